What follows belongs to an exercise in optimizing a design on an open flow for small area and few clock cycles; a production flow would make more cautious choices.
In this exercise RTL edits were held to simulation tests only and were not proved equivalent to the original.
Order is by start time. A run may have started before the one above it ended, and the first run may already hold edits.
Not every run is shown, and edits may drop behaviour that the tests do not exercise.

===== design/flow/constraint.sdc =====
create_clock -name core_clock -period 9.0 [get_ports {clock}]
set_input_delay 1.8000 -clock core_clock [delete_from_list [all_inputs] [get_ports {clock}]]
set_output_delay 1.8000 -clock core_clock [all_outputs]
set_load 0.01 [all_outputs]

===== design/flow/run.sh =====
#!/bin/bash
# synth_recipe.tcl (not shown) runs the flow's synth.tcl, then flattens the netlist and writes it again
# the make line also repeats each setting of config.mk as NAME=value (left out here)
make -C /OpenROAD-flow-scripts/flow DESIGN_CONFIG=/design/flow/config.mk WORK_HOME=/design/flow/orfs CLKGATE_MAP_FILE= SYNTH_SCRIPT=/design/flow/synth_recipe.tcl finish

===== design/flow/config.mk =====
export PLATFORM = sky130hd
export DESIGN_NAME = lpcm_sample_unpacker
export DESIGN_NICKNAME = lpcm_sample_unpacker
export VERILOG_FILES = /design/flow/design.v
export SDC_FILE = /design/flow/constraint.sdc
export NUM_CORES = 4
export LEC_CHECK = 0
export CAP_MARGIN = 20
export CORE_MARGIN = 2
export CORE_UTILIZATION = 40
export SLEW_MARGIN = 20

===== design/flow/design.v =====
package lpcmu_pkg;
   localparam int MAX_CHANNELS = 8;
   localparam int STORE_DEPTH  = 8 * MAX_CHANNELS;
   localparam int ADDR_W       = $clog2(STORE_DEPTH);
   localparam int FILL_W       = ADDR_W + 1;
   localparam logic [1:0] CSR_SAMPLE_FORMAT = 2'd0;
   localparam logic [1:0] CSR_BLURAY_MODE   = 2'd1;
   localparam logic [1:0] CSR_CHANNEL_COUNT = 2'd2;
   typedef enum logic [1:0] {
      FMT_16 = 2'd0,
      FMT_20 = 2'd1,
      FMT_24 = 2'd2,
      FMT_32 = 2'd3
   } fmt_type;
   typedef struct packed {
      fmt_type    sample_format;
      logic       bluray_mode;
      logic [3:0] channel_count;
   } cfg_type;
   typedef struct packed {
      logic is_error;
      logic bank;
   } job_type;
   typedef struct packed {
      logic              en;
      logic              bank;
      logic [ADDR_W-1:0] addr;
      logic [7:0]        data;
   } store_wr_type;
   typedef struct packed {
      logic              en;
      logic              bank;
      logic [ADDR_W-1:0] addr;
   } store_rd_type;
endpackage
module lpcmu_store (
   input  logic                  clock,
   input  lpcmu_pkg::store_wr_type wr,
   input  lpcmu_pkg::store_rd_type rd,
   output logic [7:0]            rd_data
);
   logic [7:0] mem [0:2*lpcmu_pkg::STORE_DEPTH-1];
   logic [7:0] rd_data_ff;
   always_ff @(posedge clock) begin
      if (wr.en) begin
         mem[{wr.bank, wr.addr}] <= wr.data;
      end
      if (rd.en) begin
         rd_data_ff <= mem[{rd.bank, rd.addr}];
      end
   end
   assign rd_data = rd_data_ff;
endmodule
module lpcmu_queue (
   input  logic               clock,
   input  logic               reset,
   input  logic               push,
   input  lpcmu_pkg::job_type push_job,
   input  logic               pop,
   output lpcmu_pkg::job_type head_job,
   output logic               empty,
   output logic               full
);
   lpcmu_pkg::job_type    entry0_ff;
   lpcmu_pkg::job_type    entry1_ff;
   logic       wr_ptr_ff, wr_ptr_in;
   logic       rd_ptr_ff, rd_ptr_in;
   logic [1:0] count_ff, count_in;
   always_comb begin
      wr_ptr_in = wr_ptr_ff ^ push;
      rd_ptr_in = rd_ptr_ff ^ pop;
      count_in  = count_ff + 2'(push) - 2'(pop);
   end
   always_ff @(posedge clock) begin
      if (reset) begin
         wr_ptr_ff <= 1'b0;
         rd_ptr_ff <= 1'b0;
         count_ff  <= 2'd0;
      end else begin
         wr_ptr_ff <= wr_ptr_in;
         rd_ptr_ff <= rd_ptr_in;
         count_ff  <= count_in;
      end
   end
   always_ff @(posedge clock) begin
      if (push && !wr_ptr_ff) begin
         entry0_ff <= push_job;
      end
      if (push && wr_ptr_ff) begin
         entry1_ff <= push_job;
      end
   end
   assign head_job = rd_ptr_ff ? entry1_ff : entry0_ff;
   assign empty    = (count_ff == 2'd0);
   assign full     = (count_ff == 2'd2);
endmodule
module lpcmu_front (
   input  logic                    clock,
   input  logic                    reset,
   input  lpcmu_pkg::cfg_type      cfg,
   input  logic                    accept,
   input  logic [7:0]              data_byte,
   input  logic                    end_of_frame,
   output logic                    push,
   output lpcmu_pkg::job_type      push_job,
   output lpcmu_pkg::store_wr_type wr
);
   logic [lpcmu_pkg::ADDR_W-1:0] fill_ff, fill_in;
   logic              bank_ff, bank_in;
   logic [lpcmu_pkg::FILL_W-1:0] c_ext;
   logic [lpcmu_pkg::FILL_W-1:0] gsize;
   logic              cfg_bad;
   logic [lpcmu_pkg::ADDR_W-1:0] eff_fill;
   logic [lpcmu_pkg::FILL_W-1:0] next_fill;
   logic              done;
   always_comb begin
      c_ext = lpcmu_pkg::FILL_W'(cfg.channel_count);
      if (cfg.bluray_mode) begin
         unique case (cfg.sample_format)
            lpcmu_pkg::FMT_16:  gsize = c_ext << 1;
            lpcmu_pkg::FMT_24:  gsize = (c_ext << 1) + c_ext;
            lpcmu_pkg::FMT_20,
            lpcmu_pkg::FMT_32:  gsize = c_ext << 2;
            default: gsize = c_ext << 2;
         endcase
      end else begin
         unique case (cfg.sample_format)
            lpcmu_pkg::FMT_16:  gsize = c_ext << 1;
            lpcmu_pkg::FMT_20:  gsize = (c_ext << 2) + c_ext;
            lpcmu_pkg::FMT_24:  gsize = (c_ext << 2) + (c_ext << 1);
            lpcmu_pkg::FMT_32:  gsize = c_ext << 3;
            default: gsize = c_ext << 3;
         endcase
      end
      cfg_bad = (cfg.channel_count == 4'd0)
             || (cfg.channel_count > 4'(lpcmu_pkg::MAX_CHANNELS))
             || ((cfg.sample_format == lpcmu_pkg::FMT_20)
                 && (cfg.bluray_mode || cfg.channel_count[0]));
      eff_fill  = ({1'b0, fill_ff} >= gsize) ? '0 : fill_ff;
      next_fill = {1'b0, eff_fill} + lpcmu_pkg::FILL_W'(1);
      done      = (next_fill == gsize);
      push              = 1'b0;
      push_job.is_error = cfg_bad;
      push_job.bank     = bank_ff;
      wr.en             = 1'b0;
      wr.bank           = bank_ff;
      wr.addr           = eff_fill;
      wr.data           = data_byte;
      fill_in           = fill_ff;
      bank_in           = bank_ff;
      if (accept) begin
         if (cfg_bad) begin
            push    = 1'b1;
            fill_in = '0;
         end else begin
            wr.en = 1'b1;
            if (done) begin
               push    = 1'b1;
               fill_in = '0;
               bank_in = ~bank_ff;
            end else if (end_of_frame) begin
               fill_in = '0;
            end else begin
               fill_in = next_fill[lpcmu_pkg::ADDR_W-1:0];
            end
         end
      end
   end
   always_ff @(posedge clock) begin
      if (reset) begin
         fill_ff <= '0;
         bank_ff <= 1'b0;
      end else begin
         fill_ff <= fill_in;
         bank_ff <= bank_in;
      end
   end
endmodule
module lpcmu_back (
   input  logic                    clock,
   input  logic                    reset,
   input  lpcmu_pkg::cfg_type      cfg,
   input  logic                    head_valid,
   input  lpcmu_pkg::job_type      head_job,
   output logic                    pop,
   output lpcmu_pkg::store_rd_type rd,
   input  logic [7:0]              rd_data,
   output logic                    rsp_valid,
   input  logic                    rsp_stall,
   output logic [7:0]              rsp_out_byte,
   output logic                    rsp_group_last,
   output logic                    rsp_config_error
);
   localparam logic [7:0] HIGH_NIBBLE  = 8'hf0;
   localparam int         NIBBLE_SHIFT = 4;
   typedef enum logic [1:0] {
      OP_COPY,
      OP_NIB_HI,
      OP_NIB_LO,
      OP_ERROR
   } op_type;
   function automatic logic [2:0] br_src_chan(input logic [3:0] c, input logic [2:0] s);
      logic [2:0] k;
      k = s;
      if (c == 4'd6) begin
         if (s == 3'd3) k = 3'd5;
         if (s == 3'd4) k = 3'd3;
         if (s == 3'd5) k = 3'd4;
      end else if (c == 4'd7) begin
         if (s == 3'd3) k = 3'd6;
         if (s == 3'd4) k = 3'd3;
         if (s == 3'd6) k = 3'd4;
      end else if (c == 4'd8) begin
         if (s == 3'd3) k = 3'd7;
         if (s == 3'd4) k = 3'd3;
         if (s == 3'd5) k = 3'd6;
         if (s == 3'd6) k = 3'd4;
         if (s == 3'd7) k = 3'd5;
      end
      br_src_chan = k;
   endfunction
   logic [3:0]        j_ff, j_in;
   logic [2:0]        p_ff, p_in;
   logic              mid_valid_ff, mid_valid_in;
   op_type            mid_op_ff, mid_op_in;
   logic              mid_last_ff, mid_last_in;
   logic              out_valid_ff, out_valid_in;
   logic [7:0]        out_byte_ff, out_byte_in;
   logic              out_last_ff, out_last_in;
   logic              out_error_ff, out_error_in;
   logic [2:0]        sw;           
   logic [3:0]        j_last;       
   logic [4:0]        two_c;
   logic              last;
   logic              move;
   logic              issue;
   logic [lpcmu_pkg::ADDR_W-1:0] j6, c4, addr;
   logic [2:0]        kin;
   logic [lpcmu_pkg::ADDR_W-1:0] k6;
   op_type            op;
   always_comb begin
      two_c = {cfg.channel_count, 1'b0};
      j6    = lpcmu_pkg::ADDR_W'(j_ff);
      c4    = lpcmu_pkg::ADDR_W'({cfg.channel_count, 2'b00});
      kin   = br_src_chan(cfg.channel_count, j_ff[2:0]);
      k6    = lpcmu_pkg::ADDR_W'(kin);
      op    = OP_COPY;
      addr  = '0;
      if (cfg.bluray_mode) begin
         unique case (cfg.sample_format)
            lpcmu_pkg::FMT_16:  sw = 3'd2;
            lpcmu_pkg::FMT_24:  sw = 3'd3;
            lpcmu_pkg::FMT_20,
            lpcmu_pkg::FMT_32:  sw = 3'd4;
            default: sw = 3'd4;
         endcase
         j_last = cfg.channel_count - 4'd1;
         unique case (sw)
            3'd2:    addr = (k6 << 1) + lpcmu_pkg::ADDR_W'(3'd1 - p_ff);
            3'd3:    addr = (k6 << 1) + k6 + lpcmu_pkg::ADDR_W'(3'd2 - p_ff);
            default: addr = (k6 << 2) + lpcmu_pkg::ADDR_W'(3'd3 - p_ff);
         endcase
      end else begin
         unique case (cfg.sample_format)
            lpcmu_pkg::FMT_16: begin
               sw     = 3'd2;
               j_last = cfg.channel_count - 4'd1;
               addr   = (j6 << 1) + lpcmu_pkg::ADDR_W'(p_ff == 3'd0);
            end
            lpcmu_pkg::FMT_20: begin
               sw     = 3'd6;
               j_last = cfg.channel_count - 4'd1;
               unique case (p_ff)
                  3'd0: begin addr = c4 + j6; op = OP_NIB_HI; end
                  3'd1: addr = (j6 << 2) + lpcmu_pkg::ADDR_W'(1);
                  3'd2: addr = (j6 << 2);
                  3'd3: begin addr = c4 + j6; op = OP_NIB_LO; end
                  3'd4: addr = (j6 << 2) + lpcmu_pkg::ADDR_W'(3);
                  default: addr = (j6 << 2) + lpcmu_pkg::ADDR_W'(2);
               endcase
            end
            lpcmu_pkg::FMT_24: begin
               sw     = 3'd3;
               j_last = 4'(two_c - 5'd1);
               unique case (p_ff)
                  3'd0:    addr = c4 + j6;
                  3'd1:    addr = (j6 << 1) + lpcmu_pkg::ADDR_W'(1);
                  default: addr = (j6 << 1);
               endcase
            end
            default: begin
               sw     = 3'd4;
               j_last = 4'(two_c - 5'd1);
               unique case (p_ff)
                  3'd0:    addr = c4 + (j6 << 1) + lpcmu_pkg::ADDR_W'(1);
                  3'd1:    addr = c4 + (j6 << 1);
                  3'd2:    addr = (j6 << 1) + lpcmu_pkg::ADDR_W'(1);
                  default: addr = (j6 << 1);
               endcase
            end
         endcase
      end
      if (head_job.is_error) begin
         op = OP_ERROR;
      end
      last  = (j_ff == j_last) && (p_ff == sw - 3'd1);
      move  = mid_valid_ff && (!out_valid_ff || !rsp_stall);
      issue = head_valid && (!mid_valid_ff || move);
      pop   = issue && (head_job.is_error || last);
      rd.en   = issue && !head_job.is_error;
      rd.bank = head_job.bank;
      rd.addr = addr;
      j_in = j_ff;
      p_in = p_ff;
      if (issue && !head_job.is_error) begin
         if (last) begin
            j_in = '0;
            p_in = '0;
         end else if (p_ff == sw - 3'd1) begin
            j_in = j_ff + 4'd1;
            p_in = '0;
         end else begin
            p_in = p_ff + 3'd1;
         end
      end
      mid_valid_in = issue ? 1'b1 : (move ? 1'b0 : mid_valid_ff);
      mid_op_in    = issue ? op : mid_op_ff;
      mid_last_in  = issue ? (last && !head_job.is_error) : mid_last_ff;
      out_valid_in = move ? 1'b1 : (out_valid_ff && rsp_stall);
      out_byte_in  = out_byte_ff;
      out_last_in  = out_last_ff;
      out_error_in = out_error_ff;
      if (move) begin
         out_last_in  = mid_last_ff;
         out_error_in = (mid_op_ff == OP_ERROR);
         unique case (mid_op_ff)
            OP_COPY:   out_byte_in = rd_data;
            OP_NIB_HI: out_byte_in = rd_data & HIGH_NIBBLE;
            OP_NIB_LO: out_byte_in = 8'(rd_data << NIBBLE_SHIFT);
            default:   out_byte_in = '0;
         endcase
      end
   end
   always_ff @(posedge clock) begin
      if (reset) begin
         j_ff         <= '0;
         p_ff         <= '0;
         mid_valid_ff <= 1'b0;
         out_valid_ff <= 1'b0;
      end else begin
         j_ff         <= j_in;
         p_ff         <= p_in;
         mid_valid_ff <= mid_valid_in;
         out_valid_ff <= out_valid_in;
      end
   end
   always_ff @(posedge clock) begin
      mid_op_ff    <= mid_op_in;
      mid_last_ff  <= mid_last_in;
      out_byte_ff  <= out_byte_in;
      out_last_ff  <= out_last_in;
      out_error_ff <= out_error_in;
   end
   assign rsp_valid        = out_valid_ff;
   assign rsp_out_byte     = out_byte_ff;
   assign rsp_group_last   = out_last_ff;
   assign rsp_config_error = out_error_ff;
endmodule
module lpcm_sample_unpacker (
   input  logic       clock,
   input  logic       reset,
   input  logic       req_valid,
   output logic       req_stall,
   input  logic [7:0] req_data_byte,
   input  logic       req_end_of_frame,
   output logic       rsp_valid,
   input  logic       rsp_stall,
   output logic [7:0] rsp_out_byte,
   output logic       rsp_group_last,
   output logic       rsp_config_error,
   input  logic       csr_wr_en,
   input  logic [1:0] csr_index,
   input  logic [3:0] csr_wr_data
);
   lpcmu_pkg::fmt_type      sample_format_ff;
   logic         bluray_mode_ff;
   logic [3:0]   channel_count_ff;
   lpcmu_pkg::cfg_type      cfg;
   logic         accept;
   logic         push;
   lpcmu_pkg::job_type      push_job;
   logic         pop;
   lpcmu_pkg::job_type      head_job;
   logic         q_empty;
   logic         q_full;
   lpcmu_pkg::store_wr_type wr;
   lpcmu_pkg::store_rd_type rd;
   logic [7:0]   rd_data;
   always_ff @(posedge clock) begin
      if (reset) begin
         sample_format_ff <= lpcmu_pkg::FMT_16;
         bluray_mode_ff   <= 1'b0;
         channel_count_ff <= 4'd2;
      end else if (csr_wr_en) begin
         if (csr_index == lpcmu_pkg::CSR_SAMPLE_FORMAT) begin
            sample_format_ff <= lpcmu_pkg::fmt_type'(csr_wr_data[1:0]);
         end
         if (csr_index == lpcmu_pkg::CSR_BLURAY_MODE) begin
            bluray_mode_ff <= csr_wr_data[0];
         end
         if (csr_index == lpcmu_pkg::CSR_CHANNEL_COUNT) begin
            channel_count_ff <= csr_wr_data;
         end
      end
   end
   assign cfg.sample_format = sample_format_ff;
   assign cfg.bluray_mode   = bluray_mode_ff;
   assign cfg.channel_count = channel_count_ff;
   assign req_stall = q_full;
   assign accept    = req_valid && !q_full;
   lpcmu_front u_front (
      .clock        (clock),
      .reset        (reset),
      .cfg          (cfg),
      .accept       (accept),
      .data_byte    (req_data_byte),
      .end_of_frame (req_end_of_frame),
      .push         (push),
      .push_job     (push_job),
      .wr           (wr)
   );
   lpcmu_queue u_queue (
      .clock    (clock),
      .reset    (reset),
      .push     (push),
      .push_job (push_job),
      .pop      (pop),
      .head_job (head_job),
      .empty    (q_empty),
      .full     (q_full)
   );
   lpcmu_store u_store (
      .clock   (clock),
      .wr      (wr),
      .rd      (rd),
      .rd_data (rd_data)
   );
   lpcmu_back u_back (
      .clock            (clock),
      .reset            (reset),
      .cfg              (cfg),
      .head_valid       (!q_empty),
      .head_job         (head_job),
      .pop              (pop),
      .rd               (rd),
      .rd_data          (rd_data),
      .rsp_valid        (rsp_valid),
      .rsp_stall        (rsp_stall),
      .rsp_out_byte     (rsp_out_byte),
      .rsp_group_last   (rsp_group_last),
      .rsp_config_error (rsp_config_error)
   );
endmodule

==> impl_results.md, run 1 <==
* CP Class: flop to flop
* Setup violations, final at 0
* Post-Syn Instances at 3704
* Adder-cell share of the synthesized area at 1.85%
* RSZ-0062 raised after global routing: no
* Net Count, Synth at 3788
* Io pins at 32
* Max Slew Vio Count at 0
* CP Max Fanout at 55
* Hold Crit Endpoint: u_back.out_last_ff
* Ys Warns at 5
* Worst EP required at 9.53 ns
* Share of cells above drive strength 1 at 6.86%
* Clock slew at reported path FFs at 0.07 ns
* Max clock buf depth at 3
* Syn_area_per_cell at 12.6 um^2
* CTS H-tree depth at 3
* Starting Density at 40.2%
* EDFF count, synth at 1049
* WL/cell at 23.9 um
* Post-detail-place hpwl at 75200 um
* Vias per cell at 5.69
* Ant diodes at 0
* Dominant cells by area after synthesis: edfxtp_1 (68%), nand2_1 (7.3%), nand3_1 (4.4%)
* Site row count at 125
* Ys async rst share at 0%
* CTS Hold Bufs at 0
* Simple-gate share of the synthesized area at 15.6%
* Sinks on Clock Net at 1076
* Vias at 30040
* Clock root buffer: clkbuf_16
* Die W at 345 um
* I/O Buffers at 31
* Cell taking the most area after synthesis: edfxtp_1
* Complex-gate fraction of the synthesized area at 6.76%
* Element type at the critical path start: flop
* Netlist cell types at 75
* Largest net degree at the start of global routing at 190
* Status: no timing/DRC/antenna violations
* Slew HR at 24.8%
* Synth top area share at 67.5%
* Hold depth at 0
* Synth-to-layout area growth at 11.0%
* Post-Synthesis Cell Area at 46600 um^2
* Xor/xnor share of the synthesized area at 0.582%
* GPL Wtd Cong at 0.847
* CTS tree: built
* FF-to-FF End: u_store.rd_data_ff[3]
* Fmax at 130 MHz
* R2r setup slk at 1.33 ns
* Antenna violations before repair at 2
* Most used DFF post-synth: edfxtp_1
* Synthesized flop and latch total at 1076
* TritonCTS Buffers at 110
* First-pass GRT wire length at 187000 um
* Worst Hold Launch: u_back.mid_last_ff
* Setup TNS at 0 ns
* Hold Vio Cnt, Final at 0
* Worst hold path type: flop to flop
* Number of global-route vias before repair at 28166
* Dominant combinational cell family by area after synthesis: simple AND/OR/NAND/NOR gates
* Worst flop-to-flop path startpoint: channel_count_ff[2]
* Worst Path Arrival at 8.20 ns
* Seq/Total Area, Yosys at 68.7%
* Final Skew at 0.0322 ns
* Hold_ws at 0.422 ns
* Die area at 119000 um^2
* CP Capture Type: flop
* Post-cts resize count at 0
* ANT nets after route at 0
* Total gr overflow at 0
* Iter 0 DRT Violations at 3213
* Clock Latency Late Sink at 0.69 ns
* First drt pass iteration count at 8
* Final Critical Period at 7.67 ns
* Setup Fix Bufs, Post-CTS at 0
* Max-Cap Viols at 0
* Layout Nets at 3755
* Final worst path period share at 85.2%
* Post-synthesis mux area share at 3.46%
* Die height at 345 um
* Post-Route WL at 126000 um
* Core area at 116000 um^2
* Total track usage at 20.5%
* Worst-margin pin slew at 1.12 ns
* Residual DRC at 0
* Register-to-Register Path Depth at 22
[sequential cells by signal, indices dropped and copies added (netlist names), 2 cells and up]
register            cells
u_queue.count_ff        2
u_back.mid_op_ff        2
sample_format_ff        2
u_store.mem          1024
u_queue.entry1_ff       2
u_back.j_ff             4
u_back.out_byte_ff      8
channel_count_ff        4
u_front.fill_ff         6
u_store.rd_data_ff      8
u_back.p_ff             3
u_queue.entry0_ff       2
[per-layer routing]
| metal | part of all wire, % | vias to the layer above | global-route usage, % |
|---|---|---|---|
| met5 | 0.0079 | - | 0 |
| met4 | 2.0 | 2 | 5.08 |
| met3 | 6.9 | 170 | 3.02 |
| met2 | 47 | 1128 | 33.0 |
| met1 | 44 | 15052 | 29.4 |
| li1 | - | 13688 | - |
[cell usage in the layout, fill, tap and decap left out, types with 10 or more instances in the layout]
master	count
nor3b_1	10
a22oi_1	11
a21oi_1	41
a311oi_1	18
a211oi_1	132
a21o_1	10
mux2i_1	157
nor2b_1	14
ha_1	56
o211ai_1	12
xor2_1	10
clkinv_1	27
nand3_1	409
edfxtp_1	1049
a31oi_1	19
buf_4	65
o221ai_1	10
o41ai_1	18
xnor2_1	21
and3_1	34
clkinv_2	16
clkbuf_1	22
nand2_1	904
a31o_1	14
a32oi_1	12
nor2_1	171
nor4_1	14
nor3_1	27
dfxtp_1	27
o2111ai_1	13
nand4_1	45
clkdlybuf4s50_1	23
clkbuf_16	113
bufinv_16	12
inv_1	39
o21ai_0	36
nand2b_1	11
[how the worst max path moves through the flow]
stage                         from                     to  cells after the start
2_1_floorplan  channel_count_ff[1]    u_queue.count_ff[1]                     29
3_3_place_gp   channel_count_ff[2]  u_store.rd_data_ff[3]                     22
3_5_place_dp   channel_count_ff[2]  u_store.rd_data_ff[3]                     22
4_1_cts        channel_count_ff[2]  u_store.rd_data_ff[3]                     22
5_1_grt        channel_count_ff[2]  u_store.rd_data_ff[3]                     22
6_report       channel_count_ff[2]  u_store.rd_data_ff[3]                     22
[stage by stage]
step                      instances  cell area [um^2]  utilization (%)  setup slack [ns]
after floorplan                3704             46600                -              3.38
after global placement         5082             48200             41.6              1.39
after detailed placement       5082             48200             41.6              1.37
after CTS                      5283             51800             44.7              1.37
after global routing           5284             51800             44.7             0.836
final                          5284             51800             44.7              1.33
[layout make-up]
type / count / area, um^2
Clock buffer: 137 / 2940
Clock inverter: 64 / 636
Fill cell: 10325 / 64100
Inverter: 43 / 161
Multi-Input combinational cell: 2344 / 13200
Sequential cell: 1076 / 32000
Tap cell: 1524 / 1910
Timing Repair Buffer: 96 / 870
[worst max-delay path, cell delays in order, from the launching register on]
cell	delay [ns]
dfxtp_1	0.69
inv_1	0.29
ha_1	0.29
nand2_1	0.18
nor3b_1	0.10
nand2b_1	0.15
a21oi_1	0.18
o21ai_0	0.09
o21ai_0	0.63
inv_1	0.19
fa_1	0.45
xnor2_1	0.14
ha_1	0.35
a21oi_1	0.17
and3_1	0.17
nor3_1	0.05
o31a_1	0.36
mux2i_4	0.60
buf_4	0.66
a211oi_1	0.16
o41ai_1	0.87
o2111ai_1	0.45
nor3_1	0.28
[synthesized netlist by cell type (11+ instances only)]
cell	instances
nor4_1	15
a311oi_1	18
a22oi_1	11
buf_4	47
nor2_1	171
buf_1	13
nand3_1	410
a21oi_1	41
xnor2_1	21
buf_2	108
nand2b_1	12
nand2_1	904
ha_1	56
a31oi_1	19
inv_1	39
o2111ai_1	13
and3_1	35
nor3_1	28
a211oi_1	132
dfxtp_1	27
clkbuf_1	66
a32oi_1	12
o21ai_0	36
nor2b_1	14
o41ai_1	18
edfxtp_1	1049
a31o_1	14
o211ai_1	12
nand4_1	45
mux2i_1	158
[logic make-up (layout without fill, tap and decap cells)]
logic type      after synthesis  count (layout)
simple gates               1672            1672
flops                      1076            1076
compound gates              416             416
buf+inv                     284             340
mux                         161             161
fa+ha+maj                    64              64
xor+xnor                     31              31
Testbench counts, summed over its fixed seeds: cycles 45,503.
Power of run 1 is not shown: the default activity estimate is doubtful for this run.
==> run 2: changes to the inputs <==
==> design/flow/design.v (replaced) <==
module lpcm_sample_unpacker (
   input  logic       clock,
   input  logic       reset,
   input  logic       req_valid,
   output logic       req_stall,
   input  logic [7:0] req_data_byte,
   input  logic       req_end_of_frame,
   output logic       rsp_valid,
   input  logic       rsp_stall,
   output logic [7:0] rsp_out_byte,
   output logic       rsp_group_last,
   output logic       rsp_config_error,
   input  logic       csr_wr_en,
   input  logic [1:0] csr_index,
   input  logic [3:0] csr_wr_data
);
   localparam logic [1:0] FMT_16 = 2'd0;
   localparam logic [1:0] FMT_20 = 2'd1;
   localparam logic [1:0] FMT_24 = 2'd2;
   localparam logic [1:0] FMT_32 = 2'd3;
   function automatic logic [2:0] br_src_chan(input logic [3:0] c, input logic [2:0] s);
      logic [2:0] k;
      k = s;
      if (c == 4'd6) begin
         if (s == 3'd3) k = 3'd5;
         if (s == 3'd4) k = 3'd3;
         if (s == 3'd5) k = 3'd4;
      end else if (c == 4'd7) begin
         if (s == 3'd3) k = 3'd6;
         if (s == 3'd4) k = 3'd3;
         if (s == 3'd6) k = 3'd4;
      end else if (c == 4'd8) begin
         if (s == 3'd3) k = 3'd7;
         if (s == 3'd4) k = 3'd3;
         if (s == 3'd5) k = 3'd6;
         if (s == 3'd6) k = 3'd4;
         if (s == 3'd7) k = 3'd5;
      end
      br_src_chan = k;
   endfunction
   logic [1:0] fmt_ff;
   logic       br_ff;
   logic [3:0] cc_ff;
   logic [7:0] mem [0:63];
   logic [6:0] ws_ff;     
   logic [5:0] fill_ff;   
   logic [6:0] rb_ff;     
   logic [3:0] j_ff;
   logic [2:0] p_ff;
   always_ff @(posedge clock) begin
      if (reset) begin
         fmt_ff <= FMT_16;
         br_ff  <= 1'b0;
         cc_ff  <= 4'd2;
      end else if (csr_wr_en) begin
         if (csr_index == 2'd0) fmt_ff <= csr_wr_data[1:0];
         if (csr_index == 2'd1) br_ff  <= csr_wr_data[0];
         if (csr_index == 2'd2) cc_ff  <= csr_wr_data;
      end
   end
   logic       bad;
   logic [6:0] c_ext;
   logic [6:0] gsize;
   always_comb begin
      c_ext = 7'(cc_ff);
      if (br_ff) begin
         unique case (fmt_ff)
            FMT_16:  gsize = c_ext << 1;
            FMT_24:  gsize = (c_ext << 1) + c_ext;
            default: gsize = c_ext << 2;
         endcase
      end else begin
         unique case (fmt_ff)
            FMT_16:  gsize = c_ext << 1;
            FMT_20:  gsize = (c_ext << 2) + c_ext;
            FMT_24:  gsize = (c_ext << 2) + (c_ext << 1);
            default: gsize = c_ext << 3;
         endcase
      end
      bad = (cc_ff == 4'd0) || (cc_ff > 4'd8) || ((fmt_ff == FMT_20) && (br_ff || cc_ff[0]));
      if (bad) gsize = 7'd1;
   end
   logic [5:0] eff_fill;
   logic [6:0] wpos;
   logic [6:0] used;
   logic       accept;
   logic       done;
   always_comb begin
      eff_fill  = ({1'b0, fill_ff} >= gsize) ? 6'd0 : fill_ff;
      wpos      = ws_ff + 7'(eff_fill);
      used      = wpos - rb_ff;
      req_stall = used[6];
      accept    = req_valid && !req_stall;
      done      = (7'(eff_fill) + 7'd1 == gsize);
   end
   always_ff @(posedge clock) begin
      if (reset) begin
         ws_ff   <= '0;
         fill_ff <= '0;
      end else if (accept) begin
         if (done) begin
            ws_ff   <= wpos + 7'd1;
            fill_ff <= '0;
         end else if (req_end_of_frame) begin
            fill_ff <= '0;
         end else begin
            fill_ff <= eff_fill + 6'd1;
         end
      end
   end
   always_ff @(posedge clock) begin
      if (accept && !bad) mem[wpos[5:0]] <= req_data_byte;
   end
   typedef enum logic [1:0] {
      OP_COPY,
      OP_NIB_HI,
      OP_NIB_LO
   } op_type;
   logic [2:0] sw;        
   logic [3:0] j_last;    
   logic [5:0] j6, c4, k6, offs;
   logic [2:0] kin;
   op_type     op;
   logic       last;
   logic       take;
   logic [7:0] rbyte;
   always_comb begin
      j6   = 6'(j_ff);
      c4   = {cc_ff, 2'b00};
      kin  = br_src_chan(cc_ff, j_ff[2:0]);
      k6   = 6'(kin);
      op   = OP_COPY;
      offs = '0;
      if (br_ff) begin
         j_last = cc_ff - 4'd1;
         unique case (fmt_ff)
            FMT_16: begin
               sw   = 3'd2;
               offs = (k6 << 1) + 6'(3'd1 - p_ff);
            end
            FMT_24: begin
               sw   = 3'd3;
               offs = (k6 << 1) + k6 + 6'(3'd2 - p_ff);
            end
            default: begin
               sw   = 3'd4;
               offs = (k6 << 2) + 6'(3'd3 - p_ff);
            end
         endcase
      end else begin
         unique case (fmt_ff)
            FMT_16: begin
               sw     = 3'd2;
               j_last = cc_ff - 4'd1;
               offs   = (j6 << 1) + 6'(p_ff == 3'd0);
            end
            FMT_20: begin
               sw     = 3'd6;
               j_last = cc_ff - 4'd1;
               unique case (p_ff)
                  3'd0: begin offs = c4 + j6; op = OP_NIB_HI; end
                  3'd1: offs = (j6 << 2) + 6'd1;
                  3'd2: offs = (j6 << 2);
                  3'd3: begin offs = c4 + j6; op = OP_NIB_LO; end
                  3'd4: offs = (j6 << 2) + 6'd3;
                  default: offs = (j6 << 2) + 6'd2;
               endcase
            end
            FMT_24: begin
               sw     = 3'd3;
               j_last = {cc_ff[2:0], 1'b0} - 4'd1;
               unique case (p_ff)
                  3'd0:    offs = c4 + j6;
                  3'd1:    offs = (j6 << 1) + 6'd1;
                  default: offs = (j6 << 1);
               endcase
            end
            default: begin
               sw     = 3'd4;
               j_last = {cc_ff[2:0], 1'b0} - 4'd1;
               unique case (p_ff)
                  3'd0:    offs = c4 + (j6 << 1) + 6'd1;
                  3'd1:    offs = c4 + (j6 << 1);
                  3'd2:    offs = (j6 << 1) + 6'd1;
                  default: offs = (j6 << 1);
               endcase
            end
         endcase
      end
      last  = (j_ff == j_last) && (p_ff == sw - 3'd1);
      rbyte = mem[rb_ff[5:0] + offs];
      rsp_valid        = (ws_ff != rb_ff);
      rsp_config_error = bad;
      rsp_group_last   = last && !bad;
      if (bad) begin
         rsp_out_byte = 8'h00;
      end else begin
         unique case (op)
            OP_NIB_HI: rsp_out_byte = rbyte & 8'hf0;
            OP_NIB_LO: rsp_out_byte = {rbyte[3:0], 4'h0};
            default:   rsp_out_byte = rbyte;
         endcase
      end
      take = rsp_valid && !rsp_stall;
   end
   always_ff @(posedge clock) begin
      if (reset) begin
         rb_ff <= '0;
         j_ff  <= '0;
         p_ff  <= '0;
      end else if (take) begin
         if (bad || last) begin
            rb_ff <= rb_ff + gsize;
            j_ff  <= '0;
            p_ff  <= '0;
         end else if (p_ff == sw - 3'd1) begin
            j_ff <= j_ff + 4'd1;
            p_ff <= '0;
         end else begin
            p_ff <= p_ff + 3'd1;
         end
      end
   end
endmodule
==> impl_results.md, run 2 <==
* Post-Syn Instances at 1604 (was 3704)
* Placed Instances at 2457 (was 5082)
* Hold Vio Cnt, Final at 0 (unchanged)
* Top delay family on crit path: adder cells (was compound AO/OA/AOI/OAI gates)
* Number of global-route vias before repair at 14268 (was 28166)
* Vias per cell at 5.54 (was 5.69)
* Die W at 255 um (was 345 um)
* Post-Synthesis Cell Area at 25100 um^2 (was 46600 um^2)
* Hold_ws at 0.506 ns (was 0.422 ns)
* GPL Wtd Cong at 0.831 (was 0.847)
* Clock Latency Late Sink at 0.62 ns (was 0.69 ns)
* Total gr overflow at 0 (unchanged)
* CP Capture Type: output port (was flop)
* CP Class: flop to output port (was flop to flop)
* Net Count, Synth at 1710 (was 3788)
* Final worst path period share at 95.4% (was 85.2%)
* Final Critical Period at 8.58 ns (was 7.67 ns)
* Syn_area_per_cell at 15.7 um^2 (was 12.6 um^2)
* Most frequent cell after synthesis: edfxtp_1 (unchanged)
* First-pass GRT wire length at 89800 um (was 187000 um)
* Antenna violations before repair at 0 (was 2)
* Number of fillers in the final layout at 5412 (was 10325)
* Cell taking the most area after synthesis: edfxtp_1 (unchanged)
* Worst path bufs/invs at 6 (was 3)
* Clock slew at reported path FFs at 0.06 ns (was 0.07 ns)
* Share of cells above drive strength 1 at 19.8% (was 6.86%)
* ANT nets after route at 0 (unchanged)
* CP Max Fanout at 33 (was 55)
* Max-Cap Viols at 0 (unchanged)
* First drt pass iteration count at 5 (was 8)
* Starting Density at 40.5% (was 40.2%)
* Most frequent cells after synthesis: edfxtp_1 (512), nor2_1 (132), mux4_2 (128) (was edfxtp_1 (1049), nand2_1 (904), nand3_1 (410))
* RSZ-0062 raised after global routing: no (unchanged)
* CTS tree: built (unchanged)
* Netlist cell types at 72 (was 75)
* Setup violations, final at 0 (unchanged)
* Worst path slowest cell: fa_4 (was o41ai_1)
* Layout Nets at 1790 (was 3755)
* WL/cell at 23.0 um (was 23.9 um)
* I/O Buffers at 31 (unchanged)
* Post-Route WL at 59000 um (was 126000 um)
* Die height at 255 um (was 345 um)
* Io pins at 32 (unchanged)
* Slew HR at 37.7% (was 24.8%)
* Most frequent cells in the layout: edfxtp_1 (512), nor2_1 (130), mux4_2 (128) (was edfxtp_1 (1049), nand2_1 (904), nand3_1 (409))
* Sinks on Clock Net at 546 (was 1076)
* Worst-margin pin slew at 0.931 ns (was 1.12 ns)
* Setup TNS at 0 ns (unchanged)
* EDFF count, synth at 512 (was 1049)
* Synth top area share at 61.2% (was 67.5%)
* Post-detail-place hpwl at 37600 um (was 75200 um)
* Synth-to-layout area growth at 14.4% (was 11.0%)
* Dominant cells by area after synthesis: edfxtp_1 (61%), mux4_2 (11%), ha_1 (3.7%) (was edfxtp_1 (68%), nand2_1 (7.3%), nand3_1 (4.4%))
* Worst EP required at 7.20 ns (was 9.53 ns)
* Max FFs per register at 512 (was 1024)
* Worst Path Arrival at 6.78 ns (was 8.20 ns)
* Fmax at 116 MHz (was 130 MHz)
* Worst hold path type: flop to flop (unchanged)
* Commonest non-fill, non-tap cell in the layout: edfxtp_1 (unchanged)
* Final Skew at 0.0257 ns (was 0.0322 ns)
* Ant diodes at 0 (unchanged)
* Iter 0 DRT Violations at 1184 (was 3213)
* Clock root buffer: clkbuf_16 (unchanged)
* Total track usage at 18.6% (was 20.5%)
* Vias at 14199 (was 30040)
* Synthesized flop and latch total at 546 (was 1076)
* Slowest cell delay on critical path at 0.95 ns (was 0.87 ns)
* Most used DFF post-synth: edfxtp_1 (unchanged)
* CTS H-tree depth at 2 (was 3)
* Seq/Total Area, Yosys at 63.9% (was 68.7%)
* Site row count at 91 (was 125)
* Ys async rst share at 0% (unchanged)
* Residual DRC at 0 (unchanged)
* Cell mode on critical path: inv_1
* Die area at 64800 um^2 (was 119000 um^2)
* TritonCTS Buffers at 56 (was 110)
* Finished Layout Cells at 2561 (was 5284)
* Max Slew Vio Count at 0 (unchanged)
* Largest net degree at the start of global routing at 65 (was 190)
* Core area at 61900 um^2 (was 116000 um^2)
* Ys Warns at 1 (was 5)
* Max clock buf depth at 3 (unchanged)
* Status: no timing/DRC/antenna violations (unchanged)
* Element type at the critical path start: flop (unchanged)
-- run 2: cell types whose count changed after synthesis, sizes merged, moves of 21 or more --
cell and delta:
a211oi -97, a21oi +47, and3 -31, buf -138
clkbuf -25, edfxtp -537, mux2i -98, mux4 +128
nand2 -843, nand3 -392, nand4 -32, nor2 -39
nor2b +27, nor3 -21
-- run 2: per-stage QoR --
stage | worst slack [ns] | util, % | cell area [um^2]
3_5_place_dp | 0.245 | 43.1 | 26700
5_1_grt | 0.0203 | 46.4 | 28700
4_1_cts | 0.0360 | 46.2 | 28600
6_report | 0.416 | 46.4 | 28700
3_3_place_gp | 0.278 | 43.1 | 26700
2_1_floorplan | 1.37 | - | 25100
-- run 2: final timing paths --
path                            startpoint         endpoint  slack (ns)  cells past startpoint
worst min register to register    ws_ff[6]         ws_ff[6]        0.51                      2
worst max register to register   fmt_ff[0]       mem[16][6]        1.28                     24
worst min-delay path              ws_ff[6]         ws_ff[6]        0.51                      2
worst max-delay path               j_ff[1]  rsp_out_byte[7]        0.42                     26
-- run 2: logic make-up after synthesis --
| logic type | count (synthesis) | synth area share, % |
|---|---|---|
| flip-flops | 546 | 63.9 |
| AND/OR/NAND/NOR | 328 | 6.36 |
| AO/OA/AOI/OAI | 256 | 6.60 |
| multiplexers | 199 | 14.4 |
| buffers and inverters | 137 | 2.20 |
| adder cells (fa/ha/maj) | 86 | 4.64 |
| XOR/XNOR | 52 | 1.90 |
-- run 2: cell type report --
class / count / area (um^2) / share of cell area (%)
tap: 837 / 1050 / 3.65
sequential: 546 / 16100 / 55.9
timing repair buffer: 100 / 910 / 3.17
clock buffer: 69 / 1520 / 5.30
clock inverter: 29 / 327 / 1.14
multi-input combinational: 921 / 8630 / 30.0
inverter: 59 / 225 / 0.784
-- run 2: routing by layer --
layer / GRT usage, % / routed length (um) / up-vias
li1: - / - / 6434
met1: 26.2 / 26000 / 7318
met2: 29.9 / 28500 / 359
met3: 2.46 / 2800 / 88
met4: 5.95 / 1660 / 0
met5: 0 / 0 / -
-- run 2: worst reg2reg max path, cell delays in order (launching register included) --
cell,delay (ns)
dfxtp_1,0.83
nand2b_1,0.38
o211a_1,0.40
buf_4,0.26
o21ai_0,0.34
ha_1,0.37
a31oi_1,0.21
o21ai_2,0.20
a21boi_1,0.41
ha_1,0.35
a21oi_1,0.20
o21ai_0,0.10
a21oi_1,0.19
xor2_1,0.16
buf_4,0.17
clkinv_1,0.09
ha_1,0.29
a21oi_1,0.11
o21ai_0,0.16
xnor2_2,0.31
buf_4,0.17
and2_1,0.49
nand4_1,0.20
buf_4,0.26
nor2_1,0.71
-- run 2: repair_timing --
action / 4_1_cts / 5_1_grt
pin swaps: 0 / 3
cloned: 0 / 0
setup endpoints to repair: 9 / 9
resized for setup: 16 / 21
hold buffers: 0 / 0
setup buffers: 0 / 6
Testbench counts for the RTL of run 2, summed over its fixed seeds: cycles 45,607.
Power of run 2 is not shown: the default activity estimate is doubtful for this run.
==> run 3: changes to the inputs <==
--- a/design/flow/design.v
+++ b/design/flow/design.v
@@ -41,10 +41,12 @@
    logic [1:0] fmt_ff;
    logic       br_ff;
    logic [3:0] cc_ff;
-   logic [7:0] mem [0:63];
-   logic [6:0] ws_ff;     
+   logic [7:0] ring [0:63];
+   logic [5:0] t_ff;      
    logic [5:0] fill_ff;   
-   logic [6:0] rb_ff;     
+   logic [5:0] fb_ff;     
+   logic [5:0] hb_ff;     
+   logic [1:0] cnt_ff;    
    logic [3:0] j_ff;
    logic [2:0] p_ff;
    always_ff @(posedge clock) begin
@@ -81,35 +83,47 @@
       if (bad) gsize = 7'd1;
    end
    logic [5:0] eff_fill;
-   logic [6:0] wpos;
-   logic [6:0] used;
+   logic [5:0] off_h;     
+   logic [5:0] prefix;    
+   logic       head_busy;
+   logic       start;
+   logic       done;
    logic       accept;
-   logic       done;
+   logic       push;
+   logic       pop;
    always_comb begin
-      eff_fill  = ({1'b0, fill_ff} >= gsize) ? 6'd0 : fill_ff;
-      wpos      = ws_ff + 7'(eff_fill);
-      used      = wpos - rb_ff;
-      req_stall = used[6];
-      accept    = req_valid && !req_stall;
-      done      = (7'(eff_fill) + 7'd1 == gsize);
+      eff_fill = ({1'b0, fill_ff} >= gsize) ? 6'd0 : fill_ff;
+      start    = (eff_fill == 6'd0);
+      done     = (7'(eff_fill) + 7'd1 == gsize);
+      off_h    = t_ff - hb_ff;
+      if (br_ff)                prefix = 6'd0;
+      else if (fmt_ff == FMT_20) prefix = {j_ff[3:0], 2'b00};
+      else                      prefix = {1'b0, j_ff, 1'b0};
+      head_busy = (cnt_ff != 2'd0) && !bad && ({1'b0, off_h} < gsize) && (off_h >= prefix);
+      if (bad)        req_stall = (cnt_ff == 2'd2);
+      else if (start) req_stall = (cnt_ff == 2'd2) || head_busy;
+      else            req_stall = (t_ff - fb_ff != eff_fill) || head_busy;
+      accept = req_valid && !req_stall;
+      push   = accept && done;
    end
    always_ff @(posedge clock) begin
       if (reset) begin
-         ws_ff   <= '0;
+         t_ff    <= '0;
          fill_ff <= '0;
-      end else if (accept) begin
-         if (done) begin
-            ws_ff   <= wpos + 7'd1;
-            fill_ff <= '0;
-         end else if (req_end_of_frame) begin
-            fill_ff <= '0;
-         end else begin
-            fill_ff <= eff_fill + 6'd1;
+      end else begin
+         t_ff <= t_ff + 6'd1;
+         if (accept) begin
+            if (done || req_end_of_frame) fill_ff <= '0;
+            else                          fill_ff <= eff_fill + 6'd1;
          end
       end
    end
    always_ff @(posedge clock) begin
-      if (accept && !bad) mem[wpos[5:0]] <= req_data_byte;
+      if (accept && start) fb_ff <= t_ff;
+   end
+   always_ff @(posedge clock) begin
+      for (int i = 63; i > 0; i--) ring[i] <= ring[i-1];
+      ring[0] <= accept ? req_data_byte : ring[63];
    end
    typedef enum logic [1:0] {
       OP_COPY,
@@ -187,9 +201,9 @@
             end
          endcase
       end
-      last  = (j_ff == j_last) && (p_ff == sw - 3'd1);
-      rbyte = mem[rb_ff[5:0] + offs];
-      rsp_valid        = (ws_ff != rb_ff);
+      last = (j_ff == j_last) && (p_ff == sw - 3'd1);
+      rbyte = ring[off_h + ~offs];
+      rsp_valid        = (cnt_ff != 2'd0);
       rsp_config_error = bad;
       rsp_group_last   = last && !bad;
       if (bad) begin
@@ -202,23 +216,29 @@
          endcase
       end
       take = rsp_valid && !rsp_stall;
+      pop  = take && (bad || last);
    end
    always_ff @(posedge clock) begin
       if (reset) begin
-         rb_ff <= '0;
-         j_ff  <= '0;
-         p_ff  <= '0;
-      end else if (take) begin
-         if (bad || last) begin
-            rb_ff <= rb_ff + gsize;
-            j_ff  <= '0;
-            p_ff  <= '0;
-         end else if (p_ff == sw - 3'd1) begin
-            j_ff <= j_ff + 4'd1;
-            p_ff <= '0;
-         end else begin
-            p_ff <= p_ff + 3'd1;
+         cnt_ff <= '0;
+         j_ff   <= '0;
+         p_ff   <= '0;
+      end else begin
+         cnt_ff <= cnt_ff + 2'(push) - 2'(pop);
+         if (take) begin
+            if (bad || last) begin
+               j_ff <= '0;
+               p_ff <= '0;
+            end else if (p_ff == sw - 3'd1) begin
+               j_ff <= j_ff + 4'd1;
+               p_ff <= '0;
+            end else begin
+               p_ff <= p_ff + 3'd1;
+            end
          end
       end
    end
+   always_ff @(posedge clock) begin
+      if ((push && (cnt_ff == 2'(pop))) || (pop && cnt_ff == 2'd2)) hb_ff <= fb_ff;
+   end
 endmodule
==> impl_results.md, run 3 <==
* Cell taking the most area after synthesis: dfxtp_1 (was edfxtp_1)
* Hold Crit Endpoint: ring[28][2] (was ws_ff[6])
* Xor/xnor share of the synthesized area at 2.15% (was 1.90%)
* Vias at 15953 (was 14199)
* Share of cells above drive strength 1 at 17.4% (was 19.8%)
* First-pass GRT wire length at 97900 um (was 89800 um)
* Most used DFF post-synth: dfxtp_1 (was edfxtp_1)
* Io pins at 32 (unchanged)
* Sinks on Clock Net at 552 (was 546)
* Max FFs per register at 512 (unchanged)
* CP Capture Type: output port (unchanged)
* Number of global-route vias before repair at 15885 (was 14268)
* Status: no timing/DRC/antenna violations (unchanged)
* Worst flop-to-flop path startpoint: cc_ff[0] (was fmt_ff[0])
* Adder-cell share of the synthesized area at 6.30% (was 4.64%)
* Setup TNS at 0 ns (unchanged)
* Worst Path Arrival at 6.95 ns (was 6.78 ns)
* Post-detail-place hpwl at 45200 um (was 37600 um)
* Dominant combinational cell family by area after synthesis: compound AO/OA/AOI/OAI gates (was multiplexers)
* CP Max Fanout at 13 (was 33)
* Setup violations, final at 0 (unchanged)
* Worst Hold Launch: ring[27][2] (was ws_ff[6])
* Hold depth at 0 (was 2)
* Post-synthesis mux area share at 3.09% (was 14.4%)
* Complex-gate fraction of the synthesized area at 18.4% (was 6.60%)
* Ys Warns at 2 (was 1)
* Worst-margin pin slew at 1.06 ns (was 0.931 ns)
* Post-Synthesis Cell Area at 20100 um^2 (was 25100 um^2)
* Die area at 52100 um^2 (was 64800 um^2)
* CTS tree: built (unchanged)
* Die height at 228 um (was 255 um)
* Worst hold path type: flop to flop (unchanged)
* Most frequent cells after synthesis: dfxtp_1 (540), nand2_1 (169), a21oi_1 (123) (was edfxtp_1 (512), nor2_1 (132), mux4_2 (128))
* Element type at the critical path start: flop (unchanged)
* Post-Route WL at 65800 um (was 59000 um)
* Site row count at 82 (was 91)
* Final Skew at 0.0283 ns (was 0.0257 ns)
* Total track usage at 24.5% (was 18.6%)
* Vias per cell at 5.76 (was 5.54)
* CP Class: flop to output port (unchanged)
* Clock slew at reported path FFs at 0.07 ns (was 0.06 ns)
* Final Critical Period at 8.75 ns (was 8.58 ns)
* Die W at 228 um (was 255 um)
* Cell area after layout at 24500 um^2 (was 28700 um^2)
* Dominant cells by area after synthesis: dfxtp_1 (54%), ha_1 (5.1%), nand2_1 (3.2%) (was edfxtp_1 (61%), mux4_2 (11%), ha_1 (3.7%))
* Worst EP required at 7.20 ns (about the same)
* First drt pass iteration count at 6 (was 5)
* Core area at 49900 um^2 (was 61900 um^2)
* Simple-gate share of the synthesized area at 11.4% (was 6.36%)
* Max Slew Vio Count at 0 (unchanged)
* Largest net degree at the start of global routing at 37 (was 65)
* Total gr overflow at 0 (unchanged)
* Fmax at 114 MHz (was 116 MHz)
* RSZ-0062 raised after global routing: yes (was no)
* Clock Latency Late Sink at 0.63 ns (was 0.62 ns)
* Most frequent cells in the layout: dfxtp_1 (537), nand2_1 (162), buf_4 (143) (was edfxtp_1 (512), nor2_1 (130), mux4_2 (128))
* WL/cell at 23.8 um (was 23.0 um)
* Iter 0 DRT Violations at 1746 (was 1184)
* Post-Syn Instances at 1895 (was 1604)
* Max clock buf depth at 3 (unchanged)
* R2r setup slk at 2.63 ns (was 1.28 ns)
* GPL Wtd Cong at 0.926 (was 0.831)
* Hold Vio Cnt, Final at 0 (unchanged)
* Antenna violations before repair at 0 (unchanged)
* EDFF count, synth at 12 (was 512)
* Final worst path period share at 97.2% (was 95.4%)
* Syn_area_per_cell at 10.6 um^2 (was 15.7 um^2)
* Residual DRC at 0 (unchanged)
* Net Count, Synth at 2009 (was 1710)
* Max-Cap Viols at 0 (unchanged)
* TritonCTS Buffers at 54 (was 56)
* Seq/Total Area, Yosys at 55.6% (was 63.9%)
* Synth top area share at 53.8% (was 61.2%)
* Starting Density at 40.3% (was 40.5%)
* Synthesized flop and latch total at 552 (was 546)
* FF-to-FF End: cnt_ff[1] (was mem[16][6])
* Ys async rst share at 0% (unchanged)
* ANT nets after route at 0 (unchanged)
* Commonest non-fill, non-tap cell in the layout: dfxtp_1 (was edfxtp_1)
* Synth-to-layout area growth at 21.8% (was 14.4%)
* Clock root buffer: clkbuf_16 (unchanged)
* I/O Buffers at 31 (unchanged)
* Netlist cell types at 93 (was 72)
* Register-to-Register Path Depth at 31 (was 24)
* Most frequent cell after synthesis: dfxtp_1 (was edfxtp_1)
* Placement Cell Area at 22000 um^2 (was 26700 um^2)
* Slew HR at 28.8% (was 37.7%)
* CTS H-tree depth at 2 (unchanged)
* Layout Nets at 2167 (was 1790)
## run 3: layout make-up
type / instances / area, um^2
antenna: 1 / 2.50
clock buffer: 76 / 1570
clock inverter: 22 / 292
fill: 4556 / 25400
inverter: 53 / 199
multi-input combinational: 1199 / 8710
sequential: 552 / 11200
tap: 672 / 841
timing repair buffer: 193 / 1710
## run 3: cell families (layout without fill, tap and decap cells)
kind of cell / count (synthesis) / count (layout)
buffers and inverters: 145 / 344
and+or+nand+nor: 484 / 485
AOI/OAI and AO/OA: 517 / 517
xor gates and xnor gates: 46 / 46
DFF: 552 / 552
other: 0 / 1
muxes: 57 / 57
adders and majority gates: 94 / 94
## run 3: routing by layer
metal | up-vias | wire, um | global-route usage [%]
met5 | - | 0 | 0
met4 | 0 | 2360 | 8.88
met3 | 170 | 6300 | 5.99
met2 | 773 | 28900 | 37.9
met1 | 7718 | 28200 | 33.1
li1 | 7292 | - | -
## run 3: worst max-delay path, stage by stage, from the launching register on
cell             delay, ns
dfxtp_2               0.37
inv_1                 0.07
ha_1                  0.20
and2_1                0.18
o31ai_2               0.21
a21oi_1               0.07
nor3_1                0.14
a21oi_1               0.06
a22o_1                0.28
fa_1                  0.45
ha_1                  0.29
a211oi_1              0.09
a21oi_1               0.17
o21ai_2               0.09
fa_2                  0.74
buf_4                 0.35
nand2_2               0.23
nor2_4                0.48
buf_4                 0.30
a222oi_1              0.12
nor2_1                0.12
a31oi_1               0.05
o21ai_0               0.16
a21oi_1               0.08
nand4_1               0.15
o41ai_4               0.11
nor2_1                0.17
clkdlybuf4s50_1       0.57
## run 3: timing repair
action,in CTS,in global routing
hold buffers,0,0
gates cloned,0,2
resized for setup,42,59
hold endpoints to repair,0,0
pin swaps,8,17
setup endpoints to repair,8,8
setup buffers,14,20
## run 3: through the flow
step | util [%] | hold slack, ns | std cells | setup slack [ns]
after floorplan | - | 0.323 | 1895 | 1.08
after global placement | 44.1 | 0.330 | 2633 | 0.149
after detailed placement | 44.1 | 0.336 | 2633 | 0.146
after CTS | 48.3 | 0.334 | 2745 | -0.0599
after global routing | 49.1 | 0.337 | 2767 | -0.127
final | 49.1 | 0.327 | 2768 | 0.252
## run 3: how the worst max path moves through the flow
stage / from / end / depth (start not counted) / slack (ns)
2_1_floorplan: j_ff[1] / rsp_out_byte[5] / 31 / 1.08
3_3_place_gp: j_ff[1] / rsp_out_byte[4] / 28 / 0.15
3_5_place_dp: j_ff[1] / rsp_out_byte[4] / 28 / 0.15
5_1_grt: j_ff[0] / rsp_out_byte[7] / 35 / -0.13
6_report: j_ff[0] / rsp_out_byte[2] / 27 / 0.25
4_1_cts: j_ff[0] / rsp_out_byte[6] / 34 / -0.06
Testbench counts for the RTL of run 3, summed over its fixed seeds: cycles 45,567.
Power of run 3 is not shown: the default activity estimate is doubtful for this run.
==> run 4: changes to the inputs <==
==> design/flow/design.v (replaced) <==
module lpcm_sample_unpacker (
   input  logic       clock,
   input  logic       reset,
   input  logic       req_valid,
   output logic       req_stall,
   input  logic [7:0] req_data_byte,
   input  logic       req_end_of_frame,
   output logic       rsp_valid,
   input  logic       rsp_stall,
   output logic [7:0] rsp_out_byte,
   output logic       rsp_group_last,
   output logic       rsp_config_error,
   input  logic       csr_wr_en,
   input  logic [1:0] csr_index,
   input  logic [3:0] csr_wr_data
);
   localparam logic [1:0] FMT_16 = 2'd0;
   localparam logic [1:0] FMT_20 = 2'd1;
   localparam logic [1:0] FMT_24 = 2'd2;
   localparam logic [1:0] FMT_32 = 2'd3;
   function automatic logic [2:0] br_src_chan(input logic [3:0] c, input logic [2:0] s);
      logic [2:0] k;
      k = s;
      if (c == 4'd6) begin
         if (s == 3'd3) k = 3'd5;
         if (s == 3'd4) k = 3'd3;
         if (s == 3'd5) k = 3'd4;
      end else if (c == 4'd7) begin
         if (s == 3'd3) k = 3'd6;
         if (s == 3'd4) k = 3'd3;
         if (s == 3'd6) k = 3'd4;
      end else if (c == 4'd8) begin
         if (s == 3'd3) k = 3'd7;
         if (s == 3'd4) k = 3'd3;
         if (s == 3'd5) k = 3'd6;
         if (s == 3'd6) k = 3'd4;
         if (s == 3'd7) k = 3'd5;
      end
      br_src_chan = k;
   endfunction
   logic [1:0] fmt_ff;
   logic       br_ff;
   logic [3:0] cc_ff;
   logic [7:0] ring [0:63];
   logic [5:0] fill_ff;   
   logic [5:0] fa_ff;     
   logic [5:0] ha_ff;     
   logic [1:0] cnt_ff;    
   logic [3:0] j_ff;
   logic [2:0] p_ff;
   always_ff @(posedge clock) begin
      if (reset) begin
         fmt_ff <= FMT_16;
         br_ff  <= 1'b0;
         cc_ff  <= 4'd2;
      end else if (csr_wr_en) begin
         if (csr_index == 2'd0) fmt_ff <= csr_wr_data[1:0];
         if (csr_index == 2'd1) br_ff  <= csr_wr_data[0];
         if (csr_index == 2'd2) cc_ff  <= csr_wr_data;
      end
   end
   logic       bad;
   logic       dvd20, dvd32;
   logic [6:0] c1, c2, c4;
   logic [6:0] ga, gb;
   logic [6:0] gsize;
   always_comb begin
      dvd20 = !br_ff && (fmt_ff == FMT_20);
      dvd32 = !br_ff && (fmt_ff == FMT_32);
      c1 = 7'(cc_ff);
      c2 = c1 << 1;
      c4 = c1 << 2;
      ga = (fmt_ff == FMT_16) ? c2 : (dvd32 ? c4 : (br_ff && fmt_ff == FMT_24) ? c2 : c4);
      if (br_ff)
         gb = (fmt_ff == FMT_24) ? c1 : 7'd0;
      else
         unique case (fmt_ff)
            FMT_16:  gb = 7'd0;
            FMT_20:  gb = c1;
            FMT_24:  gb = c2;
            default: gb = c4;
         endcase
      gsize = ga + gb;
      bad = (cc_ff == 4'd0) || (cc_ff > 4'd8) || ((fmt_ff == FMT_20) && (br_ff || cc_ff[0]));
      if (bad) gsize = 7'd1;
   end
   logic [5:0] eff_fill;
   logic [5:0] prefix;    
   logic       head_busy;
   logic       start;
   logic       done;
   logic       accept;
   logic       push;
   logic       pop;
   logic       head_load;
   always_comb begin
      eff_fill = ({1'b0, fill_ff} >= gsize) ? 6'd0 : fill_ff;
      start    = (eff_fill == 6'd0);
      done     = (7'(eff_fill) + 7'd1 == gsize);
      if (br_ff)      prefix = 6'd0;
      else if (dvd20) prefix = {j_ff[3:0], 2'b00};
      else            prefix = {1'b0, j_ff, 1'b0};
      head_busy = (cnt_ff != 2'd0) && !bad && ({1'b0, ha_ff} < gsize) && (ha_ff >= prefix);
      if (bad)        req_stall = (cnt_ff == 2'd2);
      else if (start) req_stall = (cnt_ff == 2'd2) || head_busy;
      else            req_stall = (fa_ff != eff_fill) || head_busy;
      accept = req_valid && !req_stall;
      push   = accept && done;
   end
   always_ff @(posedge clock) begin
      if (reset) begin
         fill_ff <= '0;
      end else if (accept) begin
         if (done || req_end_of_frame) fill_ff <= '0;
         else                          fill_ff <= eff_fill + 6'd1;
      end
   end
   always_ff @(posedge clock) begin
      fa_ff <= ((accept && start) ? 6'd0 : fa_ff) + 6'd1;
      ha_ff <= (head_load ? fa_ff : ha_ff) + 6'd1;
   end
   always_ff @(posedge clock) begin
      for (int i = 63; i > 0; i--) ring[i] <= ring[i-1];
      ring[0] <= accept ? req_data_byte : ring[63];
   end
   typedef enum logic [1:0] {
      OP_COPY,
      OP_NIB_HI,
      OP_NIB_LO
   } op_type;
   logic [2:0] sw;        
   logic [3:0] j_last;    
   logic [2:0] kin;
   logic [4:0] tsum;
   logic [5:0] tail, main, offs;
   logic       use_tail;
   op_type     op;
   logic       last;
   logic       take;
   logic [7:0] rbyte;
   always_comb begin
      kin = br_src_chan(cc_ff, j_ff[2:0]);
      tsum = {cc_ff, 1'b0} + (dvd32 ? {1'b0, j_ff} : {2'b00, j_ff[3:1]});
      tail = {tsum, dvd32 ? ~p_ff[0] : j_ff[0]};
      op       = OP_COPY;
      use_tail = 1'b0;
      main     = '0;
      if (br_ff) begin
         j_last = cc_ff - 4'd1;
         unique case (fmt_ff)
            FMT_16: begin
               sw   = 3'd2;
               main = {2'b00, kin, ~p_ff[0]};
            end
            FMT_24: begin
               sw   = 3'd3;
               main = {2'b00, kin, 1'b0} + {3'b000, kin} + 6'(2'd2 - p_ff[1:0]);
            end
            default: begin
               sw   = 3'd4;
               main = {1'b0, kin, ~p_ff[1:0]};
            end
         endcase
      end else begin
         unique case (fmt_ff)
            FMT_16: begin
               sw     = 3'd2;
               j_last = cc_ff - 4'd1;
               main   = {1'b0, j_ff, ~p_ff[0]};
            end
            FMT_20: begin
               sw       = 3'd6;
               j_last   = cc_ff - 4'd1;
               use_tail = (p_ff == 3'd0) || (p_ff == 3'd3);
               op       = (p_ff == 3'd0) ? OP_NIB_HI : OP_NIB_LO;
               main     = {j_ff, p_ff[2], (p_ff == 3'd1) || (p_ff == 3'd4)};
            end
            FMT_24: begin
               sw       = 3'd3;
               j_last   = {cc_ff[2:0], 1'b0} - 4'd1;
               use_tail = (p_ff == 3'd0);
               main     = {1'b0, j_ff, p_ff == 3'd1};
            end
            default: begin
               sw       = 3'd4;
               j_last   = {cc_ff[2:0], 1'b0} - 4'd1;
               use_tail = !p_ff[1];
               main     = {1'b0, j_ff, p_ff == 3'd2};
            end
         endcase
      end
      if (!use_tail) op = OP_COPY;
      offs = use_tail ? tail : main;
      last = (j_ff == j_last) && (p_ff == sw - 3'd1);
      rbyte = ring[ha_ff + ~offs];
      rsp_valid        = (cnt_ff != 2'd0);
      rsp_config_error = bad;
      rsp_group_last   = last && !bad;
      if (bad) begin
         rsp_out_byte = 8'h00;
      end else begin
         unique case (op)
            OP_NIB_HI: rsp_out_byte = rbyte & 8'hf0;
            OP_NIB_LO: rsp_out_byte = {rbyte[3:0], 4'h0};
            default:   rsp_out_byte = rbyte;
         endcase
      end
      take = rsp_valid && !rsp_stall;
      pop  = take && (bad || last);
      head_load = (push && (cnt_ff == 2'(pop))) || (pop && cnt_ff == 2'd2);
   end
   always_ff @(posedge clock) begin
      if (reset) begin
         cnt_ff <= '0;
         j_ff   <= '0;
         p_ff   <= '0;
      end else begin
         cnt_ff <= cnt_ff + 2'(push) - 2'(pop);
         if (take) begin
            if (bad || last) begin
               j_ff <= '0;
               p_ff <= '0;
            end else if (p_ff == sw - 3'd1) begin
               j_ff <= j_ff + 4'd1;
               p_ff <= '0;
            end else begin
               p_ff <= p_ff + 3'd1;
            end
         end
      end
   end
endmodule
==> impl_results.md, run 4 <==
* CTS H-tree depth at 2 (unchanged)
* RSZ-0062 raised after global routing: yes (unchanged)
* GPL Wtd Cong at 0.918 (was 0.926)
* Site row count at 79 (was 82)
* Total track usage at 24.9% (was 24.5%)
* Fmax at 111 MHz (was 114 MHz)
* Cell taking the most area after synthesis: dfxtp_1 (unchanged)
* Antenna violations before repair at 0 (unchanged)
* WL/cell at 24.2 um (was 23.8 um)
* Dominant cells by area after synthesis: dfxtp_1 (57%), ha_1 (3.7%), nand2_1 (3.7%) (was dfxtp_1 (54%), ha_1 (5.1%), nand2_1 (3.2%))
* Synthesized flop and latch total at 546 (was 552)
* Ys async rst share at 0% (unchanged)
* Post-Route WL at 64100 um (was 65800 um)
* Status: complete, but fails checks (was no timing/DRC/antenna violations)
* Worst flop-to-flop path startpoint: fmt_ff[0] (was cc_ff[0])
* Clock root buffer: clkbuf_16 (unchanged)
* Placement Cell Area at 21000 um^2 (was 22000 um^2)
* Placed Instances at 2456 (was 2633)
* Net Count, Synth at 1864 (was 2009)
* Synth top area share at 57.4% (was 53.8%)
* Post-Synthesis Cell Area at 19000 um^2 (was 20100 um^2)
* Commonest non-fill, non-tap cell in the layout: dfxtp_1 (unchanged)
* Ant diodes at 0 (was 1)
* Cell area after layout at 24600 um^2 (was 24500 um^2)
* Element type at the critical path start: flop (unchanged)
* Syn_area_per_cell at 10.7 um^2 (was 10.6 um^2)
* Final Critical Period at 9.00 ns (was 8.75 ns)
* Worst EP required at 7.20 ns (about the same)
* Starting Density at 40.7% (was 40.3%)
* Final Skew at 0.0359 ns (was 0.0283 ns)
* Vias per cell at 5.86 (was 5.76)
* Final worst path period share at 100% (was 97.2%)
* Io pins at 32 (unchanged)
* Post-detail-place hpwl at 42900 um (was 45200 um)
* CP Class: flop to output port (unchanged)
* Worst hold path type: flop to flop (unchanged)
* Critical Path Sink: rsp_out_byte[7] (was rsp_out_byte[2])
* Max clock buf depth at 3 (unchanged)
* Worst Hold Launch: ring[24][6] (was ring[27][2])
* CP Capture Type: output port (unchanged)
* Core area at 46800 um^2 (was 49900 um^2)
* I/O Buffers at 31 (unchanged)
* Area occupied by multi-input gates at 8400 um^2 (was 8710 um^2)
* Residual DRC at 0 (unchanged)
* Worst setup margin at -0.00155 ns (was 0.252 ns)
* Most frequent cells after synthesis: dfxtp_1 (546), nand2_1 (187), a21oi_1 (98) (was dfxtp_1 (540), nand2_1 (169), a21oi_1 (123))
* Max Slew Vio Count at 0 (unchanged)
* Iter 0 DRT Violations at 1666 (was 1746)
* CTS tree: built (unchanged)
* TritonCTS Buffers at 54 (unchanged)
* SO Faults: negative setup slack
* Most frequent cells in the layout: dfxtp_1 (541), nand2_1 (183), buf_4 (166) (was dfxtp_1 (537), nand2_1 (162), buf_4 (143))
* Die W at 222 um (was 228 um)
* CP Max Fanout at 8 (was 13)
* Worst path slowest cell: fa_2 (unchanged)
* First drt pass iteration count at 9 (was 6)
* Ys Warns at 2 (unchanged)
* Number of fillers in the final layout at 3958 (was 4556)
* Max-Cap Viols at 0 (unchanged)
* Worst Path Arrival at 7.20 ns (was 6.95 ns)
* EDFF count, synth at 0 (was 12)
* Hold Vio Cnt, Final at 0 (unchanged)
* Layout Nets at 2080 (was 2167)
* Slowest cell delay on critical path at 0.56 ns (was 0.74 ns)
* Cell mode on critical path: o211ai_1 (was a21oi_1)
* Largest net degree at the start of global routing at 25 (was 37)
* R2r setup slk at 1.52 ns (was 2.63 ns)
* CTS Hold Bufs at 0 (unchanged)
* Share of cells above drive strength 1 at 23.8% (was 17.4%)
* First-pass GRT wire length at 93900 um (was 97900 um)
* Total gr overflow at 0 (unchanged)
* Sinks on Clock Net at 546 (was 552)
* Seq. cell area at 10900 um^2 (was 11200 um^2)
* Die height at 222 um (was 228 um)
* Clock Latency Late Sink at 0.62 ns (was 0.63 ns)
* Crit. Startpoint: j_ff[0] (unchanged)
* Vias at 15510 (was 15953)
* Max FFs per register at 512 (unchanged)
* Netlist cell types at 100 (was 93)
* Worst-margin pin slew at 0.962 ns (was 1.06 ns)
* Slew HR at 35.7% (was 28.8%)
* Most used DFF post-synth: dfxtp_1 (unchanged)
* Seq/Total Area, Yosys at 57.4% (was 55.6%)
* Finished Layout Cells at 2646 (was 2768)
* Most frequent cell after synthesis: dfxtp_1 (unchanged)
* Register-to-Register Path Depth at 30 (was 31)
* Setup violations, final at 1 (was 0)
* Post-Syn Instances at 1780 (was 1895)
* Number of global-route vias before repair at 14978 (was 15885)
* Synth-to-layout area growth at 29.4% (was 21.8%)
* Die area at 49400 um^2 (was 52100 um^2)
* FF-to-FF End: ha_ff[4] (was cnt_ff[1])
* Clock slew at reported path FFs at 0.07 ns (about the same)
* ANT nets after route at 0 (unchanged)
-- run 4: area by class of cell --
cell class | count | share of cell area, %
Sequential cell | 546 | 44.4
Multi-Input combinational cell | 1103 | 34.1
Timing Repair Buffer | 253 | 10.1
Clock buffer | 71 | 6.07
Tap cell | 607 | 3.08
Clock inverter | 28 | 1.61
Inverter | 38 | 0.609
-- run 4: worst max-delay path, delay by kind of cell, from the launching register on --
| family | cells | cell delay, ns |
|---|---|---|
| compound gates | 13 | 2.39 |
| fa+ha+maj | 4 | 1.48 |
| buf+inv | 5 | 0.79 |
| flops | 1 | 0.38 |
| mux | 1 | 0.21 |
| simple gates | 7 | 1.32 |
-- run 4: worst min path at each step --
| stage | to | slack (ns) | cells after the start |
|---|---|---|---|
| 4_1_cts | ring[25][6] | 0.34 | 0 |
| 3_3_place_gp | ring[27][1] | 0.33 | 0 |
| 2_1_floorplan | ring[27][1] | 0.32 | 0 |
| 6_report | ring[25][6] | 0.34 | 0 |
| 5_1_grt | ring[25][6] | 0.34 | 0 |
| 3_5_place_dp | ring[62][2] | 0.33 | 0 |
-- run 4: stage by stage --
step	worst slack, ns	hold slack [ns]	setup TNS, ns	util, %
after global placement	0.0263	0.327	0	45.0
after global routing	-0.231	0.339	-0.717	52.7
after CTS	0.00217	0.339	0	50.9
after detailed placement	-0.148	0.330	-0.413	45.0
final	-0.00155	0.339	-0.00155	52.7
after floorplan	0.840	0.323	0	-
-- run 4: routing by layer --
layer  track usage (%)  vias up  part of all wire [%]  routed length, um
met1              34.2     7624                    44              28000
met5                 0        -                     0                  0
met3              4.72      156                   8.5               5440
met4              9.74        0                   3.7               2400
li1                  -     6983                     -                  -
met2              38.9      747                    44              28300
-- run 4: timing repair --
action	4_1_cts	5_1_grt
pin swaps	26	73
endpoints found under the setup margin	8	8
gates resized for setup	85	119
cloned	4	2
setup buffers	40	49
-- run 4: cell families after synthesis --
kind of cell | synth area share [%]
AO/OA/AOI/OAI | 17.9
XOR/XNOR | 2.14
adder cells (fa/ha/maj) | 4.48
buffers and inverters | 2.77
flip-flops | 57.4
multiplexers | 2.98
AND/OR/NAND/NOR | 12.3
Testbench counts for the RTL of run 4, summed over its fixed seeds: cycles 45,567.
Power of run 4 is not shown: the default activity estimate is doubtful for this run.
==> run 5: changes to the inputs <==
--- a/design/flow/config.mk
+++ b/design/flow/config.mk
@@ -8,4 +8,5 @@
 export CAP_MARGIN = 20
 export CORE_MARGIN = 2
 export CORE_UTILIZATION = 40
+export GPL_TIMING_DRIVEN = 0
 export SLEW_MARGIN = 20
==> impl_results.md, run 5 <==
* Status: complete, but fails checks (unchanged)
* SO Faults: negative setup slack (unchanged)
* CP Capture Type: output port (unchanged)
* Die W at 222 um (unchanged)
* Hold Vio Cnt, Final at 0 (unchanged)
* Worst hold path type: flop to flop (unchanged)
* Final Critical Period at 9.11 ns (was 9.00 ns)
* Clock Latency Late Sink at 0.63 ns (was 0.62 ns)
* Synthesized flop and latch total at 546 (unchanged)
* Synth-to-layout area growth at 31.3% (was 29.4%)
* Worst flop-to-flop path startpoint: br_ff (was fmt_ff[0])
* Finished Layout Cells at 2673 (was 2646)
* CTS Hold Bufs at 0 (unchanged)
* Top delay family on crit path: compound AO/OA/AOI/OAI gates (unchanged)
* Die area at 49400 um^2 (unchanged)
* Commonest non-fill, non-tap cell in the layout: dfxtp_1 (unchanged)
* Number of global-route vias before repair at 15567 (was 14978)
* Vias at 16053 (was 15510)
* Placed Instances at 2428 (was 2456)
* ANT nets after route at 0 (unchanged)
* Starting Density at 40.7% (unchanged)
* Worst-margin pin slew at 1.05 ns (was 0.962 ns)
* RSZ-0062 raised after global routing: yes (unchanged)
* Core area at 46800 um^2 (unchanged)
* Cell taking the most area after synthesis: dfxtp_1 (unchanged)
* Final Skew at 0.0429 ns (was 0.0359 ns)
* Netlist cell types at 100 (unchanged)
* Most used DFF post-synth: dfxtp_1 (unchanged)
* Residual DRC at 0 (unchanged)
* Total track usage at 28.2% (was 24.9%)
* Worst setup margin at -0.112 ns (was -0.00155 ns)
* Ant diodes at 0 (unchanged)
* Worst path bufs/invs at 6 (was 5)
* CP Max Fanout at 10 (was 8)
* Post-Synthesis Cell Area at 19000 um^2 (unchanged)
* Clock root buffer: clkbuf_16 (unchanged)
* Clock slew at reported path FFs at 0.07 ns (about the same)
* Ys async rst share at 0% (unchanged)
* Synth top area share at 57.4% (unchanged)
* Slew HR at 29.7% (was 35.7%)
* Site row count at 79 (unchanged)
* Die height at 222 um (unchanged)
* TritonCTS Buffers at 54 (unchanged)
* Max Slew Vio Count at 0 (unchanged)
* Seq/Total Area, Yosys at 57.4% (unchanged)
* Post-Syn Instances at 1780 (unchanged)
* Sinks on Clock Net at 546 (unchanged)
* Vias per cell at 6.01 (was 5.86)
* Most frequent cells after synthesis: dfxtp_1 (546), nand2_1 (187), a21oi_1 (98) (unchanged)
* Io pins at 32 (unchanged)
* Worst EP required at 7.20 ns (about the same)
* WL/cell at 26.8 um (was 24.2 um)
* Slowest cell delay on critical path at 0.55 ns (was 0.56 ns)
* Worst Hold Launch: ring[27][1] (was ring[24][6])
* Net Count, Synth at 1864 (unchanged)
* I/O Buffers at 31 (unchanged)
* Max FFs per register at 512 (unchanged)
* EDFF count, synth at 0 (unchanged)
* Setup violations, final at 5 (was 1)
* CTS tree: built (unchanged)
* Layout Nets at 2104 (was 2080)
* Worst path slowest cell: fa_2 (unchanged)
* Syn_area_per_cell at 10.7 um^2 (unchanged)
* Most frequent cells in the layout: dfxtp_1 (540), nand2_1 (177), buf_4 (124) (was dfxtp_1 (541), nand2_1 (183), buf_4 (166))
* CP Class: flop to output port (unchanged)
* R2r setup slk at 1.21 ns (was 1.52 ns)
* GPL Wtd Cong at 0.946 (was 0.918)
* Fmax at 110 MHz (was 111 MHz)
* Ys Warns at 2 (unchanged)
* First drt pass iteration count at 6 (was 9)
* Antenna violations before repair at 0 (unchanged)
* Dominant cells by area after synthesis: dfxtp_1 (57%), ha_1 (3.7%), nand2_1 (3.7%) (unchanged)
* Worst Path Arrival at 7.31 ns (was 7.20 ns)
* CTS H-tree depth at 2 (unchanged)
* Element type at the critical path start: flop (unchanged)
* Share of cells above drive strength 1 at 24.4% (was 23.8%)
* Post-Route WL at 71600 um (was 64100 um)
* Final worst path period share at 101% (was 100%)
* Max clock buf depth at 3 (unchanged)
* Most frequent cell after synthesis: dfxtp_1 (unchanged)
* Total gr overflow at 0 (unchanged)
* Crit. Startpoint: cc_ff[0] (was j_ff[0])
* Largest net degree at the start of global routing at 17 (was 25)
* Post-detail-place hpwl at 45700 um (was 42900 um)
* Max-Cap Viols at 0 (unchanged)
* Iter 0 DRT Violations at 2219 (was 1666)
* First-pass GRT wire length at 103000 um (was 93900 um)
## run 5: cell counts after synthesis
No cell type changed its count.
## run 5: per-layer routing
layer | wire, um | GRT usage, % | up-vias
met5 | 0 | 0 | -
met4 | 4090 | 14.2 | 0
met3 | 8600 | 8.58 | 274
met2 | 30300 | 41.7 | 1029
met1 | 28600 | 37.2 | 7720
li1 | - | - | 7030
## run 5: worst paths after layout
check	to	depth (start not counted)
max reg2reg	ha_ff[4]	30
min	ring[28][1]	0
min reg2reg	ring[28][1]	0
max	rsp_out_byte[6]	29
## run 5: per-stage QoR
stage          setup slack (ns)  setup TNS, ns  hold slack, ns  cell area [um^2]  util (%)
2_1_floorplan             0.840              0           0.323             19000         -
3_3_place_gp              -3.16         -23.56           0.331             20100      43.0
3_5_place_dp              -2.63         -19.00           0.332             20300      43.4
4_1_cts                 -0.0238        -0.0597           0.313             24400      52.1
5_1_grt                  -0.266          -1.47           0.330             25000      53.5
6_report                 -0.112         -0.394           0.334             25000      53.5
## run 5: kinds of logic (layout without fill, tap and decap cells)
kind of cell	count (synthesis)	after routing	share of synthesized area [%]
XOR/XNOR	41	41	2.14
AO/OA/AOI/OAI	458	458	17.9
multiplexers	53	53	2.98
adder cells (fa/ha/maj)	64	64	4.48
AND/OR/NAND/NOR	487	487	12.3
buffers and inverters	131	417	2.77
flip-flops	546	546	57.4
## run 5: timing repair
action,CTS,global route
gates resized for setup,346,67
setup endpoints to repair,8,9
setup buffers,102,43
gates cloned,2,0
pin swaps,75,49
endpoints found under the hold margin,0,0
## run 5: cell type report
class	count	area [um^2]
Inverter	38	174
Clock buffer	78	1600
Fill cell	3928	21700
Timing Repair Buffer	186	1750
Tap cell	607	759
Clock inverter	24	334
Multi-Input combinational cell	1103	8530
Buffer	91	913
Sequential cell	546	10900
Power of run 5 is not shown: the default activity estimate is doubtful for this run.
==> run 6: changes to the inputs <==
--- a/design/flow/design.v
+++ b/design/flow/design.v
@@ -117,97 +117,104 @@
    end
    always_ff @(posedge clock) begin
       fa_ff <= ((accept && start) ? 6'd0 : fa_ff) + 6'd1;
-      ha_ff <= (head_load ? fa_ff : ha_ff) + 6'd1;
    end
    always_ff @(posedge clock) begin
       for (int i = 63; i > 0; i--) ring[i] <= ring[i-1];
       ring[0] <= accept ? req_data_byte : ring[63];
    end
-   typedef enum logic [1:0] {
-      OP_COPY,
-      OP_NIB_HI,
-      OP_NIB_LO
-   } op_type;
+   function automatic logic [5:0] step_offset(input logic [1:0] fmt, input logic br,
+                                              input logic [3:0] c, input logic [3:0] j,
+                                              input logic [2:0] p);
+      logic       d32;
+      logic [2:0] k;
+      logic [4:0] tsum;
+      logic [5:0] tail, main;
+      logic       use_tail;
+      d32  = !br && (fmt == FMT_32);
+      k    = br_src_chan(c, j[2:0]);
+      tsum = {c, 1'b0} + (d32 ? {1'b0, j} : {2'b00, j[3:1]});
+      tail = {tsum, d32 ? ~p[0] : j[0]};
+      use_tail = 1'b0;
+      if (br) begin
+         unique case (fmt)
+            FMT_16:  main = {2'b00, k, ~p[0]};
+            FMT_24:  main = {2'b00, k, 1'b0} + {3'b000, k} + 6'(2'd2 - p[1:0]);
+            default: main = {1'b0, k, ~p[1:0]};
+         endcase
+      end else begin
+         unique case (fmt)
+            FMT_16: main = {1'b0, j, ~p[0]};
+            FMT_20: begin
+               use_tail = (p == 3'd0) || (p == 3'd3);
+               main     = {j, p[2], (p == 3'd1) || (p == 3'd4)};
+            end
+            FMT_24: begin
+               use_tail = (p == 3'd0);
+               main     = {1'b0, j, p == 3'd1};
+            end
+            default: begin
+               use_tail = !p[1];
+               main     = {1'b0, j, p == 3'd2};
+            end
+         endcase
+      end
+      step_offset = use_tail ? tail : main;
+   endfunction
    logic [2:0] sw;        
    logic [3:0] j_last;    
-   logic [2:0] kin;
-   logic [4:0] tsum;
-   logic [5:0] tail, main, offs;
-   logic       use_tail;
-   op_type     op;
+   logic [3:0] j_in;
+   logic [2:0] p_in;
+   logic [5:0] ha_in;
+   logic [5:0] ra_ff;     
    logic       last;
    logic       take;
    logic [7:0] rbyte;
    always_comb begin
-      kin = br_src_chan(cc_ff, j_ff[2:0]);
-      tsum = {cc_ff, 1'b0} + (dvd32 ? {1'b0, j_ff} : {2'b00, j_ff[3:1]});
-      tail = {tsum, dvd32 ? ~p_ff[0] : j_ff[0]};
-      op       = OP_COPY;
-      use_tail = 1'b0;
-      main     = '0;
       if (br_ff) begin
          j_last = cc_ff - 4'd1;
          unique case (fmt_ff)
-            FMT_16: begin
-               sw   = 3'd2;
-               main = {2'b00, kin, ~p_ff[0]};
-            end
-            FMT_24: begin
-               sw   = 3'd3;
-               main = {2'b00, kin, 1'b0} + {3'b000, kin} + 6'(2'd2 - p_ff[1:0]);
-            end
-            default: begin
-               sw   = 3'd4;
-               main = {1'b0, kin, ~p_ff[1:0]};
-            end
+            FMT_16:  sw = 3'd2;
+            FMT_24:  sw = 3'd3;
+            default: sw = 3'd4;
          endcase
       end else begin
          unique case (fmt_ff)
-            FMT_16: begin
-               sw     = 3'd2;
-               j_last = cc_ff - 4'd1;
-               main   = {1'b0, j_ff, ~p_ff[0]};
-            end
-            FMT_20: begin
-               sw       = 3'd6;
-               j_last   = cc_ff - 4'd1;
-               use_tail = (p_ff == 3'd0) || (p_ff == 3'd3);
-               op       = (p_ff == 3'd0) ? OP_NIB_HI : OP_NIB_LO;
-               main     = {j_ff, p_ff[2], (p_ff == 3'd1) || (p_ff == 3'd4)};
-            end
-            FMT_24: begin
-               sw       = 3'd3;
-               j_last   = {cc_ff[2:0], 1'b0} - 4'd1;
-               use_tail = (p_ff == 3'd0);
-               main     = {1'b0, j_ff, p_ff == 3'd1};
-            end
-            default: begin
-               sw       = 3'd4;
-               j_last   = {cc_ff[2:0], 1'b0} - 4'd1;
-               use_tail = !p_ff[1];
-               main     = {1'b0, j_ff, p_ff == 3'd2};
-            end
-         endcase
-      end
-      if (!use_tail) op = OP_COPY;
-      offs = use_tail ? tail : main;
+            FMT_16:  begin sw = 3'd2; j_last = cc_ff - 4'd1; end
+            FMT_20:  begin sw = 3'd6; j_last = cc_ff - 4'd1; end
+            FMT_24:  begin sw = 3'd3; j_last = {cc_ff[2:0], 1'b0} - 4'd1; end
+            default: begin sw = 3'd4; j_last = {cc_ff[2:0], 1'b0} - 4'd1; end
+         endcase
+      end
       last = (j_ff == j_last) && (p_ff == sw - 3'd1);
-      rbyte = ring[ha_ff + ~offs];
+      rbyte = ring[ra_ff];
       rsp_valid        = (cnt_ff != 2'd0);
       rsp_config_error = bad;
       rsp_group_last   = last && !bad;
-      if (bad) begin
+      if (bad)
          rsp_out_byte = 8'h00;
-      end else begin
-         unique case (op)
-            OP_NIB_HI: rsp_out_byte = rbyte & 8'hf0;
-            OP_NIB_LO: rsp_out_byte = {rbyte[3:0], 4'h0};
-            default:   rsp_out_byte = rbyte;
-         endcase
-      end
+      else if (dvd20 && p_ff == 3'd0)
+         rsp_out_byte = rbyte & 8'hf0;
+      else if (dvd20 && p_ff == 3'd3)
+         rsp_out_byte = {rbyte[3:0], 4'h0};
+      else
+         rsp_out_byte = rbyte;
       take = rsp_valid && !rsp_stall;
       pop  = take && (bad || last);
       head_load = (push && (cnt_ff == 2'(pop))) || (pop && cnt_ff == 2'd2);
+      j_in = j_ff;
+      p_in = p_ff;
+      if (take) begin
+         if (bad || last) begin
+            j_in = '0;
+            p_in = '0;
+         end else if (p_ff == sw - 3'd1) begin
+            j_in = j_ff + 4'd1;
+            p_in = '0;
+         end else begin
+            p_in = p_ff + 3'd1;
+         end
+      end
+      ha_in = (head_load ? fa_ff : ha_ff) + 6'd1;
    end
    always_ff @(posedge clock) begin
       if (reset) begin
@@ -216,17 +223,12 @@
          p_ff   <= '0;
       end else begin
          cnt_ff <= cnt_ff + 2'(push) - 2'(pop);
-         if (take) begin
-            if (bad || last) begin
-               j_ff <= '0;
-               p_ff <= '0;
-            end else if (p_ff == sw - 3'd1) begin
-               j_ff <= j_ff + 4'd1;
-               p_ff <= '0;
-            end else begin
-               p_ff <= p_ff + 3'd1;
-            end
-         end
-      end
+         j_ff   <= j_in;
+         p_ff   <= p_in;
+      end
+   end
+   always_ff @(posedge clock) begin
+      ha_ff <= ha_in;
+      ra_ff <= ha_in + ~step_offset(fmt_ff, br_ff, cc_ff, j_in, p_in);
    end
 endmodule
--- a/design/flow/config.mk
+++ b/design/flow/config.mk
@@ -8,5 +8,4 @@
 export CAP_MARGIN = 20
 export CORE_MARGIN = 2
 export CORE_UTILIZATION = 40
-export GPL_TIMING_DRIVEN = 0
 export SLEW_MARGIN = 20
==> impl_results.md, run 6 <==
* Final worst path period share at 90.9% (was 101%)
* Status: no timing/DRC/antenna violations (was complete, but fails checks)
* Max Slew Vio Count at 0 (unchanged)
* GPL Wtd Cong at 0.965 (was 0.946)
* Worst hold path type: flop to flop (unchanged)
* Clock Latency Late Sink at 0.62 ns (was 0.63 ns)
* Hold Vio Cnt, Final at 0 (unchanged)
* Slowest cell delay on critical path at 0.64 ns (was 0.55 ns)
* Sinks on Clock Net at 552 (was 546)
* Vias at 14071 (was 16053)
* Most frequent cells in the layout: dfxtp_1 (552), a22oi_1 (163), nor2_1 (113) (was dfxtp_1 (540), nand2_1 (177), buf_4 (124))
* Synth-to-layout area growth at 17.8% (was 31.3%)
* Most frequent cells after synthesis: dfxtp_1 (552), a22oi_1 (163), nor2_1 (116) (was dfxtp_1 (546), nand2_1 (187), a21oi_1 (98))
* Starting Density at 40.3% (was 40.7%)
* Worst Path Arrival at 8.72 ns (was 7.31 ns)
* Antenna violations before repair at 0 (unchanged)
* Syn_area_per_cell at 11.4 um^2 (was 10.7 um^2)
* Die area at 47100 um^2 (was 49400 um^2)
* Worst-margin pin slew at 1.25 ns (was 1.05 ns)
* Cell mode on critical path: ha_1
* Cell taking the most area after synthesis: dfxtp_1 (unchanged)
* TritonCTS Buffers at 52 (was 54)
* Total track usage at 26.8% (was 28.2%)
* CP Class: flop to flop (was flop to output port)
* Post-cts resize count at 0 (was 346)
* Synthesized flop and latch total at 552 (was 546)
* Vias per cell at 6.03 (was 6.01)
* Post-detail-place hpwl at 45400 um (was 45700 um)
* Ys Warns at 2 (unchanged)
* Iter 0 DRT Violations at 2129 (was 2219)
* Setup Fix Bufs, Post-CTS at 0 (was 102)
* Element type at the critical path start: flop (unchanged)
* Dominant cells by area after synthesis: dfxtp_1 (61%), a22oi_1 (6.7%), ha_1 (3.7%) (was dfxtp_1 (57%), ha_1 (3.7%), nand2_1 (3.7%))
* Slew HR at 16.4% (was 29.7%)
* CTS H-tree depth at 2 (unchanged)
* Net Count, Synth at 1668 (was 1864)
* Die W at 217 um (was 222 um)
* Final Skew at 0.0463 ns (was 0.0429 ns)
* Clock root buffer: clkbuf_16 (unchanged)
* Die height at 217 um (was 222 um)
* Ys async rst share at 0% (unchanged)
* Final Critical Period at 8.18 ns (was 9.11 ns)
* Clock slew at reported path FFs at 0.07 ns (about the same)
* Largest net degree at the start of global routing at 23 (was 17)
* Placement Cell Area at 19500 um^2 (was 20300 um^2)
* Post-Synthesis Cell Area at 18200 um^2 (was 19000 um^2)
* Placed Instances at 2240 (was 2428)
* Ant diodes at 0 (unchanged)
* EDFF count, synth at 0 (unchanged)
* Total gr overflow at 0 (unchanged)
* Core area at 45100 um^2 (was 46800 um^2)
* Number of fillers in the final layout at 4124 (was 3928)
* CTS Hold Bufs at 0 (unchanged)
* First-pass GRT wire length at 92400 um (was 103000 um)
* Layout Nets at 1775 (was 2104)
* Fmax at 122 MHz (was 110 MHz)
* Max FFs per register at 512 (unchanged)
* Post-Syn Instances at 1587 (was 1780)
* I/O Buffers at 31 (unchanged)
* Synth top area share at 60.8% (was 57.4%)
* Commonest non-fill, non-tap cell in the layout: dfxtp_1 (unchanged)
* Max-Cap Viols at 0 (unchanged)
* Netlist cell types at 85 (was 100)
* R2r setup slk at 0.82 ns (was 1.21 ns)
* Worst path slowest cell: dfxtp_1 (was fa_2)
* Max clock buf depth at 3 (unchanged)
* Most used DFF post-synth: dfxtp_1 (unchanged)
* Final Util at 47.5% (was 53.5%)
* First drt pass iteration count at 5 (was 6)
* Worst EP required at 9.53 ns (was 7.20 ns)
* CP Capture Type: flop (was output port)
* Site row count at 78 (was 79)
* Setup violations, final at 0 (was 5)
* ANT nets after route at 0 (unchanged)
* Share of cells above drive strength 1 at 11.8% (was 24.4%)
* CTS tree: built (unchanged)
* WL/cell at 27.3 um (was 26.8 um)
* CP Max Fanout at 14 (was 10)
* Cell area after layout at 21400 um^2 (was 25000 um^2)
* Number of global-route vias before repair at 13827 (was 15567)
* RSZ-0062 raised after global routing: no (was yes)
* Residual DRC at 0 (unchanged)
* Post-Route WL at 63800 um (was 71600 um)
* Most frequent cell after synthesis: dfxtp_1 (unchanged)
* Setup TNS at 0 ns (was -0.394 ns)
* Finished Layout Cells at 2335 (was 2673)
* Io pins at 32 (unchanged)
* Seq/Total Area, Yosys at 60.8% (was 57.4%)
run 6: cell types whose count changed after synthesis, moves of 13 or more:
cell,change
nand2_1,-108
a22o_1,+27
nand4_1,+37
clkbuf_1,-33
a22oi_1,+90
a21oi_1,-58
a221oi_1,+28
nor2_1,+40
nor3_1,-14
a222oi_1,-34
nand3_1,-36
nand2b_1,-13
run 6: cell families after synthesis:
family / after synthesis / synth area share [%]
and+or+nand+nor: 387 / 10.6
DFF: 552 / 60.8
buffers and inverters: 79 / 1.83
AOI/OAI and AO/OA: 431 / 18.0
xor gates and xnor gates: 45 / 2.31
adders and majority gates: 61 / 4.49
muxes: 32 / 1.96
run 6: final cells by class:
cell class | instances | area (um^2) | area share, %
tap | 600 | 751 | 3.51
clock buffer | 68 | 1480 | 6.92
inverter | 34 | 128 | 0.596
multi-input combinational | 956 | 6790 | 31.8
sequential | 552 | 11100 | 51.6
timing repair buffer | 98 | 813 | 3.80
clock inverter | 27 | 379 | 1.77
run 6: layer usage:
metal / global-route usage (%) / part of all wire [%] / vias up
met2: 42.4 / 44 / 953
met1: 34.4 / 39 / 6755
met3: 6.05 / 11 / 218
met5: 0 / 0 / -
li1: - / - / 6145
met4: 13.8 / 5.5 / 0
run 6: per-stage QoR:
| step | worst slack (ns) | hold WS, ns |
|---|---|---|
| 6_report | 0.815 | 0.310 |
| 5_1_grt | 0.232 | 0.320 |
| 4_1_cts | 0.798 | 0.317 |
| 3_5_place_dp | 0.808 | 0.336 |
| 3_3_place_gp | 1.04 | 0.333 |
| 2_1_floorplan | 1.71 | 0.326 |
run 6: critical path: cells and delay by family (launching register included):
family,cells,cell delay (ns)
xor+xnor,4,0.70
fa+ha+maj,5,1.63
simple gates,10,2.67
mux,1,0.36
flops,1,0.64
compound gates,8,1.59
buf+inv,3,0.53
run 6: final timing paths:
kind / endpoint / start / cells after the start
setup / recovery: ra_ff[5] / cc_ff[0] / 31
hold / removal: ring[23][4] / ring[22][4] / 0
setup reg to reg: ra_ff[5] / cc_ff[0] / 31
hold reg to reg: ring[23][4] / ring[22][4] / 0
Testbench counts for the RTL of run 6, summed over its fixed seeds: cycles 45,567.
Power of run 6 is not shown: the default activity estimate is doubtful for this run.
==> run 7: changes to the inputs <==
--- a/design/flow/config.mk
+++ b/design/flow/config.mk
@@ -5,7 +5,8 @@
 export SDC_FILE = /design/flow/constraint.sdc
 export NUM_CORES = 4
 export LEC_CHECK = 0
-export CAP_MARGIN = 20
+export CAP_MARGIN = 0
 export CORE_MARGIN = 2
 export CORE_UTILIZATION = 40
-export SLEW_MARGIN = 20
+export GPL_TIMING_DRIVEN = 0
+export SLEW_MARGIN = 0
==> impl_results.md, run 7 <==
* Share of cells above drive strength 1 at 10.3% (was 11.8%)
* Antenna violations before repair at 0 (unchanged)
* Worst hold path type: flop to flop (unchanged)
* Io pins at 32 (unchanged)
* Final Critical Period at 8.48 ns (was 8.18 ns)
* Max clock buf depth at 3 (unchanged)
* CP Max Fanout at 10 (was 14)
* Die height at 217 um (unchanged)
* Placement Cell Area at 19300 um^2 (was 19500 um^2)
* Starting Density at 40.3% (unchanged)
* Slew HR at -6.38% (was 16.4%)
* TritonCTS Buffers at 52 (unchanged)
* Core area at 45100 um^2 (unchanged)
* CTS tree: built (unchanged)
* Worst-margin pin slew at 1.59 ns (was 1.25 ns)
* First-pass GRT wire length at 89800 um (was 92400 um)
* Final worst path period share at 94.3% (was 90.9%)
* Cell taking the most area after synthesis: dfxtp_1 (unchanged)
* Finished Layout Cells at 2321 (was 2335)
* Worst path bufs/invs at 6 (was 3)
* Post-Place Worst Slack at 0.326 ns (was 0.808 ns)
* Max FFs per register at 512 (unchanged)
* Iter 0 DRT Violations at 2122 (was 2129)
* Net Count, Synth at 1668 (unchanged)
* Vias per cell at 6.04 (was 6.03)
* Commonest non-fill, non-tap cell in the layout: dfxtp_1 (unchanged)
* Setup violations, final at 0 (unchanged)
* RSZ-0062 raised after global routing: no (unchanged)
* Number of global-route vias before repair at 13560 (was 13827)
* Top delay family on crit path: simple AND/OR/NAND/NOR gates (unchanged)
* WL/cell at 26.8 um (was 27.3 um)
* Ys Warns at 2 (unchanged)
* Die W at 217 um (unchanged)
* SO Faults: max-capacitance violations, max-slew violations
* Dominant cells by area after synthesis: dfxtp_1 (61%), a22oi_1 (6.7%), ha_1 (3.7%) (unchanged)
* Layout Nets at 1759 (was 1775)
* Max-Cap Viols at 17 (was 0)
* Post-Syn Instances at 1587 (unchanged)
* CP Class: flop to flop (unchanged)
* Largest net degree at the start of global routing at 16 (was 23)
* CTS H-tree depth at 2 (unchanged)
* Slowest cell delay on critical path at 0.47 ns (was 0.64 ns)
* Worst EP required at 9.53 ns (about the same)
* Cell mode on critical path: ha_1 (unchanged)
* Residual DRC at 0 (unchanged)
* Worst setup margin at 0.516 ns (was 0.815 ns)
* Clock root buffer: clkbuf_16 (unchanged)
* Clock slew at reported path FFs at 0.06 ns (was 0.07 ns)
* ANT nets after route at 0 (unchanged)
* Status: complete, but fails checks (was no timing/DRC/antenna violations)
* Placed Instances at 2223 (was 2240)
* Netlist cell types at 85 (unchanged)
* Syn_area_per_cell at 11.4 um^2 (unchanged)
* Most frequent cell after synthesis: dfxtp_1 (unchanged)
* CP Capture Type: flop (unchanged)
* Element type at the critical path start: flop (unchanged)
* Fmax at 118 MHz (was 122 MHz)
* Sinks on Clock Net at 552 (unchanged)
* Total track usage at 26.2% (was 26.8%)
* Most frequent cells in the layout: dfxtp_1 (552), a22oi_1 (163), nor2_1 (95) (was dfxtp_1 (552), a22oi_1 (163), nor2_1 (113))
* Post-Route WL at 62200 um (was 63800 um)
* GPL Wtd Cong at 0.932 (was 0.965)
* Synthesized flop and latch total at 552 (unchanged)
* Site row count at 78 (unchanged)
* Setup TNS at 0 ns (unchanged)
* Ys async rst share at 0% (unchanged)
* Seq/Total Area, Yosys at 60.8% (unchanged)
* Worst path slowest cell: or3_1 (was dfxtp_1)
* Die area at 47100 um^2 (unchanged)
* Most used DFF post-synth: dfxtp_1 (unchanged)
* I/O Buffers at 31 (unchanged)
* Cell area after layout at 21200 um^2 (was 21400 um^2)
* Post-detail-place hpwl at 41000 um (was 45400 um)
* First drt pass iteration count at 9 (was 5)
* Max Slew Vio Count at 109 (was 0)
* Hold Vio Cnt, Final at 0 (unchanged)
* Synth top area share at 60.8% (unchanged)
* Worst Path Arrival at 9.02 ns (was 8.72 ns)
* Final Skew at 0.0442 ns (was 0.0463 ns)
* Total gr overflow at 0 (unchanged)
* EDFF count, synth at 0 (unchanged)
* Post-Synthesis Cell Area at 18200 um^2 (unchanged)
* Vias at 14009 (was 14071)
* Synth-to-layout area growth at 16.6% (was 17.8%)
* Clock Latency Late Sink at 0.62 ns (about the same)
* Most frequent cells after synthesis: dfxtp_1 (552), a22oi_1 (163), nor2_1 (116) (unchanged)
run 7: cell count changes in the layout (fill, tap and decap cells not counted), moves of 5 or more:
cell / change
buf_4: -62
clkbuf_1: +30
nor2_1: -18
nor2_2: +18
buf_2: +8
buf_6: +5
run 7: area by class of cell:
type	count	area (um^2)
buffer	45	209
clock buffer	73	1520
multi-input combinational	956	6840
inverter	34	128
tap	600	751
clock inverter	23	299
antenna	1	2.50
fill	4177	23900
timing repair buffer	37	385
sequential	552	11100
run 7: final timing paths:
path	start	endpoint	slack (ns)	cells past startpoint
max	br_ff	ra_ff[5]	0.52	36
min	ring[30][4]	ring[31][4]	0.32	0
max reg2reg	br_ff	ra_ff[5]	0.52	36
min reg2reg	ring[30][4]	ring[31][4]	0.32	0
run 7: logic make-up after synthesis:
kind of cell    count (synthesis)  synth area share [%]
flops                         552                  60.8
compound gates                431                  18.0
simple gates                  387                  10.6
buf+inv                        79                  1.83
fa+ha+maj                      61                  4.49
xor+xnor                       45                  2.31
mux                            32                  1.96
run 7: stage by stage:
stage / hold slack (ns) / util (%)
floorplan: 0.326 / -
global placement: 0.328 / 42.7
detailed placement: 0.330 / 42.9
CTS: 0.321 / 46.9
global route: 0.335 / 47.0
finish: 0.319 / 47.0
run 7: repair_timing:
| action | 4_1_cts | 5_1_grt |
|---|---|---|
| setup buffers | 0 | 0 |
| endpoints found under the setup margin | 0 | 1 |
| gates resized for setup | 0 | 7 |
| hold buffers | 0 | 0 |
run 7: per-layer routing:
metal / wire length [um] / vias to the layer above / track usage [%]
met5: 0 / - / 0
met4: 3020 / 0 / 12.1
met3: 7010 / 201 / 6.40
met2: 27300 / 843 / 40.5
met1: 24900 / 6854 / 34.6
li1: - / 6111 / -
Power of run 7 is not shown: the default activity estimate is doubtful for this run.
==> run 8: changes to the inputs <==
==> design/flow/config.mk (replaced) <==
export PLATFORM = sky130hd
export DESIGN_NAME = lpcm_sample_unpacker
export DESIGN_NICKNAME = lpcm_sample_unpacker
export VERILOG_FILES = /design/flow/design.v
export SDC_FILE = /design/flow/constraint.sdc
export NUM_CORES = 4
export LEC_CHECK = 0
export CAP_MARGIN = 20
export CORE_MARGIN = 2
export CORE_UTILIZATION = 40
export CTS_BUF_LIST = sky130_fd_sc_hd__clkbuf_8
export CTS_CLUSTER_DIAMETER = 50
export CTS_CLUSTER_SIZE = 16
export SLEW_MARGIN = 20
==> impl_results.md, run 8 <==
* Synthesized flop and latch total at 552 (unchanged)
* Ant diodes at 0 (was 1)
* Setup Fix Bufs, Post-CTS at 0 (unchanged)
* GPL Wtd Cong at 0.965 (was 0.932)
* Iter 0 DRT Violations at 2140 (was 2122)
* CTS Hold Bufs at 0 (unchanged)
* Site row count at 78 (unchanged)
* Worst path slowest cell: dfxtp_1 (was or3_1)
* Io pins at 32 (unchanged)
* Post-Route WL at 63100 um (was 62200 um)
* Starting Density at 40.3% (unchanged)
* Dominant cells by area after synthesis: dfxtp_1 (61%), a22oi_1 (6.7%), ha_1 (3.7%) (unchanged)
* Final Critical Period at 8.18 ns (was 8.48 ns)
* Netlist cell types at 85 (unchanged)
* RSZ-0062 raised after global routing: no (unchanged)
* Core area at 45100 um^2 (unchanged)
* I/O Buffers at 31 (unchanged)
* Fmax at 122 MHz (was 118 MHz)
* Max-Cap Viols at 0 (was 17)
* First-pass GRT wire length at 91400 um (was 89800 um)
* FF-to-FF End: ra_ff[5] (unchanged)
* Die height at 217 um (unchanged)
* Commonest non-fill, non-tap cell in the layout: dfxtp_1 (unchanged)
* Worst setup margin at 0.823 ns (was 0.516 ns)
* Post-detail-place hpwl at 45400 um (was 41000 um)
* Cell area after layout at 20400 um^2 (was 21200 um^2)
* First drt pass iteration count at 8 (was 9)
* Most frequent cells in the layout: dfxtp_1 (552), a22oi_1 (163), nor2_1 (113) (was dfxtp_1 (552), a22oi_1 (163), nor2_1 (95))
* Number of global-route vias before repair at 13608 (was 13560)
* Setup violations, final at 0 (unchanged)
* CP Capture Type: flop (unchanged)
* Syn_area_per_cell at 11.4 um^2 (unchanged)
* EDFF count, synth at 0 (unchanged)
* Net Count, Synth at 1668 (unchanged)
* Post-Synthesis Cell Area at 18200 um^2 (unchanged)
* CP Class: flop to flop (unchanged)
* Max Slew Vio Count at 0 (was 109)
* Synth top area share at 60.8% (unchanged)
* Post-cts resize count at 0 (unchanged)
* Residual DRC at 0 (unchanged)
* Ys Warns at 2 (unchanged)
* Top delay family on crit path: simple AND/OR/NAND/NOR gates (unchanged)
* Seq/Total Area, Yosys at 60.8% (unchanged)
* Share of cells above drive strength 1 at 10.2% (was 10.3%)
* Vias per cell at 6.04 (about the same)
* Worst EP required at 9.57 ns (was 9.53 ns)
* Total gr overflow at 0 (unchanged)
* Cell taking the most area after synthesis: dfxtp_1 (unchanged)
* TritonCTS Buffers at 46 (was 52)
* Worst path bufs/invs at 3 (was 6)
* Clock slew at reported path FFs at 0.10 ns (was 0.06 ns)
* Worst Path Arrival at 8.74 ns (was 9.02 ns)
* Ys async rst share at 0% (unchanged)
* Final worst path period share at 90.9% (was 94.3%)
* R2r setup slk at 0.82 ns (was 0.52 ns)
* Hold depth at 0 (unchanged)
* ANT nets after route at 0 (unchanged)
* Setup TNS at 0 ns (unchanged)
* Most used DFF post-synth: dfxtp_1 (unchanged)
* Antenna violations before repair at 0 (unchanged)
* Slew HR at 11.3% (was -6.38%)
* Worst-margin pin slew at 1.33 ns (was 1.59 ns)
* Vias at 13899 (was 14009)
* Synth-to-layout area growth at 12.1% (was 16.6%)
* Final Skew at 0.0611 ns (was 0.0442 ns)
* Register-to-Register Path Depth at 31 (was 36)
* Hold Crit Endpoint: ring[22][4] (was ring[31][4])
* Clock root buffer: clkbuf_8 (was clkbuf_16)
* Cell mode on critical path: ha_1 (unchanged)
* WL/cell at 27.4 um (was 26.8 um)
* CTS tree: built (unchanged)
* Slowest cell delay on critical path at 0.64 ns (was 0.47 ns)
* Largest net degree at the start of global routing at 23 (was 16)
* Sinks on Clock Net at 552 (unchanged)
* Most frequent cells after synthesis: dfxtp_1 (552), a22oi_1 (163), nor2_1 (116) (unchanged)
* Max clock buf depth at 3 (unchanged)
* Placement Cell Area at 19500 um^2 (was 19300 um^2)
* Worst flop-to-flop path startpoint: cc_ff[0] (was br_ff)
* Die area at 47100 um^2 (unchanged)
* Total track usage at 26.6% (was 26.2%)
* Clock Latency Late Sink at 0.66 ns (was 0.62 ns)
* Max FFs per register at 512 (unchanged)
* Layout Nets at 1769 (was 1759)
* Most frequent cell after synthesis: dfxtp_1 (unchanged)
* CP Max Fanout at 14 (was 10)
* Die W at 217 um (unchanged)
* Status: no timing/DRC/antenna violations (was complete, but fails checks)
* Post-Syn Instances at 1587 (unchanged)
* Worst hold path type: flop to flop (unchanged)
* Worst Hold Launch: ring[21][4] (was ring[30][4])
* Element type at the critical path start: flop (unchanged)
* Hold_ws at 0.295 ns (was 0.319 ns)
* CTS H-tree depth at 2 (unchanged)
* Post-Place Worst Slack at 0.808 ns (was 0.326 ns)
* Hold Vio Cnt, Final at 0 (unchanged)
[run 8: cell counts after synthesis]
Identical to the previous run, type by type.
[run 8: how the worst max path moves through the flow]
| stage | from | to | cells past startpoint |
|---|---|---|---|
| finish | cc_ff[0] | ra_ff[5] | 31 |
| global route | cc_ff[0] | ra_ff[5] | 34 |
| floorplan | fmt_ff[0] | ra_ff[5] | 36 |
| CTS | cc_ff[0] | ra_ff[5] | 31 |
| global placement | cc_ff[0] | ra_ff[5] | 31 |
| detailed placement | cc_ff[0] | ra_ff[5] | 31 |
[run 8: logic make-up after synthesis]
logic type | share of synthesized area [%]
muxes | 1.96
buffers and inverters | 1.83
xor gates and xnor gates | 2.31
adders and majority gates | 4.49
AOI/OAI and AO/OA | 18.0
and+or+nand+nor | 10.6
DFF | 60.8
[run 8: metal layers]
layer / wire (um) / share of wire (%) / GRT usage [%]
met1: 24700 / 39 / 33.8
met5: 0 / 0 / 0
met4: 3240 / 5.1 / 12.5
met2: 28100 / 45 / 42.3
met3: 7030 / 11 / 6.67
[run 8: per-stage QoR]
step | utilization (%) | cells
global route | 45.2 | 2302
finish | 45.2 | 2302
CTS | 45.2 | 2302
global placement | 43.3 | 2240
floorplan | - | 1587
detailed placement | 43.3 | 2240
[run 8: area by class of cell]
| cell class | count | area [um^2] |
|---|---|---|
| clock buffer | 47 | 647 |
| clock inverter | 15 | 183 |
| fill | 4242 | 24700 |
| inverter | 34 | 128 |
| multi-input combinational | 956 | 6790 |
| sequential | 552 | 11100 |
| tap | 600 | 751 |
| timing repair buffer | 98 | 813 |
Power of run 8 is not shown: the default activity estimate is doubtful for this run.
==> run 9: changes to the inputs <==
--- a/design/flow/design.v
+++ b/design/flow/design.v
@@ -93,6 +93,8 @@
    logic       push;
    logic       pop;
    logic       head_load;
+   logic [5:0] fa_in;
+   logic [1:0] cnt_in;
    always_comb begin
       eff_fill = ({1'b0, fill_ff} >= gsize) ? 6'd0 : fill_ff;
       start    = (eff_fill == 6'd0);
@@ -106,6 +108,7 @@
       else            req_stall = (fa_ff != eff_fill) || head_busy;
       accept = req_valid && !req_stall;
       push   = accept && done;
+      fa_in  = ((accept && start) ? 6'd0 : fa_ff) + 6'd1;
    end
    always_ff @(posedge clock) begin
       if (reset) begin
@@ -116,7 +119,7 @@
       end
    end
    always_ff @(posedge clock) begin
-      fa_ff <= ((accept && start) ? 6'd0 : fa_ff) + 6'd1;
+      fa_ff <= fa_in;
    end
    always_ff @(posedge clock) begin
       for (int i = 63; i > 0; i--) ring[i] <= ring[i-1];
@@ -187,7 +190,7 @@
       end
       last = (j_ff == j_last) && (p_ff == sw - 3'd1);
       rbyte = ring[ra_ff];
-      rsp_valid        = (cnt_ff != 2'd0);
+      rsp_valid        = (cnt_ff != 2'd0) || (push && cc_ff != 4'd1);
       rsp_config_error = bad;
       rsp_group_last   = last && !bad;
       if (bad)
@@ -214,7 +217,8 @@
             p_in = p_ff + 3'd1;
          end
       end
-      ha_in = (head_load ? fa_ff : ha_ff) + 6'd1;
+      cnt_in = cnt_ff + 2'(push) - 2'(pop);
+      ha_in  = (head_load || cnt_in == 2'd0) ? fa_in : ha_ff + 6'd1;
    end
    always_ff @(posedge clock) begin
       if (reset) begin
@@ -222,7 +226,7 @@
          j_ff   <= '0;
          p_ff   <= '0;
       end else begin
-         cnt_ff <= cnt_ff + 2'(push) - 2'(pop);
+         cnt_ff <= cnt_in;
          j_ff   <= j_in;
          p_ff   <= p_in;
       end
--- a/design/flow/config.mk
+++ b/design/flow/config.mk
@@ -8,7 +8,4 @@
 export CAP_MARGIN = 20
 export CORE_MARGIN = 2
 export CORE_UTILIZATION = 40
-export CTS_BUF_LIST = sky130_fd_sc_hd__clkbuf_8
-export CTS_CLUSTER_DIAMETER = 50
-export CTS_CLUSTER_SIZE = 16
 export SLEW_MARGIN = 20
==> impl_results.md, run 9 <==
* Netlist cell types at 78 (was 85)
* Post-Route WL at 64100 um (was 63100 um)
* Hold Crit Endpoint: ring[25][2] (was ring[22][4])
* Clock slew at reported path FFs at 0.06 ns (was 0.10 ns)
* Total track usage at 26.9% (was 26.6%)
* CTS tree: built (unchanged)
* Die height at 216 um (was 217 um)
* CP Class: flop to flop (unchanged)
* First-pass GRT wire length at 92700 um (was 91400 um)
* Dominant cells by area after synthesis: dfxtp_1 (61%), a22oi_1 (6.9%), ha_1 (3.8%) (was dfxtp_1 (61%), a22oi_1 (6.7%), ha_1 (3.7%))
* Max FFs per register at 512 (unchanged)
* Io pins at 32 (unchanged)
* Cell taking the most area after synthesis: dfxtp_1 (unchanged)
* Most frequent cell after synthesis: dfxtp_1 (unchanged)
* FF-to-FF End: ra_ff[5] (unchanged)
* Max-Cap Viols at 0 (unchanged)
* Ys async rst share at 0% (unchanged)
* Met3 Use GR at 6.79% (was 6.67%)
* Setup violations, final at 0 (unchanged)
* Post-Synthesis Cell Area at 18000 um^2 (was 18200 um^2)
* R2r setup slk at 0.28 ns (was 0.82 ns)
* Commonest non-fill, non-tap cell in the layout: dfxtp_1 (unchanged)
* Iter 0 DRT Violations at 1879 (was 2140)
* Ant diodes at 0 (unchanged)
* Worst-margin pin slew at 1.19 ns (was 1.33 ns)
* Worst setup margin at 0.277 ns (was 0.823 ns)
* Synthesized flop and latch total at 552 (unchanged)
* Total gr overflow at 0 (unchanged)
* Max Slew Vio Count at 0 (unchanged)
* WL/cell at 26.8 um (was 27.4 um)
* Antenna violations before repair at 1 (was 0)
* Slowest cell delay on critical path at 0.53 ns (was 0.64 ns)
* Synth-to-layout area growth at 20.8% (was 12.1%)
* Final Skew at 0.0355 ns (was 0.0611 ns)
* Hold Vio Cnt, Final at 0 (unchanged)
* Post-detail-place hpwl at 44300 um (was 45400 um)
* Most frequent cells in the layout: dfxtp_1 (547), a22oi_1 (165), nor2_1 (128) (was dfxtp_1 (552), a22oi_1 (163), nor2_1 (113))
* Number of global-route vias before repair at 14189 (was 13608)
* Vias at 14319 (was 13899)
* Hold depth at 0 (unchanged)
* Element type at the critical path start: flop (unchanged)
* CP Max Fanout at 8 (was 14)
* ANT nets after route at 0 (unchanged)
* CTS Hold Bufs at 0 (unchanged)
* Cell mode on critical path: ha_1 (unchanged)
* Final worst path period share at 96.9% (was 90.9%)
* Worst path slowest cell: or4_4 (was dfxtp_1)
* Clock Latency Late Sink at 0.61 ns (was 0.66 ns)
* Post-Syn Instances at 1592 (was 1587)
* Ys Warns at 2 (unchanged)
* Gr busiest metal: met2 (unchanged)
* Worst flop-to-flop path startpoint: fmt_ff[0] (was cc_ff[0])
* Final Critical Period at 8.72 ns (was 8.18 ns)
* Residual DRC at 0 (unchanged)
* Most used DFF post-synth: dfxtp_1 (unchanged)
* Slew HR at 20.6% (was 11.3%)
* I/O Buffers at 31 (unchanged)
* Cell area after layout at 21700 um^2 (was 20400 um^2)
* GR Util met2 at 42.6% (was 42.3%)
* Largest net degree at the start of global routing at 23 (unchanged)
* Net Count, Synth at 1673 (was 1668)
* First drt pass iteration count at 6 (was 8)
* Worst EP required at 9.47 ns (was 9.57 ns)
* Die area at 46700 um^2 (was 47100 um^2)
* Share of cells above drive strength 1 at 15.6% (was 10.2%)
* Most frequent cells after synthesis: dfxtp_1 (552), a22oi_1 (166), nor2_1 (134) (was dfxtp_1 (552), a22oi_1 (163), nor2_1 (116))
* Worst Hold Launch: ring[24][2] (was ring[21][4])
* Synth top area share at 61.4% (was 60.8%)
* Sinks on Clock Net at 552 (unchanged)
* Die W at 216 um (was 217 um)
* Fmax at 115 MHz (was 122 MHz)
* Setup TNS at 0 ns (unchanged)
* Worst hold path type: flop to flop (unchanged)
* Placement Cell Area at 19700 um^2 (was 19500 um^2)
* Status: no timing/DRC/antenna violations (unchanged)
* CP Capture Type: flop (unchanged)
* Worst Path Arrival at 9.19 ns (was 8.74 ns)
* TritonCTS Buffers at 51 (was 46)
* Clock root buffer: clkbuf_16 (was clkbuf_8)
* Post-Place Worst Slack at -0.170 ns (was 0.808 ns)
* EDFF count, synth at 0 (unchanged)
* GPL Wtd Cong at 1.01 (was 0.965)
* Register-to-Register Path Depth at 45 (was 31)
* Vias per cell at 5.98 (was 6.04)
* Layout Nets at 1843 (was 1769)
* Core area at 44300 um^2 (was 45100 um^2)
* M1 GR Usage at 33.7% (was 33.8%)
* Max clock buf depth at 3 (unchanged)
* Seq/Total Area, Yosys at 61.4% (was 60.8%)
* Starting Density at 40.6% (was 40.3%)
* CTS H-tree depth at 2 (unchanged)
* Site row count at 77 (was 78)
* Syn_area_per_cell at 11.3 um^2 (was 11.4 um^2)
==> run 9: cell types whose count changed after synthesis, sizes merged, moves of 5 or more <==
cell / delta
a21oi: +13
and2: +5
buf: -11
mux2i: -5
nand2b: +7
nand3: +6
nor2: +16
nor2b: -5
o21ai: -10
o311ai: +6
or3: -8
xnor2: -5
==> run 9: kinds of logic (layout without fill, tap and decap cells) <==
kind of cell	count (synthesis)	in the layout	synth area share [%]
AO/OA/AOI/OAI	423	423	17.4
XOR/XNOR	40	40	1.99
buffers and inverters	73	283	1.60
adder cells (fa/ha/maj)	61	61	4.53
flip-flops	552	552	61.4
AND/OR/NAND/NOR	418	418	11.6
multiplexers	25	25	1.50
==> run 9: critical path, delay by kind of cell (launching register included) <==
family | cells | cell delay, ns
AO/OA/AOI/OAI | 17 | 2.39
XOR/XNOR | 5 | 0.64
adder cells (fa/ha/maj) | 7 | 2.11
buffers and inverters | 5 | 0.54
flip-flops | 1 | 0.37
AND/OR/NAND/NOR | 11 | 2.57
==> run 9: worst max-delay path by stage <==
stage | end | from | cells past startpoint
after floorplan | ra_ff[5] | br_ff | 47
after global placement | ra_ff[5] | fmt_ff[0] | 44
after detailed placement | ra_ff[5] | fmt_ff[0] | 44
after CTS | ra_ff[5] | fmt_ff[0] | 44
after global routing | ra_ff[5] | fmt_ff[0] | 45
final | ra_ff[5] | fmt_ff[0] | 45
==> run 9: layout make-up <==
| class | instances | area, um^2 |
|---|---|---|
| repair buffers | 152 | 1220 |
| well taps | 592 | 741 |
| multi-input cells | 967 | 6870 |
| flip-flops and latches | 552 | 11100 |
| clock buffers | 76 | 1470 |
| inverters | 38 | 145 |
| fillers | 3985 | 22600 |
| clock inverters | 17 | 213 |
==> run 9: repair_timing <==
| item | in CTS | in global routing |
|---|---|---|
| setup buffers | 2 | 11 |
| setup endpoints to repair | 1 | 5 |
| pin swaps | 6 | 19 |
| resized for setup | 14 | 43 |
==> run 9: routing by layer <==
metal	wire length [um]	share of wire [%]	up-vias
met4	4030	6.3	0
li1	-	-	6259
met3	6630	10	258
met5	0	0	-
met1	25100	39	6928
met2	28400	44	874
==> run 9: metrics by stage <==
step | utilization, % | hold slack (ns) | std cells
finish | 49.0 | 0.328 | 2394
global route | 49.0 | 0.342 | 2394
CTS | 48.5 | 0.333 | 2383
detailed placement | 44.5 | 0.336 | 2288
global placement | 44.5 | 0.334 | 2288
floorplan | - | 0.326 | 1592
Testbench counts for the RTL of run 9, summed over its fixed seeds: cycles 45,280.
Power of run 9 is not shown: the default activity estimate is doubtful for this run.
==> run 10: changes to the inputs <==
--- a/design/flow/design.v
+++ b/design/flow/design.v
@@ -38,6 +38,12 @@
       end
       br_src_chan = k;
    endfunction
+   function automatic logic less(input logic [6:0] a, input logic [6:0] b);
+      logic r;
+      r = 1'b0;
+      for (int i = 0; i < 7; i++) r = a[i] ? (b[i] && r) : (b[i] || r);
+      less = r;
+   endfunction
    logic [1:0] fmt_ff;
    logic       br_ff;
    logic [3:0] cc_ff;
@@ -85,7 +91,8 @@
       if (bad) gsize = 7'd1;
    end
    logic [5:0] eff_fill;
-   logic [5:0] prefix;    
+   logic       ha_new;    
+   logic [6:0] fill_inc;
    logic       head_busy;
    logic       start;
    logic       done;
@@ -96,13 +103,14 @@
    logic [5:0] fa_in;
    logic [1:0] cnt_in;
    always_comb begin
-      eff_fill = ({1'b0, fill_ff} >= gsize) ? 6'd0 : fill_ff;
+      eff_fill = less({1'b0, fill_ff}, gsize) ? fill_ff : 6'd0;
       start    = (eff_fill == 6'd0);
-      done     = (7'(eff_fill) + 7'd1 == gsize);
-      if (br_ff)      prefix = 6'd0;
-      else if (dvd20) prefix = {j_ff[3:0], 2'b00};
-      else            prefix = {1'b0, j_ff, 1'b0};
-      head_busy = (cnt_ff != 2'd0) && !bad && ({1'b0, ha_ff} < gsize) && (ha_ff >= prefix);
+      fill_inc = 7'(eff_fill) + 7'd1;
+      done     = (fill_inc == gsize);
+      if (br_ff)      ha_new = 1'b1;
+      else if (dvd20) ha_new = !less({3'b000, ha_ff[5:2]}, {3'b000, j_ff});
+      else            ha_new = !less({2'b00, ha_ff[5:1]}, {3'b000, j_ff});
+      head_busy = (cnt_ff != 2'd0) && !bad && less({1'b0, ha_ff}, gsize) && ha_new;
       if (bad)        req_stall = (cnt_ff == 2'd2);
       else if (start) req_stall = (cnt_ff == 2'd2) || head_busy;
       else            req_stall = (fa_ff != eff_fill) || head_busy;
@@ -115,7 +123,7 @@
          fill_ff <= '0;
       end else if (accept) begin
          if (done || req_end_of_frame) fill_ff <= '0;
-         else                          fill_ff <= eff_fill + 6'd1;
+         else                          fill_ff <= fill_inc[5:0];
       end
    end
    always_ff @(posedge clock) begin
--- a/design/flow/config.mk
+++ b/design/flow/config.mk
@@ -8,4 +8,7 @@
 export CAP_MARGIN = 20
 export CORE_MARGIN = 2
 export CORE_UTILIZATION = 40
+export CTS_BUF_LIST = sky130_fd_sc_hd__clkbuf_8
+export CTS_CLUSTER_DIAMETER = 50
+export CTS_CLUSTER_SIZE = 16
 export SLEW_MARGIN = 20
==> impl_results.md, run 10 <==
* Fmax at 114 MHz (was 115 MHz)
* I/O Buffers at 31 (unchanged)
* Post-detail-place hpwl at 43500 um (was 44300 um)
* Antenna violations before repair at 5 (was 1)
* Simple-gate share of the synthesized area at 10.5% (was 11.6%)
* Clock root buffer: clkbuf_8 (was clkbuf_16)
* First-pass GRT wire length at 90600 um (was 92700 um)
* Setup violations, final at 0 (unchanged)
* Clock Latency Late Sink at 0.65 ns (was 0.61 ns)
* Final worst path period share at 97.4% (was 96.9%)
* Worst-margin pin slew at 1.17 ns (was 1.19 ns)
* Starting Density at 40.4% (was 40.6%)
* Element type at the critical path start: flop (unchanged)
* Total track usage at 26.6% (was 26.9%)
* Largest net degree at the start of global routing at 23 (unchanged)
* Seq/Total Area, Yosys at 62.1% (was 61.4%)
* Post-Route WL at 62700 um (was 64100 um)
* Clock slew at reported path FFs at 0.10 ns (was 0.06 ns)
* Complex-gate fraction of the synthesized area at 18.3% (was 17.4%)
* Worst Path Arrival at 9.31 ns (was 9.19 ns)
* CTS Hold Bufs at 0 (unchanged)
* Most frequent cells after synthesis: dfxtp_1 (552), a22oi_1 (164), nor2_1 (133) (was dfxtp_1 (552), a22oi_1 (166), nor2_1 (134))
* Die W at 215 um (was 216 um)
* ANT nets after route at 0 (unchanged)
* Top delay family on crit path: simple AND/OR/NAND/NOR gates (unchanged)
* Ys async rst share at 0% (unchanged)
* Vias per cell at 5.98 (about the same)
* CP Class: flop to flop (unchanged)
* Slowest cell delay on critical path at 0.54 ns (was 0.53 ns)
* Die height at 215 um (was 216 um)
* Finished Layout Cells at 2337 (was 2394)
* Slew HR at 21.7% (was 20.6%)
* CTS tree: built (unchanged)
* Worst path slowest cell: or4_4 (unchanged)
* Worst path bufs/invs at 2 (was 5)
* Iter 0 DRT Violations at 1767 (was 1879)
* Hold Vio Cnt, Final at 0 (unchanged)
* Total gr overflow at 0 (unchanged)
* Most frequent cell after synthesis: dfxtp_1 (unchanged)
* Sinks on Clock Net at 552 (unchanged)
* Dominant combinational cell family by area after synthesis: compound AO/OA/AOI/OAI gates (unchanged)
* EDFF count, synth at 0 (unchanged)
* Placed Instances at 2266 (was 2288)
* Register-to-Register Path Depth at 39 (was 45)
* CP Max Fanout at 7 (was 8)
* CP Capture Type: flop (unchanged)
* Status: no timing/DRC/antenna violations (unchanged)
* Most frequent cells in the layout: dfxtp_1 (548), a22oi_1 (164), nor2_1 (122) (was dfxtp_1 (547), a22oi_1 (165), nor2_1 (128))
* Netlist cell types at 80 (was 78)
* Setup TNS at 0 ns (unchanged)
* Max clock buf depth at 3 (unchanged)
* Net Count, Synth at 1637 (was 1673)
* Die area at 46200 um^2 (was 46700 um^2)
* Crit. path cell count at 39 (was 45)
* Cell taking the most area after synthesis: dfxtp_1 (unchanged)
* Post-Syn Instances at 1572 (was 1592)
* Worst EP required at 9.54 ns (was 9.47 ns)
* Final Skew at 0.0587 ns (was 0.0355 ns)
* CTS H-tree depth at 2 (unchanged)
* Residual DRC at 0 (unchanged)
* Dominant cells by area after synthesis: dfxtp_1 (62%), a22oi_1 (6.9%), nor2_1 (2.8%) (was dfxtp_1 (61%), a22oi_1 (6.9%), ha_1 (3.8%))
* Synthesized flop and latch total at 552 (unchanged)
* Adder-cell share of the synthesized area at 3.63% (was 4.53%)
* Ys Warns at 2 (unchanged)
* Layout Nets at 1794 (was 1843)
* TritonCTS Buffers at 46 (was 51)
* Commonest non-fill, non-tap cell in the layout: dfxtp_1 (unchanged)
* Number of fillers in the final layout at 4120 (was 3985)
* Xor/xnor share of the synthesized area at 1.91% (was 1.99%)
* Core area at 44100 um^2 (was 44300 um^2)
* Max-Cap Viols at 0 (unchanged)
* Synth top area share at 62.1% (was 61.4%)
* Io pins at 32 (unchanged)
* Post-synthesis mux area share at 1.72% (was 1.50%)
* Max Slew Vio Count at 0 (unchanged)
* Worst hold path type: flop to flop (unchanged)
* Number of global-route vias before repair at 13631 (was 14189)
* Syn_area_per_cell at 11.3 um^2 (about the same)
* RSZ-0062 raised after global routing: yes
* Max FFs per register at 512 (unchanged)
* Site row count at 77 (unchanged)
* Most used DFF post-synth: dfxtp_1 (unchanged)
* Worst setup margin at 0.230 ns (was 0.277 ns)
* Vias at 13969 (was 14319)
* Share of cells above drive strength 1 at 15.3% (was 15.6%)
* WL/cell at 26.8 um (about the same)
* Hold depth at 0 (unchanged)
* Post-Place Worst Slack at -0.161 ns (was -0.170 ns)
* Final Util at 46.8% (was 49.0%)
* Post-Synthesis Cell Area at 17800 um^2 (was 18000 um^2)
* Final Critical Period at 8.77 ns (was 8.72 ns)
* First drt pass iteration count at 7 (was 6)
* Synth-to-layout area growth at 16.0% (was 20.8%)
* GPL Wtd Cong at 0.940 (was 1.01)
[run 10: worst paths after layout]
check        startpoint         end  slack, ns
max           fmt_ff[1]    ra_ff[5]       0.23
min          ring[4][4]  ring[5][4]       0.30
max reg2reg   fmt_ff[1]    ra_ff[5]       0.23
min reg2reg  ring[4][4]  ring[5][4]       0.30
[run 10: stage by stage]
stage | hold slack (ns) | instance area, um^2
floorplan | 0.326 | 17900
global placement | 0.333 | 19600
detailed placement | 0.336 | 19600
CTS | 0.317 | 20400
global route | 0.314 | 20600
finish | 0.299 | 20600
[run 10: final cells by class]
type,count,area (um^2),share of cell area (%)
diodes,2,5.00,0.0242
clock buffers,47,647,3.13
clock inverters,15,153,0.739
inverters,48,186,0.903
multi-input cells,936,6690,32.4
flip-flops and latches,552,11100,53.6
well taps,592,741,3.59
repair buffers,145,1170,5.65
[run 10: layer usage]
| metal | global-route usage [%] | vias up | share of wire, % |
|---|---|---|---|
| met2 | 41.5 | 849 | 44 |
| met3 | 8.37 | 197 | 11 |
| met1 | 33.7 | 6790 | 40 |
| li1 | - | 6127 | - |
| met4 | 12.1 | 6 | 4.9 |
| met5 | 0 | - | 0.053 |
[run 10: kinds of logic (layout without fill, tap and decap cells)]
family / count (synthesis) / after routing
simple gates: 383 / 383
compound gates: 438 / 438
other cells: 0 / 2
xor+xnor: 38 / 38
flops: 552 / 552
fa+ha+maj: 48 / 48
buf+inv: 84 / 255
mux: 29 / 29
[run 10: timing repair]
| item | in CTS | in global routing |
|---|---|---|
| endpoints found under the setup margin | 2 | 4 |
| setup buffers | 1 | 6 |
| hold endpoints to repair | 0 | 0 |
| gates resized for setup | 10 | 41 |
| pin swaps | 7 | 29 |
Testbench counts for the RTL of run 10, summed over its fixed seeds: cycles 45,280.
Power of run 10 is not shown: the default activity estimate is doubtful for this run.
==> run 11: changes to the inputs <==
--- a/design/flow/design.v
+++ b/design/flow/design.v
@@ -100,8 +100,6 @@
    logic       push;
    logic       pop;
    logic       head_load;
-   logic [5:0] fa_in;
-   logic [1:0] cnt_in;
    always_comb begin
       eff_fill = less({1'b0, fill_ff}, gsize) ? fill_ff : 6'd0;
       start    = (eff_fill == 6'd0);
@@ -116,7 +114,6 @@
       else            req_stall = (fa_ff != eff_fill) || head_busy;
       accept = req_valid && !req_stall;
       push   = accept && done;
-      fa_in  = ((accept && start) ? 6'd0 : fa_ff) + 6'd1;
    end
    always_ff @(posedge clock) begin
       if (reset) begin
@@ -127,7 +124,7 @@
       end
    end
    always_ff @(posedge clock) begin
-      fa_ff <= fa_in;
+      fa_ff <= ((accept && start) ? 6'd0 : fa_ff) + 6'd1;
    end
    always_ff @(posedge clock) begin
       for (int i = 63; i > 0; i--) ring[i] <= ring[i-1];
@@ -198,7 +195,7 @@
       end
       last = (j_ff == j_last) && (p_ff == sw - 3'd1);
       rbyte = ring[ra_ff];
-      rsp_valid        = (cnt_ff != 2'd0) || (push && cc_ff != 4'd1);
+      rsp_valid        = (cnt_ff != 2'd0);
       rsp_config_error = bad;
       rsp_group_last   = last && !bad;
       if (bad)
@@ -225,8 +222,7 @@
             p_in = p_ff + 3'd1;
          end
       end
-      cnt_in = cnt_ff + 2'(push) - 2'(pop);
-      ha_in  = (head_load || cnt_in == 2'd0) ? fa_in : ha_ff + 6'd1;
+      ha_in = (head_load ? fa_ff : ha_ff) + 6'd1;
    end
    always_ff @(posedge clock) begin
       if (reset) begin
@@ -234,7 +230,7 @@
          j_ff   <= '0;
          p_ff   <= '0;
       end else begin
-         cnt_ff <= cnt_in;
+         cnt_ff <= cnt_ff + 2'(push) - 2'(pop);
          j_ff   <= j_in;
          p_ff   <= p_in;
       end
==> impl_results.md, run 11 <==
* Syn_area_per_cell at 11.4 um^2 (was 11.3 um^2)
* Total gr overflow at 0 (unchanged)
* Setup TNS at 0 ns (unchanged)
* Clock slew at reported path FFs at 0.10 ns (about the same)
* GR Util met2 at 41.7% (was 41.5%)
* Layout Nets at 1711 (was 1794)
* Commonest non-fill, non-tap cell in the layout: dfxtp_1 (unchanged)
* Post-Synthesis Cell Area at 17600 um^2 (was 17800 um^2)
* Share of cells above drive strength 1 at 9.75% (was 15.3%)
* Vias at 13295 (was 13969)
* Max FFs per register at 512 (unchanged)
* Io pins at 32 (unchanged)
* Site row count at 76 (was 77)
* Worst Path Arrival at 8.54 ns (was 9.31 ns)
* Largest net degree at the start of global routing at 27 (was 23)
* I/O Buffers at 31 (unchanged)
* Cell area after layout at 19800 um^2 (was 20600 um^2)
* Element type at the critical path start: flop (unchanged)
* Setup violations, final at 0 (unchanged)
* Dominant cells by area after synthesis: dfxtp_1 (63%), a22oi_1 (6.5%), nor2_1 (2.7%) (was dfxtp_1 (62%), a22oi_1 (6.9%), nor2_1 (2.8%))
* Netlist cell types at 67 (was 80)
* Synthesized flop and latch total at 552 (unchanged)
* Cell taking the most area after synthesis: dfxtp_1 (unchanged)
* First-pass GRT wire length at 86900 um (was 90600 um)
* Post-Route WL at 60300 um (was 62700 um)
* Ant diodes at 0 (was 2)
* Clock Latency Late Sink at 0.69 ns (was 0.65 ns)
* Final worst path period share at 88.0% (was 97.4%)
* Worst EP required at 9.61 ns (was 9.54 ns)
* Worst-margin pin slew at 1.18 ns (was 1.17 ns)
* Slowest cell delay on critical path at 0.59 ns (was 0.54 ns)
* Sinks on Clock Net at 552 (unchanged)
* Synth top area share at 62.9% (was 62.1%)
* Most frequent cells after synthesis: dfxtp_1 (552), a22oi_1 (152), nor2_1 (128) (was dfxtp_1 (552), a22oi_1 (164), nor2_1 (133))
* Seq/Total Area, Yosys at 62.9% (was 62.1%)
* First drt pass iteration count at 6 (was 7)
* RSZ-0062 raised after global routing: no (was yes)
* Placement Cell Area at 19000 um^2 (was 19600 um^2)
* Post-detail-place hpwl at 41800 um (was 43500 um)
* Antenna violations before repair at 2 (was 5)
* CP Class: flop to flop (unchanged)
* ANT nets after route at 0 (unchanged)
* Die area at 45600 um^2 (was 46200 um^2)
* Iter 0 DRT Violations at 1880 (was 1767)
* Clock root buffer: clkbuf_8 (unchanged)
* Gr busiest metal: met2 (unchanged)
* Most frequent cells in the layout: dfxtp_1 (551), a22oi_1 (152), nor2_1 (124) (was dfxtp_1 (548), a22oi_1 (164), nor2_1 (122))
* WL/cell at 26.8 um (about the same)
* Ys Warns at 2 (unchanged)
* Die height at 214 um (was 215 um)
* Starting Density at 40.6% (was 40.4%)
* Synth-to-layout area growth at 12.9% (was 16.0%)
* Vias per cell at 5.92 (was 5.98)
* M1 GR Usage at 34.5% (was 33.7%)
* Max clock buf depth at 3 (unchanged)
* CTS tree: built (unchanged)
* Status: no timing/DRC/antenna violations (unchanged)
* Worst path slowest cell: a222oi_1 (was or4_4)
* Post-Syn Instances at 1540 (was 1572)
* Die W at 214 um (was 215 um)
* Setup Fix Bufs, Post-CTS at 0 (was 1)
* Max Slew Vio Count at 0 (unchanged)
* Total track usage at 26.6% (about the same)
* Worst hold path type: flop to flop (unchanged)
* Most used DFF post-synth: dfxtp_1 (unchanged)
* Net Count, Synth at 1605 (was 1637)
* Slew HR at 21.0% (was 21.7%)
* EDFF count, synth at 0 (unchanged)
* Final Skew at 0.0724 ns (was 0.0587 ns)
* Met3 Use GR at 7.06% (was 8.37%)
* CP Capture Type: flop (unchanged)
* Residual DRC at 0 (unchanged)
* TritonCTS Buffers at 45 (was 46)
* Fmax at 126 MHz (was 114 MHz)
* Most frequent cell after synthesis: dfxtp_1 (unchanged)
* CP Max Fanout at 25 (was 7)
* Number of global-route vias before repair at 13207 (was 13631)
* Core area at 43300 um^2 (was 44100 um^2)
* Ys async rst share at 0% (unchanged)
* GPL Wtd Cong at 0.974 (was 0.940)
* Hold Vio Cnt, Final at 0 (unchanged)
* CTS H-tree depth at 2 (unchanged)
* Max-Cap Viols at 0 (unchanged)
* Final Critical Period at 7.92 ns (was 8.77 ns)
-- run 11: final timing paths --
check / startpoint / to / slack (ns) / cells after the start
min reg2reg: ring[37][4] / ring[38][4] / 0.30 / 0
min: ring[37][4] / ring[38][4] / 0.30 / 0
max reg2reg: br_ff / ra_ff[5] / 1.08 / 33
max: br_ff / ra_ff[5] / 1.08 / 33
-- run 11: routing by layer --
layer  part of all wire, %  vias up
met5                 0.022        -
li1                      -     5881
met4                   4.5        2
met1                    41     6413
met2                    44      802
met3                    11      197
-- run 11: cell type report --
cell class / instances / area [um^2]
clock inverter: 16 / 233
inverter: 39 / 146
clock buffer: 46 / 633
sequential: 552 / 11100
timing repair buffer: 97 / 806
tap: 585 / 732
multi-input combinational: 911 / 6240
fill: 3982 / 23400
-- run 11: metrics by stage --
stage                     hold slack [ns]  std cells  utilization [%]  worst slack (ns)
after floorplan                     0.326       1540                -              1.64
after global placement              0.333       2184             43.9              1.01
after detailed placement            0.332       2184             43.9             0.797
after CTS                           0.314       2246             45.9             0.785
after global routing                0.322       2246             45.9             0.244
final                               0.300       2246             45.9              1.08
-- run 11: worst max-delay path, delay by kind of cell (launching register included) --
| kind | cells | cell delay (ns) |
|---|---|---|
| muxes | 1 | 0.40 |
| xor gates and xnor gates | 3 | 0.55 |
| DFF | 1 | 0.32 |
| buffers and inverters | 2 | 0.31 |
| adders and majority gates | 4 | 1.27 |
| and+or+nand+nor | 10 | 2.03 |
| AOI/OAI and AO/OA | 13 | 3.01 |
-- run 11: kinds of logic (layout without fill, tap and decap cells) --
logic type / count (synthesis) / count (layout) / share of synthesized area [%]
adders and majority gates: 52 / 52 / 3.91
AOI/OAI and AO/OA: 425 / 425 / 17.8
muxes: 26 / 26 / 1.58
buffers and inverters: 77 / 198 / 1.68
and+or+nand+nor: 364 / 364 / 9.92
DFF: 552 / 552 / 62.9
xor gates and xnor gates: 44 / 44 / 2.24
-- run 11: repair_timing --
item | in CTS | in global routing
hold endpoints to repair | 0 | 0
hold buffers | 0 | 0
endpoints found under the setup margin | 0 | 1
resized for setup | 0 | 1
Testbench counts for the RTL of run 11, summed over its fixed seeds: cycles 45,567.
Power of run 11 is not shown: the default activity estimate is doubtful for this run.
==> run 12: changes to the inputs <==
--- a/design/flow/config.mk
+++ b/design/flow/config.mk
@@ -11,4 +11,5 @@
 export CTS_BUF_LIST = sky130_fd_sc_hd__clkbuf_8
 export CTS_CLUSTER_DIAMETER = 50
 export CTS_CLUSTER_SIZE = 16
+export GPL_TIMING_DRIVEN = 0
 export SLEW_MARGIN = 20
==> impl_results.md, run 12 <==
* Status: no timing/DRC/antenna violations (unchanged)
* Netlist cell types at 67 (unchanged)
* Worst flop-to-flop path startpoint: fmt_ff[1] (was br_ff)
* Synthesized flop and latch total at 552 (unchanged)
* CP Class: flop to flop (unchanged)
* Share of cells above drive strength 1 at 11.1% (was 9.75%)
* Post-detail-place hpwl at 40300 um (was 41800 um)
* Cell area after layout at 19800 um^2 (about the same)
* Max FFs per register at 512 (unchanged)
* First drt pass iteration count at 7 (was 6)
* Hold Vio Cnt, Final at 0 (unchanged)
* Clock slew at reported path FFs at 0.10 ns (about the same)
* Ys Warns at 2 (unchanged)
* Worst-margin pin slew at 1.15 ns (was 1.18 ns)
* GPL Wtd Cong at 0.903 (was 0.974)
* Die height at 214 um (unchanged)
* Site row count at 76 (unchanged)
* CTS H-tree depth at 2 (unchanged)
* Number of global-route vias before repair at 13241 (was 13207)
* Residual DRC at 0 (unchanged)
* Sinks on Clock Net at 552 (unchanged)
* EDFF count, synth at 0 (unchanged)
* Vias at 13459 (was 13295)
* Net Count, Synth at 1605 (unchanged)
* Iter 0 DRT Violations at 1885 (was 1880)
* Die area at 45600 um^2 (unchanged)
* Hold Crit Endpoint: ring[47][4] (was ring[38][4])
* Most frequent cell after synthesis: dfxtp_1 (unchanged)
* Worst hold path type: flop to flop (unchanged)
* Synth top area share at 62.9% (unchanged)
* R2r setup slk at 0.63 ns (was 1.08 ns)
* Antenna violations before repair at 0 (was 2)
* Most frequent cells after synthesis: dfxtp_1 (552), a22oi_1 (152), nor2_1 (128) (unchanged)
* Ys async rst share at 0% (unchanged)
* Starting Density at 40.6% (unchanged)
* Worst path slowest cell: a222oi_1 (unchanged)
* ANT nets after route at 0 (unchanged)
* Max Slew Vio Count at 0 (unchanged)
* Total gr overflow at 0 (unchanged)
* Post-Synthesis Cell Area at 17600 um^2 (unchanged)
* Hold depth at 0 (unchanged)
* Element type at the critical path start: flop (unchanged)
* Cell taking the most area after synthesis: dfxtp_1 (unchanged)
* Fmax at 120 MHz (was 126 MHz)
* Worst EP required at 9.54 ns (was 9.61 ns)
* Post-Syn Instances at 1540 (unchanged)
* Io pins at 32 (unchanged)
* Setup violations, final at 0 (unchanged)
* Worst Hold Launch: ring[46][4] (was ring[37][4])
* Slew HR at 22.8% (was 21.0%)
* CTS tree: built (unchanged)
* Final worst path period share at 93.0% (was 88.0%)
* Post-Route WL at 60500 um (was 60300 um)
* Seq/Total Area, Yosys at 62.9% (unchanged)
* Die W at 214 um (unchanged)
* FF-to-FF End: ra_ff[5] (unchanged)
* First-pass GRT wire length at 86600 um (was 86900 um)
* Register-to-Register Path Depth at 34 (was 33)
* Placement Cell Area at 18900 um^2 (was 19000 um^2)
* Number of fillers in the final layout at 4000 (was 3982)
* Final Skew at 0.0505 ns (was 0.0724 ns)
* TritonCTS Buffers at 46 (was 45)
* Most used DFF post-synth: dfxtp_1 (unchanged)
* Layout Nets at 1698 (was 1711)
* Final Critical Period at 8.37 ns (was 7.92 ns)
* Worst Path Arrival at 8.91 ns (was 8.54 ns)
* CTS Hold Bufs at 0 (unchanged)
* Synth-to-layout area growth at 12.7% (was 12.9%)
* Dominant cells by area after synthesis: dfxtp_1 (63%), a22oi_1 (6.5%), nor2_1 (2.7%) (unchanged)
* Core area at 43300 um^2 (unchanged)
* CP Capture Type: flop (unchanged)
* Most frequent cells in the layout: dfxtp_1 (551), a22oi_1 (152), nand2_1 (68) (was dfxtp_1 (551), a22oi_1 (152), nor2_1 (124))
* I/O Buffers at 31 (unchanged)
* CP Max Fanout at 10 (was 25)
* Max-Cap Viols at 0 (unchanged)
* Slowest cell delay on critical path at 0.54 ns (was 0.59 ns)
* Clock root buffer: clkbuf_8 (unchanged)
* Syn_area_per_cell at 11.4 um^2 (unchanged)
* Largest net degree at the start of global routing at 17 (was 27)
* Max clock buf depth at 3 (unchanged)
* Total track usage at 26.5% (was 26.6%)
* Clock Latency Late Sink at 0.64 ns (was 0.69 ns)
* Ant diodes at 0 (unchanged)
* Commonest non-fill, non-tap cell in the layout: dfxtp_1 (unchanged)
* Vias per cell at 6.02 (was 5.92)
* WL/cell at 27.1 um (was 26.8 um)
-- run 12: how the worst max path moves through the flow --
stage / to / depth (start not counted) / slack, ns / startpoint
after floorplan: ra_ff[5] / 34 / 1.64 / br_ff
after global placement: ra_ff[5] / 34 / 0.20 / br_ff
after detailed placement: ra_ff[5] / 34 / 0.10 / br_ff
after CTS: ra_ff[5] / 34 / 0.07 / br_ff
after global routing: ra_ff[5] / 35 / -0.04 / fmt_ff[1]
final: ra_ff[5] / 34 / 0.63 / fmt_ff[1]
-- run 12: layer usage --
metal | routed length, um | share of wire, % | global-route usage, %
met5 | 0 | 0 | 0
met4 | 2980 | 4.9 | 11.8
met3 | 6620 | 11 | 5.96
met2 | 26400 | 44 | 41.3
met1 | 24500 | 40 | 35.2
-- run 12: stage by stage --
| stage | std cells | hold slack, ns | setup TNS, ns | util, % | worst slack, ns |
|---|---|---|---|---|---|
| after global routing | 2235 | 0.331 | -0.0399 | 45.8 | -0.0399 |
| after global placement | 2156 | 0.333 | 0 | 43.0 | 0.200 |
| final | 2235 | 0.322 | 0 | 45.8 | 0.633 |
| after CTS | 2232 | 0.316 | 0 | 45.7 | 0.0677 |
| after detailed placement | 2167 | 0.337 | 0 | 43.7 | 0.105 |
| after floorplan | 1540 | 0.326 | 0 | - | 1.64 |
-- run 12: timing repair --
item | in CTS | in global routing
endpoints found under the setup margin | 0 | 4
setup buffers | 0 | 2
gates resized for setup | 0 | 12
-- run 12: logic make-up (layout without fill, tap and decap cells) --
kind of cell / Yosys count / after routing / share of synthesized area (%)
AOI/OAI and AO/OA: 425 / 425 / 17.8
and+or+nand+nor: 364 / 364 / 9.92
xor gates and xnor gates: 44 / 44 / 2.24
adders and majority gates: 52 / 52 / 3.91
buffers and inverters: 77 / 187 / 1.68
muxes: 26 / 26 / 1.58
DFF: 552 / 552 / 62.9
-- run 12: area by class of cell --
type                            instances  area (um^2)  area share (%)
Multi-Input combinational cell        911         6400            32.3
Inverter                               39          146           0.739
Sequential cell                       552        11100            55.8
Buffer                                 38          155           0.783
Timing Repair Buffer                   45          475            2.40
Clock buffer                           47          647            3.27
Tap cell                              585          732            3.70
Clock inverter                         18          199            1.00
-- run 12: worst max-delay path, delay by kind of cell, from the launching register on --
family,cells,cell delay [ns]
AND/OR/NAND/NOR,10,2.13
flip-flops,1,0.41
buffers and inverters,3,0.65
AO/OA/AOI/OAI,13,3.01
multiplexers,1,0.40
adder cells (fa/ha/maj),4,1.11
XOR/XNOR,3,0.58
Power of run 12 is not shown: the default activity estimate is doubtful for this run.
==> run 13: changes to the inputs <==
--- a/design/flow/config.mk
+++ b/design/flow/config.mk
@@ -7,7 +7,7 @@
 export LEC_CHECK = 0
 export CAP_MARGIN = 20
 export CORE_MARGIN = 2
-export CORE_UTILIZATION = 40
+export CORE_UTILIZATION = 60
 export CTS_BUF_LIST = sky130_fd_sc_hd__clkbuf_8
 export CTS_CLUSTER_DIAMETER = 50
 export CTS_CLUSTER_SIZE = 16
==> impl_results.md, run 13 <==
* Max-Cap Viols at 0 (unchanged)
* Worst path slowest cell: dfxtp_1 (was a222oi_1)
* Vias at 13489 (was 13459)
* Worst Path Arrival at 8.88 ns (was 8.91 ns)
* Ys async rst share at 0% (unchanged)
* CTS Hold Bufs at 0 (unchanged)
* Gr busiest metal: met2 (unchanged)
* CTS H-tree depth at 2 (unchanged)
* Antenna violations before repair at 1 (was 0)
* Post-Synthesis Cell Area at 17600 um^2 (unchanged)
* Commonest non-fill, non-tap cell in the layout: dfxtp_1 (unchanged)
* Max FFs per register at 512 (unchanged)
* Most frequent cells after synthesis: dfxtp_1 (552), a22oi_1 (152), nor2_1 (128) (unchanged)
* Hold_ws at 0.322 ns (about the same)
* Seq/Total Area, Yosys at 62.9% (unchanged)
* Slowest cell delay on critical path at 0.47 ns (was 0.54 ns)
* Final Critical Period at 8.35 ns (was 8.37 ns)
* Iter 0 DRT Violations at 1711 (was 1885)
* Number of fillers in the final layout at 2239 (was 4000)
* CTS tree: built (unchanged)
* Most used DFF post-synth: dfxtp_1 (unchanged)
* Most frequent cells in the layout: dfxtp_1 (552), a22oi_1 (152), nand2_1 (68) (was dfxtp_1 (551), a22oi_1 (152), nand2_1 (68))
* Hold depth at 0 (unchanged)
* Cell taking the most area after synthesis: dfxtp_1 (unchanged)
* Largest net degree at the start of global routing at 17 (unchanged)
* Top delay family on crit path: compound AO/OA/AOI/OAI gates (unchanged)
* Die W at 175 um (was 214 um)
* Total track usage at 37.7% (was 26.5%)
* Site row count at 62 (was 76)
* Netlist cell types at 67 (unchanged)
* Final Skew at 0.0507 ns (was 0.0505 ns)
* M1 GR Usage at 48.3% (was 35.2%)
* Starting Density at 61.1% (was 40.6%)
* Post-Route WL at 58300 um (was 60500 um)
* CP Capture Type: flop (unchanged)
* Crit. path cell count at 35 (was 34)
* Element type at the critical path start: flop (unchanged)
* Setup TNS at 0 ns (unchanged)
* Core area at 28800 um^2 (was 43300 um^2)
* Slew HR at 12.9% (was 22.8%)
* Setup violations, final at 0 (unchanged)
* EDFF count, synth at 0 (unchanged)
* Die height at 175 um (was 214 um)
* Worst-margin pin slew at 1.30 ns (was 1.15 ns)
* First drt pass iteration count at 5 (was 7)
* Register-to-Register Path Depth at 35 (was 34)
* Synth top area share at 62.9% (unchanged)
* Synth-to-layout area growth at 10.2% (was 12.7%)
* WL/cell at 28.9 um (was 27.1 um)
* Io pins at 32 (unchanged)
* Max Slew Vio Count at 0 (unchanged)
* Share of cells above drive strength 1 at 10.3% (was 11.1%)
* First-pass GRT wire length at 83800 um (was 86600 um)
* CP Max Fanout at 10 (unchanged)
* Number of global-route vias before repair at 13092 (was 13241)
* Ys Warns at 2 (unchanged)
* Post-Syn Instances at 1540 (unchanged)
* Layout Nets at 1689 (was 1698)
* ANT nets after route at 0 (unchanged)
* Hold Vio Cnt, Final at 0 (unchanged)
* Worst path bufs/invs at 4 (was 3)
* Max clock buf depth at 3 (unchanged)
* Worst hold path type: flop to flop (unchanged)
* Post-detail-place hpwl at 38800 um (was 40300 um)
* Most frequent cell after synthesis: dfxtp_1 (unchanged)
* I/O Buffers at 31 (unchanged)
* Sinks on Clock Net at 552 (unchanged)
* Final Util at 67.3% (was 45.8%)
* Final worst path period share at 92.8% (was 93.0%)
* Total gr overflow at 0 (unchanged)
* TritonCTS Buffers at 44 (was 46)
* Residual DRC at 0 (unchanged)
* Clock slew at reported path FFs at 0.11 ns (was 0.10 ns)
* CP Class: flop to flop (unchanged)
* GPL Wtd Cong at 0.958 (was 0.903)
* Clock root buffer: clkbuf_8 (unchanged)
* Fmax at 120 MHz (about the same)
* Syn_area_per_cell at 11.4 um^2 (unchanged)
* Cell mode on critical path: a21oi_1
* Die area at 30700 um^2 (was 45600 um^2)
* GR Util met2 at 60.0% (was 41.3%)
* Vias per cell at 6.68 (was 6.02)
* Clock Latency Late Sink at 0.62 ns (was 0.64 ns)
* Worst EP required at 9.53 ns (was 9.54 ns)
* Status: no timing/DRC/antenna violations (unchanged)
* Dominant cells by area after synthesis: dfxtp_1 (63%), a22oi_1 (6.5%), nor2_1 (2.7%) (unchanged)
* Net Count, Synth at 1605 (unchanged)
* Met3 Use GR at 10.3% (was 5.96%)
* Synthesized flop and latch total at 552 (unchanged)
==> run 13: cell counts after synthesis <==
Identical to the previous run, type by type.
==> run 13: per-stage QoR <==
stage | std cells | cell area (um^2) | setup slack [ns]
2_1_floorplan | 1540 | 17600 | 1.64
5_1_grt | 2017 | 19400 | -0.0207
3_3_place_gp | 1955 | 18400 | 0.261
3_5_place_dp | 1962 | 18600 | 0.218
4_1_cts | 2017 | 19400 | 0.187
6_report | 2018 | 19400 | 0.645
==> run 13: final cells by class <==
class                   instances  area [um^2]  share of cell area, %
plain buffers                  37          150                  0.775
clock buffers                  45          619                   3.20
well taps                     384          480                   2.48
clock inverters                10          120                  0.620
inverters                      39          146                  0.756
flip-flops and latches        552        11100                   57.0
multi-input cells             911         6390                   33.0
repair buffers                 39          408                   2.11
diodes                          1         2.50                 0.0129
==> run 13: repair_timing <==
action	in CTS	in global routing
endpoints found under the setup margin	0	4
hold endpoints to repair	0	0
setup buffers	0	1
resized for setup	0	8
==> run 13: logic make-up after synthesis <==
logic type,after synthesis,share of synthesized area [%]
adders and majority gates,52,3.91
and+or+nand+nor,364,9.92
muxes,26,1.58
DFF,552,62.9
xor gates and xnor gates,44,2.24
buffers and inverters,77,1.68
AOI/OAI and AO/OA,425,17.8
==> run 13: path summary, 6_finish.rpt <==
| check | start | end | slack [ns] |
|---|---|---|---|
| max | fmt_ff[0] | ra_ff[5] | 0.65 |
| min | ring[36][4] | ring[37][4] | 0.32 |
| max reg2reg | fmt_ff[0] | ra_ff[5] | 0.65 |
| min reg2reg | ring[36][4] | ring[37][4] | 0.32 |
==> run 13: per-layer routing <==
metal	wire, um	part of all wire (%)
met1	22300	38
met2	26400	45
met3	6730	12
met4	2830	4.9
met5	13	0.022
Power of run 13 is not shown: the default activity estimate is doubtful for this run.
==> run 14: changes to the inputs <==
==> design/flow/flow/run.sh (new file) <==
#!/bin/bash
# Own flow: the standard layout (standard.sh, unchanged synthesis) with two changes:
# the port buffers are the smallest buffer, and clock tree synthesis adds no dummy loads.
set -o pipefail
export BUFFER_PORTS_ARGS="-buffer_cell sky130_fd_sc_hd__buf_1"
export CTS_ARGS="-sink_clustering_enable -repair_clock_nets -buf_list sky130_fd_sc_hd__clkbuf_8 -sink_clustering_size 16 -sink_clustering_max_diameter 50 -dont_use_dummy_load"
bash standard.sh > standard.log 2>&1
==> design/flow/standard.sh (new file) <==
#!/bin/bash
# synth_recipe.tcl (not shown) runs the flow's synth.tcl, then flattens the netlist and writes it again
# the make line also repeats each setting of config.mk as NAME=value (left out here)
make -C /OpenROAD-flow-scripts/flow DESIGN_CONFIG=/design/flow/config.mk WORK_HOME=/design/flow/orfs CLKGATE_MAP_FILE= SYNTH_SCRIPT=/design/flow/synth_recipe.tcl "${@:-finish}"
removed: design/flow/run.sh
==> impl_results.md, run 14 <==
* Site row count at 62 (unchanged)
* Top delay family on crit path: compound AO/OA/AOI/OAI gates (unchanged)
* Placed Instances at 1962 (unchanged)
* Post-detail-place hpwl at 39100 um (was 38800 um)
* TritonCTS Buffers at 45 (was 44)
* Core area at 28800 um^2 (unchanged)
* Clock root buffer: clkbuf_8 (unchanged)
* Seq/Total Area, Yosys at 62.9% (unchanged)
* First drt pass iteration count at 6 (was 5)
* Most used DFF post-synth: dfxtp_1 (unchanged)
* First-pass GRT wire length at 84400 um (was 83800 um)
* Dominant combinational cell family by area after synthesis: compound AO/OA/AOI/OAI gates (unchanged)
* Starting Density at 61.1% (unchanged)
* Setup TNS at 0 ns (unchanged)
* Finished Layout Cells at 2014 (was 2018)
* Worst EP required at 9.50 ns (was 9.53 ns)
* Final Critical Period at 8.29 ns (was 8.35 ns)
* Io pins at 32 (unchanged)
* CP Max Fanout at 10 (unchanged)
* Syn_area_per_cell at 11.4 um^2 (unchanged)
* M1 GR Usage at 48.3% (about the same)
* Worst path bufs/invs at 6 (was 4)
* Worst Path Arrival at 8.79 ns (was 8.88 ns)
* Total track usage at 38.0% (was 37.7%)
* Hold Vio Cnt, Final at 0 (unchanged)
* Iter 0 DRT Violations at 1748 (was 1711)
* Layout Nets at 1695 (was 1689)
* Worst-margin pin slew at 1.27 ns (was 1.30 ns)
* Xor/xnor share of the synthesized area at 2.24% (unchanged)
* Ys Warns at 2 (unchanged)
* Final Skew at 0.114 ns (was 0.0507 ns)
* Vias per cell at 6.69 (was 6.68)
* CP Class: flop to flop (unchanged)
* Die W at 175 um (unchanged)
* Max-Cap Viols at 0 (unchanged)
* Share of cells above drive strength 1 at 9.95% (was 10.3%)
* Worst path slowest cell: fa_1 (was dfxtp_1)
* Commonest non-fill, non-tap cell in the layout: dfxtp_1 (unchanged)
* Largest net degree at the start of global routing at 17 (unchanged)
* Number of global-route vias before repair at 13117 (was 13092)
* Cell taking the most area after synthesis: dfxtp_1 (unchanged)
* Most frequent cell after synthesis: dfxtp_1 (unchanged)
* Die area at 30700 um^2 (unchanged)
* CTS H-tree depth at 2 (unchanged)
* Met3 Use GR at 10.8% (was 10.3%)
* Synth-to-layout area growth at 8.65% (was 10.2%)
* Post-Syn Instances at 1540 (unchanged)
* Post-synthesis mux area share at 1.58% (unchanged)
* Final worst path period share at 92.1% (was 92.8%)
* Gr busiest metal: met2 (unchanged)
* Adder-cell share of the synthesized area at 3.91% (unchanged)
* I/O Buffers at 31 (unchanged)
* CP Capture Type: flop (unchanged)
* EDFF count, synth at 0 (unchanged)
* Sinks on Clock Net at 552 (unchanged)
* Dominant cells by area after synthesis: dfxtp_1 (63%), a22oi_1 (6.5%), nor2_1 (2.7%) (unchanged)
* Clock Latency Late Sink at 0.61 ns (was 0.62 ns)
* Post-Place Worst Slack at 0.127 ns (was 0.218 ns)
* Post-Route WL at 58200 um (was 58300 um)
* RSZ-0062 raised after global routing: no
* Slowest cell delay on critical path at 0.59 ns (was 0.47 ns)
* Max clock buf depth at 3 (unchanged)
* CTS tree: built (unchanged)
* WL/cell at 28.9 um (about the same)
* Worst setup margin at 0.710 ns (was 0.645 ns)
* Status: no timing/DRC/antenna violations (unchanged)
* Vias at 13478 (was 13489)
* GR Util met2 at 59.8% (was 60.0%)
* Synthesized flop and latch total at 552 (unchanged)
* Worst hold path type: flop to flop (unchanged)
* Placement Cell Area at 18400 um^2 (was 18600 um^2)
* Netlist cell types at 67 (unchanged)
* Die height at 175 um (unchanged)
* Synth top area share at 62.9% (unchanged)
* Simple-gate share of the synthesized area at 9.92% (unchanged)
* Max FFs per register at 512 (unchanged)
* GPL Wtd Cong at 0.962 (was 0.958)
* Most frequent cells after synthesis: dfxtp_1 (552), a22oi_1 (152), nor2_1 (128) (unchanged)
* Net Count, Synth at 1605 (unchanged)
* Total gr overflow at 0 (unchanged)
* ANT nets after route at 0 (unchanged)
* Most frequent cells in the layout: dfxtp_1 (552), a22oi_1 (152), nand2_1 (68) (unchanged)
* Residual DRC at 0 (unchanged)
* Complex-gate fraction of the synthesized area at 17.8% (unchanged)
* Cell area after layout at 19100 um^2 (was 19400 um^2)
* Slew HR at 14.8% (was 12.9%)
* Antenna violations before repair at 1 (unchanged)
* Element type at the critical path start: flop (unchanged)
* Ys async rst share at 0% (unchanged)
* Post-Synthesis Cell Area at 17600 um^2 (unchanged)
* Fmax at 121 MHz (was 120 MHz)
* Clock slew at reported path FFs at 0.10 ns (was 0.11 ns)
* Setup violations, final at 0 (unchanged)
* Max Slew Vio Count at 0 (unchanged)
==> run 14: worst reg2reg max path: cells and delay by family, from the launching register on <==
family | cells | cell delay (ns)
AO/OA/AOI/OAI | 12 | 2.14
multiplexers | 2 | 0.61
adder cells (fa/ha/maj) | 5 | 1.56
AND/OR/NAND/NOR | 7 | 1.21
XOR/XNOR | 4 | 0.92
buffers and inverters | 6 | 1.35
flip-flops | 1 | 0.48
==> run 14: what timing repair did <==
item	in CTS	in global routing
hold buffers	0	0
setup buffers	0	3
resized for setup	0	11
setup endpoints to repair	0	5
==> run 14: kinds of logic after synthesis <==
family / count (synthesis)
muxes: 26
xor gates and xnor gates: 44
buffers and inverters: 77
adders and majority gates: 52
DFF: 552
AOI/OAI and AO/OA: 425
and+or+nand+nor: 364
==> run 14: final cells by class <==
cell class / instances / area [um^2]
fill: 2300 / 9680
tap: 384 / 480
timing repair buffer: 43 / 255
antenna: 2 / 5.00
sequential: 552 / 11100
buffer: 38 / 156
clock buffer: 45 / 619
multi-input combinational: 911 / 6380
inverter: 39 / 146
==> run 14: routing by layer <==
layer	vias up	wire length [um]
met5	-	0
met1	6426	22000
met3	244	6960
met2	968	26100
met4	0	3090
li1	5840	-
==> run 14: worst paths after layout <==
kind	from	endpoint	slack, ns	cells after the start
max reg2reg	br_ff	ra_ff[5]	0.71	36
min	ring[61][7]	ring[62][7]	0.27	0
min reg2reg	ring[61][7]	ring[62][7]	0.27	0
max	br_ff	ra_ff[5]	0.71	36
==> run 14: through the flow <==
stage	util (%)	hold slack [ns]
2_1_floorplan	-	0.326
3_3_place_gp	63.1	0.332
3_5_place_dp	64.0	0.334
4_1_cts	66.2	0.269
5_1_grt	66.3	0.276
6_report	66.4	0.266
Power of run 14 is not shown: the default activity estimate is doubtful for this run.
==> run 15: changes to the inputs <==
==> design/flow/flow/run.sh (replaced) <==
#!/bin/bash
# Own flow: the standard layout (standard.sh, unchanged synthesis) with two changes:
# the port buffers are the smallest buffer, and clock tree synthesis adds no dummy loads.
set -o pipefail
export BUFFER_PORTS_ARGS="-buffer_cell sky130_fd_sc_hd__buf_1"
export CTS_ARGS="-sink_clustering_enable -repair_clock_nets -buf_list sky130_fd_sc_hd__clkbuf_4 -sink_clustering_size 10 -sink_clustering_max_diameter 40 -dont_use_dummy_load"
bash standard.sh > standard.log 2>&1
==> impl_results.md, run 15 <==
* Total track usage at 38.4% (was 38.0%)
* Hold Vio Cnt, Final at 0 (unchanged)
* Max clock buf depth at 3 (unchanged)
* Layout Nets at 1720 (was 1695)
* Element type at the critical path start: flop (unchanged)
* Most frequent cells in the layout: dfxtp_1 (552), a22oi_1 (152), clkbuf_4 (71) (was dfxtp_1 (552), a22oi_1 (152), nand2_1 (68))
* Core area at 28800 um^2 (unchanged)
* Dominant cells by area after synthesis: dfxtp_1 (63%), a22oi_1 (6.5%), nor2_1 (2.7%) (unchanged)
* Ys async rst share at 0% (unchanged)
* Worst path slowest cell: xnor2_1 (was fa_1)
* Worst EP required at 9.56 ns (was 9.50 ns)
* Worst Path Arrival at 8.86 ns (was 8.79 ns)
* Max Slew Vio Count at 0 (unchanged)
* Vias at 13564 (was 13478)
* Final Critical Period at 8.29 ns (about the same)
* Fmax at 121 MHz (about the same)
* Netlist cell types at 67 (unchanged)
* Site row count at 62 (unchanged)
* CTS H-tree depth at 3 (was 2)
* Max FFs per register at 512 (unchanged)
* Synth-to-layout area growth at 8.17% (was 8.65%)
* Cell taking the most area after synthesis: dfxtp_1 (unchanged)
* Commonest non-fill, non-tap cell in the layout: dfxtp_1 (unchanged)
* Synth top area share at 62.9% (unchanged)
* Final Skew at 0.127 ns (was 0.114 ns)
* TritonCTS Buffers at 71 (was 45)
* Hold depth at 0 (unchanged)
* Placement Cell Area at 18400 um^2 (unchanged)
* Io pins at 32 (unchanged)
* Final worst path period share at 92.1% (about the same)
* Most used DFF post-synth: dfxtp_1 (unchanged)
* Clock slew at reported path FFs at 0.11 ns (was 0.10 ns)
* I/O Buffers at 31 (unchanged)
* Number of global-route vias before repair at 13318 (was 13117)
* Hold_ws at 0.282 ns (was 0.266 ns)
* Die height at 175 um (unchanged)
* Seq/Total Area, Yosys at 62.9% (unchanged)
* Clock root buffer: clkbuf_4 (was clkbuf_8)
* Worst flop-to-flop path startpoint: br_ff (unchanged)
* Cell mode on critical path: xnor2_1
* Post-Route WL at 58800 um (was 58200 um)
* CP Capture Type: flop (unchanged)
* Worst-margin pin slew at 1.37 ns (was 1.27 ns)
* Slew HR at 7.97% (was 14.8%)
* Most frequent cell after synthesis: dfxtp_1 (unchanged)
* Sinks on Clock Net at 552 (unchanged)
* First-pass GRT wire length at 85300 um (was 84400 um)
* Cell area after layout at 19000 um^2 (was 19100 um^2)
* Setup violations, final at 0 (unchanged)
* CP Max Fanout at 10 (unchanged)
* Hold Crit Endpoint: ring[62][7] (unchanged)
* Ys Warns at 2 (unchanged)
* Worst Hold Launch: ring[61][7] (unchanged)
* Post-Syn Instances at 1540 (unchanged)
* Die W at 175 um (unchanged)
* Most frequent cells after synthesis: dfxtp_1 (552), a22oi_1 (152), nor2_1 (128) (unchanged)
* Post-Synthesis Cell Area at 17600 um^2 (unchanged)
* Starting Density at 61.1% (unchanged)
* Iter 0 DRT Violations at 1705 (was 1748)
* CP Class: flop to flop (unchanged)
* CTS tree: built (unchanged)
* Worst hold path type: flop to flop (unchanged)
* Total gr overflow at 0 (unchanged)
* Status: no timing/DRC/antenna violations (unchanged)
* Max-Cap Viols at 0 (unchanged)
* Vias per cell at 6.65 (was 6.69)
* Clock Latency Late Sink at 0.75 ns (was 0.61 ns)
* Register-to-Register Path Depth at 36 (unchanged)
* Post-detail-place hpwl at 39100 um (unchanged)
* ANT nets after route at 0 (unchanged)
* Residual DRC at 0 (unchanged)
* Largest net degree at the start of global routing at 11 (was 17)
* First drt pass iteration count at 6 (unchanged)
* Die area at 30700 um^2 (unchanged)
* EDFF count, synth at 0 (unchanged)
* Syn_area_per_cell at 11.4 um^2 (unchanged)
* Synthesized flop and latch total at 552 (unchanged)
* FF-to-FF End: ra_ff[5] (unchanged)
* GPL Wtd Cong at 0.962 (unchanged)
* Slowest cell delay on critical path at 0.70 ns (was 0.59 ns)
* Share of cells above drive strength 1 at 11.5% (was 9.95%)
* R2r setup slk at 0.71 ns (about the same)
* Antenna violations before repair at 1 (unchanged)
* WL/cell at 28.8 um (was 28.9 um)
* Net Count, Synth at 1605 (unchanged)
run 15: cell count changes in the layout (fill, tap and decap cells not counted), sizes merged:
cell,delta
clkbuf,+25
run 15: what timing repair did:
item / CTS / global route
hold buffers: 0 / 0
gates resized for setup: 0 / 15
hold endpoints to repair: 0 / 0
endpoints found under the setup margin: 0 / 6
setup buffers: 0 / 3
run 15: kinds of logic after synthesis:
| logic type | count (synthesis) | synth area share [%] |
|---|---|---|
| xor+xnor | 44 | 2.24 |
| compound gates | 425 | 17.8 |
| mux | 26 | 1.58 |
| simple gates | 364 | 9.92 |
| flops | 552 | 62.9 |
| fa+ha+maj | 52 | 3.91 |
| buf+inv | 77 | 1.68 |
run 15: layer usage:
layer / track usage [%] / part of all wire, % / vias up
li1: - / - / 5904
met5: 0 / 0 / -
met2: 59.7 / 44 / 959
met3: 10.8 / 12 / 268
met4: 20.7 / 6.2 / 0
met1: 48.6 / 38 / 6433
run 15: worst max path at each step:
stage,to,startpoint,cells past startpoint
6_report,ra_ff[5],br_ff,36
5_1_grt,ra_ff[5],fmt_ff[0],37
3_5_place_dp,ra_ff[5],br_ff,34
4_1_cts,ra_ff[5],br_ff,34
2_1_floorplan,ra_ff[5],br_ff,34
3_3_place_gp,ra_ff[5],br_ff,34
run 15: layout make-up:
class	instances	area (um^2)
Antenna cell	2	5.00
Buffer	38	156
Clock buffer	71	533
Fill cell	2342	9770
Inverter	39	146
Multi-Input combinational cell	911	6390
Sequential cell	552	11100
Tap cell	384	480
Timing Repair Buffer	42	244
run 15: worst max-delay path: cells and delay by family (launching register included):
family / cells / cell delay, ns
compound gates: 12 / 1.98
xor+xnor: 5 / 1.50
fa+ha+maj: 5 / 1.47
buf+inv: 6 / 1.21
flops: 1 / 0.48
mux: 2 / 0.60
simple gates: 6 / 0.94
run 15: through the flow:
stage / TNS (ns) / setup slack [ns] / std cells / util [%]
2_1_floorplan: 0 / 1.64 / 1540 / -
3_3_place_gp: 0 / 0.204 / 1955 / 63.1
3_5_place_dp: 0 / 0.127 / 1962 / 64.0
4_1_cts: 0 / 0.0616 / 2033 / 65.9
5_1_grt: -0.0146 / -0.0146 / 2038 / 66.0
6_report: 0 / 0.707 / 2039 / 66.1
Power of run 15 is not shown: the default activity estimate is doubtful for this run.
==> run 16: changes to the inputs <==
--- a/design/flow/design.v
+++ b/design/flow/design.v
@@ -100,6 +100,8 @@
    logic       push;
    logic       pop;
    logic       head_load;
+   logic [5:0] fa_in;
+   logic [1:0] cnt_in;
    always_comb begin
       eff_fill = less({1'b0, fill_ff}, gsize) ? fill_ff : 6'd0;
       start    = (eff_fill == 6'd0);
@@ -114,6 +116,7 @@
       else            req_stall = (fa_ff != eff_fill) || head_busy;
       accept = req_valid && !req_stall;
       push   = accept && done;
+      fa_in  = ((accept && start) ? 6'd0 : fa_ff) + 6'd1;
    end
    always_ff @(posedge clock) begin
       if (reset) begin
@@ -124,7 +127,7 @@
       end
    end
    always_ff @(posedge clock) begin
-      fa_ff <= ((accept && start) ? 6'd0 : fa_ff) + 6'd1;
+      fa_ff <= fa_in;
    end
    always_ff @(posedge clock) begin
       for (int i = 63; i > 0; i--) ring[i] <= ring[i-1];
@@ -195,7 +198,7 @@
       end
       last = (j_ff == j_last) && (p_ff == sw - 3'd1);
       rbyte = ring[ra_ff];
-      rsp_valid        = (cnt_ff != 2'd0);
+      rsp_valid        = (cnt_ff != 2'd0) || (push && cc_ff != 4'd1);
       rsp_config_error = bad;
       rsp_group_last   = last && !bad;
       if (bad)
@@ -222,7 +225,8 @@
             p_in = p_ff + 3'd1;
          end
       end
-      ha_in = (head_load ? fa_ff : ha_ff) + 6'd1;
+      cnt_in = cnt_ff + 2'(push) - 2'(pop);
+      ha_in  = (head_load || cnt_in == 2'd0) ? fa_in : ha_ff + 6'd1;
    end
    always_ff @(posedge clock) begin
       if (reset) begin
@@ -230,7 +234,7 @@
          j_ff   <= '0;
          p_ff   <= '0;
       end else begin
-         cnt_ff <= cnt_ff + 2'(push) - 2'(pop);
+         cnt_ff <= cnt_in;
          j_ff   <= j_in;
          p_ff   <= p_in;
       end
==> impl_results.md, run 16 <==
* ANT nets after route at 0 (unchanged)
* CP Capture Type: flop (unchanged)
* Worst hold path type: flop to flop (unchanged)
* Most frequent cell after synthesis: dfxtp_1 (unchanged)
* Synthesized flop and latch total at 552 (unchanged)
* CP Class: flop to flop (unchanged)
* Antenna violations before repair at 2 (was 1)
* Element type at the critical path start: flop (unchanged)
* Post-Synthesis Cell Area at 17800 um^2 (was 17600 um^2)
* Starting Density at 60.6% (was 61.1%)
* Net Count, Synth at 1637 (was 1605)
* Setup violations, final at 1 (was 0)
* GPL Wtd Cong at 0.951 (was 0.962)
* Final worst path period share at 102% (was 92.1%)
* Residual DRC at 0 (unchanged)
* Most frequent cells after synthesis: dfxtp_1 (552), a22oi_1 (164), nor2_1 (133) (was dfxtp_1 (552), a22oi_1 (152), nor2_1 (128))
* Io pins at 32 (unchanged)
* Max-Cap Viols at 0 (unchanged)
* Worst flop-to-flop path startpoint: cc_ff[2] (was br_ff)
* Fmax at 109 MHz (was 121 MHz)
* TritonCTS Buffers at 70 (was 71)
* Die height at 176 um (was 175 um)
* Worst-margin pin slew at 1.19 ns (was 1.37 ns)
* SO Faults: negative setup slack
* I/O Buffers at 31 (unchanged)
* Cell taking the most area after synthesis: dfxtp_1 (unchanged)
* Ys Warns at 2 (unchanged)
* Share of cells above drive strength 1 at 17.6% (was 11.5%)
* Crit. Startpoint: cc_ff[2] (was br_ff)
* First drt pass iteration count at 6 (unchanged)
* WL/cell at 29.5 um (was 28.8 um)
* Vias per cell at 6.74 (was 6.65)
* Slowest cell delay on critical path at 0.56 ns (was 0.70 ns)
* Core area at 29400 um^2 (was 28800 um^2)
* Post-Syn Instances at 1572 (was 1540)
* Hold Crit Endpoint: ring[16][0] (was ring[62][7])
* Synth-to-layout area growth at 12.8% (was 8.17%)
* Max clock buf depth at 3 (unchanged)
* Clock slew at reported path FFs at 0.11 ns (about the same)
* Iter 0 DRT Violations at 1948 (was 1705)
* Most used DFF post-synth: dfxtp_1 (unchanged)
* Total gr overflow at 0 (unchanged)
* Layout Nets at 1798 (was 1720)
* Worst setup margin at -0.186 ns (was 0.707 ns)
* Largest net degree at the start of global routing at 11 (unchanged)
* Final Critical Period at 9.19 ns (was 8.29 ns)
* Total track usage at 39.9% (was 38.4%)
* Seq/Total Area, Yosys at 62.1% (was 62.9%)
* Hold_ws at 0.278 ns (was 0.282 ns)
* Final Skew at 0.0988 ns (was 0.127 ns)
* Commonest non-fill, non-tap cell in the layout: dfxtp_1 (unchanged)
* Die area at 31100 um^2 (was 30700 um^2)
* Register-to-Register Path Depth at 41 (was 36)
* Worst path slowest cell: or4_4 (was xnor2_1)
* Hold Vio Cnt, Final at 0 (unchanged)
* Hold depth at 0 (unchanged)
* Worst Hold Launch: ring[15][0] (was ring[61][7])
* First-pass GRT wire length at 89200 um (was 85300 um)
* Worst EP required at 9.58 ns (was 9.56 ns)
* R2r setup slk at -0.19 ns (was 0.71 ns)
* Synth top area share at 62.1% (was 62.9%)
* CP Max Fanout at 10 (unchanged)
* Status: complete, but fails checks (was no timing/DRC/antenna violations)
* Clock Latency Late Sink at 0.77 ns (was 0.75 ns)
* CTS tree: built (unchanged)
* Post-Route WL at 62600 um (was 58800 um)
* Max Slew Vio Count at 0 (unchanged)
* Number of global-route vias before repair at 13967 (was 13318)
* Site row count at 63 (was 62)
* EDFF count, synth at 0 (unchanged)
* Netlist cell types at 80 (was 67)
* Sinks on Clock Net at 552 (unchanged)
* Most frequent cells in the layout: dfxtp_1 (549), a22oi_1 (164), nor2_1 (71) (was dfxtp_1 (552), a22oi_1 (152), clkbuf_4 (71))
* Die W at 176 um (was 175 um)
* Number of fillers in the final layout at 2280 (was 2342)
* RSZ-0062 raised after global routing: yes
* Dominant cells by area after synthesis: dfxtp_1 (62%), a22oi_1 (6.9%), nor2_1 (2.8%) (was dfxtp_1 (63%), a22oi_1 (6.5%), nor2_1 (2.7%))
* CTS H-tree depth at 3 (unchanged)
* Worst Path Arrival at 9.76 ns (was 8.86 ns)
* Max FFs per register at 512 (unchanged)
* Ys async rst share at 0% (unchanged)
* FF-to-FF End: ra_ff[5] (unchanged)
* Slew HR at 20.4% (was 7.97%)
* Vias at 14332 (was 13564)
* Clock root buffer: clkbuf_4 (unchanged)
* Post-detail-place hpwl at 40600 um (was 39100 um)
* Syn_area_per_cell at 11.3 um^2 (was 11.4 um^2)
* Cell mode on critical path: a21oi_1 (was xnor2_1)
[run 16: per-stage QoR]
stage	std cells	area (um^2)	util, %	TNS, ns	worst slack (ns)
final	2126	20100	68.3	-0.186	-0.186
after global routing	2126	20100	68.3	-0.871	-0.487
after CTS	2104	19800	67.3	-0.0420	-0.0420
after detailed placement	2002	18800	63.8	-4.74	-1.48
after global placement	1993	18500	62.9	-4.23	-1.36
after floorplan	1572	17900	-	0	0.0168
[run 16: timing repair]
item,4_1_cts,5_1_grt
endpoints found under the setup margin,5,4
setup buffers,33,19
resized for setup,61,33
hold buffers,0,0
pin swaps,33,21
[run 16: routing by layer]
layer | share of wire, % | wire (um) | track usage, %
met3 | 11 | 6870 | 10.4
met1 | 37 | 23400 | 49.2
met4 | 6.9 | 4320 | 22.9
met5 | 0.019 | 12 | 0
met2 | 45 | 28000 | 63.4
[run 16: area by class of cell]
type / count / area (um^2) / share of cell area (%)
Clock buffer: 70 / 526 / 2.62
Sequential cell: 552 / 11100 / 55.1
Buffer: 34 / 191 / 0.953
Antenna cell: 5 / 12.5 / 0.0623
Tap cell: 390 / 488 / 2.43
Multi-Input combinational cell: 936 / 6990 / 34.8
Timing Repair Buffer: 91 / 628 / 3.13
Inverter: 48 / 188 / 0.935
[run 16: worst max-delay path: cells and delay by family, from the launching register on]
kind | cells | cell delay (ns)
xor+xnor | 2 | 0.31
compound gates | 19 | 3.31
fa+ha+maj | 6 | 1.92
buf+inv | 4 | 0.59
simple gates | 10 | 2.53
flops | 1 | 0.44
[run 16: worst max-delay path by stage]
stage,endpoint,slack [ns],cells after the start
floorplan,ra_ff[5],0.02,42
global placement,ra_ff[5],-1.36,42
detailed placement,ra_ff[5],-1.48,42
CTS,ra_ff[5],-0.04,41
global route,ra_ff[5],-0.49,43
finish,ra_ff[5],-0.19,41
[run 16: cells by family (layout without fill, tap and decap cells)]
kind of cell / Yosys count / in the layout / synth area share [%]
compound gates: 438 / 438 / 18.3
xor+xnor: 38 / 38 / 1.91
fa+ha+maj: 48 / 48 / 3.63
buf+inv: 84 / 243 / 1.87
flops: 552 / 552 / 62.1
mux: 29 / 29 / 1.72
other cells: 0 / 5 / 0
simple gates: 383 / 383 / 10.5
Testbench counts for the RTL of run 16, summed over its fixed seeds: cycles 45,280.
Power of run 16 is not shown: the default activity estimate is doubtful for this run.
==> run 17: changes to the inputs <==
--- a/design/flow/design.v
+++ b/design/flow/design.v
@@ -100,8 +100,6 @@
    logic       push;
    logic       pop;
    logic       head_load;
-   logic [5:0] fa_in;
-   logic [1:0] cnt_in;
    always_comb begin
       eff_fill = less({1'b0, fill_ff}, gsize) ? fill_ff : 6'd0;
       start    = (eff_fill == 6'd0);
@@ -116,7 +114,6 @@
       else            req_stall = (fa_ff != eff_fill) || head_busy;
       accept = req_valid && !req_stall;
       push   = accept && done;
-      fa_in  = ((accept && start) ? 6'd0 : fa_ff) + 6'd1;
    end
    always_ff @(posedge clock) begin
       if (reset) begin
@@ -127,7 +124,7 @@
       end
    end
    always_ff @(posedge clock) begin
-      fa_ff <= fa_in;
+      fa_ff <= ((accept && start) ? 6'd0 : fa_ff) + 6'd1;
    end
    always_ff @(posedge clock) begin
       for (int i = 63; i > 0; i--) ring[i] <= ring[i-1];
@@ -198,7 +195,7 @@
       end
       last = (j_ff == j_last) && (p_ff == sw - 3'd1);
       rbyte = ring[ra_ff];
-      rsp_valid        = (cnt_ff != 2'd0) || (push && cc_ff != 4'd1);
+      rsp_valid        = (cnt_ff != 2'd0);
       rsp_config_error = bad;
       rsp_group_last   = last && !bad;
       if (bad)
@@ -225,8 +222,7 @@
             p_in = p_ff + 3'd1;
          end
       end
-      cnt_in = cnt_ff + 2'(push) - 2'(pop);
-      ha_in  = (head_load || cnt_in == 2'd0) ? fa_in : ha_ff + 6'd1;
+      ha_in = (head_load ? fa_ff : ha_ff) + 6'd1;
    end
    always_ff @(posedge clock) begin
       if (reset) begin
@@ -234,7 +230,7 @@
          j_ff   <= '0;
          p_ff   <= '0;
       end else begin
-         cnt_ff <= cnt_in;
+         cnt_ff <= cnt_ff + 2'(push) - 2'(pop);
          j_ff   <= j_in;
          p_ff   <= p_in;
       end
==> design/flow/flow/run.sh (replaced) <==
#!/bin/bash
# Own flow: the standard layout (standard.sh, unchanged synthesis) with two changes:
# the port buffers are the smallest buffer, and clock tree synthesis adds no dummy loads.
set -o pipefail
export BUFFER_PORTS_ARGS="-buffer_cell sky130_fd_sc_hd__buf_1"
export CTS_ARGS="-sink_clustering_enable -repair_clock_nets -buf_list {sky130_fd_sc_hd__clkbuf_2 sky130_fd_sc_hd__clkbuf_4} -sink_clustering_size 7 -sink_clustering_max_diameter 30 -dont_use_dummy_load"
bash standard.sh > standard.log 2>&1
--- a/design/flow/config.mk
+++ b/design/flow/config.mk
@@ -8,8 +8,8 @@
 export CAP_MARGIN = 20
 export CORE_MARGIN = 2
 export CORE_UTILIZATION = 60
-export CTS_BUF_LIST = sky130_fd_sc_hd__clkbuf_8
-export CTS_CLUSTER_DIAMETER = 50
-export CTS_CLUSTER_SIZE = 16
+export CTS_BUF_LIST = sky130_fd_sc_hd__clkbuf_2
+export CTS_CLUSTER_DIAMETER = 30
+export CTS_CLUSTER_SIZE = 7
 export GPL_TIMING_DRIVEN = 0
 export SLEW_MARGIN = 20
==> impl_results.md, run 17 <==
* Status: no timing/DRC/antenna violations (was complete, but fails checks)
* Cell taking the most area after synthesis: dfxtp_1 (unchanged)
* CP Class: flop to flop (unchanged)
* Clock root buffer: clkbuf_4 (unchanged)
* Net Count, Synth at 1605 (was 1637)
* GPL Wtd Cong at 0.962 (was 0.951)
* EDFF count, synth at 0 (unchanged)
* Netlist cell types at 67 (was 80)
* Seq/Total Area, Yosys at 62.9% (was 62.1%)
* Worst EP required at 9.55 ns (was 9.58 ns)
* Max-Cap Viols at 0 (unchanged)
* Worst Path Arrival at 8.83 ns (was 9.76 ns)
* Hold Vio Cnt, Final at 0 (unchanged)
* Synth top area share at 62.9% (was 62.1%)
* Final Critical Period at 8.28 ns (was 9.19 ns)
* Worst path slowest cell: xnor2_1 (was or4_4)
* Iter 0 DRT Violations at 1839 (was 1948)
* Die height at 175 um (was 176 um)
* Residual DRC at 0 (unchanged)
* Most frequent cell after synthesis: dfxtp_1 (unchanged)
* Starting Density at 61.1% (was 60.6%)
* Worst hold path type: flop to flop (unchanged)
* Share of cells above drive strength 1 at 13.0% (was 17.6%)
* Slowest cell delay on critical path at 0.68 ns (was 0.56 ns)
* Ys async rst share at 0% (unchanged)
* Max FFs per register at 512 (unchanged)
* Met3 Use GR at 10.8% (was 10.4%)
* Most frequent cells in the layout: dfxtp_1 (552), a22oi_1 (152), clkbuf_4 (100) (was dfxtp_1 (549), a22oi_1 (164), nor2_1 (71))
* Dominant cells by area after synthesis: dfxtp_1 (63%), a22oi_1 (6.5%), nor2_1 (2.7%) (was dfxtp_1 (62%), a22oi_1 (6.9%), nor2_1 (2.8%))
* Total gr overflow at 0 (unchanged)
* Vias at 13645 (was 14332)
* Ys Warns at 2 (unchanged)
* WL/cell at 28.4 um (was 29.5 um)
* Synthesized flop and latch total at 552 (unchanged)
* Seq. cell area at 11100 um^2 (about the same)
* Setup violations, final at 0 (was 1)
* CP Max Fanout at 10 (unchanged)
* Element type at the critical path start: flop (unchanged)
* CTS tree: built (unchanged)
* Area occupied by multi-input gates at 6390 um^2 (was 6990 um^2)
* Post-Synthesis Cell Area at 17600 um^2 (was 17800 um^2)
* Core area at 28800 um^2 (was 29400 um^2)
* Die area at 30700 um^2 (was 31100 um^2)
* Largest net degree at the start of global routing at 17 (was 11)
* First drt pass iteration count at 6 (unchanged)
* Most used DFF post-synth: dfxtp_1 (unchanged)
* Die W at 175 um (was 176 um)
* Worst setup margin at 0.721 ns (was -0.186 ns)
* First-pass GRT wire length at 85900 um (was 89200 um)
* M1 GR Usage at 49.1% (was 49.2%)
* Post-detail-place hpwl at 39100 um (was 40600 um)
* Max clock buf depth at 3 (unchanged)
* ANT nets after route at 0 (unchanged)
* Syn_area_per_cell at 11.4 um^2 (was 11.3 um^2)
* Io pins at 32 (unchanged)
* Number of global-route vias before repair at 13627 (was 13967)
* Antenna violations before repair at 1 (was 2)
* Synth-to-layout area growth at 9.39% (was 12.8%)
* CTS H-tree depth at 3 (unchanged)
* Cell mode on critical path: xnor2_1 (was a21oi_1)
* Vias per cell at 6.60 (was 6.74)
* Clock slew at reported path FFs at 0.08 ns (was 0.11 ns)
* I/O Buffers at 31 (unchanged)
* TritonCTS Buffers at 100 (was 70)
* Final worst path period share at 92.0% (was 102%)
* Worst-margin pin slew at 1.26 ns (was 1.19 ns)
* CP Capture Type: flop (unchanged)
* Post-Syn Instances at 1540 (was 1572)
* Slew HR at 15.6% (was 20.4%)
* Fmax at 121 MHz (was 109 MHz)
* Post-Route WL at 58800 um (was 62600 um)
* Most frequent cells after synthesis: dfxtp_1 (552), a22oi_1 (152), nor2_1 (128) (was dfxtp_1 (552), a22oi_1 (164), nor2_1 (133))
* Number of fillers in the final layout at 2311 (was 2280)
* Sinks on Clock Net at 552 (unchanged)
* Commonest non-fill, non-tap cell in the layout: dfxtp_1 (unchanged)
* Clock Latency Late Sink at 0.79 ns (was 0.77 ns)
* Max Slew Vio Count at 0 (unchanged)
* Site row count at 62 (was 63)
* Final Skew at 0.160 ns (was 0.0988 ns)
* Placed Instances at 1962 (was 2002)
* Gr busiest metal: met2 (unchanged)
* Post-Place Worst Slack at 0.127 ns (was -1.48 ns)
* Total track usage at 38.6% (was 39.9%)
* Finished Layout Cells at 2067 (was 2126)
* GR Util met2 at 60.1% (was 63.4%)
* Layout Nets at 1749 (was 1798)
## run 17: timing repair
| item | 4_1_cts | 5_1_grt |
|---|---|---|
| hold buffers | 0 | 0 |
| gates resized for setup | 0 | 15 |
| setup endpoints to repair | 0 | 5 |
| setup buffers | 0 | 3 |
## run 17: metal layers
metal  vias up  part of all wire, %
met1      6469                   38
li1       5983                    -
met2       959                   45
met3       234                   12
met4         0                  5.2
met5         -                    0
## run 17: through the flow
stage	area (um^2)	utilization [%]	TNS (ns)	hold slack, ns
6_report	19200	66.8	0	0.266
5_1_grt	19200	66.8	-0.0101	0.281
4_1_cts	19200	66.6	0	0.259
3_5_place_dp	18400	64.0	0	0.334
3_3_place_gp	18200	63.1	0	0.332
2_1_floorplan	17600	-	0	0.326
## run 17: final cells by class
type	count	area share (%)
antenna	1	0.0130
buffer	38	0.813
clock buffer	100	3.90
inverter	39	0.761
multi-input combinational	911	33.3
sequential	552	57.5
tap	384	2.50
timing repair buffer	42	1.27
## run 17: worst paths after layout
kind,from,endpoint,slack [ns],cells past startpoint
setup / recovery,br_ff,ra_ff[5],0.72,36
hold / removal,ring[46][1],ring[47][1],0.27,0
setup reg to reg,br_ff,ra_ff[5],0.72,36
hold reg to reg,ring[46][1],ring[47][1],0.27,0
## run 17: kinds of logic after synthesis
| family | share of synthesized area, % |
|---|---|
| buffers and inverters | 1.68 |
| and+or+nand+nor | 9.92 |
| muxes | 1.58 |
| DFF | 62.9 |
| adders and majority gates | 3.91 |
| xor gates and xnor gates | 2.24 |
| AOI/OAI and AO/OA | 17.8 |
## run 17: worst max-delay path: cells and delay by family (launching register included)
family                     cells  cell delay, ns
AOI/OAI and AO/OA             12            1.97
xor gates and xnor gates       5            1.46
adders and majority gates      5            1.47
buffers and inverters          6            1.22
DFF                            1            0.48
muxes                          2            0.60
and+or+nand+nor                6            0.94
Testbench counts for the RTL of run 17, summed over its fixed seeds: cycles 45,567.
Power of run 17 is not shown: the default activity estimate is doubtful for this run.

[static timing again, ports no longer ideal]
The results above use ideal ports. As a check the final layouts listed here were re-extracted and re-timed, cells and wires unchanged. Step 1: set_driving_cell puts a clkbuf_16 on clock and a buf_2 on each other input, an assumption about the parent block. Step 2 times the ports against the registers' clock, not the clock port: input delays grow and output delays shrink by t, the midpoint of the rising clock arrivals with the driver on. a / b / c = ideal ports / drivers / drivers and shift; a / b = the first two.
run	shift t [ns]	setup slack, ns	slew at the worst register clock pin (ns)
run 1	0.750	1.329 / 1.329 / 1.329	0.07 / 0.07
run 2	0.663	0.416 / 0.357 / 1.019	0.07 / 0.07
run 3	0.670	0.252 / 0.198 / 0.868	0.07 / 0.07
run 4	0.659	-0.002 / -0.061 / 0.598	0.07 / 0.07
run 5	0.667	-0.112 / -0.172 / 0.495	0.07 / 0.07
run 6	0.651	0.815 / 0.815 / 0.815	0.07 / 0.07
run 7	0.649	0.516 / 0.516 / 0.516	0.07 / 0.07
run 8	0.678	0.823 / 0.823 / 0.823	0.11 / 0.11
run 9	0.655	0.277 / 0.277 / 0.277	0.07 / 0.07
run 10	0.675	0.230 / 0.230 / 0.230	0.11 / 0.11
run 11	0.712	1.076 / 1.076 / 1.076	0.10 / 0.10
run 12	0.668	0.633 / 0.633 / 0.633	0.10 / 0.10
run 13	0.654	0.645 / 0.645 / 0.645	0.11 / 0.11
run 14	0.608	0.710 / 0.710 / 0.710	0.10 / 0.10
run 15	0.736	0.707 / 0.707 / 0.707	0.11 / 0.11
run 16	0.762	-0.186 / -0.186 / -0.186	0.11 / 0.11
run 17	0.758	0.721 / 0.721 / 0.721	0.09 / 0.09
